Background: an optimization exercise with open tools, aiming at small area. Do not read the settings as production practice.
Where RTL was checked, it was by simulation tests only, not by an equivalence proof against the original.
The runs stand in the order in which they began. Some may have run side by side, so a run need not build on the results above it, and the first need not be the original design.
Some runs may be left out. An edit can pass the tests and still lose a function that they never use.
The RTL of runs 8 to 10 was laid out without a check of its function.
The clock port is modelled as an ideal driver; clocking choices that lean on that would not hold on a real chip.
Power is estimated from default activity; no workload was simulated.

File: flow/constraint.sdc
create_clock -name core_clock -period 7.5 [get_ports {clk}]
set_input_delay 1.5000 -clock core_clock [delete_from_list [all_inputs] [get_ports {clk}]]
set_output_delay 1.5000 -clock core_clock [all_outputs]
set_load 0.01 [all_outputs]
File: flow/config.mk
export PLATFORM = sky130hd
export DESIGN_NAME = pir_motion_event_detector_core
export DESIGN_NICKNAME = pir_motion_event_detector_core
export VERILOG_FILES = /design/flow/design.v
export SDC_FILE = /design/flow/constraint.sdc
export NUM_CORES = 4
export LEC_CHECK = 0
export CAP_MARGIN = 20
export CORE_MARGIN = 2
export CORE_UTILIZATION = 40
export SLEW_MARGIN = 20
File: flow/run.sh
#!/bin/bash
# synth_recipe.tcl (not shown) runs the flow's synth.tcl, then flattens the netlist and writes it again
# the make line also repeats each setting of config.mk as NAME=value (left out here)
make -C /OpenROAD-flow-scripts/flow DESIGN_CONFIG=/design/flow/config.mk WORK_HOME=/design/flow/orfs CLKGATE_MAP_FILE= SYNTH_SCRIPT=/design/flow/synth_recipe.tcl finish
File: flow/design.v
package pmed_pkg;
  localparam int unsigned CodeWidth   = 2;
  localparam int unsigned PortTimeW   = 32;
  localparam int unsigned RegTimeW    = 24;
  localparam int unsigned SensorWidth = 8;
  localparam int unsigned CfgIdxWidth = 8;
  localparam int unsigned CfgDataW    = 24;
  typedef enum logic [CodeWidth-1:0] {
    EV_CALIBRATING = 2'd0,
    EV_ACTIVE      = 2'd1,
    EV_DETECTED    = 2'd2,
    EV_ENDED       = 2'd3
  } event_code_t;
  localparam logic [CfgIdxWidth-1:0] REG_CALIB_TIME = 8'd0;
  localparam logic [CfgIdxWidth-1:0] REG_PAUSE_TIME = 8'd1;
  localparam logic [CfgIdxWidth-1:0] REG_SENSOR_ID  = 8'd2;
  localparam logic [RegTimeW-1:0]    CALIB_RESET  = 24'd30000;
  localparam logic [RegTimeW-1:0]    PAUSE_RESET  = 24'd5000;
  localparam logic [SensorWidth-1:0] SENSOR_RESET = 8'd0;
  typedef struct packed {
    logic [RegTimeW-1:0]    calib_time;
    logic [RegTimeW-1:0]    pause_time;
    logic [SensorWidth-1:0] sensor_id;
  } cfg_t;
  typedef struct packed {
    logic                   emit;
    event_code_t            code;
    logic [PortTimeW-1:0]   event_time;
    logic [SensorWidth-1:0] sensor;
  } result_t;
endpackage
module pmed_cfg_regs (
  input  logic                             clk,
  input  logic                             rst,
  input  logic                             wr_en,
  input  logic [pmed_pkg::CfgIdxWidth-1:0] wr_index,
  input  logic [pmed_pkg::CfgDataW-1:0]    wr_data,
  output pmed_pkg::cfg_t                   cfg
);
  pmed_pkg::cfg_t regs;
  always_ff @(posedge clk) begin
    if (rst) begin
      regs.calib_time <= pmed_pkg::CALIB_RESET;
      regs.pause_time <= pmed_pkg::PAUSE_RESET;
      regs.sensor_id  <= pmed_pkg::SENSOR_RESET;
    end else if (wr_en) begin
      case (wr_index)
        pmed_pkg::REG_CALIB_TIME: regs.calib_time <= wr_data;
        pmed_pkg::REG_PAUSE_TIME: regs.pause_time <= wr_data;
        pmed_pkg::REG_SENSOR_ID:  regs.sensor_id  <= wr_data[pmed_pkg::SensorWidth-1:0];
        default: ;
      endcase
    end
  end
  assign cfg = regs;
endmodule
module pmed_event_logic #(
  parameter int unsigned TIME_WIDTH = 32
) (
  input  logic                           clk,
  input  logic                           rst,
  input  logic                           advance,
  input  logic                           motion_level,
  input  logic [pmed_pkg::PortTimeW-1:0] now_ms,
  input  pmed_pkg::cfg_t                 cfg,
  output pmed_pkg::result_t              result
);
  localparam int unsigned TW = TIME_WIDTH;
  localparam int unsigned CW = TW + pmed_pkg::RegTimeW;
  logic          started, started_next;
  logic          calibrated, calibrated_next;
  logic          lock_low, lock_low_next;
  logic          take_low, take_low_next;
  logic [TW-1:0] calib_start, calib_start_next;
  logic [TW-1:0] low_since, low_since_next;
  logic [TW-1:0] motion_start, motion_start_next;
  logic [TW+pmed_pkg::PortTimeW-1:0] now_ext;
  logic [TW-1:0]           now_t;
  logic [CW-1:0]           pause_ext;
  logic [TW-1:0]           pause_t;
  logic [TW-1:0]           calib_diff;
  logic [TW-1:0]           low_diff;
  logic [TW-1:0]           duration;
  logic [TW+pmed_pkg::PortTimeW-1:0] out_ext;
  logic                    calib_pass;
  logic                    pause_pass;
  assign now_ext   = {{TW{1'b0}}, now_ms};
  assign now_t     = now_ext[TW-1:0];
  assign pause_ext = {{TW{1'b0}}, cfg.pause_time};
  assign pause_t   = pause_ext[TW-1:0];
  always_comb begin
    started_next      = 1'b1;
    calibrated_next   = calibrated;
    lock_low_next     = lock_low;
    take_low_next     = take_low;
    low_since_next    = low_since;
    motion_start_next = motion_start;
    calib_start_next  = started ? calib_start : now_t;
    calib_diff        = now_t - calib_start_next;
    calib_pass        = {{pmed_pkg::RegTimeW{1'b0}}, calib_diff} > {{TW{1'b0}}, cfg.calib_time};
    low_diff          = '0;
    pause_pass        = 1'b0;
    duration          = now_t - pause_t - motion_start;
    result.emit       = 1'b0;
    result.code       = pmed_pkg::EV_CALIBRATING;
    out_ext           = {{pmed_pkg::PortTimeW{1'b0}}, now_t};
    if (!calibrated) begin
      result.emit = 1'b1;
      if (calib_pass) begin
        calibrated_next = 1'b1;
        result.code     = pmed_pkg::EV_ACTIVE;
      end
    end else if (motion_level) begin
      take_low_next = 1'b1;
      if (lock_low) begin
        lock_low_next     = 1'b0;
        motion_start_next = now_t;
        result.emit       = 1'b1;
        result.code       = pmed_pkg::EV_DETECTED;
      end
    end else begin
      if (take_low) begin
        low_since_next = now_t;
        take_low_next  = 1'b0;
      end
      low_diff   = now_t - low_since_next;
      pause_pass = {{pmed_pkg::RegTimeW{1'b0}}, low_diff} > {{TW{1'b0}}, cfg.pause_time};
      if (!lock_low && pause_pass) begin
        lock_low_next = 1'b1;
        result.emit   = 1'b1;
        result.code   = pmed_pkg::EV_ENDED;
        out_ext       = {{pmed_pkg::PortTimeW{1'b0}}, duration};
      end
    end
    result.event_time = out_ext[pmed_pkg::PortTimeW-1:0];
    result.sensor     = cfg.sensor_id;
  end
  always_ff @(posedge clk) begin
    if (rst) begin
      started    <= 1'b0;
      calibrated <= 1'b0;
      lock_low   <= 1'b1;
      take_low   <= 1'b0;
    end else if (advance) begin
      started    <= started_next;
      calibrated <= calibrated_next;
      lock_low   <= lock_low_next;
      take_low   <= take_low_next;
    end
  end
  always_ff @(posedge clk) begin
    if (rst) begin
      calib_start  <= '0;
      low_since    <= '0;
      motion_start <= '0;
    end else if (advance) begin
      calib_start  <= calib_start_next;
      low_since    <= low_since_next;
      motion_start <= motion_start_next;
    end
  end
endmodule
module pir_motion_event_detector_core #(
  parameter int unsigned TIME_WIDTH = 32
) (
  input  logic                             clk,
  input  logic                             rst,
  input  logic                             s_tvalid,
  output logic                             s_tready,
  input  logic [39:0]                      s_tdata,   
  output logic                             m_tvalid,
  input  logic                             m_tready,
  output logic [39:0]                      m_tdata,   
  output logic [pmed_pkg::CodeWidth-1:0]   m_tuser,   
  input  logic                             cfg_valid,
  output logic                             cfg_ready,
  input  logic [pmed_pkg::CfgIdxWidth-1:0] cfg_index,
  input  logic [pmed_pkg::CfgDataW-1:0]    cfg_data
);
  pmed_pkg::cfg_t    cfg;
  pmed_pkg::result_t result;
  logic                 in_valid;
  logic                 in_level;
  logic [pmed_pkg::PortTimeW-1:0] in_time;
  logic                 advance;
  logic                   out_valid;
  pmed_pkg::event_code_t            out_code;
  logic [pmed_pkg::PortTimeW-1:0]   out_time;
  logic [pmed_pkg::SensorWidth-1:0] out_sensor;
  assign cfg_ready = 1'b1;
  pmed_cfg_regs u_cfg (
    .clk      (clk),
    .rst      (rst),
    .wr_en    (cfg_valid & cfg_ready),
    .wr_index (cfg_index),
    .wr_data  (cfg_data),
    .cfg      (cfg)
  );
  assign advance  = in_valid & (~out_valid | m_tready);
  assign s_tready = ~in_valid | advance;
  always_ff @(posedge clk) begin
    if (rst) begin
      in_valid <= 1'b0;
    end else if (s_tready) begin
      in_valid <= s_tvalid;
    end
  end
  always_ff @(posedge clk) begin
    if (s_tready & s_tvalid) begin
      in_level <= s_tdata[0];
      in_time  <= s_tdata[pmed_pkg::PortTimeW:1];
    end
  end
  pmed_event_logic #(
    .TIME_WIDTH (TIME_WIDTH)
  ) u_logic (
    .clk          (clk),
    .rst          (rst),
    .advance      (advance),
    .motion_level (in_level),
    .now_ms       (in_time),
    .cfg          (cfg),
    .result       (result)
  );
  always_ff @(posedge clk) begin
    if (rst) begin
      out_valid <= 1'b0;
    end else if (advance) begin
      out_valid <= result.emit;
    end else if (m_tready) begin
      out_valid <= 1'b0;
    end
  end
  always_ff @(posedge clk) begin
    if (advance & result.emit) begin
      out_code   <= result.code;
      out_time   <= result.event_time;
      out_sensor <= result.sensor;
    end
  end
  assign m_tvalid = out_valid;
  assign m_tdata  = {out_sensor, out_time};
  assign m_tuser  = out_code;
endmodule
==> results of run 1 <==
metrics by stage:
| stage | utilization [%] | instances |
|---|---|---|
| after floorplan | - | 1790 |
| after global placement | 44.84 | 2353 |
| after detailed placement | 44.84 | 2353 |
| after CTS | 47.39 | 2403 |
| after global routing | 47.39 | 2404 |
| final | 47.39 | 2404 |
state kept, by name, indices dropped and copies added (netlist names):
signal                cells
in_level                  1
in_time                  32
in_valid                  1
out_code                  2
out_sensor                8
out_time                 32
out_valid                 1
u_cfg.regs               56
u_logic.calib_start      32
u_logic.calibrated        1
u_logic.lock_low          1
u_logic.low_since        32
u_logic.motion_start     32
u_logic.started           1
u_logic.take_low          1
power groups by stage:
stage	Clock (mW)	Sequential [mW]	Combinational [mW]
finish	1.42	1.40	0.864
global route	1.51	1.41	0.970
CTS	1.46	1.40	0.863
detailed placement	0	1.43	0.857
global placement	0	1.43	0.847
floorplan	0	1.41	0.626
how the worst min path moves through the flow:
stage                               start  slack (ns)                      end  cells after the start
5_1_grt        u_cfg.regs[5]$_SDFFE_PP0P_        0.44  out_sensor[5]$_DFFE_PP_                      0
2_1_floorplan  u_cfg.regs[0]$_SDFFE_PP0P_        0.41  out_sensor[0]$_DFFE_PP_                      0
6_report       u_cfg.regs[3]$_SDFFE_PP0P_        0.43  out_sensor[3]$_DFFE_PP_                      0
3_3_place_gp   u_cfg.regs[1]$_SDFFE_PP0P_        0.41  out_sensor[1]$_DFFE_PP_                      0
3_5_place_dp   u_cfg.regs[7]$_SDFFE_PP0P_        0.42  out_sensor[7]$_DFFE_PP_                      0
4_1_cts        u_cfg.regs[3]$_SDFFE_PP0P_        0.43  out_sensor[3]$_DFFE_PP_                      0
placed cells by master, fill, tap and decap left out, types with 6 or more instances in the layout:
master | synthesis | routed
inv_1 | 117 | 117
edfxtp_1 | 75 | 75
dfxtp_1 | 158 | 156
nand2_1 | 218 | 218
a211oi_1 | 75 | 75
xor2_1 | 29 | 29
a21o_1 | 48 | 48
ha_1 | 151 | 151
a211o_1 | 16 | 16
o21ai_0 | 54 | 54
mux2_2 | 21 | 21
nor3_1 | 22 | 21
xnor2_1 | 49 | 49
a31oi_1 | 7 | 7
nor2_1 | 153 | 152
fa_1 | 26 | 26
o211ai_1 | 13 | 13
clkdlybuf4s50_1 | 0 | 112
nor2b_1 | 14 | 14
buf_4 | 1 | 15
o21bai_1 | 13 | 13
a21oi_1 | 168 | 167
mux2i_1 | 78 | 78
nand3_1 | 30 | 30
o31ai_1 | 11 | 11
a41oi_1 | 6 | 6
o21a_1 | 15 | 15
and3_1 | 11 | 11
nand2b_1 | 13 | 13
clkbuf_16 | 0 | 34
nand4_1 | 19 | 19
nor4_1 | 7 | 7
cell usage after synthesis, drive strengths merged, types with 5 or more instances:
master and number:
and3 11, a211o 16, edfxtp 75, xnor2 49
mux2 24, a41oi 7, inv 117, a31oi 7
mux2i 78, nand4 19, o41ai 6, nand2b 13
a21oi 169, nor4 8, fa 26, ha 151
buf 13, o211ai 14, and2 6, o31ai 11
xor2 29, o21a 15, o21bai 13, dfxtp 158
nor2b 14, o21ai 56, nor3 22, nand3 30
nor2 154, o311a 5, nand2 218, clkbuf 69
a21o 48, a21boi 5, o31a 5, and4 5
or3 5, a211oi 77
routing by layer:
| metal | share of wire [%] | GRT usage [%] | wire length, µm |
|---|---|---|---|
| met1 | 50 | 29.18 | 21180 |
| met2 | 44 | 33.37 | 18930 |
| met3 | 3.3 | 2.360 | 1423 |
| met4 | 2.6 | 6.413 | 1129 |
| met5 | 0 | 0 | 0 |
final cells by class:
type / instances / area (µm²) / area share (%)
Antenna cell: 1 / 2.502 / 0.01360
Sequential cell: 233 / 5418 / 29.44
Timing Repair Buffer: 127 / 1234 / 6.704
Clock buffer: 39 / 889.6 / 4.834
Inverter: 117 / 439.2 / 2.387
Tap cell: 518 / 648.1 / 3.522
Clock inverter: 11 / 98.84 / 0.5372
Multi-Input combinational cell: 1358 / 9672 / 52.56
cells by family (layout without fill, tap and decap cells):
group | after synthesis | count (layout) | synth area share, %
other | 1 | 2 | 0.02370
buffers and inverters | 199 | 294 | 4.856
adders and majority gates | 177 | 177 | 15.23
and+or+nand+nor | 518 | 518 | 14.50
DFF | 233 | 233 | 34.23
muxes | 102 | 102 | 6.715
AOI/OAI and AO/OA | 482 | 482 | 20.12
xor gates and xnor gates | 78 | 78 | 4.318
==> results.yml, run 1 <==
status:
  status: "no timing/DRC/antenna violations"
layout:
  postLayoutCellArea_mm2: 0.01840
  area_growth_pct: 16.32
  nFillCells: 3777
  nets: 2118
  drive_above_1_share_pct: 5.676
placed_design:
  post-place-ws_ns: 1.177
  place_area_mm2: 0.01741
  portBuffers: 113
  gp_congestion: 0.9121
  hpwlAfterDp_mm: 32.81
sta:
  hold_violations: 0
  rsz0062_at_grt: "no"
  max_freq_mhz: 152.7
  relSlewSlack_pct: 34.00
  final.setup.tns_ns: 0
  fin_ws_ns: 0.9500
  drv_slew: 0
  finalCritPeriodShare_pct: 87.33
  setup_viol: 0
  period_minus_slack_ns: 6.550
  fin_hold_ws_ns: 0.4282
  skew_ns: 0.01763
  worstMarginPinSlew_ns: 0.9877
die:
  die_x_um: 202.9
  dieArea_mm2: 0.04116
  io_pins: 122
  die_y_um: 202.9
  initial_core_util_pct: 40.75
  core_area_mm2: 0.03883
  placementRows: 72
power:
  power_density_mw_per_mm2: 200.3
  clkPwrFrac_pct: 38.6
  p_seq_share_pct: 38.0
  internal-power_mw: 2.591
  power.leakage_nw: 6.763
  power_mw: 3.686
  power.switching_mw: 1.095
  ir_drop_uv: 180.7
  pwr-share-comb_pct: 23.4
  swShare_pct: 29.70
setup_path:
  crit_required_ns: 7.77
  r2r-start: "u_logic.started$_SDFFE_PP0P_"
  r2r_cells: 22
  critical-path-slowest-cell: "dfxtp_2"
  crit_path_end: "out_code[0]$_DFFE_PP_"
  crit_start: "u_logic.started$_SDFFE_PP0P_"
  reg2reg_setup_slack_ns: 0.95
  crit_type: "reg -> reg"
  end_kind: "register"
  path_max_fanout: 21
  path_buf_inv: 2
  critical_path_arrival_ns: 6.82
  critPathTopFamily: "compound AO/OA/AOI/OAI gates"
  critPathLaunchType: "register"
  max_stage_delay_ns: 0.68
  crit_cells: 22
  timing.rr.end: "out_code[0]$_DFFE_PP_"
  cp_cell_sequence: "buf_4 > mux2i_1 > ha_1 > and3_1 > and3_1 > inv_1 > a211oi_1 > nor3_1 > o21ai_0 > a41oi_1 > xnor2_1 > ha_1 > nand3_1 > nor2_1 > a211oi_1 > nand4_1 > nand2_1 > or4b_1 > a22oi_1 > o2111ai_1 > o41ai_1 > o21ai_0"
clocking:
  cts_setup_buffers: 0
  ctsHoldBuffers: 0
  cts_tree: "done"
  cts_resized: 0
  insertion_delay_ns: 0.56
  clkTransAtPathRegs_ns: 0.06
  cts_buffers: 27
  htreeDepth: 1
  clk_root_buffer_cell: "clkbuf_16"
  clock-sinks: 233
  clockBufferDepth: 3
synthesis:
  synth_top_cell_area_share_pct: 19.99
  synth_edf_count: 75
  yosysSeqAreaShare_pct: 34.23
  ys_warn_count: 3
  ys_async_sr_fraction_pct: 0
  synth_flop_cell: "dfxtp_1"
  synth_top_cell_by_area: "dfxtp_1"
  synth.distinct_cells: 77
  synth-seq-cells: 233
  synth_cells: 1790
  synthTopCellsByArea: "dfxtp_1 20%, edfxtp_1 14%, ha_1 12%"
  synth_area_mm2: 0.01582
  syn_avg_cell_area_um2: 8.838
route:
  wl_per_cell_um: 17.75
  ant_nets: 0
  dr.pass1.iters: 5
  vias: 12900
  drt_iter0_markers: 681
  wl_mm: 42.66
  drc_errors: 0
  routed_via_density: 5.364
grt:
  grt_max_degree: 89
  grt.total_usage_pct: 20.74
  grt_pass1_wl_mm: 67.78
  grt_pass1_vias: 12590
  gr-total-overflow: 0
  grt_antenna_before_repair: 1
min_path:
  hp-class: "reg -> reg"
run:
  cap_violations: 0
==> inputs of run 2 (changes only) <==
==> flow/design.v (replaced) <==
package pmed_pkg;
  localparam int unsigned CodeWidth   = 2;
  localparam int unsigned PortTimeW   = 32;
  localparam int unsigned RegTimeW    = 24;
  localparam int unsigned SensorWidth = 8;
  localparam int unsigned CfgIdxWidth = 8;
  localparam int unsigned CfgDataW    = 24;
  typedef enum logic [CodeWidth-1:0] {
    EV_CALIBRATING = 2'd0,
    EV_ACTIVE      = 2'd1,
    EV_DETECTED    = 2'd2,
    EV_ENDED       = 2'd3
  } event_code_t;
  localparam logic [CfgIdxWidth-1:0] REG_CALIB_TIME = 8'd0;
  localparam logic [CfgIdxWidth-1:0] REG_PAUSE_TIME = 8'd1;
  localparam logic [CfgIdxWidth-1:0] REG_SENSOR_ID  = 8'd2;
  localparam logic [RegTimeW-1:0]    CALIB_RESET  = 24'd30000;
  localparam logic [RegTimeW-1:0]    PAUSE_RESET  = 24'd5000;
  localparam logic [SensorWidth-1:0] SENSOR_RESET = 8'd0;
  typedef struct packed {
    logic [RegTimeW-1:0]    calib_time;
    logic [RegTimeW-1:0]    pause_time;
    logic [SensorWidth-1:0] sensor_id;
  } cfg_t;
  typedef struct packed {
    logic                   emit;
    event_code_t            code;
    logic [PortTimeW-1:0]   event_time;
    logic [SensorWidth-1:0] sensor;
  } result_t;
endpackage
module pmed_cfg_regs (
  input  logic                             clk,
  input  logic                             rst,
  input  logic                             wr_en,
  input  logic [pmed_pkg::CfgIdxWidth-1:0] wr_index,
  input  logic [pmed_pkg::CfgDataW-1:0]    wr_data,
  output pmed_pkg::cfg_t                   cfg
);
  pmed_pkg::cfg_t regs;
  always_ff @(posedge clk) begin
    if (rst) begin
      regs.calib_time <= pmed_pkg::CALIB_RESET;
      regs.pause_time <= pmed_pkg::PAUSE_RESET;
      regs.sensor_id  <= pmed_pkg::SENSOR_RESET;
    end else if (wr_en) begin
      case (wr_index)
        pmed_pkg::REG_CALIB_TIME: regs.calib_time <= wr_data;
        pmed_pkg::REG_PAUSE_TIME: regs.pause_time <= wr_data;
        pmed_pkg::REG_SENSOR_ID:  regs.sensor_id  <= wr_data[pmed_pkg::SensorWidth-1:0];
        default: ;
      endcase
    end
  end
  assign cfg = regs;
endmodule
module pmed_event_logic (
  input  logic                           clk,
  input  logic                           rst,
  input  logic                           accept,
  input  logic                           take,
  input  logic                           motion_level,
  input  logic [pmed_pkg::PortTimeW-1:0] now_ms,
  input  pmed_pkg::cfg_t                 cfg,
  output logic                           out_valid,
  output logic [pmed_pkg::CodeWidth-1:0] out_code,
  output logic [pmed_pkg::PortTimeW-1:0] out_time
);
  localparam int unsigned TW = pmed_pkg::PortTimeW;
  logic          started;
  logic          calibrated;
  logic          armed;
  logic          low_pending;
  logic          just_calibrated;
  logic [TW-1:0] mark;
  logic [TW-1:0] diff;
  logic [pmed_pkg::RegTimeW-1:0] limit;
  logic          pass;
  logic          cal_done;
  logic          detected;
  logic          ended;
  logic          emit;
  logic [TW-1:0] duration;
  assign diff  = now_ms - mark;
  assign limit = calibrated ? cfg.pause_time : cfg.calib_time;
  assign pass  = (diff[TW-1:pmed_pkg::RegTimeW] != '0) ||
                 (diff[pmed_pkg::RegTimeW-1:0] > limit);
  assign cal_done = ~calibrated & started & pass;
  assign detected = calibrated & motion_level & armed;
  assign ended    = calibrated & ~motion_level & ~armed & ~low_pending & pass;
  assign emit     = ~calibrated | detected | ended;
  assign duration = now_ms - {{(TW-pmed_pkg::RegTimeW){1'b0}}, cfg.pause_time} - out_time;
  always_ff @(posedge clk) begin
    if (rst) begin
      started         <= 1'b0;
      calibrated      <= 1'b0;
      armed           <= 1'b1;
      low_pending     <= 1'b0;
      just_calibrated <= 1'b0;
    end else if (accept) begin
      started         <= 1'b1;
      just_calibrated <= cal_done;
      if (cal_done) calibrated <= 1'b1;
      if (calibrated) begin
        if (motion_level) begin
          low_pending <= 1'b1;
          if (armed) armed <= 1'b0;
        end else begin
          low_pending <= 1'b0;
          if (ended) armed <= 1'b1;
        end
      end
    end
  end
  always_ff @(posedge clk) begin
    if (accept & (~started | (calibrated & ~motion_level & low_pending))) begin
      mark <= now_ms;
    end
  end
  always_ff @(posedge clk) begin
    if (rst) begin
      out_valid <= 1'b0;
    end else if (accept) begin
      out_valid <= emit;
    end else if (take) begin
      out_valid <= 1'b0;
    end
  end
  always_ff @(posedge clk) begin
    if (accept & emit) begin
      out_time <= ended ? duration : now_ms;
    end
  end
  assign out_code = {calibrated & ~just_calibrated, calibrated & armed};
endmodule
module pir_motion_event_detector_core #(
  parameter int unsigned TIME_WIDTH = 32
) (
  input  logic                             clk,
  input  logic                             rst,
  input  logic                             s_tvalid,
  output logic                             s_tready,
  input  logic [39:0]                      s_tdata,   
  output logic                             m_tvalid,
  input  logic                             m_tready,
  output logic [39:0]                      m_tdata,   
  output logic [pmed_pkg::CodeWidth-1:0]   m_tuser,   
  input  logic                             cfg_valid,
  output logic                             cfg_ready,
  input  logic [pmed_pkg::CfgIdxWidth-1:0] cfg_index,
  input  logic [pmed_pkg::CfgDataW-1:0]    cfg_data
);
  pmed_pkg::cfg_t cfg;
  logic                           out_valid;
  logic [pmed_pkg::PortTimeW-1:0] out_time;
  logic [pmed_pkg::CodeWidth-1:0] out_code;
  assign cfg_ready = 1'b1;
  pmed_cfg_regs u_cfg (
    .clk      (clk),
    .rst      (rst),
    .wr_en    (cfg_valid),
    .wr_index (cfg_index),
    .wr_data  (cfg_data),
    .cfg      (cfg)
  );
  assign s_tready = ~out_valid | m_tready;
  pmed_event_logic u_logic (
    .clk          (clk),
    .rst          (rst),
    .accept       (s_tvalid & s_tready),
    .take         (m_tready),
    .motion_level (s_tdata[0]),
    .now_ms       (s_tdata[pmed_pkg::PortTimeW:1]),
    .cfg          (cfg),
    .out_valid    (out_valid),
    .out_code     (out_code),
    .out_time     (out_time)
  );
  assign m_tvalid = out_valid;
  assign m_tdata  = {cfg.sensor_id, out_time};
  assign m_tuser  = out_code;
endmodule
==> run 2 against run 1 <==
Net effect:
- still clean on timing, DRC and antenna
- cell count fell by 37%
- via count shrank 39%
- flip-flop and latch count decreased by 107
- global-route usage fell by 1.4 points
- synthesized area is 39% lower
- power fell by 40%
- hold slack better by 0.019 ns
- combinational power fell by 25%
- largest power group unchanged
- highest routed layer unchanged
==> results.yml, run 2 <==
status:
  status: "no timing/DRC/antenna violations"
grt:
  grt_max_degree: 63
  grt_pass1_wl_mm: 39.14
  grt_pass1_vias: 7693
  grt_antenna_before_repair: 0
  gr-total-overflow: 0
  grt.total_usage_pct: 19.31
setup_path:
  crit_required_ns: 7.66
  critPathTopFamily: "simple AND/OR/NAND/NOR gates"
  cp_cell_sequence: "clkdlybuf4s50_1 > inv_1 > ha_1 > fa_1 > nor2b_1 > o31a_1 > o21a_1 > a211oi_4 > nor3_1 > nor2_1 > xnor2_1 > ha_1 > and4_1 > nand4_1 > nor3_1 > nand4_1 > a21oi_1 > o221ai_1 > nor4b_2 > a31o_2 > buf_12 > mux2_1"
  max_stage_delay_ns: 0.53
  path_max_fanout: 47
  crit_type: "in -> reg"
  critical_path_arrival_ns: 6.96
  path_buf_inv: 3
  critical-path-slowest-cell: "clkdlybuf4s50_1"
  reg2reg_setup_slack_ns: 1.97
  end_kind: "register"
  critPathLaunchType: "primary input"
synthesis:
  synth-seq-cells: 126
  synth_top_cell_by_area: "edfxtp_1"
  synth_top_cell_area_share_pct: 20.02
  synth_area_mm2: 0.009600
  ys_warn_count: 2
  yosysSeqAreaShare_pct: 32.95
  ys_async_sr_fraction_pct: 0
  synth_commonest_cells: "172 x nand2_1, 114 x inv_1, 107 x a21oi_1"
  syn_avg_cell_area_um2: 8.728
  synth_edf_count: 64
  synth_cells: 1100
  synth.distinct_cells: 70
  yosysMostFrequentCell: "nand2_1"
  synth_flop_cell: "edfxtp_1"
  synthTopCellsByArea: "edfxtp_1 20%, dfxtp_1 13%, ha_1 12%"
sta:
  setup_viol: 0
  finalCritPeriodShare_pct: 90.68
  max_freq_mhz: 147.0
  skew_ns: 0.01108
  final.setup.tns_ns: 0
  hold_violations: 0
  drv_slew: 0
  period_minus_slack_ns: 6.801
  relSlewSlack_pct: 34.01
  worstMarginPinSlew_ns: 0.9847
  fin_hold_ws_ns: 0.4472
  rsz0062_at_grt: "no"
  fin_ws_ns: 0.6988
layout:
  largest_register_ffs: 56
  final_util_pct: 49.29
  drive_above_1_share_pct: 4.888
  top_register: "u_cfg.regs"
  final_common_cell: "nand2_1"
  final_cell_mix: "172 x nand2_1, 114 x inv_1, 112 x clkdlybuf4s50_1, 105 x a21oi_1, 95 x ha_1"
  area_growth_pct: 20.87
  fin_cells: 1526
  nFillCells: 2289
  nets: 1392
  multi_input_area_mm2: 0.005797
  seqCellArea_mm2: 0.003163
  reg_top3: "u_cfg.regs: 56 flops, u_logic.mark: 32 flops, u_logic.out_time: 32 flops"
  antennaDiodeCount: 0
route:
  drt_iter0_markers: 575
  wl_mm: 24.25
  dr.pass1.iters: 5
  ant_nets: 0
  vias: 7846
  routed_via_density: 5.142
  drc_errors: 0
  wl_per_cell_um: 15.89
run:
  cap_violations: 0
die:
  io_pins: 122
  initial_core_util_pct: 40.78
  core_area_mm2: 0.02354
  die_x_um: 158.9
  die_y_um: 158.9
  dieArea_mm2: 0.02526
  placementRows: 56
clocking:
  clockBufferDepth: 2
  clock-sinks: 126
  clkTransAtPathRegs_ns: 0.05
  insertion_delay_ns: 0.42
  cts_tree: "done"
  cts_buffers: 17
  ctsHoldBuffers: 0
  cts_resized: 0
  cts_setup_buffers: 0
  htreeDepth: 4
  clk_root_buffer_cell: "clkbuf_16"
placed_design:
  hpwlAfterDp_mm: 18.36
  dpl.cell_count: 1494
  post-place-ws_ns: 0.3576
  gp_congestion: 0.8369
  portBuffers: 113
power:
  power.leakage_nw: 4.844
  power_density_mw_per_mm2: 191.6
  ir_drop_uv: 139.7
min_path:
  hp-class: "reg -> reg"
## run 2: cell count changes in the layout (fill, tap and decap cells not counted), moves of 16 or more
cell / previous run / this run
mux2i_1: 78 / 28
a21oi_1: 167 / 105
xnor2_1: 49 / 26
nor2_1: 152 / 47
ha_1: 151 / 95
a211oi_1: 75 / 8
mux2_2: 21 / 1
dfxtp_1: 156 / 62
clkbuf_16: 34 / 18
nand2_1: 218 / 172
## run 2: power by group
part | leakage (nW) | internal [mW] | switching [mW] | total (mW)
clock network | 0.290 | 0.501 | 0.311 | 0.812
logic | 3.44 | 0.291 | 0.354 | 0.645
registers | 1.11 | 0.754 | 0.0131 | 0.767
## run 2: area by class of cell
class / count / area share (%)
Multi-Input combinational cell: 814 / 49.96
Sequential cell: 126 / 27.26
Clock buffer: 23 / 4.302
Tap cell: 319 / 3.440
Timing Repair Buffer: 122 / 10.70
Inverter: 114 / 3.688
Clock inverter: 8 / 0.6578
## run 2: worst register-to-register path, cell delays in order, from the launching register on
cell and delay [ns]:
edfxtp_1 0.41, inv_1 0.08, ha_1 0.21, nor2b_1 0.14, o2111a_1 0.26, o311ai_2 0.43
a211o_1 0.23, and2_1 0.18, nor2_1 0.05, nor2_1 0.16, o21ai_0 0.12, xor2_1 0.19
ha_1 0.29, and3_1 0.21, nand4_1 0.16, nor3_1 0.35, nand4_1 0.18, a21oi_1 0.28
o221ai_1 0.19, nor4b_2 0.31, a31o_2 0.24, buf_12 0.24, mux2_1 0.36
## run 2: logic make-up (layout without fill, tap and decap cells)
kind of cell    after synthesis  count (layout)  share of synthesized area [%]
simple gates                331             331                          15.96
compound gates              277             277                          18.14
buf+inv                     160             267                          7.011
flops                       126             126                          32.95
fa+ha+maj                   120             120                          17.59
xor+xnor                     50              50                          4.561
mux                          35              35                          3.740
other cells                   1               1                        0.03906
## run 2: routing by layer
metal	vias to the layer above	global-route usage, %	part of all wire, %
met5	-	0	0
met4	0	5.331	1.4
met1	3637	27.48	50
met2	174	30.57	43
met3	21	3.004	5.1
li1	4014	-	-
## run 2: stage by stage
stage	total power [mW]	cell area, µm²
after global routing	2.348	11600
final	2.224	11600
after detailed placement	1.418	11000
after floorplan	1.224	9600
after global placement	1.411	11000
after CTS	2.236	11570
## run 2: path summary, 6_finish.rpt
check                              startpoint                             end  depth (start not counted)
setup / recovery                   s_tdata[1]  u_logic.out_time[29]$_DFFE_PP_                         22
hold / removal    u_cfg.regs[55]$_SDFFE_PP0P_     u_cfg.regs[55]$_SDFFE_PP0P_                          2
setup reg to reg    u_logic.mark[1]$_DFFE_PP_  u_logic.out_time[29]$_DFFE_PP_                         22
hold reg to reg   u_cfg.regs[55]$_SDFFE_PP0P_     u_cfg.regs[55]$_SDFFE_PP0P_                          2
==> inputs of run 3 (changes only) <==
--- a/flow/design.v
+++ b/flow/design.v
@@ -73,7 +73,6 @@
   logic          low_pending;
   logic          just_calibrated;
   logic [TW-1:0] mark;
-  logic [TW-1:0] diff;
   logic [pmed_pkg::RegTimeW-1:0] limit;
   logic          pass;
   logic          cal_done;
@@ -81,15 +80,39 @@
   logic          ended;
   logic          emit;
   logic [TW-1:0] duration;
-  assign diff  = now_ms - mark;
   assign limit = calibrated ? cfg.pause_time : cfg.calib_time;
-  assign pass  = (diff[TW-1:pmed_pkg::RegTimeW] != '0) ||
-                 (diff[pmed_pkg::RegTimeW-1:0] > limit);
+  always_comb begin
+    logic [TW-1:0] a, b, c, cs_s, cs_c;
+    logic          cy, below;
+    a    = mark;
+    b    = {{(TW-pmed_pkg::RegTimeW){1'b0}}, limit};
+    c    = ~now_ms;
+    cs_s = a ^ b ^ c;
+    cs_c = (a & b) | (a & c) | (b & c);
+    cy = cs_s[0];
+    for (int i = 1; i < TW; i++) begin
+      cy = (cs_s[i] & cs_c[i-1]) | (cy & (cs_s[i] | cs_c[i-1]));
+    end
+    below = 1'b0;
+    for (int i = 0; i < TW; i++) begin
+      below = (~now_ms[i] & mark[i]) | (below & ~(now_ms[i] & ~mark[i]));
+    end
+    pass = below ? ~(cs_c[TW-1] & cy) : ~(cs_c[TW-1] | cy);
+  end
   assign cal_done = ~calibrated & started & pass;
   assign detected = calibrated & motion_level & armed;
   assign ended    = calibrated & ~motion_level & ~armed & ~low_pending & pass;
   assign emit     = ~calibrated | detected | ended;
-  assign duration = now_ms - {{(TW-pmed_pkg::RegTimeW){1'b0}}, cfg.pause_time} - out_time;
+  always_comb begin
+    logic [TW-1:0] a, b, c, x, y;
+    logic [TW:0]   cy;
+    a = ~now_ms;
+    b = {{(TW-pmed_pkg::RegTimeW){1'b0}}, cfg.pause_time};
+    c = out_time;
+    x = a ^ b ^ c;
+    y = {(a[TW-2:0] & b[TW-2:0]) | (a[TW-2:0] & c[TW-2:0]) | (b[TW-2:0] & c[TW-2:0]), 1'b0};
+    duration = ~(x + y);
+  end
   always_ff @(posedge clk) begin
     if (rst) begin
       started         <= 1'b0;
==> run 3 against run 2 <==
Net effect:
- largest cell class unchanged
- critical path depth shrank 8
- die area shrank 7.9%
- clock power grew 2.6%
- sequential share of layout area grew 2.1 points
- non-clock buffer count shrank 4
- synthesized area shrank 8.1%
- critical path type unchanged
- still clean
- synthesized cell count shrank 13%
- flip-flop and latch count is the same
==> results.yml, run 3 <==
sta:
  final.setup.tns_ns: 0
  hold_violations: 0
  finalCritPeriodShare_pct: 76.62
  setup_viol: 0
  fin_ws_ns: 1.754
  drv_slew: 0
  period_minus_slack_ns: 5.746
  fin_hold_ws_ns: 0.4543
  rsz0062_at_grt: "no"
  max_freq_mhz: 174.0
  worstMarginPinSlew_ns: 1.118
  relSlewSlack_pct: 25.49
  skew_ns: 0.01319
power:
  power.leakage_nw: 4.504
  clkPwrFrac_pct: 40.0
  power_density_mw_per_mm2: 193.3
  power_mw: 2.082
  pwr-share-comb_pct: 23.1
  p_seq_share_pct: 36.9
  power.switching_mw: 0.6587
  swShare_pct: 31.63
  internal-power_mw: 1.424
  ir_drop_uv: 141.9
clocking:
  clockBufferDepth: 2
  clkTransAtPathRegs_ns: 0.07
  insertion_delay_ns: 0.43
  htreeDepth: 4
  ctsHoldBuffers: 0
  clock-sinks: 126
  cts_tree: "done"
  clk_root_buffer_cell: "clkbuf_16"
  cts_setup_buffers: 0
  cts_buffers: 17
  cts_resized: 0
layout:
  drive_above_1_share_pct: 5.214
  area_growth_pct: 22.09
  postLayoutCellArea_mm2: 0.01077
  nets: 1240
  largest_register_ffs: 56
  nFillCells: 2074
  multi_input_area_mm2: 0.004951
  top_register: "u_cfg.regs"
  final_util_pct: 49.52
  reg_top3: "u_cfg.regs: 56 flops, u_logic.mark: 32 flops, u_logic.out_time: 32 flops"
  final_cell_mix: "147 x inv_1, 121 x nand2_1, 112 x clkdlybuf4s50_1, 86 x a21oi_1, 73 x nor2_1"
  antennaDiodeCount: 0
  final_common_cell: "inv_1"
  seqCellArea_mm2: 0.003163
  fin_cells: 1354
setup_path:
  critical_path_arrival_ns: 5.84
  max_stage_delay_ns: 0.62
  end_kind: "register"
  crit_type: "in -> reg"
  crit_top_cell: "a211oi_1"
  critical-path-slowest-cell: "a21oi_4"
  path_buf_inv: 3
  crit_required_ns: 7.59
  cp_cell_sequence: "clkdlybuf4s50_1 > inv_1 > fa_1 > o21bai_1 > a22oi_1 > o221ai_1 > a211oi_1 > o21ai_0 > a211oi_1 > o211ai_1 > a21oi_4 > nor2_1 > nor2_4 > buf_4"
  critPathTopFamily: "compound AO/OA/AOI/OAI gates"
  critPathLaunchType: "primary input"
  path_max_fanout: 21
grt:
  grt_max_degree: 63
  grt_antenna_before_repair: 0
  grt_pass1_vias: 6766
  grt.total_usage_pct: 19.25
  grt_pass1_wl_mm: 35.77
  gr-total-overflow: 0
synthesis:
  syn_avg_cell_area_um2: 9.182
  ys_warn_count: 2
  synthTopCellsByArea: "edfxtp_1 22%, dfxtp_1 14%, fa_1 11%"
  synth.distinct_cells: 67
  synth_fa_ha_area_share_pct: 20.12
  synth-compound-area-share_pct: 15.47
  synth_flop_cell: "edfxtp_1"
  yosysSeqAreaShare_pct: 35.85
  synth_comb_area_leader: "adder cells"
  yosysMostFrequentCell: "inv_1"
  synth-simple-area-share_pct: 13.49
  synthMuxAreaShare_pct: 4.027
  synth_top_cell_area_share_pct: 21.78
  synth_top_cell_by_area: "edfxtp_1"
  synth_commonest_cells: "147 x inv_1, 121 x nand2_1, 87 x a21oi_1"
  synth_edf_count: 64
  synth_cells: 961
  ys_async_sr_fraction_pct: 0
  synth_area_mm2: 0.008823
  synth-seq-cells: 126
  synth_xor_area_share_pct: 2.680
die:
  core_area_mm2: 0.02176
  placementRows: 54
  die_x_um: 152.5
  initial_core_util_pct: 40.56
  die_y_um: 152.5
  dieArea_mm2: 0.02326
  io_pins: 122
status:
  status: "no timing/DRC/antenna violations"
route:
  wl_mm: 21.60
  drc_errors: 0
  drt_iter0_markers: 431
  dr.pass1.iters: 5
  routed_via_density: 5.069
  ant_nets: 0
  vias: 6864
  wl_per_cell_um: 15.96
min_path:
  hp-class: "reg -> reg"
placed_design:
  hpwlAfterDp_mm: 16.24
  post-place-ws_ns: 1.258
  place_area_mm2: 0.01018
  portBuffers: 113
  dpl.cell_count: 1322
  gp_congestion: 0.8112
run:
  cap_violations: 0
==> run 3: logic make-up after synthesis <==
| logic type | after synthesis |
|---|---|
| xor gates and xnor gates | 27 |
| and+or+nand+nor | 264 |
| muxes | 35 |
| DFF | 126 |
| adders and majority gates | 115 |
| other | 1 |
| AOI/OAI and AO/OA | 209 |
| buffers and inverters | 184 |
==> run 3: layer usage <==
| layer | up-vias | part of all wire, % | track usage (%) |
|---|---|---|---|
| met4 | 0 | 1.0 | 4.321 |
| met2 | 146 | 43 | 28.81 |
| li1 | 3462 | - | - |
| met1 | 3239 | 52 | 28.69 |
| met5 | - | 0 | 0 |
| met3 | 17 | 4.5 | 4.067 |
==> run 3: worst paths after layout <==
kind,from,endpoint,slack (ns),cells past startpoint
setup reg to reg,u_logic.calibrated$_SDFFE_PP0P_,u_logic.out_time[13]$_DFFE_PP_,2.02,14
hold / removal,u_cfg.regs[32]$_SDFFE_PP0P_,u_cfg.regs[32]$_SDFFE_PP0P_,0.45,2
hold reg to reg,u_cfg.regs[32]$_SDFFE_PP0P_,u_cfg.regs[32]$_SDFFE_PP0P_,0.45,2
setup / recovery,s_tdata[2],u_logic.out_time[13]$_DFFE_PP_,1.75,14
==> run 3: power by group through the flow <==
stage               clock network (mW)  registers (mW)  logic, mW
floorplan                            0           0.785      0.314
global placement                     0           0.783      0.474
detailed placement                   0           0.784      0.478
CTS                              0.848           0.769      0.483
global route                     0.875           0.772      0.540
finish                           0.833           0.769      0.480
==> run 3: layout make-up <==
type | count | area share, %
Clock inverter | 15 | 1.556
Multi-Input combinational cell | 651 | 45.96
Sequential cell | 126 | 29.36
Timing Repair Buffer | 118 | 10.80
Tap cell | 280 | 3.252
Clock buffer | 17 | 3.949
Inverter | 147 | 5.122
==> run 3: worst min-delay path, stage by stage (launching register included) <==
cell	delay, ns
dfxtp_1	0.31
nand2_1	0.05
a21oi_1	0.05
==> inputs of run 4 (changes only) <==
==> flow/flow/run.sh (new file) <==
#!/bin/bash
set -euo pipefail
echo 'export BUFFER_PORTS_ARGS = -buffer_cell sky130_fd_sc_hd__buf_1' >> config.mk
bash standard.sh > standard_flow.log 2>&1
==> flow/standard.sh (new file) <==
#!/bin/bash
# synth_recipe.tcl (not shown) runs the flow's synth.tcl, then flattens the netlist and writes it again
# the make line also repeats each setting of config.mk as NAME=value (left out here)
make -C /OpenROAD-flow-scripts/flow DESIGN_CONFIG=/design/flow/config.mk WORK_HOME=/design/flow/orfs CLKGATE_MAP_FILE= SYNTH_SCRIPT=/design/flow/synth_recipe.tcl "${@:-finish}"
--- a/flow/config.mk
+++ b/flow/config.mk
@@ -9,3 +9,4 @@
 export CORE_MARGIN = 2
 export CORE_UTILIZATION = 40
 export SLEW_MARGIN = 20
+export BUFFER_PORTS_ARGS = -buffer_cell sky130_fd_sc_hd__buf_1
removed: flow/run.sh
==> run 4 against run 3 <==
Net effect:
- still clean
- clock-buffer cell count unchanged
- wire length decreased by 0.19%
- clock skew decreased by 0.0033 ns
- cell count hardly changed
- flip-flop and latch count is the same
- design area down 6.8%
- hold slack lost 0.0010 ns
- power shrank 3.8%
- core utilization fell by 3.4 points
- critical path type unchanged
- largest cell class unchanged
- largest power group unchanged
==> results.yml, run 4 <==
status:
  status: "no timing/DRC/antenna violations"
setup_path:
  timing.rr.end: "u_logic.out_time[13]$_DFFE_PP_"
  cp_cell_sequence: "buf_1 > fa_1 > inv_1 > ha_1 > fa_1 > a21oi_2 > nor2_1 > o311a_1 > o41a_1 > a2111oi_4 > nor4_2 > o31ai_4 > a21oi_2 > o211a_1 > xnor2_1"
  path_max_fanout: 5
  max_stage_delay_ns: 0.55
  crit_type: "in -> reg"
  crit_cells: 15
  path_buf_inv: 2
  reg2reg_setup_slack_ns: 2.72
  crit_required_ns: 7.68
  critPathTopFamily: "compound AO/OA/AOI/OAI gates"
  end_kind: "register"
  r2r-start: "u_logic.calibrated$_SDFFE_PP0P_"
  critical-path-slowest-cell: "fa_1"
  r2r_cells: 13
  critical_path_arrival_ns: 5.49
  critPathLaunchType: "primary input"
power:
  pwr-share-comb_pct: 22.1
  internal-power_mw: 1.371
  power_density_mw_per_mm2: 199.7
  ir_drop_uv: 150.7
  clkPwrFrac_pct: 39.6
  swShare_pct: 31.60
  p_seq_share_pct: 38.3
  power.leakage_nw: 4.191
  power.switching_mw: 0.6333
min_path:
  worstHoldEndpoint: "u_cfg.regs[47]$_SDFFE_PP0P_"
  hp-class: "reg -> reg"
  hp-start: "u_cfg.regs[47]$_SDFFE_PP0P_"
  min_path_cells: 2
route:
  drc_errors: 0
  drt_iter0_markers: 461
  dr.pass1.iters: 7
  wl_per_cell_um: 15.91
  vias: 6870
  wl_mm: 21.56
  routed_via_density: 5.070
  ant_nets: 0
sta:
  rsz0062_at_grt: "no"
  worstMarginPinSlew_ns: 1.034
  relSlewSlack_pct: 31.04
  setup_viol: 0
  drv_slew: 0
  finalCritPeriodShare_pct: 70.76
  skew_ns: 0.009861
  hold_violations: 0
  final.setup.tns_ns: 0
  period_minus_slack_ns: 5.307
  max_freq_mhz: 188.4
die:
  io_pins: 122
  die_y_um: 152.5
  die_x_um: 152.5
  core_area_mm2: 0.02176
  placementRows: 54
  initial_core_util_pct: 40.56
  dieArea_mm2: 0.02326
grt:
  grt_pass1_vias: 6767
  grt_pass1_wl_mm: 35.40
  gr-total-overflow: 0
  grt_antenna_before_repair: 0
  grt.total_usage_pct: 19.00
  grt_max_degree: 63
synthesis:
  synth_commonest_cells: "147 x inv_1, 121 x nand2_1, 87 x a21oi_1"
  ys_async_sr_fraction_pct: 0
  syn_avg_cell_area_um2: 9.182
  synthTopCellsByArea: "edfxtp_1 22%, dfxtp_1 14%, fa_1 11%"
  synth_area_mm2: 0.008823
  synth_edf_count: 64
  synth.distinct_cells: 67
  ys_warn_count: 2
  synth_top_cell_area_share_pct: 21.78
  synth-seq-cells: 126
  synth_flop_cell: "edfxtp_1"
  synth_cells: 961
  synth_top_cell_by_area: "edfxtp_1"
  yosysSeqAreaShare_pct: 35.85
  yosysMostFrequentCell: "inv_1"
layout:
  final_util_pct: 46.13
  largest_register_ffs: 56
  nets: 1241
  final_cell_mix: "147 x inv_1, 121 x nand2_1, 112 x buf_1, 86 x a21oi_1, 73 x nor2_1"
  top_register: "u_cfg.regs"
  reg_top3: "u_cfg.regs: 56 flops, u_logic.mark: 32 flops, u_logic.out_time: 32 flops"
  antennaDiodeCount: 0
  nFillCells: 2150
  drive_above_1_share_pct: 5.116
  area_growth_pct: 13.74
  final_common_cell: "inv_1"
clocking:
  clock-sinks: 126
  ctsHoldBuffers: 0
  cts_buffers: 17
  cts_setup_buffers: 0
  cts_tree: "done"
  clockBufferDepth: 2
  clkTransAtPathRegs_ns: 0.06
  htreeDepth: 4
  cts_resized: 0
  clk_root_buffer_cell: "clkbuf_16"
  insertion_delay_ns: 0.42
placed_design:
  portBuffers: 113
  gp_congestion: 0.8135
  hpwlAfterDp_mm: 16.07
run:
  cap_violations: 0
run 4: layout make-up:
type	instances	area, µm²	area share [%]
Multi-Input combinational cell	651	4950	49.32
Timing Repair Buffer	119	470.5	4.688
Sequential cell	126	3163	31.52
Inverter	147	551.8	5.498
Tap cell	280	350.3	3.491
Clock buffer	17	425.4	4.239
Clock inverter	15	125.1	1.247
run 4: stage by stage:
stage	hold slack [ns]	area (µm²)	cells	worst slack [ns]	power [mW]
floorplan	0.4323	8823	961	1.923	1.099
global placement	0.4444	9485	1323	1.771	1.218
detailed placement	0.4488	9485	1323	1.766	1.224
CTS	0.4575	10040	1355	2.200	2.022
global route	0.4720	10040	1355	2.006	2.109
finish	0.4533	10040	1355	2.193	2.004
run 4: routing by layer:
metal  global-route usage (%)  vias to the layer above  share of wire, %
met3                    3.811                       15               5.4
met4                    4.806                        0               1.0
met5                        0                        -                 0
met1                    27.80                     3206                49
li1                         -                     3470                 -
met2                    28.94                      179                44
run 4: kinds of logic after synthesis:
kind of cell,Yosys count,share of synthesized area (%)
adder cells (fa/ha/maj),115,20.12
buffers and inverters,184,8.324
multiplexers,35,4.027
AND/OR/NAND/NOR,264,13.49
XOR/XNOR,27,2.680
AO/OA/AOI/OAI,209,15.47
flip-flops,126,35.85
other,1,0.04250
run 4: power by group through the flow:
stage | clock [mW] | sequential (mW) | combinational, mW
after floorplan | 0 | 0.785 | 0.314
after global placement | 0 | 0.781 | 0.436
after detailed placement | 0 | 0.782 | 0.442
after CTS | 0.808 | 0.767 | 0.446
after global routing | 0.835 | 0.770 | 0.503
final | 0.794 | 0.767 | 0.443
run 4: worst max path at each step:
stage	slack (ns)	startpoint	to
final	2.19	s_tdata[2]	u_logic.out_time[31]$_DFFE_PP_
after global placement	1.77	s_tdata[2]	u_logic.out_time[31]$_DFFE_PP_
after detailed placement	1.77	s_tdata[2]	u_logic.out_time[31]$_DFFE_PP_
after floorplan	1.92	s_tdata[28]	u_logic.out_time[0]$_DFFE_PP_
after global routing	2.01	s_tdata[2]	u_logic.out_time[31]$_DFFE_PP_
after CTS	2.20	s_tdata[2]	u_logic.out_time[31]$_DFFE_PP_
run 4: worst min-delay path, cell delays in order (launching register included):
cell	delay, ns
dfxtp_1	0.31
nand2_1	0.05
a21oi_1	0.05
==> inputs of run 5 (changes only) <==
==> flow/run.sh (new file) <==
#!/bin/bash
# synth_recipe.tcl (not shown) runs the flow's synth.tcl, then flattens the netlist and writes it again
# the make line also repeats each setting of config.mk as NAME=value (left out here)
make -C /OpenROAD-flow-scripts/flow DESIGN_CONFIG=/design/flow/config.mk WORK_HOME=/design/flow/orfs CLKGATE_MAP_FILE= SYNTH_SCRIPT=/design/flow/synth_recipe.tcl finish
--- a/flow/config.mk
+++ b/flow/config.mk
@@ -8,5 +8,7 @@
 export CAP_MARGIN = 20
 export CORE_MARGIN = 2
 export CORE_UTILIZATION = 40
+export CTS_BUF_LIST = sky130_fd_sc_hd__clkbuf_8
+export CTS_CLUSTER_DIAMETER = 100
+export CTS_CLUSTER_SIZE = 30
 export SLEW_MARGIN = 20
-export BUFFER_PORTS_ARGS = -buffer_cell sky130_fd_sc_hd__buf_1
removed: flow/flow/run.sh
removed: flow/standard.sh
==> run 5 against run 4 <==
Net effect:
- sequential power about the same
- synthesized area unchanged
- register-to-register slack worse by 0.70 ns
- largest power group is now sequential cells
- setup slack worse by 0.39 ns
- sequential share of layout area down 1.6 points
- critical endpoint is now u_logic.out_time[13]$_DFFE_PP_
- clock power down 23%
- non-clock buffer count down 1
- via count about the same
- design area up 5.4%
- hold slack better by 0.0047 ns
- power down 7.4%
==> results.yml, run 5 <==
clocking:
  htreeDepth: 4
  cts_buffers: 17
  cts_setup_buffers: 0
  clock-sinks: 126
  clk_root_buffer_cell: "clkbuf_8"
  clockBufferDepth: 2
  clkTransAtPathRegs_ns: 0.10
  insertion_delay_ns: 0.46
  ctsHoldBuffers: 0
  cts_resized: 0
  cts_tree: "done"
status:
  status: "no timing/DRC/antenna violations"
synthesis:
  synthMuxAreaShare_pct: 4.027
  synth_commonest_cells: "147 x inv_1, 121 x nand2_1, 87 x a21oi_1"
  synth.distinct_cells: 67
  synth_area_mm2: 0.008823
  syn_avg_cell_area_um2: 9.182
  synth_edf_count: 64
  synth_cells: 961
  ys_async_sr_fraction_pct: 0
  synth_top_cell_by_area: "edfxtp_1"
  synth-seq-cells: 126
  synth_top_cell_area_share_pct: 21.78
  synthTopCellsByArea: "edfxtp_1 22%, dfxtp_1 14%, fa_1 11%"
  yosysSeqAreaShare_pct: 35.85
  synth_xor_area_share_pct: 2.680
  ys_warn_count: 2
  synth_comb_area_leader: "adder cells"
  synth_flop_cell: "edfxtp_1"
  synth-compound-area-share_pct: 15.47
  yosysMostFrequentCell: "inv_1"
  synth-simple-area-share_pct: 13.49
  synth_fa_ha_area_share_pct: 20.12
setup_path:
  end_kind: "register"
  r2r-start: "u_logic.calibrated$_SDFFE_PP0P_"
  max_stage_delay_ns: 0.62
  critical_path_arrival_ns: 5.82
  crit_type: "in -> reg"
  r2r_cells: 14
  timing.rr.end: "u_logic.out_time[13]$_DFFE_PP_"
  critPathTopFamily: "compound AO/OA/AOI/OAI gates"
  path_buf_inv: 3
  path_max_fanout: 21
  reg2reg_setup_slack_ns: 2.02
  crit_top_cell: "a211oi_1"
  cp_cell_sequence: "clkdlybuf4s50_1 > inv_1 > fa_1 > o21bai_1 > a22oi_1 > o221ai_1 > a211oi_1 > o21ai_0 > a211oi_1 > o211ai_1 > a21oi_4 > nor2_1 > nor2_4 > buf_4"
  crit_required_ns: 7.62
  critical-path-slowest-cell: "a21oi_4"
  crit_cells: 14
  critPathLaunchType: "primary input"
placed_design:
  portBuffers: 113
  hpwlAfterDp_mm: 16.24
  place_area_mm2: 0.01018
  gp_congestion: 0.8112
sta:
  hold_violations: 0
  relSlewSlack_pct: 27.62
  rsz0062_at_grt: "no"
  max_freq_mhz: 175.4
  skew_ns: 0.01939
  setup_viol: 0
  final.setup.tns_ns: 0
  period_minus_slack_ns: 5.700
  finalCritPeriodShare_pct: 76.00
  drv_slew: 0
  worstMarginPinSlew_ns: 1.086
grt:
  grt_pass1_vias: 6729
  grt_antenna_before_repair: 0
  grt_max_degree: 63
  grt_pass1_wl_mm: 35.54
  gr-total-overflow: 0
  grt.total_usage_pct: 19.10
layout:
  reg_top3: "u_cfg.regs: 56 flops, u_logic.mark: 32 flops, u_logic.out_time: 32 flops"
  top_register: "u_cfg.regs"
  final_util_pct: 48.64
  seqCellArea_mm2: 0.003163
  multi_input_area_mm2: 0.004951
  postLayoutCellArea_mm2: 0.01058
  nFillCells: 2101
  final_common_cell: "inv_1"
  final_cell_mix: "147 x inv_1, 121 x nand2_1, 112 x clkdlybuf4s50_1, 86 x a21oi_1, 73 x nor2_1"
  area_growth_pct: 19.92
  antennaDiodeCount: 0
  nets: 1240
  largest_register_ffs: 56
  drive_above_1_share_pct: 5.214
route:
  routed_via_density: 5.076
  drc_errors: 0
  drt_iter0_markers: 413
  vias: 6873
  ant_nets: 0
  dr.pass1.iters: 5
  wl_mm: 21.54
  wl_per_cell_um: 15.91
power:
  p_seq_share_pct: 41.4
  clkPwrFrac_pct: 32.8
  power_mw: 1.857
  ir_drop_uv: 120.2
  power.leakage_nw: 4.417
  power_density_mw_per_mm2: 175.5
  pwr-share-comb_pct: 25.8
  internal-power_mw: 1.228
  swShare_pct: 33.85
  power.switching_mw: 0.6284
min_path:
  hp-start: "u_cfg.regs[32]$_SDFFE_PP0P_"
  min_path_cells: 2
  worstHoldEndpoint: "u_cfg.regs[32]$_SDFFE_PP0P_"
  hp-class: "reg -> reg"
die:
  dieArea_mm2: 0.02326
  core_area_mm2: 0.02176
  initial_core_util_pct: 40.56
  die_x_um: 152.5
  placementRows: 54
  io_pins: 122
  die_y_um: 152.5
run:
  cap_violations: 0
run 5: cell types whose count changed in the layout (fill, tap and decap cells not counted), moves of 3 or more:
cell,delta
clkbuf_8,+17
inv_6,-3
clkdlybuf4s50_1,+112
clkbuf_16,-17
clkinv_8,+3
buf_1,-112
inv_8,+4
run 5: worst max-delay path by stage:
stage,from,endpoint,slack [ns]
after floorplan,s_tdata[28],u_logic.out_time[0]$_DFFE_PP_,1.92
after global placement,s_tdata[28],u_logic.out_time[29]$_DFFE_PP_,1.30
after detailed placement,s_tdata[28],u_logic.out_time[31]$_DFFE_PP_,1.26
after CTS,s_tdata[28],u_logic.out_time[13]$_DFFE_PP_,1.74
after global routing,s_tdata[2],u_logic.out_time[13]$_DFFE_PP_,1.42
final,s_tdata[2],u_logic.out_time[13]$_DFFE_PP_,1.80
run 5: cell families (layout without fill, tap and decap cells):
group                      Yosys count  after routing
muxes                               35             35
adders and majority gates          115            115
AOI/OAI and AO/OA                  209            209
DFF                                126            126
buffers and inverters              184            297
and+or+nand+nor                    264            264
other                                1              1
xor gates and xnor gates            27             27
run 5: through the flow:
stage / cells / setup slack [ns] / hold slack, ns
2_1_floorplan: 961 / 1.923 / 0.4323
3_3_place_gp: 1322 / 1.304 / 0.4422
3_5_place_dp: 1322 / 1.258 / 0.4450
4_1_cts: 1354 / 1.738 / 0.4595
5_1_grt: 1354 / 1.421 / 0.4762
6_report: 1354 / 1.800 / 0.4580
run 5: layout make-up:
class	count	area share, %
Multi-Input combinational cell	651	46.79
Sequential cell	126	29.89
Timing Repair Buffer	118	11.00
Inverter	147	5.215
Tap cell	280	3.311
Clock buffer	17	2.211
Clock inverter	15	1.584
run 5: power by group through the flow:
| stage | combinational [mW] | clock (mW) | sequential (mW) |
|---|---|---|---|
| 6_report | 0.479 | 0.609 | 0.768 |
| 5_1_grt | 0.539 | 0.652 | 0.772 |
| 4_1_cts | 0.482 | 0.622 | 0.769 |
| 3_5_place_dp | 0.478 | 0 | 0.784 |
| 3_3_place_gp | 0.474 | 0 | 0.783 |
| 2_1_floorplan | 0.314 | 0 | 0.785 |
run 5: worst min-delay path, stage by stage, from the launching register on:
cell     delay (ns)
dfxtp_1        0.32
nand2_1        0.05
a21oi_1        0.05
run 5: metal layers:
layer | part of all wire [%] | track usage [%] | vias to the layer above
li1 | - | - | 3467
met1 | 52 | 28.55 | 3250
met2 | 43 | 28.81 | 142
met3 | 4.5 | 3.783 | 14
met4 | 0.91 | 4.012 | 0
met5 | 0 | 0 | -
==> inputs of run 6 (changes only) <==
--- a/flow/design.v
+++ b/flow/design.v
@@ -29,6 +29,24 @@
     logic [SensorWidth-1:0] sensor;
   } result_t;
 endpackage
+module pmed_cfg_load (
+  input  logic                             rst,
+  input  logic                             wr_en,
+  input  logic [pmed_pkg::CfgIdxWidth-1:0] wr_index,
+  input  logic [pmed_pkg::CfgDataW-1:0]    wr_data,
+  output logic [pmed_pkg::CfgDataW-1:0]    data_lo,
+  output logic [pmed_pkg::CfgDataW-1:0]    data_hi,
+  output logic                             en_calib,
+  output logic                             en_pause,
+  output logic                             en_sensor
+);
+  localparam logic [pmed_pkg::CfgDataW-1:0] Ones = pmed_pkg::CALIB_RESET | pmed_pkg::PAUSE_RESET;
+  assign data_lo = wr_data & {pmed_pkg::CfgDataW{~rst}};
+  assign data_hi = (wr_data | {pmed_pkg::CfgDataW{rst}}) & Ones;
+  assign en_calib  = rst | (wr_en & (wr_index == pmed_pkg::REG_CALIB_TIME));
+  assign en_pause  = rst | (wr_en & (wr_index == pmed_pkg::REG_PAUSE_TIME));
+  assign en_sensor = rst | (wr_en & (wr_index == pmed_pkg::REG_SENSOR_ID));
+endmodule
 module pmed_cfg_regs (
   input  logic                             clk,
   input  logic                             rst,
@@ -37,22 +55,109 @@
   input  logic [pmed_pkg::CfgDataW-1:0]    wr_data,
   output pmed_pkg::cfg_t                   cfg
 );
-  pmed_pkg::cfg_t regs;
-  always_ff @(posedge clk) begin
-    if (rst) begin
-      regs.calib_time <= pmed_pkg::CALIB_RESET;
-      regs.pause_time <= pmed_pkg::PAUSE_RESET;
-      regs.sensor_id  <= pmed_pkg::SENSOR_RESET;
-    end else if (wr_en) begin
-      case (wr_index)
-        pmed_pkg::REG_CALIB_TIME: regs.calib_time <= wr_data;
-        pmed_pkg::REG_PAUSE_TIME: regs.pause_time <= wr_data;
-        pmed_pkg::REG_SENSOR_ID:  regs.sensor_id  <= wr_data[pmed_pkg::SensorWidth-1:0];
-        default: ;
-      endcase
-    end
+  localparam logic [pmed_pkg::CfgDataW-1:0] CalibRst  = pmed_pkg::CALIB_RESET;
+  localparam logic [pmed_pkg::CfgDataW-1:0] PauseRst  = pmed_pkg::PAUSE_RESET;
+  localparam logic [pmed_pkg::CfgDataW-1:0] SensorRst = pmed_pkg::CfgDataW'(pmed_pkg::SENSOR_RESET);
+  pmed_pkg::cfg_t                   regs;
+  logic [pmed_pkg::CfgDataW-1:0]    data_lo, data_hi;
+  logic [pmed_pkg::CfgDataW-1:0]    load_calib, load_pause, load_sensor;
+  logic                             en_calib, en_pause, en_sensor;
+  pmed_cfg_load u_load (
+    .rst       (rst),
+    .wr_en     (wr_en),
+    .wr_index  (wr_index),
+    .wr_data   (wr_data),
+    .data_lo   (data_lo),
+    .data_hi   (data_hi),
+    .en_calib  (en_calib),
+    .en_pause  (en_pause),
+    .en_sensor (en_sensor)
+  );
+  assign load_calib  = (data_hi & CalibRst)  | (data_lo & ~CalibRst);
+  assign load_pause  = (data_hi & PauseRst)  | (data_lo & ~PauseRst);
+  assign load_sensor = (data_hi & SensorRst) | (data_lo & ~SensorRst);
+  always_ff @(posedge clk) begin
+    if (en_calib)  regs.calib_time <= load_calib;
+    if (en_pause)  regs.pause_time <= load_pause;
+    if (en_sensor) regs.sensor_id  <= load_sensor[pmed_pkg::SensorWidth-1:0];
   end
   assign cfg = regs;
+endmodule
+module pmed_fa_row #(
+  parameter int unsigned W = 24
+) (
+  input  logic [W-1:0] a,
+  input  logic [W-1:0] b,
+  input  logic [W-1:0] c,
+  output logic [W-1:0] s,
+  output logic [W-1:0] co
+);
+  assign s  = a ^ b ^ c;
+  assign co = (a & b) | (a & c) | (b & c);
+endmodule
+module pmed_ha_row #(
+  parameter int unsigned W = 8
+) (
+  input  logic [W-1:0] a,
+  input  logic [W-1:0] b,
+  output logic [W-1:0] s,
+  output logic [W-1:0] co
+);
+  assign s  = a ^ b;
+  assign co = a & b;
+endmodule
+module pmed_adder #(
+  parameter int unsigned W = 32
+) (
+  input  logic [W-1:0] a,
+  input  logic [W-1:0] b,
+  output logic [W-1:0] sum
+);
+  logic [W-1:0] p, g, gg, pp;
+  pmed_ha_row #(.W(W)) u_pg (.a(a), .b(b), .s(p), .co(g));
+  always_comb begin
+    gg = g;
+    pp = p;
+    for (int d = 1; d < W; d = d * 2) begin
+      for (int i = 2 * d - 1; i < W; i += 2 * d) begin
+        gg[i] = gg[i] | (pp[i] & gg[i-d]);
+        pp[i] = pp[i] & pp[i-d];
+      end
+    end
+    for (int d = W / 4; d >= 1; d = d / 2) begin
+      for (int i = 3 * d - 1; i < W; i += 2 * d) begin
+        gg[i] = gg[i] | (pp[i] & gg[i-d]);
+        pp[i] = pp[i] & pp[i-d];
+      end
+    end
+  end
+  assign sum = p ^ {gg[W-2:0], 1'b0};
+endmodule
+module pmed_past #(
+  parameter int unsigned TW = 32,
+  parameter int unsigned LW = 24
+) (
+  input  logic [TW-1:0] now,
+  input  logic [TW-1:0] mark_n,
+  input  logic [LW-1:0] s_lo,
+  input  logic [LW-1:0] c_lo,
+  output logic          past
+);
+  logic [TW-1:0] s, c;
+  logic          cy, k;
+  assign s = {~(now[TW-1:LW] ^ mark_n[TW-1:LW]), s_lo};
+  assign c = {now[TW-1:LW] | mark_n[TW-1:LW], c_lo};
+  always_comb begin
+    cy = s[0];
+    for (int i = 1; i < TW; i++) begin
+      cy = (s[i] & c[i-1]) | (cy & (s[i] | c[i-1]));
+    end
+    k = 1'b1;
+    for (int i = 0; i < TW; i++) begin
+      k = (now[i] & mark_n[i]) | (k & (now[i] | mark_n[i]));
+    end
+  end
+  assign past = k ? (c[TW-1] & cy) : (c[TW-1] | cy);
 endmodule
 module pmed_event_logic (
   input  logic                           clk,
@@ -67,52 +172,60 @@
   output logic [pmed_pkg::PortTimeW-1:0] out_time
 );
   localparam int unsigned TW = pmed_pkg::PortTimeW;
+  localparam int unsigned LW = pmed_pkg::RegTimeW;
   logic          started;
   logic          calibrated;
   logic          armed;
   logic          low_pending;
   logic          just_calibrated;
-  logic [TW-1:0] mark;
-  logic [pmed_pkg::RegTimeW-1:0] limit;
+  logic [TW-1:0] mark_n;
+  logic [TW-1:0] now_n;
+  logic [LW-1:0] nlim;
+  logic [LW-1:0] ps, pc;
   logic          pass;
+  logic [TW-1:0] dx, dy, dur_n;
   logic          cal_done;
   logic          detected;
   logic          ended;
   logic          emit;
-  logic [TW-1:0] duration;
-  assign limit = calibrated ? cfg.pause_time : cfg.calib_time;
-  always_comb begin
-    logic [TW-1:0] a, b, c, cs_s, cs_c;
-    logic          cy, below;
-    a    = mark;
-    b    = {{(TW-pmed_pkg::RegTimeW){1'b0}}, limit};
-    c    = ~now_ms;
-    cs_s = a ^ b ^ c;
-    cs_c = (a & b) | (a & c) | (b & c);
-    cy = cs_s[0];
-    for (int i = 1; i < TW; i++) begin
-      cy = (cs_s[i] & cs_c[i-1]) | (cy & (cs_s[i] | cs_c[i-1]));
-    end
-    below = 1'b0;
-    for (int i = 0; i < TW; i++) begin
-      below = (~now_ms[i] & mark[i]) | (below & ~(now_ms[i] & ~mark[i]));
-    end
-    pass = below ? ~(cs_c[TW-1] & cy) : ~(cs_c[TW-1] | cy);
-  end
+  assign now_n = ~now_ms;
+  assign nlim  = ~(calibrated ? cfg.pause_time : cfg.calib_time);
+  pmed_fa_row #(.W(LW)) u_past_csa (
+    .a  (now_ms[LW-1:0]),
+    .b  (mark_n[LW-1:0]),
+    .c  (nlim),
+    .s  (ps),
+    .co (pc)
+  );
+  pmed_past #(.TW(TW), .LW(LW)) u_past (
+    .now    (now_ms),
+    .mark_n (mark_n),
+    .s_lo   (ps),
+    .c_lo   (pc),
+    .past   (pass)
+  );
+  pmed_fa_row #(.W(LW)) u_dur_csa (
+    .a  (now_n[LW-1:0]),
+    .b  (cfg.pause_time),
+    .c  (out_time[LW-1:0]),
+    .s  (dx[LW-1:0]),
+    .co (dy[LW-1:0])
+  );
+  pmed_ha_row #(.W(TW-LW)) u_dur_hsa (
+    .a  (now_n[TW-1:LW]),
+    .b  (out_time[TW-1:LW]),
+    .s  (dx[TW-1:LW]),
+    .co (dy[TW-1:LW])
+  );
+  pmed_adder #(.W(TW)) u_dur_add (
+    .a   (dx),
+    .b   ({dy[TW-2:0], 1'b0}),
+    .sum (dur_n)
+  );
   assign cal_done = ~calibrated & started & pass;
   assign detected = calibrated & motion_level & armed;
   assign ended    = calibrated & ~motion_level & ~armed & ~low_pending & pass;
   assign emit     = ~calibrated | detected | ended;
-  always_comb begin
-    logic [TW-1:0] a, b, c, x, y;
-    logic [TW:0]   cy;
-    a = ~now_ms;
-    b = {{(TW-pmed_pkg::RegTimeW){1'b0}}, cfg.pause_time};
-    c = out_time;
-    x = a ^ b ^ c;
-    y = {(a[TW-2:0] & b[TW-2:0]) | (a[TW-2:0] & c[TW-2:0]) | (b[TW-2:0] & c[TW-2:0]), 1'b0};
-    duration = ~(x + y);
-  end
   always_ff @(posedge clk) begin
     if (rst) begin
       started         <= 1'b0;
@@ -137,7 +250,7 @@
   end
   always_ff @(posedge clk) begin
     if (accept & (~started | (calibrated & ~motion_level & low_pending))) begin
-      mark <= now_ms;
+      mark_n <= now_n;
     end
   end
   always_ff @(posedge clk) begin
@@ -151,7 +264,7 @@
   end
   always_ff @(posedge clk) begin
     if (accept & emit) begin
-      out_time <= ended ? duration : now_ms;
+      out_time <= ended ? ~dur_n : now_ms;
     end
   end
   assign out_code = {calibrated & ~just_calibrated, calibrated & armed};
--- a/flow/config.mk
+++ b/flow/config.mk
@@ -12,3 +12,4 @@
 export CTS_CLUSTER_DIAMETER = 100
 export CTS_CLUSTER_SIZE = 30
 export SLEW_MARGIN = 20
+export SYNTH_HIERARCHICAL = 1
==> run 6 against run 5 <==
Net effect:
- still clean on timing, DRC and antenna
- design area fell by 3.1%
- non-clock buffer count up 2
- wire length down 12%
- power up 17%
- hold slack gained 0.016 ns
- setup slack improved by 0.053 ns
- synthesized cell count shrank 32%
- clock-buffer cell count did not move
- register-to-register slack better by 0.29 ns
- largest cell class unchanged
==> results.yml, run 6 <==
status:
  status: "no timing/DRC/antenna violations"
setup_path:
  reg2reg_setup_slack_ns: 2.31
  crit_cells: 12
  crit_top_cell: "maj3_2"
  path_max_fanout: 20
  crit_path_end: "u_logic.out_time[31]$_DFFE_PP_"
  timing.rr.end: "u_logic.out_time[12]$_DFFE_PP_"
  crit_type: "in -> reg"
  max_stage_delay_ns: 0.62
  critical-path-slowest-cell: "a31oi_4"
  path_buf_inv: 2
  end_kind: "register"
  cp_cell_sequence: "clkdlybuf4s50_1 > a222oi_1 > o21ai_1 > a22o_1 > maj3_2 > maj3_2 > a21oi_1 > and3b_1 > o311ai_1 > or4b_1 > a31oi_4 > buf_12"
  crit_start: "s_tdata[5]"
  critPathLaunchType: "primary input"
  r2r_cells: 14
  r2r-start: "u_logic.calibrated$_SDFFE_PP0P_"
  critPathTopFamily: "compound AO/OA/AOI/OAI gates"
  critical_path_arrival_ns: 5.80
  crit_required_ns: 7.65
layout:
  area_growth_pct: 23.64
  top_register: "u_cfg.regs"
  final_common_cell: "edfxtp_1"
  nets: 980
  final_util_pct: 50.52
  reg_top3: "u_cfg.regs: 56 flops, u_logic.mark_n: 32 flops, u_logic.out_time: 32 flops"
  drive_above_1_share_pct: 7.161
  antennaDiodeCount: 0
  final_cell_mix: "120 x edfxtp_1, 113 x clkdlybuf4s50_1, 72 x ha_1, 57 x inv_1, 56 x mux2i_1"
  largest_register_ffs: 56
clocking:
  clkTransAtPathRegs_ns: 0.07
  cts_resized: 0
  cts_tree: "done"
  cts_buffers: 17
  clock-sinks: 126
  htreeDepth: 4
  clk_root_buffer_cell: "clkbuf_8"
  cts_setup_buffers: 0
  insertion_delay_ns: 0.45
  ctsHoldBuffers: 0
  clockBufferDepth: 2
route:
  ant_nets: 0
  drt_iter0_markers: 316
  wl_per_cell_um: 17.77
  dr.pass1.iters: 4
  vias: 5577
  wl_mm: 18.95
  drc_errors: 0
  routed_via_density: 5.232
placed_design:
  gp_congestion: 0.8204
  portBuffers: 113
  post-place-ws_ns: 1.403
  hpwlAfterDp_mm: 14.37
grt:
  grt_max_degree: 42
  grt.total_usage_pct: 17.84
  grt_pass1_wl_mm: 29.95
  grt_antenna_before_repair: 0
  gr-total-overflow: 0
  grt_pass1_vias: 5807
die:
  placementRows: 52
  io_pins: 122
  die_x_um: 148
  dieArea_mm2: 0.02190
  die_y_um: 148
  initial_core_util_pct: 40.86
  core_area_mm2: 0.02030
sta:
  fin_ws_ns: 1.853
  relSlewSlack_pct: 44.19
  hold_violations: 0
  drv_slew: 0
  rsz0062_at_grt: "no"
  setup_viol: 0
  final.setup.tns_ns: 0
  worstMarginPinSlew_ns: 0.8371
  skew_ns: 0.008808
  finalCritPeriodShare_pct: 75.29
  max_freq_mhz: 177.1
  period_minus_slack_ns: 5.647
synthesis:
  synth_area_mm2: 0.008294
  synth_cells: 656
  syn_avg_cell_area_um2: 12.64
  ys_warn_count: 10
run:
  cap_violations: 0
power:
  power.leakage_nw: 4.217
  power_density_mw_per_mm2: 211.8
  ir_drop_uv: 112.5
min_path:
  hp-class: "reg -> reg"
  hp-start: "u_logic.just_calibrated$_SDFFE_PP0P_"
[run 6: cell count changes in the layout (fill, tap and decap cells not counted), sizes merged, moves of 13 or more]
cell	delta
inv	-100
or2	+14
nand2	-102
nor2	-34
ha	+19
mux2i	+25
edfxtp	+56
a21oi	-64
dfxtp	-56
nand3b	-13
[run 6: layout make-up]
| class | instances | area (µm²) |
|---|---|---|
| inverter | 57 | 214.0 |
| fill | 1826 | 10040 |
| sequential | 126 | 3725 |
| timing repair buffer | 120 | 1216 |
| clock inverter | 15 | 224.0 |
| multi-input combinational | 461 | 4304 |
| tap | 270 | 337.8 |
| clock buffer | 17 | 234.0 |
[run 6: metrics by stage]
step	power [mW]	hold WS [ns]	cells	cell area, µm²
5_1_grt	2.296	0.5123	1066	10250
6_report	2.172	0.4742	1066	10250
3_3_place_gp	1.460	0.4525	1033	9769
2_1_floorplan	1.278	0.4352	656	8294
3_5_place_dp	1.484	0.4584	1034	9797
4_1_cts	2.191	0.4698	1066	10250
[run 6: worst min-delay path: cells and delay by family, from the launching register on]
kind,cells,cell delay (ns)
AOI/OAI and AO/OA,1,0.05
and+or+nand+nor,1,0.06
DFF,1,0.32
[run 6: worst min path at each step]
stage                                                      end  depth (start not counted)
final                     u_logic.just_calibrated$_SDFFE_PP0P_                          2
after global routing      u_logic.just_calibrated$_SDFFE_PP0P_                          2
after CTS                 u_logic.just_calibrated$_SDFFE_PP0P_                          2
after detailed placement  u_logic.just_calibrated$_SDFFE_PP0P_                          2
after global placement    u_logic.just_calibrated$_SDFFE_PP0P_                          2
after floorplan           u_logic.just_calibrated$_SDFFE_PP0P_                          2
[run 6: where the power goes]
group	internal [mW]	switching (mW)	leakage (nW)
clock network	0.422	0.277	0.225
registers	0.830	0.0373	1.21
logic	0.295	0.311	2.79
total	1.55	0.625	4.22
[run 6: per-layer routing]
metal / track usage (%) / vias up / wire [µm] / share of wire [%]
met4: 5.048 / 0 / 213 / 1.1
met2: 29.00 / 131 / 8883 / 47
li1: - / 2680 / - / -
met3: 3.333 / 17 / 809 / 4.3
met5: 0 / - / 0 / 0
met1: 24.55 / 2749 / 9038 / 48
==> inputs of run 7 (changes only) <==
==> flow/flow/run.sh (new file) <==
#!/bin/bash
set -euo pipefail
cat >> config.mk <<'EOM'
export BUFFER_PORTS_ARGS = -buffer_cell sky130_fd_sc_hd__buf_1
export CTS_ARGS = -sink_clustering_enable -repair_clock_nets -sink_clustering_size 30 -sink_clustering_max_diameter 100 -buf_list "sky130_fd_sc_hd__clkbuf_4 sky130_fd_sc_hd__clkbuf_8" -dont_use_dummy_load
EOM
bash standard.sh > standard_flow.log 2>&1
==> flow/standard.sh (new file) <==
#!/bin/bash
# synth_recipe.tcl (not shown) runs the flow's synth.tcl, then flattens the netlist and writes it again
# the make line also repeats each setting of config.mk as NAME=value (left out here)
make -C /OpenROAD-flow-scripts/flow DESIGN_CONFIG=/design/flow/config.mk WORK_HOME=/design/flow/orfs CLKGATE_MAP_FILE= SYNTH_SCRIPT=/design/flow/synth_recipe.tcl "${@:-finish}"
--- a/flow/config.mk
+++ b/flow/config.mk
@@ -13,3 +13,5 @@
 export CTS_CLUSTER_SIZE = 30
 export SLEW_MARGIN = 20
 export SYNTH_HIERARCHICAL = 1
+export BUFFER_PORTS_ARGS = -buffer_cell sky130_fd_sc_hd__buf_1
+export CTS_ARGS = -sink_clustering_enable -repair_clock_nets -sink_clustering_size 30 -sink_clustering_max_diameter 100 -buf_list "sky130_fd_sc_hd__clkbuf_4 sky130_fd_sc_hd__clkbuf_8" -dont_use_dummy_load
removed: flow/run.sh
==> run 7 against run 6 <==
Net effect:
- still clean on timing, DRC and antenna
- clock skew increased by 0.015 ns
- maximum frequency grew 3.1%
- die area did not move
- cell count shrank 1.6%
- clock-buffer cell count unchanged
- via count grew 0.29%
==> results.yml, run 7 <==
placed_design:
  gp_congestion: 0.8230
  portBuffers: 113
  hpwlAfterDp_mm: 14.44
sta:
  fin_hold_ws_ns: 0.4772
  skew_ns: 0.02342
  drv_slew: 0
  period_minus_slack_ns: 5.476
  finalCritPeriodShare_pct: 73.01
  hold_violations: 0
  setup_viol: 0
  rsz0062_at_grt: "no"
  final.setup.tns_ns: 0
  worstMarginPinSlew_ns: 0.8903
  relSlewSlack_pct: 40.65
  max_freq_mhz: 182.6
synthesis:
  synth_area_mm2: 0.008294
  synth_cells: 656
  ys_warn_count: 10
  syn_avg_cell_area_um2: 12.64
route:
  dr.pass1.iters: 5
  wl_mm: 18.90
  ant_nets: 0
  drt_iter0_markers: 253
  vias: 5593
  drc_errors: 0
  wl_per_cell_um: 18.02
  routed_via_density: 5.332
min_path:
  hp-class: "reg -> reg"
setup_path:
  crit_type: "in -> reg"
  cp_cell_sequence: "buf_1 > a222oi_1 > o21ai_1 > a22o_1 > maj3_2 > maj3_2 > a21oi_1 > and3b_1 > o311ai_1 > or4b_1 > a31oi_4 > buf_4"
  max_stage_delay_ns: 0.59
  critPathLaunchType: "primary input"
  crit_required_ns: 7.60
  critical_path_arrival_ns: 5.57
  crit_top_cell: "maj3_2"
  path_max_fanout: 23
  critical-path-slowest-cell: "o311ai_1"
  end_kind: "register"
die:
  dieArea_mm2: 0.02190
  io_pins: 122
  initial_core_util_pct: 40.86
  die_y_um: 148
  placementRows: 52
  die_x_um: 148
  core_area_mm2: 0.02030
clocking:
  clk_root_buffer_cell: "clkbuf_8"
  htreeDepth: 4
  cts_setup_buffers: 0
  clkTransAtPathRegs_ns: 0.06
  cts_resized: 0
  clockBufferDepth: 2
  clock-sinks: 126
  ctsHoldBuffers: 0
  insertion_delay_ns: 0.45
  cts_buffers: 17
  cts_tree: "done"
layout:
  nFillCells: 1877
  seqCellArea_mm2: 0.003725
  reg_top3: "u_cfg.regs: 56 flops, u_logic.mark_n: 32 flops, u_logic.out_time: 32 flops"
  area_growth_pct: 12.19
  drive_above_1_share_pct: 6.033
  largest_register_ffs: 56
  nets: 978
  final_common_cell: "edfxtp_1"
  multi_input_area_mm2: 0.004304
  antennaDiodeCount: 0
  top_register: "u_cfg.regs"
  final_cell_mix: "120 x edfxtp_1, 112 x buf_1, 72 x ha_1, 57 x inv_1, 56 x mux2i_1"
grt:
  grt_antenna_before_repair: 0
  grt_pass1_vias: 5993
  gr-total-overflow: 0
  grt_pass1_wl_mm: 30.46
  grt_max_degree: 42
  grt.total_usage_pct: 18.20
power:
  power.leakage_nw: 3.801
  ir_drop_uv: 104.3
  power_density_mw_per_mm2: 201.2
run:
  cap_violations: 0
status:
  status: "no timing/DRC/antenna violations"
run 7: critical path, delay by kind of cell:
family	cells	cell delay, ns
simple gates	2	0.76
buf+inv	2	0.60
compound gates	6	2.07
fa+ha+maj	2	0.62
run 7: power breakdown:
group	internal, mW	leakage, nW	switching [mW]
Combinational	0.251	2.47	0.314
Clock	0.199	0.122	0.242
Sequential	0.830	1.21	0.0360
run 7: cell type report:
| class | count | area share (%) |
|---|---|---|
| multi-input combinational | 461 | 46.26 |
| sequential | 126 | 40.03 |
| timing repair buffer | 118 | 5.271 |
| tap | 270 | 3.630 |
| clock buffer | 17 | 2.514 |
| inverter | 57 | 2.299 |
run 7: final timing paths:
check,start,to,slack [ns],cells past startpoint
max,s_tdata[5],u_logic.out_time[5]$_DFFE_PP_,2.02,12
min,u_logic.just_calibrated$_SDFFE_PP0P_,u_logic.just_calibrated$_SDFFE_PP0P_,0.48,2
max reg2reg,u_logic.calibrated$_SDFFE_PP0P_,u_logic.out_time[5]$_DFFE_PP_,2.34,14
min reg2reg,u_logic.just_calibrated$_SDFFE_PP0P_,u_logic.just_calibrated$_SDFFE_PP0P_,0.48,2
run 7: per-layer routing:
metal / up-vias / global-route usage, % / part of all wire (%)
li1: 2668 / - / -
met1: 2747 / 23.78 / 45
met2: 155 / 30.28 / 48
met3: 23 / 4.290 / 5.3
met4: 0 / 5.381 / 1.6
met5: - / 0 / 0
run 7: stage by stage:
step	worst slack [ns]	cells	utilization [%]	cell area (µm²)	power (mW)
after global placement	1.679	1030	44.48	9029	1.412
after floorplan	2.111	656	-	8294	1.278
after detailed placement	1.605	1032	44.69	9071	1.441
after global routing	1.799	1049	45.84	9305	1.997
final	2.024	1049	45.84	9305	1.872
after CTS	2.020	1049	45.84	9305	1.887
==> inputs of run 8 (changes only) <==
--- a/flow/design.v
+++ b/flow/design.v
@@ -106,6 +106,42 @@
   assign s  = a ^ b;
   assign co = a & b;
 endmodule
+module pmed_xor_row #(
+  parameter int unsigned W = 16
+) (
+  input  logic [W-1:0] a,
+  input  logic [W-1:0] b,
+  output logic [W-1:0] h
+);
+  assign h = a ^ b;
+endmodule
+module pmed_nn_row #(
+  parameter int unsigned W = 16
+) (
+  input  logic [W-1:0] a,
+  input  logic [W-1:0] b,
+  output logic [W-1:0] ng,
+  output logic [W-1:0] np
+);
+  assign ng = ~(a & b);
+  assign np = ~(a | b);
+endmodule
+module pmed_carry_tn (
+  input  logic g,
+  input  logic p,
+  input  logic c,
+  output logic nc
+);
+  assign nc = ~(g | (p & c));
+endmodule
+module pmed_carry_nt (
+  input  logic ng,
+  input  logic np,
+  input  logic nc,
+  output logic c
+);
+  assign c = ~(ng & (np | nc));
+endmodule
 module pmed_adder #(
   parameter int unsigned W = 32
 ) (
@@ -113,25 +149,32 @@
   input  logic [W-1:0] b,
   output logic [W-1:0] sum
 );
-  logic [W-1:0] p, g, gg, pp;
-  pmed_ha_row #(.W(W)) u_pg (.a(a), .b(b), .s(p), .co(g));
-  always_comb begin
-    gg = g;
-    pp = p;
-    for (int d = 1; d < W; d = d * 2) begin
-      for (int i = 2 * d - 1; i < W; i += 2 * d) begin
-        gg[i] = gg[i] | (pp[i] & gg[i-d]);
-        pp[i] = pp[i] & pp[i-d];
-      end
-    end
-    for (int d = W / 4; d >= 1; d = d / 2) begin
-      for (int i = 3 * d - 1; i < W; i += 2 * d) begin
-        gg[i] = gg[i] | (pp[i] & gg[i-d]);
-        pp[i] = pp[i] & pp[i-d];
-      end
+  localparam int unsigned NE = (W + 1) / 2;
+  localparam int unsigned NO = W / 2;
+  logic [NE-1:0] ae, be, he, ge;
+  logic [NO-1:0] ao, bo, ho, ngo, npo;
+  logic [W:0]    cy;   
+  for (genvar j = 0; j < NE; j++) begin : g_even_in
+    assign ae[j] = a[2*j];
+    assign be[j] = b[2*j];
+  end
+  for (genvar j = 0; j < NO; j++) begin : g_odd_in
+    assign ao[j] = a[2*j+1];
+    assign bo[j] = b[2*j+1];
+  end
+  pmed_ha_row  #(.W(NE)) u_even_pg (.a(ae), .b(be), .s(he), .co(ge));
+  pmed_xor_row #(.W(NO)) u_odd_h   (.a(ao), .b(bo), .h(ho));
+  pmed_nn_row  #(.W(NO)) u_odd_pg  (.a(ao), .b(bo), .ng(ngo), .np(npo));
+  assign cy[0] = 1'b0;
+  for (genvar i = 0; i < W; i++) begin : g_bit
+    if (i % 2 == 0) begin : g_even
+      pmed_carry_tn u_c (.g(ge[i/2]), .p(he[i/2]), .c(cy[i]), .nc(cy[i+1]));
+      assign sum[i] = he[i/2] ^ cy[i];
+    end else begin : g_odd
+      pmed_carry_nt u_c (.ng(ngo[i/2]), .np(npo[i/2]), .nc(cy[i]), .c(cy[i+1]));
+      assign sum[i] = ~(ho[i/2] ^ cy[i]);
     end
   end
-  assign sum = p ^ {gg[W-2:0], 1'b0};
 endmodule
 module pmed_past #(
   parameter int unsigned TW = 32,
==> run 8 against run 7 <==
Net effect:
- clock skew up 0.0098 ns
- combinational power up 5.3%
- setup slack worse by 1.5 ns
- largest cell class unchanged
- largest power group unchanged
- non-clock buffer count grew 23
- register-to-register slack worse by 1.0 ns
- still clean on timing, DRC and antenna
==> results.yml, run 8 <==
grt:
  met2_usage_pct: 30.45
  grt_most_used_layer: "met2"
  grt_max_degree: 42
  grt_util_met3_pct: 4.500
  grt.total_usage_pct: 17.79
  use_met1_pct: 22.36
  grt_pass1_vias: 5875
  gr-total-overflow: 0
  grt_antenna_before_repair: 0
  grt_pass1_wl_mm: 29.75
route:
  drc_errors: 0
  drt_iter0_markers: 346
  ant_nets: 0
  dr.pass1.iters: 5
  wl_mm: 18.20
  wl_per_cell_um: 17.11
  routed_via_density: 5.102
  vias: 5429
die:
  die_y_um: 146.2
  core_area_mm2: 0.02004
  placementRows: 52
  die_x_um: 146.2
  dieArea_mm2: 0.02136
  io_pins: 122
  initial_core_util_pct: 40.34
sta:
  fin_hold_ws_ns: 0.4744
  hold_violations: 0
  worstMarginPinSlew_ns: 0.8110
  drv_slew: 0
  skew_ns: 0.03322
  relSlewSlack_pct: 45.93
  period_minus_slack_ns: 6.982
  max_freq_mhz: 143.2
  setup_viol: 0
  final.setup.tns_ns: 0
  rsz0062_at_grt: "no"
  finalCritPeriodShare_pct: 93.09
power:
  ir_drop_uv: 90.72
  power_density_mw_per_mm2: 203.3
  power.leakage_nw: 3.706
setup_path:
  path_max_fanout: 2
  critical_path_arrival_ns: 7.13
  max_stage_delay_ns: 0.48
  crit_top_cell: "a21oi_2"
  critPathLaunchType: "primary input"
  critical-path-slowest-cell: "fa_1"
  end_kind: "register"
  crit_required_ns: 7.65
  crit_type: "in -> reg"
layout:
  nets: 961
  reg_top3: "u_cfg.regs: 56 flops, u_logic.mark_n: 32 flops, u_logic.out_time: 32 flops"
  antennaDiodeCount: 0
  final_util_pct: 46.42
  final_common_cell: "edfxtp_1"
  area_growth_pct: 15.08
  top_register: "u_cfg.regs"
  fin_cells: 1064
  nFillCells: 1901
  drive_above_1_share_pct: 11.46
  largest_register_ffs: 56
  seqCellArea_mm2: 0.003725
  multi_input_area_mm2: 0.004155
  final_cell_mix: "120 x edfxtp_1, 112 x buf_1, 56 x mux2i_1, 52 x inv_1, 48 x fa_1"
placed_design:
  gp_congestion: 0.8241
  portBuffers: 113
  dpl.cell_count: 1046
  hpwlAfterDp_mm: 13.78
synthesis:
  syn_avg_cell_area_um2: 12.48
  ys_warn_count: 9
  synth_cells: 648
  synth_area_mm2: 0.008084
clocking:
  clockBufferDepth: 2
  htreeDepth: 4
  clk_root_buffer_cell: "clkbuf_8"
  cts_setup_buffers: 0
  cts_tree: "done"
  ctsHoldBuffers: 0
  clkTransAtPathRegs_ns: 0.06
  clock-sinks: 126
  insertion_delay_ns: 0.45
  cts_buffers: 17
  cts_resized: 1
status:
  status: "no timing/DRC/antenna violations"
run:
  cap_violations: 0
min_path:
  hp-class: "reg -> reg"
==> run 8: changes by cell type in the layout (fill, tap and decap cells not counted), sizes merged, moves of 2 or more <==
cell,before,now
ha,72,40
xor2,0,31
buf,117,140
o21ai,13,26
nand2,19,30
a21o,11,1
a21oi,26,33
inv,57,52
o21bai,4,0
a31o,6,3
and4,2,0
nand4,3,1
nor2,40,38
==> run 8: area by class of cell <==
type	count	area share [%]
Tap cell	270	3.631
Multi-Input combinational cell	458	44.67
Clock buffer	17	2.515
Inverter	52	2.098
Sequential cell	126	40.04
Timing Repair Buffer	141	7.048
==> run 8: critical path, delay by kind of cell <==
kind / cells / cell delay [ns]
xor+xnor: 1 / 0.20
mux: 1 / 0.10
buf+inv: 2 / 0.20
compound gates: 29 / 4.30
fa+ha+maj: 2 / 0.81
==> run 8: worst paths after layout <==
kind | startpoint | to | slack [ns] | cells past startpoint
setup reg to reg | u_cfg.regs[10]$_DFFE_PP_ | u_logic.out_time[31]$_DFFE_PP_ | 1.34 | 33
hold reg to reg | u_logic.just_calibrated$_SDFFE_PP0P_ | u_logic.just_calibrated$_SDFFE_PP0P_ | 0.47 | 2
hold / removal | u_logic.just_calibrated$_SDFFE_PP0P_ | u_logic.just_calibrated$_SDFFE_PP0P_ | 0.47 | 2
setup / recovery | s_tdata[3] | u_logic.out_time[31]$_DFFE_PP_ | 0.52 | 35
==> run 8: through the flow <==
step	instance area, µm²	setup WS [ns]	total power [mW]
after floorplan	8084	0.3259	1.276
after global placement	8999	-0.2166	1.428
after detailed placement	8999	-0.4496	1.457
after CTS	9236	0.009925	1.897
after global routing	9303	0.02702	2.010
final	9303	0.5182	1.891
==> run 8: report_power, final <==
group	switching [mW]	leakage, nW	internal [mW]
Clock	0.232	0.122	0.199
Sequential	0.0358	1.21	0.831
Combinational	0.317	2.38	0.276
==> run 8: routing by layer <==
layer	wire [µm]	share of wire, %	vias to the layer above
li1	-	-	2627
met3	834	4.6	17
met5	0	0	-
met1	7933	44	2656
met4	223	1.2	0
met2	9209	51	129
==> inputs of run 9 (changes only) <==
--- a/flow/config.mk
+++ b/flow/config.mk
@@ -11,6 +11,7 @@
 export CTS_BUF_LIST = sky130_fd_sc_hd__clkbuf_8
 export CTS_CLUSTER_DIAMETER = 100
 export CTS_CLUSTER_SIZE = 30
+export GPL_TIMING_DRIVEN = 0
 export SLEW_MARGIN = 20
 export SYNTH_HIERARCHICAL = 1
 export BUFFER_PORTS_ARGS = -buffer_cell sky130_fd_sc_hd__buf_1
==> run 9 against run 8 <==
Net effect:
- non-clock buffer count down 8
- critical endpoint unchanged
- clock skew down 0.0048 ns
- critical path type unchanged
- largest cell class unchanged
- design area down 0.46%
==> results.yml, run 9 <==
setup_path:
  end_kind: "register"
  crit_required_ns: 7.67
  critical-path-slowest-cell: "fa_1"
  max_stage_delay_ns: 0.48
  crit_type: "in -> reg"
  critPathLaunchType: "primary input"
  r2r_cells: 33
  critical_path_arrival_ns: 7.35
  crit_top_cell: "a21oi_2"
  path_max_fanout: 4
sta:
  fin_ws_ns: 0.3186
  worstMarginPinSlew_ns: 0.8125
  relSlewSlack_pct: 45.83
  drv_slew: 0
  finalCritPeriodShare_pct: 95.75
  fin_hold_ws_ns: 0.4824
  skew_ns: 0.02839
  period_minus_slack_ns: 7.181
  max_freq_mhz: 139.2
  hold_violations: 0
  setup_viol: 0
power:
  swShare_pct: 31.14
  internal-power_mw: 1.287
  ir_drop_uv: 90.12
  p_seq_share_pct: 46.2
  clkPwrFrac_pct: 22.9
  power.leakage_nw: 3.661
  power_density_mw_per_mm2: 201.9
  power.switching_mw: 0.5821
  power_mw: 1.870
  pwr-share-comb_pct: 31.0
clocking:
  ctsHoldBuffers: 0
  clock-sinks: 126
  insertion_delay_ns: 0.44
  clk_root_buffer_cell: "clkbuf_8"
  htreeDepth: 4
  clkTransAtPathRegs_ns: 0.06
  cts_tree: "done"
  cts_buffers: 17
  clockBufferDepth: 2
die:
  initial_core_util_pct: 40.34
  dieArea_mm2: 0.02136
  die_x_um: 146.2
  die_y_um: 146.2
  placementRows: 52
  io_pins: 122
  core_area_mm2: 0.02004
grt:
  grt.total_usage_pct: 17.68
  grt_pass1_wl_mm: 29.46
  gr-total-overflow: 0
  grt_max_degree: 25
  grt_pass1_vias: 5689
  grt_antenna_before_repair: 0
placed_design:
  gp_congestion: 0.7848
  post-place-ws_ns: -0.9728
  dpl.cell_count: 1034
  portBuffers: 113
  hpwlAfterDp_mm: 14.17
synthesis:
  ys_warn_count: 9
  synth_area_mm2: 0.008084
  syn_avg_cell_area_um2: 12.48
  synth_cells: 648
layout:
  largest_register_ffs: 56
  drive_above_1_share_pct: 10.81
  reg_top3: "u_cfg.regs: 56 flops, u_logic.mark_n: 32 flops, u_logic.out_time: 32 flops"
  antennaDiodeCount: 0
  seqCellArea_mm2: 0.003724
  fin_cells: 1056
  area_growth_pct: 14.55
  final_cell_mix: "120 x edfxtp_1, 111 x buf_1, 56 x mux2i_1, 52 x inv_1, 48 x fa_1"
  final_common_cell: "edfxtp_1"
  nFillCells: 1892
  nets: 953
  final_util_pct: 46.21
  multi_input_area_mm2: 0.004160
  top_register: "u_cfg.regs"
route:
  wl_mm: 18.55
  wl_per_cell_um: 17.57
  vias: 5450
  drt_iter0_markers: 276
  routed_via_density: 5.161
  ant_nets: 0
  drc_errors: 0
  dr.pass1.iters: 4
status:
  status: "no timing/DRC/antenna violations"
run:
  cap_violations: 0
min_path:
  min_path_cells: 2
  hp-class: "reg -> reg"
-- run 9: metrics by stage --
| step | cell area (µm²) | TNS, ns |
|---|---|---|
| after floorplan | 8084 | 0 |
| after global placement | 8846 | -1.949 |
| after detailed placement | 8937 | -3.105 |
| after CTS | 9201 | 0 |
| after global routing | 9260 | -0.03943 |
| final | 9260 | 0 |
-- run 9: path summary, 6_finish.rpt --
check                                               to                            startpoint  slack (ns)
hold reg to reg   u_logic.just_calibrated$_SDFFE_PP0P_  u_logic.just_calibrated$_SDFFE_PP0P_        0.48
setup / recovery        u_logic.out_time[31]$_DFFE_PP_                            s_tdata[3]        0.32
setup reg to reg        u_logic.out_time[31]$_DFFE_PP_              u_cfg.regs[10]$_DFFE_PP_        1.21
hold / removal    u_logic.just_calibrated$_SDFFE_PP0P_  u_logic.just_calibrated$_SDFFE_PP0P_        0.48
-- run 9: routing by layer --
layer | vias up | wire (µm) | global-route usage [%] | share of wire [%]
met2 | 138 | 9191 | 30.00 | 50
met1 | 2691 | 8424 | 23.18 | 45
met4 | 0 | 206 | 4.709 | 1.1
li1 | 2607 | - | - | -
met3 | 14 | 730 | 3.719 | 3.9
met5 | - | 0 | 0 | 0
-- run 9: power groups by stage --
stage,Combinational (mW),Sequential (mW),Clock (mW)
3_5_place_dp,0.546,0.878,0
6_report,0.579,0.864,0.427
4_1_cts,0.560,0.864,0.441
5_1_grt,0.641,0.870,0.469
3_3_place_gp,0.511,0.879,0
2_1_floorplan,0.397,0.879,0
-- run 9: worst max-delay path, delay by kind of cell --
kind | cells | cell delay [ns]
compound gates | 29 | 4.51
xor+xnor | 1 | 0.14
fa+ha+maj | 2 | 0.82
buf+inv | 2 | 0.26
mux | 1 | 0.09
-- run 9: cell type report --
type	instances	share of cell area, %
Sequential cell	126	40.21
Clock buffer	17	2.527
Multi-Input combinational cell	458	44.93
Timing Repair Buffer	121	5.769
Tap cell	270	3.648
Inverter	52	2.108
Buffer	12	0.8107
-- run 9: timing repair --
item                                   4_1_cts  5_1_grt
pin swaps                                    0        9
resized for setup                            8        7
setup endpoints to repair                    3        4
setup buffers                                0        5
endpoints found under the hold margin        0        0
==> inputs of run 10 (changes only) <==
--- a/flow/design.v
+++ b/flow/design.v
@@ -126,6 +126,15 @@
   assign ng = ~(a & b);
   assign np = ~(a | b);
 endmodule
+module pmed_nor_row #(
+  parameter int unsigned W = 8
+) (
+  input  logic [W-1:0] a,
+  input  logic [W-1:0] b,
+  output logic [W-1:0] np
+);
+  assign np = ~(a | b);
+endmodule
 module pmed_carry_tn (
   input  logic g,
   input  logic p,
@@ -143,11 +152,14 @@
   assign c = ~(ng & (np | nc));
 endmodule
 module pmed_adder #(
-  parameter int unsigned W = 32
+  parameter int unsigned W = 32,
+  parameter bit          InvEven = 1'b0
 ) (
   input  logic [W-1:0] a,
   input  logic [W-1:0] b,
-  output logic [W-1:0] sum
+  input  logic         cin,
+  output logic [W-1:0] sum,
+  output logic         cout
 );
   localparam int unsigned NE = (W + 1) / 2;
   localparam int unsigned NO = W / 2;
@@ -165,42 +177,48 @@
   pmed_ha_row  #(.W(NE)) u_even_pg (.a(ae), .b(be), .s(he), .co(ge));
   pmed_xor_row #(.W(NO)) u_odd_h   (.a(ao), .b(bo), .h(ho));
   pmed_nn_row  #(.W(NO)) u_odd_pg  (.a(ao), .b(bo), .ng(ngo), .np(npo));
-  assign cy[0] = 1'b0;
+  assign cy[0] = cin;
   for (genvar i = 0; i < W; i++) begin : g_bit
     if (i % 2 == 0) begin : g_even
       pmed_carry_tn u_c (.g(ge[i/2]), .p(he[i/2]), .c(cy[i]), .nc(cy[i+1]));
-      assign sum[i] = he[i/2] ^ cy[i];
+      assign sum[i] = he[i/2] ^ cy[i] ^ InvEven;
     end else begin : g_odd
       pmed_carry_nt u_c (.ng(ngo[i/2]), .np(npo[i/2]), .nc(cy[i]), .c(cy[i+1]));
       assign sum[i] = ~(ho[i/2] ^ cy[i]);
     end
   end
+  assign cout = cy[W];
 endmodule
-module pmed_past #(
-  parameter int unsigned TW = 32,
-  parameter int unsigned LW = 24
+module pmed_greater #(
+  parameter int unsigned W = 24
 ) (
-  input  logic [TW-1:0] now,
-  input  logic [TW-1:0] mark_n,
-  input  logic [LW-1:0] s_lo,
-  input  logic [LW-1:0] c_lo,
-  output logic          past
-);
-  logic [TW-1:0] s, c;
-  logic          cy, k;
-  assign s = {~(now[TW-1:LW] ^ mark_n[TW-1:LW]), s_lo};
-  assign c = {now[TW-1:LW] | mark_n[TW-1:LW], c_lo};
-  always_comb begin
-    cy = s[0];
-    for (int i = 1; i < TW; i++) begin
-      cy = (s[i] & c[i-1]) | (cy & (s[i] | c[i-1]));
-    end
-    k = 1'b1;
-    for (int i = 0; i < TW; i++) begin
-      k = (now[i] & mark_n[i]) | (k & (now[i] | mark_n[i]));
+  input  logic [W-1:0] dx,
+  input  logic [W-1:0] lx,
+  output logic         gt
+);
+  logic [W-1:0] na, no;
+  logic [W:0]   ch;   
+  pmed_nn_row #(.W(W)) u_pg (.a(dx), .b(lx), .ng(na), .np(no));
+  assign ch[0] = 1'b0;
+  for (genvar i = 0; i < W; i++) begin : g_bit
+    if (i % 2 == 0) begin : g_even
+      pmed_carry_tn u_c (.g(no[i]), .p(na[i]), .c(ch[i]), .nc(ch[i+1]));
+    end else begin : g_odd
+      pmed_carry_nt u_c (.ng(na[i]), .np(no[i]), .nc(ch[i]), .c(ch[i+1]));
     end
   end
-  assign past = k ? (c[TW-1] & cy) : (c[TW-1] | cy);
+  assign gt = ch[W];
+endmodule
+module pmed_sum_zero #(
+  parameter int unsigned W = 8
+) (
+  input  logic [W-1:0] h,
+  input  logic [W-1:0] np,
+  output logic         zero0,
+  output logic         zero1
+);
+  assign zero1 = &h;
+  assign zero0 = ~h[0] & (&(h[W-1:1] ^ np[W-2:0]));
 endmodule
 module pmed_event_logic (
   input  logic                           clk,
@@ -216,6 +234,7 @@
 );
   localparam int unsigned TW = pmed_pkg::PortTimeW;
   localparam int unsigned LW = pmed_pkg::RegTimeW;
+  localparam int unsigned HW = TW - LW;
   logic          started;
   logic          calibrated;
   logic          armed;
@@ -223,30 +242,51 @@
   logic          just_calibrated;
   logic [TW-1:0] mark_n;
   logic [TW-1:0] now_n;
-  logic [LW-1:0] nlim;
-  logic [LW-1:0] ps, pc;
+  logic [LW-1:0] lim_x;
+  logic [LW-1:0] diff_x;
+  logic          carry_lo, lo_past;
+  logic [HW-1:0] hi_h, hi_np;
+  logic          hi_zero0, hi_zero1, hi_past;
   logic          pass;
-  logic [TW-1:0] dx, dy, dur_n;
+  logic [TW-1:0] dx, dy;
+  logic [TW-1:0] dur_n;
+  logic          dur_top_c;
   logic          cal_done;
   logic          detected;
   logic          ended;
   logic          emit;
   assign now_n = ~now_ms;
-  assign nlim  = ~(calibrated ? cfg.pause_time : cfg.calib_time);
-  pmed_fa_row #(.W(LW)) u_past_csa (
-    .a  (now_ms[LW-1:0]),
-    .b  (mark_n[LW-1:0]),
-    .c  (nlim),
-    .s  (ps),
-    .co (pc)
-  );
-  pmed_past #(.TW(TW), .LW(LW)) u_past (
-    .now    (now_ms),
-    .mark_n (mark_n),
-    .s_lo   (ps),
-    .c_lo   (pc),
-    .past   (pass)
+  assign lim_x = (calibrated ? cfg.pause_time : cfg.calib_time) ^ {(LW/2){2'b10}};
+  pmed_adder #(.W(LW), .InvEven(1'b1)) u_diff (
+    .a    (now_ms[LW-1:0]),
+    .b    (mark_n[LW-1:0]),
+    .cin  (1'b1),
+    .sum  (diff_x),
+    .cout (carry_lo)
+  );
+  pmed_greater #(.W(LW)) u_cmp (
+    .dx (diff_x),
+    .lx (lim_x),
+    .gt (lo_past)
+  );
+  pmed_xor_row #(.W(HW)) u_hi_h (
+    .a (now_ms[TW-1:LW]),
+    .b (mark_n[TW-1:LW]),
+    .h (hi_h)
+  );
+  pmed_nor_row #(.W(HW)) u_hi_np (
+    .a  (now_ms[TW-1:LW]),
+    .b  (mark_n[TW-1:LW]),
+    .np (hi_np)
+  );
+  pmed_sum_zero #(.W(HW)) u_hi_zero (
+    .h     (hi_h),
+    .np    (hi_np),
+    .zero0 (hi_zero0),
+    .zero1 (hi_zero1)
   );
+  assign hi_past = ~(carry_lo ? hi_zero1 : hi_zero0);
+  assign pass    = hi_past | lo_past;
   pmed_fa_row #(.W(LW)) u_dur_csa (
     .a  (now_n[LW-1:0]),
     .b  (cfg.pause_time),
@@ -254,17 +294,21 @@
     .s  (dx[LW-1:0]),
     .co (dy[LW-1:0])
   );
-  pmed_ha_row #(.W(TW-LW)) u_dur_hsa (
+  pmed_ha_row #(.W(HW)) u_dur_hsa (
     .a  (now_n[TW-1:LW]),
     .b  (out_time[TW-1:LW]),
     .s  (dx[TW-1:LW]),
     .co (dy[TW-1:LW])
   );
-  pmed_adder #(.W(TW)) u_dur_add (
-    .a   (dx),
-    .b   ({dy[TW-2:0], 1'b0}),
-    .sum (dur_n)
+  assign dur_n[0] = dx[0];
+  pmed_adder #(.W(TW-2)) u_dur_add (
+    .a    (dx[TW-2:1]),
+    .b    (dy[TW-3:0]),
+    .cin  (1'b0),
+    .sum  (dur_n[TW-2:1]),
+    .cout (dur_top_c)
   );
+  assign dur_n[TW-1] = dx[TW-1] ^ dy[TW-2] ^ dur_top_c;
   assign cal_done = ~calibrated & started & pass;
   assign detected = calibrated & motion_level & armed;
   assign ended    = calibrated & ~motion_level & ~armed & ~low_pending & pass;
==> run 10 against run 9 <==
Net effect:
- synthesized cell count unchanged
- highest routed layer unchanged
- die area down 4.0%
- clock skew down 0.012 ns
- largest power group unchanged
- critical path type unchanged
==> results.yml, run 10 <==
sta:
  setup_viol: 0
  worstMarginPinSlew_ns: 0.8328
  drv_slew: 0
  period_minus_slack_ns: 7.176
  finalCritPeriodShare_pct: 95.68
  skew_ns: 0.01614
  hold_violations: 0
  max_freq_mhz: 139.4
  relSlewSlack_pct: 44.48
grt:
  grt_antenna_before_repair: 0
  grt_util_met3_pct: 3.286
  grt_most_used_layer: "met2"
  grt_pass1_wl_mm: 26.85
  grt_max_degree: 25
  grt.total_usage_pct: 17.36
  grt_pass1_vias: 5383
  met2_usage_pct: 30.57
  use_met1_pct: 21.45
  gr-total-overflow: 0
clocking:
  insertion_delay_ns: 0.44
  clockBufferDepth: 2
  cts_buffers: 17
  clkTransAtPathRegs_ns: 0.07
  htreeDepth: 4
  clock-sinks: 126
  cts_tree: "done"
  clk_root_buffer_cell: "clkbuf_8"
  ctsHoldBuffers: 0
layout:
  final_cell_mix: "120 x edfxtp_1, 111 x buf_1, 64 x nor2_1, 56 x xor2_1, 54 x nand2_1"
  reg_top3: "u_cfg.regs: 56 flops, u_logic.mark_n: 32 flops, u_logic.out_time: 32 flops"
  fin_cells: 1054
  drive_above_1_share_pct: 16.12
  nets: 932
  final_common_cell: "edfxtp_1"
  area_growth_pct: 16.07
  antennaDiodeCount: 0
  top_register: "u_cfg.regs"
  largest_register_ffs: 56
synthesis:
  synth_area_mm2: 0.007755
  ys_warn_count: 8
  synth_cells: 648
  syn_avg_cell_area_um2: 11.97
setup_path:
  critPathLaunchType: "primary input"
  path_max_fanout: 4
  crit_top_cell: "a21oi_2"
  crit_required_ns: 7.70
  end_kind: "register"
  critical-path-slowest-cell: "fa_1"
  max_stage_delay_ns: 0.48
  crit_type: "in -> reg"
  critical_path_arrival_ns: 7.37
power:
  clkPwrFrac_pct: 23.1
  swShare_pct: 31.18
  power_density_mw_per_mm2: 209.9
  power.switching_mw: 0.5890
  p_seq_share_pct: 45.5
  pwr-share-comb_pct: 31.4
  ir_drop_uv: 104.1
  power.leakage_nw: 3.550
  internal-power_mw: 1.300
  power_mw: 1.889
route:
  ant_nets: 0
  wl_mm: 17.16
  routed_via_density: 4.843
  dr.pass1.iters: 5
  drt_iter0_markers: 244
  wl_per_cell_um: 16.28
  drc_errors: 0
  vias: 5105
run:
  cap_violations: 0
placed_design:
  gp_congestion: 0.7653
  hpwlAfterDp_mm: 12.75
  dpl.cell_count: 1025
  portBuffers: 113
die:
  die_y_um: 143.2
  core_area_mm2: 0.01889
  dieArea_mm2: 0.02052
  initial_core_util_pct: 41.05
  die_x_um: 143.2
  io_pins: 122
  placementRows: 50
status:
  status: "no timing/DRC/antenna violations"
min_path:
  hp-class: "reg -> reg"
run 10: worst paths after layout:
kind                                   startpoint  slack, ns  cells after the start                              endpoint
max                                    s_tdata[2]       0.32                     37        u_logic.out_time[31]$_DFFE_PP_
min          u_logic.just_calibrated$_SDFFE_PP0P_       0.48                      2  u_logic.just_calibrated$_SDFFE_PP0P_
max reg2reg               u_cfg.regs[9]$_DFFE_PP_       1.14                     35        u_logic.out_time[31]$_DFFE_PP_
min reg2reg  u_logic.just_calibrated$_SDFFE_PP0P_       0.48                      2  u_logic.just_calibrated$_SDFFE_PP0P_
run 10: routing by layer:
layer / routed length (µm) / vias up
met5: 0 / -
met4: 226 / 0
met3: 825 / 15
met2: 8840 / 118
met1: 7272 / 2444
li1: - / 2528
run 10: power groups by stage:
stage	clock [mW]	sequential (mW)	combinational, mW
final	0.436	0.860	0.594
after global routing	0.476	0.865	0.659
after CTS	0.451	0.861	0.565
after detailed placement	0	0.875	0.549
after global placement	0	0.876	0.519
after floorplan	0	0.876	0.418
run 10: worst max-delay path: cells and delay by family:
| kind | cells | cell delay [ns] |
|---|---|---|
| AO/OA/AOI/OAI | 30 | 4.50 |
| adder cells (fa/ha/maj) | 2 | 0.71 |
| XOR/XNOR | 2 | 0.35 |
| buffers and inverters | 2 | 0.19 |
| multiplexers | 1 | 0.09 |
run 10: layout make-up:
| type | instances | area, µm² |
|---|---|---|
| clock buffer | 17 | 234.0 |
| timing repair buffer | 127 | 584.3 |
| tap | 260 | 325.3 |
| fill | 1753 | 9892 |
| inverter | 35 | 131.4 |
| buffer | 12 | 103.9 |
| sequential | 126 | 3724 |
| multi-input combinational | 477 | 3899 |
run 10: per-stage QoR:
stage               TNS (ns)  hold slack [ns]  cell area (µm²)  utilization (%)  setup WS (ns)
floorplan                  0           0.4400             7766                -        0.05257
global placement      -48.65           0.4571             8516            45.07         -1.456
detailed placement    -22.11           0.4656             8591            45.47         -1.071
CTS                        0           0.4752             8886            47.03        0.01818
global route        -0.04304           0.4787             9001            47.64       -0.04304
finish                     0           0.4785             9001            47.64         0.3243
run 10: repair_timing:
item | CTS | global route
hold endpoints to repair | 0 | 0
setup endpoints to repair | 33 | 34
gates resized for setup | 9 | 13
pin swaps | 1 | 17
setup buffers | 2 | 10
==> inputs of run 11 (changes only) <==
--- a/flow/design.v
+++ b/flow/design.v
@@ -29,20 +29,22 @@
     logic [SensorWidth-1:0] sensor;
   } result_t;
 endpackage
-module pmed_cfg_load (
+module pmed_cfg_load #(
+  parameter int unsigned HiLsb = 0,
+  parameter int unsigned HiMsb = 0
+) (
   input  logic                             rst,
   input  logic                             wr_en,
   input  logic [pmed_pkg::CfgIdxWidth-1:0] wr_index,
   input  logic [pmed_pkg::CfgDataW-1:0]    wr_data,
   output logic [pmed_pkg::CfgDataW-1:0]    data_lo,
-  output logic [pmed_pkg::CfgDataW-1:0]    data_hi,
+  output logic [HiMsb:HiLsb]               data_hi,
   output logic                             en_calib,
   output logic                             en_pause,
   output logic                             en_sensor
 );
-  localparam logic [pmed_pkg::CfgDataW-1:0] Ones = pmed_pkg::CALIB_RESET | pmed_pkg::PAUSE_RESET;
   assign data_lo = wr_data & {pmed_pkg::CfgDataW{~rst}};
-  assign data_hi = (wr_data | {pmed_pkg::CfgDataW{rst}}) & Ones;
+  assign data_hi = wr_data[HiMsb:HiLsb] | {(HiMsb-HiLsb+1){rst}};
   assign en_calib  = rst | (wr_en & (wr_index == pmed_pkg::REG_CALIB_TIME));
   assign en_pause  = rst | (wr_en & (wr_index == pmed_pkg::REG_PAUSE_TIME));
   assign en_sensor = rst | (wr_en & (wr_index == pmed_pkg::REG_SENSOR_ID));
@@ -58,21 +60,37 @@
   localparam logic [pmed_pkg::CfgDataW-1:0] CalibRst  = pmed_pkg::CALIB_RESET;
   localparam logic [pmed_pkg::CfgDataW-1:0] PauseRst  = pmed_pkg::PAUSE_RESET;
   localparam logic [pmed_pkg::CfgDataW-1:0] SensorRst = pmed_pkg::CfgDataW'(pmed_pkg::SENSOR_RESET);
+  localparam logic [pmed_pkg::CfgDataW-1:0] Ones      = CalibRst | PauseRst | SensorRst;
+  function automatic int unsigned low_one(input logic [pmed_pkg::CfgDataW-1:0] v);
+    low_one = 0;
+    for (int i = pmed_pkg::CfgDataW - 1; i >= 0; i--) if (v[i]) low_one = i;
+  endfunction
+  function automatic int unsigned high_one(input logic [pmed_pkg::CfgDataW-1:0] v);
+    high_one = 0;
+    for (int i = 0; i < pmed_pkg::CfgDataW; i++) if (v[i]) high_one = i;
+  endfunction
+  localparam int unsigned HiLsb = low_one(Ones);
+  localparam int unsigned HiMsb = high_one(Ones);
   pmed_pkg::cfg_t                   regs;
   logic [pmed_pkg::CfgDataW-1:0]    data_lo, data_hi;
+  logic [HiMsb:HiLsb]               data_hi_span;
   logic [pmed_pkg::CfgDataW-1:0]    load_calib, load_pause, load_sensor;
   logic                             en_calib, en_pause, en_sensor;
-  pmed_cfg_load u_load (
+  pmed_cfg_load #(.HiLsb(HiLsb), .HiMsb(HiMsb)) u_load (
     .rst       (rst),
     .wr_en     (wr_en),
     .wr_index  (wr_index),
     .wr_data   (wr_data),
     .data_lo   (data_lo),
-    .data_hi   (data_hi),
+    .data_hi   (data_hi_span),
     .en_calib  (en_calib),
     .en_pause  (en_pause),
     .en_sensor (en_sensor)
   );
+  always_comb begin
+    data_hi = '0;
+    data_hi[HiMsb:HiLsb] = data_hi_span;
+  end
   assign load_calib  = (data_hi & CalibRst)  | (data_lo & ~CalibRst);
   assign load_pause  = (data_hi & PauseRst)  | (data_lo & ~PauseRst);
   assign load_sensor = (data_hi & SensorRst) | (data_lo & ~SensorRst);
==> run 11 against run 10 <==
Net effect:
- die area grew 0.10%
- via count grew 1.8%
- wire length grew 1.6%
- cell count grew 0.19%
- design area grew 0.43%
- sequential power is essentially flat
- first-iteration DRC count grew 3.3%
- clock skew grew 0.014 ns
- critical path type unchanged
==> results.yml, run 11 <==
sta:
  skew_ns: 0.02985
  period_minus_slack_ns: 7.294
  setup_viol: 0
  fin_hold_ws_ns: 0.4854
  worstMarginPinSlew_ns: 0.7550
  relSlewSlack_pct: 49.67
  finalCritPeriodShare_pct: 97.25
  max_freq_mhz: 137.1
  hold_violations: 0
  rsz0062_at_grt: "yes"
  drv_slew: 0
route:
  drc_errors: 0
  wl_mm: 17.44
  dr.pass1.iters: 4
  drt_iter0_markers: 252
  ant_nets: 0
  vias: 5199
  routed_via_density: 4.923
  wl_per_cell_um: 16.51
min_path:
  min_path_cells: 2
  hp-class: "reg -> reg"
  worstHoldEndpoint: "u_logic.just_calibrated$_SDFFE_PP0P_"
  hp-start: "u_logic.just_calibrated$_SDFFE_PP0P_"
setup_path:
  max_stage_delay_ns: 0.49
  crit_type: "in -> reg"
  crit_required_ns: 7.69
  reg2reg_setup_slack_ns: 1.07
  critPathLaunchType: "primary input"
  r2r_cells: 35
  critical-path-slowest-cell: "fa_1"
  crit_top_cell: "a21oi_2"
  timing.rr.end: "u_logic.out_time[31]$_DFFE_PP_"
  r2r-start: "u_cfg.regs[9]$_DFFE_PP_"
  critical_path_arrival_ns: 7.48
  end_kind: "register"
  path_max_fanout: 4
die:
  dieArea_mm2: 0.02054
  placementRows: 50
  initial_core_util_pct: 41.09
  core_area_mm2: 0.01889
  die_y_um: 143.3
  die_x_um: 143.3
  io_pins: 122
layout:
  nets: 934
  top_register: "u_cfg.regs"
  final_util_pct: 47.85
  postLayoutCellArea_mm2: 0.009040
  final_common_cell: "edfxtp_1"
  fin_cells: 1056
  largest_register_ffs: 56
  reg_top3: "u_cfg.regs: 56 flops, u_logic.mark_n: 32 flops, u_logic.out_time: 32 flops"
  area_growth_pct: 16.44
  drive_above_1_share_pct: 16.33
  final_cell_mix: "120 x edfxtp_1, 112 x buf_1, 64 x nor2_1, 56 x xor2_1, 54 x nand2_1"
  antennaDiodeCount: 0
power:
  swShare_pct: 31.24
  p_seq_share_pct: 45.3
  clkPwrFrac_pct: 22.7
  power.leakage_nw: 3.563
  power_density_mw_per_mm2: 209.8
  pwr-share-comb_pct: 32.0
  ir_drop_uv: 108.4
  internal-power_mw: 1.304
  power.switching_mw: 0.5925
placed_design:
  gp_congestion: 0.7676
  hpwlAfterDp_mm: 12.84
  dpl.cell_count: 1027
  portBuffers: 113
  place_area_mm2: 0.008627
synthesis:
  syn_avg_cell_area_um2: 11.96
  synth_cells: 649
  ys_warn_count: 8
  synth_area_mm2: 0.007764
clocking:
  insertion_delay_ns: 0.44
  clkTransAtPathRegs_ns: 0.07
  htreeDepth: 4
  ctsHoldBuffers: 0
  clock-sinks: 126
  cts_buffers: 17
  clk_root_buffer_cell: "clkbuf_8"
  cts_tree: "done"
  clockBufferDepth: 2
grt:
  grt_max_degree: 25
  grt.total_usage_pct: 17.50
  gr-total-overflow: 0
  grt_pass1_vias: 5349
  grt_pass1_wl_mm: 27.05
  grt_antenna_before_repair: 0
status:
  status: "no timing/DRC/antenna violations"
run:
  cap_violations: 0
run 11: changes by cell type in the layout (fill, tap and decap cells not counted):
cell      previous run  this run
buf_16               2         3
buf_1              111       112
or2_2                3         5
or2_1                7         5
clkbuf_2             2         1
o21ai_1             23        22
buf_6                2         3
clkbuf_1             1         3
buf_2                5         3
o21ai_2             18        19
run 11: what timing repair did:
item / CTS / global route
resized for setup: 10 / 12
endpoints found under the setup margin: 36 / 35
pin swaps: 1 / 15
setup buffers: 2 / 10
cloned: 0 / 0
run 11: how the worst max path moves through the flow:
stage                from                              to  slack, ns
2_1_floorplan  s_tdata[1]   u_logic.out_time[0]$_DFFE_PP_       0.05
3_3_place_gp   s_tdata[1]   u_logic.out_time[5]$_DFFE_PP_      -1.75
5_1_grt        s_tdata[2]  u_logic.out_time[31]$_DFFE_PP_      -0.11
6_report       s_tdata[2]  u_logic.out_time[31]$_DFFE_PP_       0.21
4_1_cts        s_tdata[1]   u_logic.out_time[9]$_DFFE_PP_       0.01
3_5_place_dp   s_tdata[2]  u_logic.out_time[31]$_DFFE_PP_      -1.16
run 11: final cells by class:
cell class	count	area (µm²)
timing repair buffer	128	610.6
multi-input combinational	477	3902
sequential	126	3724
tap	260	325.3
buffer	13	112.6
clock buffer	17	234.0
fill	1776	9853
inverter	35	131.4
run 11: power groups by stage:
stage,logic [mW],clock network (mW),registers [mW]
floorplan,0.419,0,0.876
global placement,0.525,0,0.875
detailed placement,0.554,0,0.874
CTS,0.573,0.451,0.859
global route,0.667,0.469,0.865
finish,0.607,0.431,0.859
run 11: worst max-delay path, delay by kind of cell:
| kind | cells | cell delay, ns |
|---|---|---|
| mux | 1 | 0.08 |
| xor+xnor | 2 | 0.33 |
| fa+ha+maj | 2 | 0.71 |
| compound gates | 30 | 4.65 |
| buf+inv | 2 | 0.21 |
run 11: metrics by stage:
stage | power, mW | TNS [ns] | setup WS (ns)
2_1_floorplan | 1.295 | 0 | 0.05257
3_3_place_gp | 1.400 | -58.80 | -1.752
3_5_place_dp | 1.428 | -29.25 | -1.159
4_1_cts | 1.882 | 0 | 0.01253
5_1_grt | 2.000 | -0.1070 | -0.1070
6_report | 1.897 | 0 | 0.2059
run 11: layer usage:
metal  share of wire [%]  GRT usage [%]
met2                  50          30.35
met4                 1.2          4.902
met1                  43          21.99
met5                   0              0
met3                 5.5          4.032
==> inputs of run 12 (changes only) <==
==> flow/flow/run.sh (replaced) <==
#!/bin/bash
set -euo pipefail
cat >> config.mk <<'EOM'
export BUFFER_PORTS_ARGS = -buffer_cell sky130_fd_sc_hd__buf_1
export RECOVER_POWER = 100
export CTS_ARGS = -sink_clustering_enable -repair_clock_nets -sink_clustering_size 30 -sink_clustering_max_diameter 100 -buf_list "sky130_fd_sc_hd__clkbuf_4 sky130_fd_sc_hd__clkbuf_8" -dont_use_dummy_load
EOM
bash standard.sh > standard_flow.log 2>&1
--- a/flow/config.mk
+++ b/flow/config.mk
@@ -15,4 +15,5 @@
 export SLEW_MARGIN = 20
 export SYNTH_HIERARCHICAL = 1
 export BUFFER_PORTS_ARGS = -buffer_cell sky130_fd_sc_hd__buf_1
+export RECOVER_POWER = 100
 export CTS_ARGS = -sink_clustering_enable -repair_clock_nets -sink_clustering_size 30 -sink_clustering_max_diameter 100 -buf_list "sky130_fd_sc_hd__clkbuf_4 sky130_fd_sc_hd__clkbuf_8" -dont_use_dummy_load
==> run 12 against run 11 <==
Net effect:
- the layout now fails its checks (max-capacitance violations, max-slew violations)
- wire length is 0.12% lower
- global-route usage stayed put
- combinational power decreased by 2%
- clock power is essentially flat
- via count up 0.81%
- sequential share of layout area grew 0.67 points
- cell count unchanged
- sequential power about the same
- core utilization fell by 0.76 points
- synthesized area unchanged
- setup slack got worse by 0.0044 ns
- critical path type unchanged
- critical endpoint unchanged
- largest power group unchanged
- highest routed layer unchanged
==> results.yml, run 12 <==
layout:
  nFillCells: 1801
  largest_register_ffs: 56
  antennaDiodeCount: 0
  drive_above_1_share_pct: 14.57
  fin_cells: 1056
  reg_top3: "u_cfg.regs: 56 flops, u_logic.mark_n: 32 flops, u_logic.out_time: 32 flops"
  area_growth_pct: 14.58
  nets: 934
  top_register: "u_cfg.regs"
  final_cell_mix: "120 x edfxtp_1, 111 x buf_1, 64 x nor2_1, 56 x xor2_1, 54 x nand2_1"
  multi_input_area_mm2: 0.003869
  final_common_cell: "edfxtp_1"
  seqCellArea_mm2: 0.003724
clocking:
  insertion_delay_ns: 0.44
  clockBufferDepth: 2
  htreeDepth: 4
  ctsHoldBuffers: 0
  cts_tree: "done"
  clock-sinks: 126
  cts_buffers: 17
  clk_root_buffer_cell: "clkbuf_8"
  clkTransAtPathRegs_ns: 0.07
route:
  dr.pass1.iters: 5
  vias: 5241
  wl_mm: 17.42
  drc_errors: 0
  ant_nets: 0
  wl_per_cell_um: 16.49
  drt_iter0_markers: 268
  routed_via_density: 4.963
die:
  initial_core_util_pct: 41.09
  die_x_um: 143.3
  placementRows: 50
  io_pins: 122
  core_area_mm2: 0.01889
  die_y_um: 143.3
  dieArea_mm2: 0.02054
setup_path:
  critical-path-slowest-cell: "fa_1"
  max_stage_delay_ns: 0.49
  critPathTopFamily: "compound AO/OA/AOI/OAI gates"
  critical_path_arrival_ns: 7.48
  path_buf_inv: 2
  path_max_fanout: 4
  crit_required_ns: 7.69
  critPathLaunchType: "primary input"
  end_kind: "register"
  crit_type: "in -> reg"
  crit_top_cell: "a21oi_2"
sta:
  period_minus_slack_ns: 7.298
  setup_viol: 0
  finalCritPeriodShare_pct: 97.31
  drv_slew: 10
  skew_ns: 0.03006
  rsz0062_at_grt: "yes"
  relSlewSlack_pct: -1.755
  hold_violations: 0
  fin_ws_ns: 0.2015
  fin_hold_ws_ns: 0.4862
  worstMarginPinSlew_ns: 1.513
  max_freq_mhz: 137.0
  final.setup.tns_ns: 0
placed_design:
  post-place-ws_ns: -1.159
  portBuffers: 113
  gp_congestion: 0.7676
  hpwlAfterDp_mm: 12.84
  dpl.cell_count: 1027
power:
  ir_drop_uv: 107.1
  power.leakage_nw: 3.494
  power_density_mw_per_mm2: 211.6
  power.switching_mw: 0.5876
  internal-power_mw: 1.295
  swShare_pct: 31.21
  clkPwrFrac_pct: 22.8
  p_seq_share_pct: 45.6
  pwr-share-comb_pct: 31.6
synthesis:
  ys_warn_count: 8
  synth_area_mm2: 0.007764
  synth_cells: 649
  syn_avg_cell_area_um2: 11.96
grt:
  grt_pass1_wl_mm: 27.05
  grt_max_degree: 25
  grt_antenna_before_repair: 0
  gr-total-overflow: 0
  grt.total_usage_pct: 17.50
  grt_pass1_vias: 5349
status:
  status: "finished with violations"
  failed_checks: "max-capacitance violations, max-slew violations"
min_path:
  hp-class: "reg -> reg"
run:
  cap_violations: 1
run 12: worst paths after layout:
| kind | startpoint | to | slack [ns] | cells past startpoint |
|---|---|---|---|---|
| max | s_tdata[2] | u_logic.out_time[31]$_DFFE_PP_ | 0.20 | 37 |
| min reg2reg | u_logic.just_calibrated$_SDFFE_PP0P_ | u_logic.just_calibrated$_SDFFE_PP0P_ | 0.49 | 2 |
| max reg2reg | u_cfg.regs[9]$_DFFE_PP_ | u_logic.out_time[31]$_DFFE_PP_ | 1.07 | 35 |
| min | u_logic.just_calibrated$_SDFFE_PP0P_ | u_logic.just_calibrated$_SDFFE_PP0P_ | 0.49 | 2 |
run 12: layout make-up:
cell class	count	share of cell area [%]
repair buffers	128	6.048
multi-input cells	477	43.49
flip-flops and latches	126	41.86
well taps	260	3.657
plain buffers	13	0.8439
clock buffers	17	2.630
inverters	35	1.477
run 12: timing repair:
action                                  in CTS  in global routing
pin swaps                                    1                 15
gates resized for setup                     10                 12
endpoints found under the setup margin      36                 35
setup buffers                                2                 10
hold endpoints to repair                     0                  0
cloned                                       0                  0
run 12: through the flow:
step	cell area [µm²]	util, %	total power [mW]
after detailed placement	8627	45.66	1.428
final	8896	47.09	1.883
after CTS	8926	47.25	1.882
after floorplan	7775	-	1.295
after global placement	8524	45.12	1.400
after global routing	8896	47.09	1.989
run 12: layer usage:
metal | global-route usage [%] | vias up | routed length [µm]
li1 | - | 2530 | -
met5 | 0 | - | 0
met2 | 30.35 | 139 | 8698
met3 | 4.032 | 15 | 982
met1 | 21.99 | 2557 | 7519
met4 | 4.902 | 0 | 217
run 12: power groups by stage:
stage          Combinational [mW]  Clock [mW]  Sequential [mW]
2_1_floorplan               0.419           0            0.876
3_3_place_gp                0.525           0            0.875
3_5_place_dp                0.554           0            0.874
4_1_cts                     0.573       0.451            0.859
5_1_grt                     0.655       0.469            0.865
6_report                    0.594       0.429            0.859
run 12: worst min-delay path, stage by stage, from the launching register on:
cell      delay, ns
dfxtp_1        0.31
nand2b_1       0.07
a21oi_1        0.06
==> inputs of run 13 (changes only) <==
==> flow/flow/run.sh (replaced) <==
#!/bin/bash
set -euo pipefail
cat >> config.mk <<'EOM'
export BUFFER_PORTS_ARGS = -buffer_cell sky130_fd_sc_hd__buf_1
export CTS_ARGS = -sink_clustering_enable -repair_clock_nets -sink_clustering_size 30 -sink_clustering_max_diameter 100 -buf_list "sky130_fd_sc_hd__clkbuf_4 sky130_fd_sc_hd__clkbuf_8" -dont_use_dummy_load
EOM
bash standard.sh > standard_flow.log 2>&1
--- a/flow/config.mk
+++ b/flow/config.mk
@@ -5,15 +5,14 @@
 export SDC_FILE = /design/flow/constraint.sdc
 export NUM_CORES = 4
 export LEC_CHECK = 0
-export CAP_MARGIN = 20
+export CAP_MARGIN = 5
 export CORE_MARGIN = 2
 export CORE_UTILIZATION = 40
 export CTS_BUF_LIST = sky130_fd_sc_hd__clkbuf_8
 export CTS_CLUSTER_DIAMETER = 100
 export CTS_CLUSTER_SIZE = 30
 export GPL_TIMING_DRIVEN = 0
-export SLEW_MARGIN = 20
+export SLEW_MARGIN = 5
 export SYNTH_HIERARCHICAL = 1
 export BUFFER_PORTS_ARGS = -buffer_cell sky130_fd_sc_hd__buf_1
-export RECOVER_POWER = 100
 export CTS_ARGS = -sink_clustering_enable -repair_clock_nets -sink_clustering_size 30 -sink_clustering_max_diameter 100 -buf_list "sky130_fd_sc_hd__clkbuf_4 sky130_fd_sc_hd__clkbuf_8" -dont_use_dummy_load
==> run 13 against run 12 <==
Net effect:
- now clean on timing, DRC and antenna
- cell count hardly changed
- critical path depth stayed put
- hold slack worse by 0.011 ns
- sequential share of layout area is 0.49 points lower
- clock power hardly changed
- sequential power hardly changed
- critical endpoint unchanged
==> results.yml, run 13 <==
synthesis:
  syn_avg_cell_area_um2: 11.96
  synth_area_mm2: 0.007764
  ys_warn_count: 8
  synth_cells: 649
clocking:
  cts_tree: "done"
  clock-sinks: 126
  clockBufferDepth: 2
  clkTransAtPathRegs_ns: 0.07
  insertion_delay_ns: 0.43
  htreeDepth: 4
  cts_buffers: 17
  clk_root_buffer_cell: "clkbuf_8"
sta:
  skew_ns: 0.03190
  finalCritPeriodShare_pct: 95.84
  drv_slew: 0
  setup_viol: 0
  final.setup.tns_ns: 0
  worstMarginPinSlew_ns: 0.7602
  hold_violations: 0
  relSlewSlack_pct: 49.32
  fin_hold_ws_ns: 0.4754
  max_freq_mhz: 139.1
  period_minus_slack_ns: 7.188
route:
  wl_per_cell_um: 16.49
  wl_mm: 17.40
  vias: 5177
  dr.pass1.iters: 4
  drt_iter0_markers: 207
  drc_errors: 0
  ant_nets: 0
  routed_via_density: 4.907
setup_path:
  critPathLaunchType: "primary input"
  critical_path_arrival_ns: 7.37
  crit_required_ns: 7.68
  end_kind: "register"
  reg2reg_setup_slack_ns: 1.18
  r2r_cells: 35
  crit_type: "in -> reg"
  path_max_fanout: 4
  r2r-start: "u_cfg.regs[9]$_DFFE_PP_"
  max_stage_delay_ns: 0.48
  crit_top_cell: "a21oi_2"
  critical-path-slowest-cell: "fa_1"
  timing.rr.end: "u_logic.out_time[31]$_DFFE_PP_"
die:
  die_y_um: 143.3
  die_x_um: 143.3
  core_area_mm2: 0.01889
  initial_core_util_pct: 41.09
  io_pins: 122
  placementRows: 50
  dieArea_mm2: 0.02054
layout:
  nets: 933
  area_growth_pct: 15.94
  top_register: "u_cfg.regs"
  final_util_pct: 47.64
  reg_top3: "u_cfg.regs: 56 flops, u_logic.mark_n: 32 flops, u_logic.out_time: 32 flops"
  final_cell_mix: "120 x edfxtp_1, 112 x buf_1, 64 x nor2_1, 56 x xor2_1, 54 x nand2_1"
  largest_register_ffs: 56
  drive_above_1_share_pct: 16.10
  nFillCells: 1812
  postLayoutCellArea_mm2: 0.009001
  final_common_cell: "edfxtp_1"
  antennaDiodeCount: 0
power:
  power.leakage_nw: 3.550
  ir_drop_uv: 103.5
  internal-power_mw: 1.302
  p_seq_share_pct: 45.5
  clkPwrFrac_pct: 22.7
  swShare_pct: 31.08
  power.switching_mw: 0.5871
  pwr-share-comb_pct: 31.9
  power_mw: 1.889
  power_density_mw_per_mm2: 209.9
placed_design:
  place_area_mm2: 0.008591
  hpwlAfterDp_mm: 12.73
  portBuffers: 113
  gp_congestion: 0.7676
grt:
  grt_antenna_before_repair: 0
  grt_pass1_wl_mm: 26.79
  grt_max_degree: 25
  gr-total-overflow: 0
  grt.total_usage_pct: 17.34
  grt_pass1_vias: 5348
min_path:
  hp-start: "u_logic.just_calibrated$_SDFFE_PP0P_"
  worstHoldEndpoint: "u_logic.just_calibrated$_SDFFE_PP0P_"
  hp-class: "reg -> reg"
  min_path_cells: 2
run:
  cap_violations: 0
status:
  status: "no timing/DRC/antenna violations"
==> run 13: cell types whose count changed in the layout (fill, tap and decap cells not counted), sizes merged <==
cell / change
buf: +8
clkbuf: -9
==> run 13: power groups by stage <==
stage	clock network (mW)	logic, mW	registers (mW)
after detailed placement	0	0.550	0.875
after CTS	0.444	0.569	0.860
final	0.428	0.602	0.859
after floorplan	0	0.419	0.876
after global placement	0	0.525	0.875
after global routing	0.466	0.663	0.865
==> run 13: repair_timing <==
action | 4_1_cts | 5_1_grt
pin swaps | 1 | 22
endpoints found under the hold margin | 0 | 0
setup buffers | 1 | 11
hold buffers | 0 | 0
endpoints found under the setup margin | 36 | 57
gates resized for setup | 10 | 11
==> run 13: layer usage <==
| metal | wire length, µm | global-route usage (%) |
|---|---|---|
| met1 | 7613 | 21.45 |
| met2 | 8788 | 30.40 |
| met3 | 811 | 4.132 |
| met4 | 185 | 4.799 |
| met5 | 0 | 0 |
==> run 13: layout make-up <==
| type | instances | area, µm² | area share [%] |
|---|---|---|---|
| multi-input combinational | 477 | 3899 | 43.31 |
| clock buffer | 17 | 234.0 | 2.599 |
| buffer | 13 | 112.6 | 1.251 |
| inverter | 35 | 131.4 | 1.460 |
| sequential | 126 | 3724 | 41.37 |
| tap | 260 | 325.3 | 3.614 |
| timing repair buffer | 127 | 575.6 | 6.394 |
==> run 13: critical path, delay by kind of cell <==
family          cells  cell delay, ns
mux                 1            0.09
xor+xnor            2            0.34
fa+ha+maj           2            0.70
compound gates     30            4.50
buf+inv             2            0.21
==> run 13: worst max path at each step <==
stage	startpoint	to	slack (ns)	cells after the start
after detailed placement	s_tdata[2]	u_logic.out_time[31]$_DFFE_PP_	-1.16	37
final	s_tdata[2]	u_logic.out_time[31]$_DFFE_PP_	0.31	37
after CTS	s_tdata[2]	u_logic.out_time[31]$_DFFE_PP_	0.01	37
after floorplan	s_tdata[1]	u_logic.out_time[0]$_DFFE_PP_	0.05	30
after global placement	s_tdata[1]	u_logic.out_time[5]$_DFFE_PP_	-1.75	31
after global routing	s_tdata[2]	u_logic.out_time[31]$_DFFE_PP_	-0.06	37
==> run 13: stage by stage <==
step | cells | setup WS [ns]
6_report | 1055 | 0.3117
5_1_grt | 1055 | -0.05605
4_1_cts | 1044 | 0.01332
3_5_place_dp | 1026 | -1.158
3_3_place_gp | 1024 | -1.752
2_1_floorplan | 651 | 0.05257
==> inputs of run 14 (changes only) <==
==> flow/flow/run.sh (replaced) <==
#!/bin/bash
set -euo pipefail
cat >> config.mk <<'EOM'
export BUFFER_PORTS_ARGS = -buffer_cell sky130_fd_sc_hd__buf_1
export RECOVER_POWER = 100
export CTS_ARGS = -sink_clustering_enable -repair_clock_nets -sink_clustering_size 30 -sink_clustering_max_diameter 100 -buf_list "sky130_fd_sc_hd__clkbuf_4 sky130_fd_sc_hd__clkbuf_8" -dont_use_dummy_load
EOM
bash standard.sh > standard_flow.log 2>&1
--- a/flow/config.mk
+++ b/flow/config.mk
@@ -15,4 +15,5 @@
 export SLEW_MARGIN = 5
 export SYNTH_HIERARCHICAL = 1
 export BUFFER_PORTS_ARGS = -buffer_cell sky130_fd_sc_hd__buf_1
+export RECOVER_POWER = 100
 export CTS_ARGS = -sink_clustering_enable -repair_clock_nets -sink_clustering_size 30 -sink_clustering_max_diameter 100 -buf_list "sky130_fd_sc_hd__clkbuf_4 sky130_fd_sc_hd__clkbuf_8" -dont_use_dummy_load
==> run 14 against run 13 <==
Net effect:
- now fails the layout checks on max-capacitance violations, max-slew violations
- clock-buffer cell count is the same
- synthesized area is the same
- clock skew shrank 0.00073 ns
- sequential power is essentially flat
- flip-flop and latch count is the same
- core utilization shrank 0.44 points
- via count grew 0.41%
- non-clock buffer count is the same
- first-iteration DRC count grew 10%
==> results.yml, run 14 <==
grt:
  grt_antenna_before_repair: 0
  grt.total_usage_pct: 17.34
  gr-total-overflow: 0
  grt_max_degree: 25
  grt_pass1_wl_mm: 26.79
  grt_pass1_vias: 5348
placed_design:
  gp_congestion: 0.7676
  dpl.cell_count: 1026
  post-place-ws_ns: -1.158
  portBuffers: 113
  hpwlAfterDp_mm: 12.73
power:
  clkPwrFrac_pct: 22.7
  ir_drop_uv: 103.3
  p_seq_share_pct: 45.6
  power.leakage_nw: 3.503
  internal-power_mw: 1.298
  power.switching_mw: 0.5854
  pwr-share-comb_pct: 31.7
  swShare_pct: 31.08
  power_density_mw_per_mm2: 211.2
synthesis:
  ys_warn_count: 8
  synth_area_mm2: 0.007764
  syn_avg_cell_area_um2: 11.96
  synth_cells: 649
route:
  wl_mm: 17.36
  dr.pass1.iters: 5
  routed_via_density: 4.927
  drt_iter0_markers: 228
  wl_per_cell_um: 16.45
  vias: 5198
  ant_nets: 0
  drc_errors: 0
clocking:
  clock-sinks: 126
  clockBufferDepth: 2
  clk_root_buffer_cell: "clkbuf_8"
  cts_tree: "done"
  htreeDepth: 4
  insertion_delay_ns: 0.43
  clkTransAtPathRegs_ns: 0.07
  cts_buffers: 17
setup_path:
  crit_required_ns: 7.68
  crit_top_cell: "a21oi_2"
  crit_type: "in -> reg"
  max_stage_delay_ns: 0.48
  critPathLaunchType: "primary input"
  critical-path-slowest-cell: "fa_1"
  critical_path_arrival_ns: 7.37
  path_max_fanout: 4
  end_kind: "register"
die:
  die_y_um: 143.3
  core_area_mm2: 0.01889
  initial_core_util_pct: 41.09
  die_x_um: 143.3
  dieArea_mm2: 0.02054
  io_pins: 122
  placementRows: 50
sta:
  period_minus_slack_ns: 7.196
  fin_ws_ns: 0.3040
  fin_hold_ws_ns: 0.4754
  setup_viol: 0
  drv_slew: 15
  relSlewSlack_pct: -63.40
  skew_ns: 0.03117
  hold_violations: 0
  worstMarginPinSlew_ns: 2.429
  finalCritPeriodShare_pct: 95.95
  max_freq_mhz: 139.0
layout:
  antennaDiodeCount: 0
  drive_above_1_share_pct: 14.72
  largest_register_ffs: 56
  nets: 933
  final_common_cell: "edfxtp_1"
  final_cell_mix: "120 x edfxtp_1, 111 x buf_1, 64 x nor2_1, 56 x xor2_1, 54 x nand2_1"
  area_growth_pct: 14.88
  fin_cells: 1055
  top_register: "u_cfg.regs"
  nFillCells: 1821
  reg_top3: "u_cfg.regs: 56 flops, u_logic.mark_n: 32 flops, u_logic.out_time: 32 flops"
run:
  cap_violations: 1
status:
  status: "finished with violations"
  failed_checks: "max-capacitance violations, max-slew violations"
min_path:
  hp-class: "reg -> reg"
## run 14: stage by stage
| step | util, % | cell area (µm²) | power [mW] | setup TNS (ns) |
|---|---|---|---|---|
| 4_1_cts | 47.01 | 8882 | 1.873 | 0 |
| 6_report | 47.21 | 8919 | 1.884 | 0 |
| 3_5_place_dp | 45.47 | 8591 | 1.425 | -28.55 |
| 3_3_place_gp | 45.12 | 8524 | 1.400 | -58.80 |
| 5_1_grt | 47.21 | 8919 | 1.989 | -0.05605 |
| 2_1_floorplan | - | 7775 | 1.295 | 0 |
## run 14: power by group through the flow
stage          clock network, mW  logic, mW  registers, mW
2_1_floorplan                  0      0.419          0.876
3_3_place_gp                   0      0.525          0.875
3_5_place_dp                   0      0.550          0.875
4_1_cts                    0.444      0.569          0.860
5_1_grt                    0.466      0.657          0.866
6_report                   0.427      0.597          0.860
## run 14: metal layers
layer	track usage [%]	vias to the layer above	share of wire [%]
met2	30.40	118	50
li1	-	2519	-
met4	4.799	0	1.1
met3	4.132	16	4.6
met1	21.45	2545	44
met5	0	-	0
## run 14: critical path: cells and delay by family
| kind | cells | cell delay, ns |
|---|---|---|
| buffers and inverters | 2 | 0.21 |
| AO/OA/AOI/OAI | 30 | 4.52 |
| adder cells (fa/ha/maj) | 2 | 0.70 |
| XOR/XNOR | 2 | 0.34 |
| multiplexers | 1 | 0.09 |
## run 14: area by class of cell
type / count / area [µm²] / area share [%]
Tap cell: 260 / 325.3 / 3.648
Inverter: 35 / 131.4 / 1.473
Buffer: 13 / 75.07 / 0.8418
Timing Repair Buffer: 127 / 559.3 / 6.271
Multi-Input combinational cell: 477 / 3870 / 43.39
Clock buffer: 17 / 234.0 / 2.623
Sequential cell: 126 / 3724 / 41.75
## run 14: final timing paths
path	start	end	slack [ns]	cells past startpoint
setup reg to reg	u_cfg.regs[9]$_DFFE_PP_	u_logic.out_time[31]$_DFFE_PP_	1.17	35
hold / removal	u_logic.just_calibrated$_SDFFE_PP0P_	u_logic.just_calibrated$_SDFFE_PP0P_	0.48	2
hold reg to reg	u_logic.just_calibrated$_SDFFE_PP0P_	u_logic.just_calibrated$_SDFFE_PP0P_	0.48	2
setup / recovery	s_tdata[2]	u_logic.out_time[31]$_DFFE_PP_	0.30	37
## run 14: what timing repair did
action,CTS,global route
pin swaps,1,22
hold buffers,0,0
hold endpoints to repair,0,0
resized for setup,10,11
setup buffers,1,11
setup endpoints to repair,36,57
==> inputs of run 15 (changes only) <==
==> flow/flow/run.sh (replaced) <==
#!/bin/bash
set -euo pipefail
cat >> config.mk <<'EOM'
export BUFFER_PORTS_ARGS = -buffer_cell sky130_fd_sc_hd__buf_1
export CTS_ARGS = -sink_clustering_enable -repair_clock_nets -sink_clustering_size 40 -sink_clustering_max_diameter 400 -sink_clustering_levels 1 -buf_list "sky130_fd_sc_hd__clkbuf_8" -dont_use_dummy_load
EOM
bash standard.sh > standard_flow.log 2>&1
--- a/flow/config.mk
+++ b/flow/config.mk
@@ -15,5 +15,4 @@
 export SLEW_MARGIN = 5
 export SYNTH_HIERARCHICAL = 1
 export BUFFER_PORTS_ARGS = -buffer_cell sky130_fd_sc_hd__buf_1
-export RECOVER_POWER = 100
-export CTS_ARGS = -sink_clustering_enable -repair_clock_nets -sink_clustering_size 30 -sink_clustering_max_diameter 100 -buf_list "sky130_fd_sc_hd__clkbuf_4 sky130_fd_sc_hd__clkbuf_8" -dont_use_dummy_load
+export CTS_ARGS = -sink_clustering_enable -repair_clock_nets -sink_clustering_size 40 -sink_clustering_max_diameter 400 -sink_clustering_levels 1 -buf_list "sky130_fd_sc_hd__clkbuf_8" -dont_use_dummy_load
==> run 15 against run 14 <==
Net effect:
- the run now finishes clean
- critical path depth unchanged
- hold slack is essentially flat
- core utilization up 0.44 points
- critical path type unchanged
- largest cell class unchanged
==> results.yml, run 15 <==
setup_path:
  critical_path_arrival_ns: 7.37
  critical-path-slowest-cell: "fa_1"
  crit_cells: 37
  crit_top_cell: "a21oi_2"
  end_kind: "register"
  critPathTopFamily: "compound AO/OA/AOI/OAI gates"
  max_stage_delay_ns: 0.48
  path_buf_inv: 2
  timing.rr.end: "u_logic.out_time[31]$_DFFE_PP_"
  crit_path_end: "u_logic.out_time[31]$_DFFE_PP_"
  r2r-start: "u_cfg.regs[9]$_DFFE_PP_"
  crit_start: "s_tdata[2]"
  r2r_cells: 35
  crit_required_ns: 7.68
  critPathLaunchType: "primary input"
  crit_type: "in -> reg"
  path_max_fanout: 4
  reg2reg_setup_slack_ns: 1.18
sta:
  relSlewSlack_pct: 49.32
  finalCritPeriodShare_pct: 95.84
  fin_ws_ns: 0.3117
  drv_slew: 0
  period_minus_slack_ns: 7.188
  setup_viol: 0
  max_freq_mhz: 139.1
  hold_violations: 0
  worstMarginPinSlew_ns: 0.7602
  skew_ns: 0.03190
clocking:
  cts_buffers: 17
  ctsHoldBuffers: 0
  clkTransAtPathRegs_ns: 0.07
  htreeDepth: 4
  clk_root_buffer_cell: "clkbuf_8"
  cts_tree: "done"
  clockBufferDepth: 2
  insertion_delay_ns: 0.43
  clock-sinks: 126
route:
  routed_via_density: 4.907
  drt_iter0_markers: 207
  ant_nets: 0
  dr.pass1.iters: 4
  drc_errors: 0
  wl_mm: 17.40
  wl_per_cell_um: 16.49
  vias: 5177
grt:
  grt_max_degree: 25
  grt_pass1_vias: 5348
  grt_pass1_wl_mm: 26.79
  gr-total-overflow: 0
  grt_antenna_before_repair: 0
  grt.total_usage_pct: 17.34
layout:
  final_cell_mix: "120 x edfxtp_1, 112 x buf_1, 64 x nor2_1, 56 x xor2_1, 54 x nand2_1"
  drive_above_1_share_pct: 16.10
  top_register: "u_cfg.regs"
  final_common_cell: "edfxtp_1"
  fin_cells: 1055
  largest_register_ffs: 56
  nets: 933
  antennaDiodeCount: 0
  nFillCells: 1812
  area_growth_pct: 15.94
  reg_top3: "u_cfg.regs: 56 flops, u_logic.mark_n: 32 flops, u_logic.out_time: 32 flops"
power:
  power_density_mw_per_mm2: 209.9
  power.leakage_nw: 3.550
  ir_drop_uv: 103.5
placed_design:
  gp_congestion: 0.7676
  hpwlAfterDp_mm: 12.73
  portBuffers: 113
  dpl.cell_count: 1026
  post-place-ws_ns: -1.158
die:
  initial_core_util_pct: 41.09
  die_x_um: 143.3
  core_area_mm2: 0.01889
  dieArea_mm2: 0.02054
  placementRows: 50
  io_pins: 122
  die_y_um: 143.3
status:
  status: "no timing/DRC/antenna violations"
synthesis:
  synth_area_mm2: 0.007764
  synth_cells: 649
  ys_warn_count: 8
  syn_avg_cell_area_um2: 11.96
min_path:
  hp-class: "reg -> reg"
run:
  cap_violations: 0
run 15: timing repair:
item / CTS / global route
endpoints found under the setup margin: 36 / 57
resized for setup: 10 / 11
pin swaps: 1 / 22
setup buffers: 1 / 11
run 15: area by class of cell:
cell class / instances / area (µm²) / area share [%]
multi-input cells: 477 / 3899 / 43.31
clock buffers: 17 / 234.0 / 2.599
inverters: 35 / 131.4 / 1.460
plain buffers: 13 / 112.6 / 1.251
repair buffers: 127 / 575.6 / 6.394
well taps: 260 / 325.3 / 3.614
flip-flops and latches: 126 / 3724 / 41.37
run 15: how the worst min path moves through the flow:
stage | endpoint | startpoint | cells after the start
6_report | u_logic.just_calibrated$_SDFFE_PP0P_ | u_logic.just_calibrated$_SDFFE_PP0P_ | 2
3_5_place_dp | u_logic.just_calibrated$_SDFFE_PP0P_ | u_logic.just_calibrated$_SDFFE_PP0P_ | 2
3_3_place_gp | u_logic.just_calibrated$_SDFFE_PP0P_ | u_logic.just_calibrated$_SDFFE_PP0P_ | 2
5_1_grt | u_logic.just_calibrated$_SDFFE_PP0P_ | u_logic.just_calibrated$_SDFFE_PP0P_ | 2
4_1_cts | u_logic.just_calibrated$_SDFFE_PP0P_ | u_logic.just_calibrated$_SDFFE_PP0P_ | 2
2_1_floorplan | u_logic.just_calibrated$_SDFFE_PP0P_ | u_logic.just_calibrated$_SDFFE_PP0P_ | 2
run 15: per-layer routing:
layer	routed length (µm)	track usage, %	part of all wire, %	vias up
met5	0	0	0	-
met4	185	4.799	1.1	0
met3	811	4.132	4.7	15
met2	8788	30.40	51	119
met1	7613	21.45	44	2524
li1	-	-	-	2519
run 15: power breakdown:
group	leakage (nW)	switching [mW]	internal, mW
Combinational	2.22	0.329	0.273
Clock	0.122	0.229	0.199
Sequential	1.20	0.0289	0.830
Total	3.55	0.587	1.30
run 15: through the flow:
step                      instance area [µm²]  util (%)  hold slack [ns]  power (mW)   TNS, ns
final                                    9001     47.64           0.4754       1.889         0
after global routing                     9001     47.64           0.5081       1.994  -0.05605
after CTS                                8882     47.01           0.4765       1.873         0
after detailed placement                 8591     45.47           0.4672       1.425    -28.55
after global placement                   8524     45.12           0.4574       1.400    -58.80
after floorplan                          7775         -           0.4400       1.295         0
run 15: worst register-to-register path, delay by kind of cell, from the launching register on:
family | cells | cell delay, ns
compound gates | 30 | 4.53
xor+xnor | 2 | 0.34
mux | 1 | 0.09
flops | 1 | 0.43
fa+ha+maj | 2 | 0.70
==> inputs of run 16 (changes only) <==
==> flow/flow/run.sh (replaced) <==
#!/bin/bash
set -euo pipefail
cat >> config.mk <<EOM
export BUFFER_PORTS_ARGS = -buffer_cell sky130_fd_sc_hd__buf_1
export CTS_ARGS = -sink_clustering_enable -repair_clock_nets -sink_clustering_size 30 -sink_clustering_max_diameter 100 -buf_list "sky130_fd_sc_hd__clkbuf_4 sky130_fd_sc_hd__clkbuf_8" -dont_use_dummy_load
export POST_CTS_TCL = $(pwd)/flow/post_cts.tcl
EOM
bash standard.sh > standard_flow.log 2>&1
==> flow/flow/post_cts.tcl (new file) <==
# After clock tree synthesis: downsize gates on paths with slack to spare.
# Global routing's repair_design and repair_timing run after this and fix any
# slew, capacitance or setup violation the downsizing leaves.
puts "Downsizing gates on paths with slack to spare..."
estimate_parasitics -placement
repair_timing -recover_power 100 -verbose
report_worst_slack
--- a/flow/config.mk
+++ b/flow/config.mk
@@ -15,4 +15,5 @@
 export SLEW_MARGIN = 5
 export SYNTH_HIERARCHICAL = 1
 export BUFFER_PORTS_ARGS = -buffer_cell sky130_fd_sc_hd__buf_1
-export CTS_ARGS = -sink_clustering_enable -repair_clock_nets -sink_clustering_size 40 -sink_clustering_max_diameter 400 -sink_clustering_levels 1 -buf_list "sky130_fd_sc_hd__clkbuf_8" -dont_use_dummy_load
+export CTS_ARGS = -sink_clustering_enable -repair_clock_nets -sink_clustering_size 30 -sink_clustering_max_diameter 100 -buf_list "sky130_fd_sc_hd__clkbuf_4 sky130_fd_sc_hd__clkbuf_8" -dont_use_dummy_load
+export POST_CTS_TCL = /design/flow/flow/post_cts.tcl
==> run 16 against run 15 <==
Net effect:
- combinational power barely moved
- via count rose by 1.2%
- register-to-register slack hardly changed
- clock skew is 0.0021 ns lower
- hold slack got worse by 0.0020 ns
- core utilization shrank 0.32 points
- critical path type unchanged
- largest power group unchanged
- highest routed layer unchanged
==> results.yml, run 16 <==
status:
  status: "no timing/DRC/antenna violations"
placed_design:
  portBuffers: 113
  gp_congestion: 0.7676
  post-place-ws_ns: -1.158
  hpwlAfterDp_mm: 12.73
  dpl.cell_count: 1026
layout:
  nets: 934
  drive_above_1_share_pct: 15.45
  antennaDiodeCount: 0
  largest_register_ffs: 56
  nFillCells: 1820
  reg_top3: "u_cfg.regs: 56 flops, u_logic.mark_n: 32 flops, u_logic.out_time: 32 flops"
  top_register: "u_cfg.regs"
  final_cell_mix: "120 x edfxtp_1, 111 x buf_1, 64 x nor2_1, 56 x xor2_1, 54 x nand2_1"
  final_common_cell: "edfxtp_1"
  area_growth_pct: 15.15
  fin_cells: 1056
synthesis:
  synth_cells: 649
  synth_area_mm2: 0.007764
  ys_warn_count: 8
  syn_avg_cell_area_um2: 11.96
grt:
  grt_antenna_before_repair: 0
  grt.total_usage_pct: 17.31
  grt_max_degree: 25
  grt_pass1_vias: 5359
  grt_pass1_wl_mm: 26.77
  gr-total-overflow: 0
sta:
  relSlewSlack_pct: 13.88
  setup_viol: 0
  finalCritPeriodShare_pct: 95.92
  period_minus_slack_ns: 7.194
  worstMarginPinSlew_ns: 1.292
  drv_slew: 0
  fin_ws_ns: 0.3062
  max_freq_mhz: 139.0
  hold_violations: 0
  skew_ns: 0.02981
clocking:
  insertion_delay_ns: 0.43
  cts_tree: "done"
  clkTransAtPathRegs_ns: 0.07
  clock-sinks: 126
die:
  dieArea_mm2: 0.02054
  io_pins: 122
  initial_core_util_pct: 41.09
  core_area_mm2: 0.01889
  placementRows: 50
  die_y_um: 143.3
  die_x_um: 143.3
run:
  cap_violations: 0
power:
  ir_drop_uv: 103.7
  internal-power_mw: 1.301
  swShare_pct: 31.12
  power_density_mw_per_mm2: 211.3
  p_seq_share_pct: 45.5
  clkPwrFrac_pct: 22.6
  power.leakage_nw: 3.513
  power.switching_mw: 0.5877
  pwr-share-comb_pct: 31.9
min_path:
  hp-start: "u_logic.just_calibrated$_SDFFE_PP0P_"
  hp-class: "reg -> reg"
setup_path:
  max_stage_delay_ns: 0.48
  end_kind: "register"
  r2r-start: "u_cfg.regs[9]$_DFFE_PP_"
  path_max_fanout: 4
  critical_path_arrival_ns: 7.37
  critPathLaunchType: "primary input"
  critical-path-slowest-cell: "fa_1"
  crit_top_cell: "a21oi_2"
  crit_start: "s_tdata[2]"
  crit_type: "in -> reg"
  crit_required_ns: 7.68
route:
  vias: 5237
  dr.pass1.iters: 6
  routed_via_density: 4.959
  drt_iter0_markers: 169
  wl_per_cell_um: 16.50
  drc_errors: 0
  wl_mm: 17.42
  ant_nets: 0
## run 16: worst paths after layout
path	slack (ns)	to	depth (start not counted)
min reg2reg	0.47	u_logic.just_calibrated$_SDFFE_PP0P_	2
min	0.47	u_logic.just_calibrated$_SDFFE_PP0P_	2
max reg2reg	1.17	u_logic.out_time[31]$_DFFE_PP_	35
max	0.31	u_logic.out_time[31]$_DFFE_PP_	37
## run 16: area by class of cell
cell class                      instances  area, µm²  share of cell area (%)
Buffer                                 13      75.07                  0.8397
Clock buffer                           17      234.0                   2.617
Inverter                               35      131.4                   1.470
Multi-Input combinational cell        477       3882                   43.43
Sequential cell                       126       3724                   41.65
Tap cell                              260      325.3                   3.639
Timing Repair Buffer                  128      568.0                   6.354
## run 16: power by group through the flow
stage / Sequential (mW) / Clock (mW) / Combinational (mW)
2_1_floorplan: 0.876 / 0 / 0.419
3_5_place_dp: 0.875 / 0 / 0.550
5_1_grt: 0.865 / 0.466 / 0.662
6_report: 0.859 / 0.428 / 0.602
3_3_place_gp: 0.875 / 0 / 0.525
## run 16: per-layer routing
metal  share of wire, %  wire (µm)  vias to the layer above  track usage (%)
li1                   -          -                     2523                -
met1                 44       7628                     2569            21.30
met2                 50       8723                      127            30.45
met3                4.9        862                       18            4.132
met4                1.2        206                        0            4.799
met5                  0          0                        -                0
## run 16: worst max-delay path: cells and delay by family
family                   cells  cell delay [ns]
multiplexers                 1             0.09
buffers and inverters        2             0.21
adder cells (fa/ha/maj)      2             0.70
XOR/XNOR                     2             0.34
AO/OA/AOI/OAI               30             4.53
## run 16: through the flow
step	hold slack [ns]	total power, mW	cell area, µm²	setup TNS, ns	util [%]
floorplan	0.4400	1.295	7775	0	-
global placement	0.4574	1.400	8524	-58.80	45.12
detailed placement	0.4672	1.425	8591	-28.55	45.47
global route	0.5081	1.993	8940	-0.04581	47.32
finish	0.4734	1.889	8940	0	47.32
==> inputs of run 17 (changes only) <==
--- a/flow/config.mk
+++ b/flow/config.mk
@@ -7,7 +7,7 @@
 export LEC_CHECK = 0
 export CAP_MARGIN = 5
 export CORE_MARGIN = 2
-export CORE_UTILIZATION = 40
+export CORE_UTILIZATION = 55
 export CTS_BUF_LIST = sky130_fd_sc_hd__clkbuf_8
 export CTS_CLUSTER_DIAMETER = 100
 export CTS_CLUSTER_SIZE = 30
==> run 17 against run 16 <==
Net effect:
- still clean on timing, DRC and antenna
- flip-flop and latch count is the same
- core utilization rose by 17 points
- critical path depth unchanged
- hold slack worse by 0.00056 ns
- register-to-register slack hardly changed
- die area fell by 27%
- sequential power barely moved
- largest cell class unchanged
- largest power group unchanged
==> results.yml, run 17 <==
synthesis:
  ys_warn_count: 8
  synth_cells: 649
  synth_area_mm2: 0.007764
  syn_avg_cell_area_um2: 11.96
placed_design:
  portBuffers: 113
  post-place-ws_ns: -1.269
  gp_congestion: 0.7850
  hpwlAfterDp_mm: 11.97
setup_path:
  end_kind: "register"
  crit_required_ns: 7.69
  crit_top_cell: "a21oi_2"
  critPathLaunchType: "primary input"
  critical-path-slowest-cell: "fa_1"
  timing.rr.end: "u_logic.out_time[31]$_DFFE_PP_"
  r2r_cells: 35
  path_max_fanout: 4
  reg2reg_setup_slack_ns: 1.17
  crit_type: "in -> reg"
  critical_path_arrival_ns: 7.36
  max_stage_delay_ns: 0.48
  r2r-start: "u_cfg.regs[9]$_DFFE_PP_"
min_path:
  min_path_cells: 2
  hp-class: "reg -> reg"
  worstHoldEndpoint: "u_logic.just_calibrated$_SDFFE_PP0P_"
  hp-start: "u_logic.just_calibrated$_SDFFE_PP0P_"
layout:
  area_growth_pct: 14.62
  final_util_pct: 64.36
  reg_top3: "u_cfg.regs: 56 flops, u_logic.mark_n: 32 flops, u_logic.out_time: 32 flops"
  final_cell_mix: "120 x edfxtp_1, 111 x buf_1, 64 x nor2_1, 56 x xor2_1, 54 x nand2_1"
  final_common_cell: "edfxtp_1"
  largest_register_ffs: 56
  top_register: "u_cfg.regs"
  drive_above_1_share_pct: 16.02
  nets: 937
  antennaDiodeCount: 0
route:
  drt_iter0_markers: 261
  top_layer_used: "met4"
  wl_mm: 16.53
  ant_nets: 0
  wl_per_cell_um: 16.89
  wl_met2_mm: 8.371
  wl_met3_um: 968
  routed_via_density: 5.260
  drc_errors: 0
  dr.pass1.iters: 4
  vias: 5150
  wl_met1_mm: 6.955
die:
  initial_core_util_pct: 56.15
  dieArea_mm2: 0.01508
  die_x_um: 122.8
  die_y_um: 122.8
  io_pins: 122
  placementRows: 43
  core_area_mm2: 0.01383
power:
  power_density_mw_per_mm2: 212.5
  power.leakage_nw: 3.537
  internal-power_mw: 1.300
  power.switching_mw: 0.5907
  ir_drop_uv: 114.4
  p_seq_share_pct: 45.4
  clkPwrFrac_pct: 22.9
  swShare_pct: 31.24
  pwr-share-comb_pct: 31.7
clocking:
  clkTransAtPathRegs_ns: 0.06
  cts_tree: "done"
  insertion_delay_ns: 0.45
  clock-sinks: 126
sta:
  setup_viol: 0
  drv_slew: 0
  relSlewSlack_pct: 14.17
  period_minus_slack_ns: 7.168
  skew_ns: 0.01784
  final.setup.tns_ns: 0
  fin_ws_ns: 0.3325
  max_freq_mhz: 139.5
  hold_violations: 0
  finalCritPeriodShare_pct: 95.57
  worstMarginPinSlew_ns: 1.287
grt:
  grt_antenna_before_repair: 0
  gr-total-overflow: 0
  grt.total_usage_pct: 23.22
  grt_max_degree: 25
  grt_pass1_vias: 5228
  grt_pass1_wl_mm: 25.69
run:
  cap_violations: 0
status:
  status: "no timing/DRC/antenna violations"
-- run 17: metal layers --
layer	GRT usage (%)	up-vias
met5	0	-
met4	9.914	0
met3	4.972	15
met2	39.57	135
met1	28.48	2459
li1	-	2541
-- run 17: power groups by stage --
| stage | logic [mW] | registers [mW] | clock network, mW |
|---|---|---|---|
| after floorplan | 0.419 | 0.876 | 0 |
| after global placement | 0.524 | 0.874 | 0 |
| after detailed placement | 0.550 | 0.874 | 0 |
| after global routing | 0.666 | 0.864 | 0.467 |
| final | 0.600 | 0.858 | 0.433 |
-- run 17: worst max-delay path by stage --
stage | startpoint | to | slack, ns
after floorplan | s_tdata[1] | u_logic.out_time[0]$_DFFE_PP_ | 0.05
after global placement | s_tdata[1] | u_logic.out_time[1]$_DFFE_PP_ | -1.75
after detailed placement | s_tdata[2] | u_logic.out_time[31]$_DFFE_PP_ | -1.27
after global routing | s_tdata[2] | u_logic.out_time[31]$_DFFE_PP_ | -0.07
final | s_tdata[2] | u_logic.out_time[31]$_DFFE_PP_ | 0.33
-- run 17: stage by stage --
step                      std cells  power (mW)  hold slack, ns  cell area, µm²
after floorplan                 651       1.295          0.4400            7775
after global placement          944       1.398          0.4583            8424
after detailed placement        946       1.425          0.4654            8498
after global routing            979       1.997          0.4994            8899
final                           979       1.891          0.4728            8899
-- run 17: area by class of cell --
| class | instances | area (µm²) |
|---|---|---|
| inverters | 35 | 131.4 |
| plain buffers | 13 | 95.09 |
| fillers | 1123 | 4928 |
| multi-input cells | 478 | 3915 |
| clock buffers | 17 | 234.0 |
| repair buffers | 130 | 574.3 |
| well taps | 180 | 225.2 |
| flip-flops and latches | 126 | 3724 |
-- run 17: worst max-delay path, delay by kind of cell --
family	cells	cell delay, ns
muxes	1	0.08
adders and majority gates	2	0.71
AOI/OAI and AO/OA	30	4.53
xor gates and xnor gates	2	0.33
buffers and inverters	2	0.20
==> inputs of run 18 (changes only) <==
==> flow/flow/run.sh (replaced) <==
#!/bin/bash
set -euo pipefail
cat >> config.mk <<EOM
export BUFFER_PORTS_ARGS = -buffer_cell sky130_fd_sc_hd__buf_1
export CTS_ARGS = -sink_clustering_enable -repair_clock_nets -sink_clustering_size 30 -sink_clustering_max_diameter 100 -buf_list sky130_fd_sc_hd__clkbuf_4 -root_buf sky130_fd_sc_hd__clkbuf_8 -dont_use_dummy_load
export POST_CTS_TCL = $(pwd)/flow/post_cts.tcl
EOM
bash standard.sh > standard_flow.log 2>&1
==> flow/config.mk (replaced) <==
export PLATFORM = sky130hd
export DESIGN_NAME = pir_motion_event_detector_core
export DESIGN_NICKNAME = pir_motion_event_detector_core
export VERILOG_FILES = /design/flow/design.v
export SDC_FILE = /design/flow/constraint.sdc
export NUM_CORES = 4
export LEC_CHECK = 0
export CAP_MARGIN = 5
export CORE_MARGIN = 2
export CORE_UTILIZATION = 40
export CTS_BUF_LIST = sky130_fd_sc_hd__clkbuf_8
export CTS_CLUSTER_DIAMETER = 100
export CTS_CLUSTER_SIZE = 30
export GPL_TIMING_DRIVEN = 0
export SLEW_MARGIN = 5
export SYNTH_HIERARCHICAL = 1
export BUFFER_PORTS_ARGS = -buffer_cell sky130_fd_sc_hd__buf_1
export CTS_ARGS = -sink_clustering_enable -repair_clock_nets -sink_clustering_size 30 -sink_clustering_max_diameter 100 -buf_list sky130_fd_sc_hd__clkbuf_4 -root_buf sky130_fd_sc_hd__clkbuf_8 -dont_use_dummy_load
export POST_CTS_TCL = /design/flow/flow/post_cts.tcl
==> run 18 against run 17 <==
Net effect:
- hold slack better by 0.0054 ns
- clock skew is 0.030 ns higher
- setup slack better by 0.022 ns
- synthesized area stayed put
- still clean
- largest cell class unchanged
- largest power group unchanged
- core utilization is 18 points lower
- clock-buffer cell count stayed put
- flip-flop and latch count stayed put
- cell count is 7.9% higher
- wire length is 5.1% higher
- synthesized cell count stayed put
- global-route usage is 5.9 points lower
- maximum frequency is 0.31% higher
==> results.yml, run 18 <==
grt:
  grt.total_usage_pct: 17.29
  grt_pass1_vias: 5365
  grt_antenna_before_repair: 0
  gr-total-overflow: 0
  grt_pass1_wl_mm: 26.75
  grt_max_degree: 25
sta:
  hold_violations: 0
  skew_ns: 0.04776
  relSlewSlack_pct: 15.06
  worstMarginPinSlew_ns: 1.274
  max_freq_mhz: 140.0
  finalCritPeriodShare_pct: 95.27
  setup_viol: 0
  fin_ws_ns: 0.3548
  final.setup.tns_ns: 0
  drv_slew: 0
  period_minus_slack_ns: 7.145
setup_path:
  critPathTopFamily: "compound AO/OA/AOI/OAI gates"
  reg2reg_setup_slack_ns: 1.21
  crit_required_ns: 7.68
  critical_path_arrival_ns: 7.33
  critical-path-slowest-cell: "fa_1"
  crit_path_end: "u_logic.out_time[31]$_DFFE_PP_"
  path_buf_inv: 2
  crit_type: "in -> reg"
  crit_cells: 37
  r2r-start: "u_cfg.regs[9]$_DFFE_PP_"
  timing.rr.end: "u_logic.out_time[31]$_DFFE_PP_"
  path_max_fanout: 4
  end_kind: "register"
  crit_start: "s_tdata[2]"
  crit_top_cell: "a21oi_2"
  r2r_cells: 35
  max_stage_delay_ns: 0.48
  critPathLaunchType: "primary input"
die:
  io_pins: 122
  dieArea_mm2: 0.02054
  die_y_um: 143.3
  placementRows: 50
  initial_core_util_pct: 41.09
  die_x_um: 143.3
  core_area_mm2: 0.01889
clocking:
  clkTransAtPathRegs_ns: 0.11
  cts_tree: "done"
  clock-sinks: 126
  insertion_delay_ns: 0.43
run:
  cap_violations: 0
synthesis:
  synth_area_mm2: 0.007764
  synth_cells: 649
  ys_warn_count: 8
  syn_avg_cell_area_um2: 11.96
layout:
  area_growth_pct: 13.86
  postLayoutCellArea_mm2: 0.008840
  final_common_cell: "edfxtp_1"
  final_util_pct: 46.79
  antennaDiodeCount: 0
  nFillCells: 1831
  reg_top3: "u_cfg.regs: 56 flops, u_logic.mark_n: 32 flops, u_logic.out_time: 32 flops"
  drive_above_1_share_pct: 15.45
  largest_register_ffs: 56
  top_register: "u_cfg.regs"
  final_cell_mix: "120 x edfxtp_1, 111 x buf_1, 64 x nor2_1, 56 x xor2_1, 54 x nand2_1"
  nets: 934
min_path:
  hp-class: "reg -> reg"
route:
  vias: 5233
  dr.pass1.iters: 5
  wl_per_cell_um: 16.45
  wl_mm: 17.37
  routed_via_density: 4.955
  ant_nets: 0
  drc_errors: 0
  drt_iter0_markers: 235
status:
  status: "no timing/DRC/antenna violations"
power:
  power_density_mw_per_mm2: 202.3
  power.leakage_nw: 3.471
  power_mw: 1.789
  ir_drop_uv: 87.53
placed_design:
  post-place-ws_ns: -1.158
  place_area_mm2: 0.008591
  portBuffers: 113
  hpwlAfterDp_mm: 12.73
  gp_congestion: 0.7676
[run 18: worst register-to-register path: cells and delay by family (launching register included)]
family	cells	cell delay, ns
muxes	1	0.09
xor gates and xnor gates	2	0.34
adders and majority gates	2	0.70
AOI/OAI and AO/OA	30	4.48
DFF	1	0.44
[run 18: how the worst min path moves through the flow]
stage | startpoint | endpoint | slack (ns) | depth (start not counted)
global route | u_logic.just_calibrated$_SDFFE_PP0P_ | u_logic.just_calibrated$_SDFFE_PP0P_ | 0.51 | 2
detailed placement | u_logic.just_calibrated$_SDFFE_PP0P_ | u_logic.just_calibrated$_SDFFE_PP0P_ | 0.47 | 2
global placement | u_logic.just_calibrated$_SDFFE_PP0P_ | u_logic.just_calibrated$_SDFFE_PP0P_ | 0.46 | 2
finish | u_logic.just_calibrated$_SDFFE_PP0P_ | u_logic.just_calibrated$_SDFFE_PP0P_ | 0.48 | 2
floorplan | u_logic.just_calibrated$_SDFFE_PP0P_ | u_logic.just_calibrated$_SDFFE_PP0P_ | 0.44 | 2
[run 18: power by group]
| group | internal [mW] | switching [mW] |
|---|---|---|
| Combinational | 0.271 | 0.330 |
| Sequential | 0.829 | 0.0285 |
| Clock | 0.111 | 0.218 |
[run 18: stage by stage]
step | hold WS, ns | instances
floorplan | 0.4400 | 651
global placement | 0.4574 | 1024
detailed placement | 0.4672 | 1026
global route | 0.5113 | 1056
finish | 0.4782 | 1056
[run 18: final cells by class]
class | count | area, µm² | share of cell area, %
Sequential cell | 126 | 3724 | 42.12
Multi-Input combinational cell | 477 | 3882 | 43.92
Inverter | 35 | 131.4 | 1.486
Timing Repair Buffer | 128 | 568.0 | 6.426
Buffer | 13 | 75.07 | 0.8493
Clock buffer | 17 | 133.9 | 1.515
Tap cell | 260 | 325.3 | 3.680
[run 18: per-layer routing]
metal | wire [µm] | up-vias | global-route usage [%]
met3 | 909 | 12 | 4.099
met4 | 162 | 0 | 5.057
met5 | 0 | - | 0
li1 | - | 2527 | -
met1 | 7547 | 2569 | 21.34
met2 | 8749 | 125 | 30.24
==> inputs of run 19 (changes only) <==
--- a/flow/config.mk
+++ b/flow/config.mk
@@ -7,7 +7,7 @@
 export LEC_CHECK = 0
 export CAP_MARGIN = 5
 export CORE_MARGIN = 2
-export CORE_UTILIZATION = 40
+export CORE_UTILIZATION = 50
 export CTS_BUF_LIST = sky130_fd_sc_hd__clkbuf_8
 export CTS_CLUSTER_DIAMETER = 100
 export CTS_CLUSTER_SIZE = 30
==> run 19 against run 18 <==
Net effect:
- still clean
- clock skew shrank 0.0088 ns
- synthesized cell count stayed put
- critical path depth stayed put
- setup slack gained 0.0066 ns
- first-iteration DRC count rose by 15%
- register-to-register slack about the same
- clock-buffer cell count stayed put
- largest power group unchanged
==> results.yml, run 19 <==
status:
  status: "no timing/DRC/antenna violations"
layout:
  drive_above_1_share_pct: 15.89
  top_register: "u_cfg.regs"
  fin_cells: 987
  antennaDiodeCount: 0
  largest_register_ffs: 56
  multi_input_area_mm2: 0.003901
  seqCellArea_mm2: 0.003724
  area_growth_pct: 13.05
  nets: 937
  reg_top3: "u_cfg.regs: 56 flops, u_logic.mark_n: 32 flops, u_logic.out_time: 32 flops"
  nFillCells: 1338
  final_cell_mix: "120 x edfxtp_1, 111 x buf_1, 64 x nor2_1, 56 x xor2_1, 54 x nand2_1"
  final_common_cell: "edfxtp_1"
setup_path:
  crit_type: "in -> reg"
  critical_path_arrival_ns: 7.30
  critPathLaunchType: "primary input"
  path_max_fanout: 4
  end_kind: "register"
  critical-path-slowest-cell: "fa_1"
  reg2reg_setup_slack_ns: 1.22
  timing.rr.end: "u_logic.out_time[31]$_DFFE_PP_"
  max_stage_delay_ns: 0.48
  crit_top_cell: "a21oi_2"
  r2r-start: "u_cfg.regs[9]$_DFFE_PP_"
  crit_required_ns: 7.66
  r2r_cells: 35
synthesis:
  synth_cells: 649
  syn_avg_cell_area_um2: 11.96
  synth_area_mm2: 0.007764
  ys_warn_count: 8
clocking:
  clkTransAtPathRegs_ns: 0.10
  insertion_delay_ns: 0.42
  clock-sinks: 126
  cts_tree: "done"
grt:
  gr-total-overflow: 0
  grt.total_usage_pct: 20.93
  grt_pass1_vias: 5352
  grt_antenna_before_repair: 0
  grt_max_degree: 25
  grt_pass1_wl_mm: 26.03
min_path:
  hp-start: "u_logic.just_calibrated$_SDFFE_PP0P_"
  min_path_cells: 2
  hp-class: "reg -> reg"
  worstHoldEndpoint: "u_logic.just_calibrated$_SDFFE_PP0P_"
placed_design:
  post-place-ws_ns: -1.154
  gp_congestion: 0.7818
  portBuffers: 113
  dpl.cell_count: 954
  hpwlAfterDp_mm: 12.21
sta:
  drv_slew: 0
  final.setup.tns_ns: 0
  skew_ns: 0.03892
  finalCritPeriodShare_pct: 95.18
  period_minus_slack_ns: 7.139
  relSlewSlack_pct: 18.53
  max_freq_mhz: 140.1
  hold_violations: 0
  setup_viol: 0
  worstMarginPinSlew_ns: 1.222
  rsz0062_at_grt: "no"
  fin_ws_ns: 0.3614
die:
  placementRows: 45
  io_pins: 122
  dieArea_mm2: 0.01654
  die_y_um: 128.6
  die_x_um: 128.6
  core_area_mm2: 0.01520
  initial_core_util_pct: 51.07
route:
  dr.pass1.iters: 4
  drc_errors: 0
  wl_mm: 16.68
  wl_per_cell_um: 16.90
  ant_nets: 0
  routed_via_density: 5.213
  drt_iter0_markers: 271
  vias: 5145
power:
  internal-power_mw: 1.212
  swShare_pct: 32.00
  power_mw: 1.782
  power.leakage_nw: 3.481
  power.switching_mw: 0.5705
  p_seq_share_pct: 48.1
  pwr-share-comb_pct: 33.6
  ir_drop_uv: 120.3
  clkPwrFrac_pct: 18.3
  power_density_mw_per_mm2: 203.1
run:
  cap_violations: 0
==> run 19: power groups by stage <==
stage	combinational, mW	sequential, mW	clock, mW
after global placement	0.524	0.875	0
after global routing	0.663	0.864	0.366
final	0.600	0.857	0.325
after detailed placement	0.552	0.874	0
after floorplan	0.419	0.876	0
==> run 19: routing by layer <==
metal | global-route usage, % | routed length (µm)
met1 | 25.62 | 7365
met2 | 37.42 | 8594
met3 | 4.366 | 605
met4 | 6.266 | 118
met5 | 0 | 0
==> run 19: area by class of cell <==
class	count	area share (%)
Multi-Input combinational cell	477	44.45
Sequential cell	126	42.42
Timing Repair Buffer	131	6.572
Tap cell	188	2.680
Clock buffer	17	1.525
Inverter	35	1.497
Buffer	13	0.8553
==> run 19: how the worst max path moves through the flow <==
stage	startpoint	to	cells after the start
floorplan	s_tdata[1]	u_logic.out_time[0]$_DFFE_PP_	30
global placement	s_tdata[1]	u_logic.out_time[1]$_DFFE_PP_	32
detailed placement	s_tdata[2]	u_logic.out_time[31]$_DFFE_PP_	37
global route	s_tdata[2]	u_logic.out_time[31]$_DFFE_PP_	37
finish	s_tdata[2]	u_logic.out_time[31]$_DFFE_PP_	37
==> run 19: metrics by stage <==
step / utilization (%) / hold WS, ns / cell area (µm²)
2_1_floorplan: - / 0.4400 / 7775
3_3_place_gp: 55.48 / 0.4584 / 8434
3_5_place_dp: 55.92 / 0.4594 / 8501
5_1_grt: 57.74 / 0.5066 / 8777
6_report: 57.74 / 0.4756 / 8777
==> run 19: critical path, delay by kind of cell <==
| family | cells | cell delay (ns) |
|---|---|---|
| muxes | 1 | 0.08 |
| xor gates and xnor gates | 2 | 0.31 |
| buffers and inverters | 2 | 0.20 |
| AOI/OAI and AO/OA | 30 | 4.49 |
| adders and majority gates | 2 | 0.70 |
==> inputs of run 20 (changes only) <==
--- a/flow/config.mk
+++ b/flow/config.mk
@@ -7,7 +7,7 @@
 export LEC_CHECK = 0
 export CAP_MARGIN = 5
 export CORE_MARGIN = 2
-export CORE_UTILIZATION = 50
+export CORE_UTILIZATION = 45
 export CTS_BUF_LIST = sky130_fd_sc_hd__clkbuf_8
 export CTS_CLUSTER_DIAMETER = 100
 export CTS_CLUSTER_SIZE = 30
==> run 20 against run 19 <==
Net effect:
- register-to-register slack got worse by 0.08 ns
- via count fell by 0.25%
- design area rose by 0.53%
- wire length rose by 2.3%
- critical path type unchanged
- largest cell class unchanged
==> results.yml, run 20 <==
grt:
  grt_pass1_vias: 5299
  grt.total_usage_pct: 19.11
  grt_max_degree: 25
  grt_most_used_layer: "met2"
  grt_antenna_before_repair: 0
  gr-total-overflow: 0
  grt_pass1_wl_mm: 26.25
  met2_usage_pct: 33.42
  grt_util_met3_pct: 4.302
  use_met1_pct: 23.65
clocking:
  cts_tree: "done"
  clkTransAtPathRegs_ns: 0.10
  clock-sinks: 126
  insertion_delay_ns: 0.42
die:
  die_x_um: 135.4
  core_area_mm2: 0.01706
  placementRows: 48
  die_y_um: 135.4
  io_pins: 122
  dieArea_mm2: 0.01832
  initial_core_util_pct: 45.52
setup_path:
  crit_top_cell: "a21oi_2"
  end_kind: "register"
  critPathLaunchType: "primary input"
  path_max_fanout: 4
  crit_type: "in -> reg"
  max_stage_delay_ns: 0.48
  critical-path-slowest-cell: "fa_1"
  critical_path_arrival_ns: 7.37
  crit_required_ns: 7.66
sta:
  hold_violations: 0
  fin_ws_ns: 0.2926
  skew_ns: 0.02577
  max_freq_mhz: 138.7
  finalCritPeriodShare_pct: 96.10
  period_minus_slack_ns: 7.207
  worstMarginPinSlew_ns: 0.9600
  relSlewSlack_pct: 36.00
  drv_slew: 0
  setup_viol: 0
  final.setup.tns_ns: 0
layout:
  area_growth_pct: 13.65
  reg_top3: "u_cfg.regs: 56 flops, u_logic.mark_n: 32 flops, u_logic.out_time: 32 flops"
  largest_register_ffs: 56
  final_common_cell: "edfxtp_1"
  fin_cells: 1020
  nFillCells: 1552
  top_register: "u_cfg.regs"
  antennaDiodeCount: 0
  nets: 933
  final_cell_mix: "120 x edfxtp_1, 111 x buf_1, 64 x nor2_1, 56 x xor2_1, 54 x nand2_1"
  drive_above_1_share_pct: 15.72
synthesis:
  ys_warn_count: 8
  syn_avg_cell_area_um2: 11.96
  synth_area_mm2: 0.007764
  synth_cells: 649
route:
  vias: 5132
  routed_via_density: 5.031
  dr.pass1.iters: 4
  wl_mm: 17.06
  drc_errors: 0
  drt_iter0_markers: 233
  ant_nets: 0
  wl_per_cell_um: 16.73
status:
  status: "no timing/DRC/antenna violations"
placed_design:
  hpwlAfterDp_mm: 12.71
  portBuffers: 113
  dpl.cell_count: 991
  post-place-ws_ns: -1.229
  gp_congestion: 0.7244
power:
  power.leakage_nw: 3.481
  ir_drop_uv: 95.76
  power_density_mw_per_mm2: 202.0
run:
  cap_violations: 0
min_path:
  hp-class: "reg -> reg"
run 20: area by class of cell:
class | count | area [µm²] | area share (%)
well taps | 225 | 281.5 | 3.191
clock buffers | 17 | 133.9 | 1.517
inverters | 35 | 131.4 | 1.489
multi-input cells | 477 | 3897 | 44.17
repair buffers | 127 | 560.5 | 6.353
flip-flops and latches | 126 | 3724 | 42.20
plain buffers | 13 | 95.09 | 1.078
run 20: power breakdown:
part / switching (mW) / total, mW / leakage [nW] / internal (mW)
clock: 0.215 / 0.327 / 0.0808 / 0.111
combinational: 0.328 / 0.598 / 2.20 / 0.270
sequential: 0.0285 / 0.858 / 1.20 / 0.829
run 20: critical path, delay by kind of cell:
kind                     cells  cell delay (ns)
AO/OA/AOI/OAI               30             4.50
adder cells (fa/ha/maj)      2             0.71
XOR/XNOR                     2             0.34
buffers and inverters        2             0.20
multiplexers                 1             0.08
run 20: path summary, 6_finish.rpt:
kind | slack, ns | depth (start not counted) | startpoint | to
hold / removal | 0.49 | 2 | u_logic.just_calibrated$_SDFFE_PP0P_ | u_logic.just_calibrated$_SDFFE_PP0P_
setup reg to reg | 1.14 | 35 | u_cfg.regs[9]$_DFFE_PP_ | u_logic.out_time[31]$_DFFE_PP_
hold reg to reg | 0.49 | 2 | u_logic.just_calibrated$_SDFFE_PP0P_ | u_logic.just_calibrated$_SDFFE_PP0P_
setup / recovery | 0.29 | 37 | s_tdata[2] | u_logic.out_time[31]$_DFFE_PP_
run 20: routing by layer:
| metal | wire [µm] | share of wire, % |
|---|---|---|
| met5 | 0 | 0 |
| met4 | 189 | 1.1 |
| met3 | 769 | 4.5 |
| met2 | 8743 | 51 |
| met1 | 7358 | 43 |
run 20: stage by stage:
step                      utilization (%)  total power [mW]  cell area [µm²]  hold slack [ns]
final                               51.73             1.782             8823           0.4906
after global routing                51.73             1.890             8823           0.5134
after detailed placement            50.15             1.429             8554           0.4711
after global placement              49.72             1.399             8481           0.4562
after floorplan                         -             1.295             7775           0.4400
==> inputs of run 21 (changes only) <==
==> flow/flow/run.sh (replaced) <==
#!/bin/bash
set -euo pipefail
cat >> config.mk <<EOM
export BUFFER_PORTS_ARGS = -buffer_cell sky130_fd_sc_hd__buf_1
export CTS_ARGS = -sink_clustering_enable -repair_clock_nets -sink_clustering_size 30 -sink_clustering_max_diameter 100 -buf_list sky130_fd_sc_hd__clkbuf_4 -root_buf sky130_fd_sc_hd__clkbuf_8 -dont_use_dummy_load
export POST_CTS_TCL = $(pwd)/flow/post_cts.tcl
export POST_FLOORPLAN_TCL = $(pwd)/flow/post_floorplan.tcl
EOM
bash standard.sh > standard_flow.log 2>&1
==> flow/flow/post_floorplan.tcl (new file) <==
# After floorplan: put every combinational cell that synthesis sized up back to
# drive strength 1 (same function, same footprint family). The repair steps of
# placement, clock tree synthesis and global routing size cells up again where
# timing, slew or capacitance need it. Flip-flops are left as they are.
puts "Sizing combinational cells down to drive strength 1..."
set count 0
foreach inst [[ord::get_db_block] getInsts] {
  set master [[$inst getMaster] getName]
  if { ![regexp {^(sky130_fd_sc_hd__[a-z0-9]+)_([0-9]+)$} $master -> base drive] } { continue }
  if { $drive <= 1 } { continue }
  if { [regexp {^sky130_fd_sc_hd__(df|edf|sdf|dl|clk|conb|tap|fill|decap)} $base] } { continue }
  set target "${base}_1"
  if { [[ord::get_db] findMaster $target] eq "NULL" } { continue }
  replace_cell [get_cells [$inst getName]] $target
  incr count
}
puts "Sized $count cells down."
--- a/flow/config.mk
+++ b/flow/config.mk
@@ -17,3 +17,4 @@
 export BUFFER_PORTS_ARGS = -buffer_cell sky130_fd_sc_hd__buf_1
 export CTS_ARGS = -sink_clustering_enable -repair_clock_nets -sink_clustering_size 30 -sink_clustering_max_diameter 100 -buf_list sky130_fd_sc_hd__clkbuf_4 -root_buf sky130_fd_sc_hd__clkbuf_8 -dont_use_dummy_load
 export POST_CTS_TCL = /design/flow/flow/post_cts.tcl
+export POST_FLOORPLAN_TCL = /design/flow/flow/post_floorplan.tcl
==> run 21 against run 20 <==
Net effect:
- combinational power down 4.8%
- synthesized cell count is the same
- clock power barely moved
- critical path depth stayed put
- via count is 1.1% higher
- still clean on timing, DRC and antenna
- highest routed layer unchanged
- flip-flop and latch count did not move
- cell count shrank 0.39%
==> results.yml, run 21 <==
grt:
  grt_pass1_vias: 5307
  grt.total_usage_pct: 19.14
  gr-total-overflow: 0
  grt_pass1_wl_mm: 26.33
  grt_antenna_before_repair: 0
  grt_max_degree: 25
status:
  status: "no timing/DRC/antenna violations"
setup_path:
  crit_path_end: "u_logic.out_time[31]$_DFFE_PP_"
  crit_cells: 37
  r2r-start: "u_cfg.regs[9]$_DFFE_PP_"
  critical-path-slowest-cell: "fa_1"
  crit_required_ns: 7.65
  timing.rr.end: "u_logic.out_time[31]$_DFFE_PP_"
  crit_top_cell: "a21oi_2"
  max_stage_delay_ns: 0.48
  crit_start: "s_tdata[2]"
  critPathTopFamily: "compound AO/OA/AOI/OAI gates"
  path_max_fanout: 4
  crit_type: "in -> reg"
  reg2reg_setup_slack_ns: 1.11
  path_buf_inv: 2
  end_kind: "register"
  critical_path_arrival_ns: 7.40
  critPathLaunchType: "primary input"
  r2r_cells: 35
route:
  drc_errors: 0
  top_layer_used: "met4"
  vias: 5188
  wl_mm: 17.21
  wl_per_cell_um: 16.94
  drt_iter0_markers: 244
  ant_nets: 0
  wl_met2_mm: 8.643
  wl_met3_um: 910
  routed_via_density: 5.106
  wl_met1_mm: 7.458
  dr.pass1.iters: 4
power:
  power.leakage_nw: 3.414
  power_density_mw_per_mm2: 202.5
  power_mw: 1.753
  ir_drop_uv: 112.6
layout:
  area_growth_pct: 11.47
  largest_register_ffs: 56
  reg_top3: "u_cfg.regs: 56 flops, u_logic.mark_n: 32 flops, u_logic.out_time: 32 flops"
  final_util_pct: 50.74
  top_register: "u_cfg.regs"
  drive_above_1_share_pct: 10.11
  final_common_cell: "edfxtp_1"
  antennaDiodeCount: 0
  nets: 929
  postLayoutCellArea_mm2: 0.008655
  final_cell_mix: "120 x edfxtp_1, 113 x buf_1, 64 x nor2_1, 56 x xor2_1, 54 x nand2_1"
placed_design:
  post-place-ws_ns: -1.732
  gp_congestion: 0.7524
  portBuffers: 113
  hpwlAfterDp_mm: 12.50
  place_area_mm2: 0.008305
sta:
  fin_ws_ns: 0.2459
  worstMarginPinSlew_ns: 1.315
  period_minus_slack_ns: 7.254
  finalCritPeriodShare_pct: 96.72
  max_freq_mhz: 137.9
  drv_slew: 0
  relSlewSlack_pct: 12.34
  skew_ns: 0.02737
  rsz0062_at_grt: "yes"
  hold_violations: 0
  setup_viol: 0
synthesis:
  syn_avg_cell_area_um2: 11.96
  ys_warn_count: 8
  synth_area_mm2: 0.007764
  synth_cells: 649
clocking:
  insertion_delay_ns: 0.41
  cts_tree: "done"
  clock-sinks: 126
  clkTransAtPathRegs_ns: 0.09
die:
  die_x_um: 135.4
  placementRows: 48
  io_pins: 122
  die_y_um: 135.4
  initial_core_util_pct: 45.52
  dieArea_mm2: 0.01832
  core_area_mm2: 0.01706
run:
  cap_violations: 0
min_path:
  hp-class: "reg -> reg"
## run 21: per-layer routing
metal | global-route usage [%] | vias up
li1 | - | 2521
met1 | 23.62 | 2522
met2 | 33.14 | 132
met3 | 4.265 | 13
met4 | 6.829 | 0
met5 | 0 | -
## run 21: how the worst min path moves through the flow
stage | startpoint | end | cells after the start
floorplan | u_logic.just_calibrated$_SDFFE_PP0P_ | u_logic.just_calibrated$_SDFFE_PP0P_ | 2
global placement | u_logic.just_calibrated$_SDFFE_PP0P_ | u_logic.just_calibrated$_SDFFE_PP0P_ | 2
detailed placement | u_logic.just_calibrated$_SDFFE_PP0P_ | u_logic.just_calibrated$_SDFFE_PP0P_ | 2
global route | u_logic.just_calibrated$_SDFFE_PP0P_ | u_logic.just_calibrated$_SDFFE_PP0P_ | 2
finish | u_logic.just_calibrated$_SDFFE_PP0P_ | u_logic.just_calibrated$_SDFFE_PP0P_ | 2
## run 21: area by class of cell
cell class              count  area (µm²)
plain buffers              13       62.56
clock buffers              17       133.9
fillers                  1557        8402
inverters                  35       131.4
multi-input cells         477        3810
flip-flops and latches    126        3724
well taps                 225       281.5
repair buffers            123       511.7
## run 21: where the power goes
group          switching [mW]  leakage (nW)  total (mW)  internal [mW]
sequential             0.0287          1.20       0.858          0.829
clock                   0.215        0.0808       0.326          0.111
combinational           0.319          2.13       0.569          0.249
total                   0.563          3.41        1.75           1.19
## run 21: worst register-to-register path: cells and delay by family (launching register included)
family | cells | cell delay (ns)
AO/OA/AOI/OAI | 30 | 4.54
adder cells (fa/ha/maj) | 2 | 0.70
multiplexers | 1 | 0.09
flip-flops | 1 | 0.45
XOR/XNOR | 2 | 0.35
## run 21: per-stage QoR
stage / instances / hold WS [ns] / TNS (ns)
floorplan: 651 / 0.4400 / 0
global placement: 989 / 0.4591 / -145.77
detailed placement: 991 / 0.4864 / -89.30
global route: 1016 / 0.5173 / -0.09387
finish: 1016 / 0.5037 / 0
==> inputs of run 22 (changes only) <==
==> flow/flow/post_cts.tcl (replaced) <==
# After clock tree synthesis: put combinational cells back to drive strength 1
# again (see post_floorplan.tcl), then let repair_design and repair_timing size
# up what the placed design needs, with placement parasitics. Global routing
# repairs the design once more with its own parasitics.
source [file join [file dirname [info script]] post_floorplan.tcl]
estimate_parasitics -placement
repair_design -slew_margin 5 -cap_margin 5
repair_timing -setup -setup_margin 0
detailed_placement
report_worst_slack
==> run 22 against run 21 <==
Net effect:
- design area grew 0.23%
- global-route usage grew 0.28 points
- sequential share of layout area shrank 0.099 points
- via count grew 0.58%
- flip-flop and latch count is the same
- non-clock buffer count grew 2
==> results.yml, run 22 <==
sta:
  fin_hold_ws_ns: 0.4964
  max_freq_mhz: 138.2
  period_minus_slack_ns: 7.233
  hold_violations: 0
  relSlewSlack_pct: 12.59
  final.setup.tns_ns: 0
  worstMarginPinSlew_ns: 1.311
  skew_ns: 0.03344
  drv_slew: 0
  setup_viol: 0
  finalCritPeriodShare_pct: 96.45
route:
  drc_errors: 0
  dr.pass1.iters: 7
  routed_via_density: 5.126
  drt_iter0_markers: 258
  wl_mm: 17.30
  vias: 5218
  wl_per_cell_um: 17.00
  ant_nets: 0
clocking:
  clkTransAtPathRegs_ns: 0.09
  clock-sinks: 126
  cts_tree: "done"
  insertion_delay_ns: 0.42
layout:
  final_util_pct: 50.86
  nets: 931
  top_register: "u_cfg.regs"
  area_growth_pct: 11.73
  drive_above_1_share_pct: 10.47
  antennaDiodeCount: 0
  largest_register_ffs: 56
  postLayoutCellArea_mm2: 0.008675
  nFillCells: 1553
  final_cell_mix: "120 x edfxtp_1, 119 x buf_1, 64 x nor2_1, 56 x xor2_1, 54 x nand2_1"
  final_common_cell: "edfxtp_1"
  fin_cells: 1018
  reg_top3: "u_cfg.regs: 56 flops, u_logic.mark_n: 32 flops, u_logic.out_time: 32 flops"
power:
  pwr-share-comb_pct: 32.5
  clkPwrFrac_pct: 18.7
  p_seq_share_pct: 48.8
  internal-power_mw: 1.190
  power.leakage_nw: 3.426
  swShare_pct: 32.27
  power_density_mw_per_mm2: 202.6
  ir_drop_uv: 112.9
  power.switching_mw: 0.5671
setup_path:
  critical-path-slowest-cell: "fa_1"
  crit_start: "s_tdata[2]"
  crit_type: "in -> reg"
  end_kind: "register"
  crit_required_ns: 7.66
  critical_path_arrival_ns: 7.39
  path_max_fanout: 4
  r2r-start: "u_cfg.regs[9]$_DFFE_PP_"
  max_stage_delay_ns: 0.48
  critPathLaunchType: "primary input"
  crit_top_cell: "a21oi_2"
grt:
  grt_pass1_vias: 5349
  grt_antenna_before_repair: 0
  grt_max_degree: 25
  gr-total-overflow: 0
  grt_pass1_wl_mm: 26.69
  grt.total_usage_pct: 19.43
placed_design:
  portBuffers: 113
  place_area_mm2: 0.008305
  hpwlAfterDp_mm: 12.50
  dpl.cell_count: 991
  gp_congestion: 0.7524
synthesis:
  ys_warn_count: 8
  synth_cells: 649
  syn_avg_cell_area_um2: 11.96
  synth_area_mm2: 0.007764
run:
  cap_violations: 0
min_path:
  hp-class: "reg -> reg"
  hp-start: "u_logic.just_calibrated$_SDFFE_PP0P_"
die:
  dieArea_mm2: 0.01832
  initial_core_util_pct: 45.52
  io_pins: 122
  die_x_um: 135.4
  placementRows: 48
  die_y_um: 135.4
  core_area_mm2: 0.01706
status:
  status: "no timing/DRC/antenna violations"
==> run 22: layer usage <==
metal  vias to the layer above  track usage [%]  share of wire (%)
li1                       2525                -                  -
met1                      2535            24.04                 44
met2                       139            33.64                 49
met3                        19            4.265                5.2
met4                         0            6.829                1.5
met5                         -                0                  0
==> run 22: worst max-delay path, delay by kind of cell <==
kind | cells | cell delay, ns
AOI/OAI and AO/OA | 30 | 4.52
muxes | 1 | 0.09
buffers and inverters | 2 | 0.22
xor gates and xnor gates | 2 | 0.35
adders and majority gates | 2 | 0.70
==> run 22: final timing paths <==
kind | to | slack (ns) | cells past startpoint
max | u_logic.out_time[31]$_DFFE_PP_ | 0.27 | 37
min | u_logic.just_calibrated$_SDFFE_PP0P_ | 0.50 | 2
max reg2reg | u_logic.out_time[31]$_DFFE_PP_ | 1.12 | 35
min reg2reg | u_logic.just_calibrated$_SDFFE_PP0P_ | 0.50 | 2
==> run 22: final cells by class <==
class                   count  area (µm²)  share of cell area, %
plain buffers              13       62.56                 0.7212
multi-input cells         477        3814                  43.96
flip-flops and latches    126        3724                  42.93
repair buffers            125       528.0                  6.087
clock buffers              17       133.9                  1.543
inverters                  35       131.4                  1.514
well taps                 225       281.5                  3.245
==> run 22: metrics by stage <==
| step | power, mW | setup slack [ns] |
|---|---|---|
| finish | 1.757 | 0.2666 |
| floorplan | 1.295 | 0.05257 |
| global placement | 1.351 | -3.595 |
| global route | 1.858 | -0.06362 |
| detailed placement | 1.380 | -1.732 |
==> run 22: power groups by stage <==
| stage | clock, mW | sequential [mW] | combinational (mW) |
|---|---|---|---|
| 2_1_floorplan | 0 | 0.876 | 0.419 |
| 3_3_place_gp | 0 | 0.876 | 0.476 |
| 3_5_place_dp | 0 | 0.875 | 0.505 |
| 5_1_grt | 0.364 | 0.864 | 0.631 |
| 6_report | 0.329 | 0.858 | 0.570 |

-- afterwards: timing with drivers on the ports --
How much do the figures lean on ideal ports? The routed layouts below were timed once more, with nothing changed but the port constraints.
Step 1: set_driving_cell puts a clkbuf_16 on clk and a buf_2 on each other input, an assumption about the parent block.
Step 2 times the ports against the registers' clock, not the clock port: input delays grow and output delays shrink by t, the midpoint of the rising clock arrivals with the driver on.
Slacks: ideal ports / drivers / drivers and shift; pairs: ideal ports / drivers.
run | t, ns | slack for setup (ns) | worst hold slack (ns) | pins driven straight from the clock port
run 1 | 0.603 | 0.950 / 0.950 / 0.950 | 0.428 / 0.428 / 0.428 | 1
run 2 | 0.462 | 0.699 / 0.724 / 0.263 | 0.447 / 0.447 / 0.447 | 1
run 3 | 0.472 | 1.754 / 1.778 / 1.307 | 0.454 / 0.454 / 0.454 | 1
run 4 | 0.463 | 2.193 / 2.211 / 1.749 | 0.453 / 0.453 / 0.453 | 1
run 5 | 0.497 | 1.800 / 1.822 / 1.324 | 0.458 / 0.458 / 0.458 | 1
run 6 | 0.482 | 1.853 / 1.867 / 1.384 | 0.474 / 0.474 / 0.474 | 1
run 7 | 0.479 | 2.024 / 2.029 / 1.550 | 0.477 / 0.477 / 0.477 | 1
run 8 | 0.466 | 0.518 / 0.533 / 0.068 | 0.474 / 0.474 / 0.474 | 1
run 9 | 0.465 | 0.319 / 0.333 / -0.132 | 0.482 / 0.482 / 0.482 | 1
run 10 | 0.471 | 0.324 / 0.337 / -0.134 | 0.479 / 0.479 / 0.479 | 1
run 11 | 0.470 | 0.206 / 0.225 / -0.244 | 0.485 / 0.485 / 0.485 | 1
run 12 | 0.464 | 0.202 / 0.219 / -0.245 | 0.486 / 0.486 / 0.486 | 1
run 13 | 0.463 | 0.312 / 0.329 / -0.134 | 0.475 / 0.475 / 0.475 | 1
run 14 | 0.463 | 0.304 / 0.322 / -0.141 | 0.475 / 0.475 / 0.475 | 1
run 15 | 0.463 | 0.312 / 0.329 / -0.134 | 0.475 / 0.475 / 0.475 | 1
run 16 | 0.464 | 0.306 / 0.324 / -0.140 | 0.473 / 0.473 / 0.473 | 1
run 17 | 0.475 | 0.332 / 0.348 / -0.127 | 0.473 / 0.473 / 0.473 | 1
run 18 | 0.449 | 0.355 / 0.371 / -0.078 | 0.478 / 0.478 / 0.478 | 1
run 19 | 0.435 | 0.361 / 0.378 / -0.057 | 0.476 / 0.476 / 0.476 | 1
run 20 | 0.443 | 0.293 / 0.304 / -0.139 | 0.491 / 0.491 / 0.491 | 1
run 21 | 0.438 | 0.246 / 0.247 / -0.191 | 0.504 / 0.504 / 0.504 | 1
run 22 | 0.444 | 0.267 / 0.268 / -0.176 | 0.496 / 0.496 / 0.496 | 1
For run 5, which loses most, drivers alone change the setup slack by +0.022 ns; drivers and shift together by -0.476 ns.
